What follows belongs to an exercise in optimizing a design on an open flow for small area, a short achievable clock period and few clock cycles per item; a production flow would make more cautious choices. RTL that was checked went through simulation tests only; none was proved equivalent to the original. The runs stand in the order in which they began. Some may have run side by side, so a run need not build on the results above it, and the first need not be the original design. Not every run is shown, and edits may drop behaviour that the tests do not exercise. Function not checked in runs 5, 13 to 18 and 23: the RTL went through the layout flow alone.

<file path="design/flow/design.v">
package scfc_pkg;
  localparam int AMOUNT_W    = 32;
  localparam int PENDING_W   = 16;
  localparam int FRAME_W     = 16;
  localparam int CFG_IDX_W   = 2;
  localparam int QUEUE_DEPTH = 2;
  localparam int CMD_W       = 3 + AMOUNT_W;   
  localparam logic [AMOUNT_W-1:0]  MAX_WRITE_BYTES  = 32'd65535;
  localparam logic [FRAME_W-1:0]   FRAME_FLOOR      = 16'd2048;
  localparam logic [FRAME_W-1:0]   MAX_FRAME_RST    = 16'd16384;
  localparam logic [AMOUNT_W-1:0]  OUR_WINDOW_RST   = 32'd262144;
  localparam logic [AMOUNT_W-1:0]  PEER_WINDOW_RST  = 32'd262144;
  localparam logic [AMOUNT_W-1:0]  COUNT_MAX        = 32'hFFFF_FFFF;
  localparam logic [2:0]           REQ_TYPE_LAST    = 3'd6;
  typedef enum logic [2:0] {
    OP_WRITE      = 3'd0,
    OP_CONSUME    = 3'd1,
    OP_WIN_UPDATE = 3'd2,
    OP_SHUTDOWN   = 3'd3,
    OP_PEER_CLOSE = 3'd4,
    OP_RESET      = 3'd5,
    OP_CLOSE      = 3'd6
  } op_t;
  typedef enum logic [1:0] {
    MODE_OPEN     = 2'd0,
    MODE_HC_LOCAL = 2'd1,
    MODE_HC_REMOTE = 2'd2,
    MODE_CLOSED   = 2'd3
  } mode_t;
  typedef enum logic [1:0] {
    KIND_STATUS     = 2'd0,
    KIND_DATA       = 2'd1,
    KIND_WIN_UPDATE = 2'd2,
    KIND_CLOSE      = 2'd3
  } kind_t;
  typedef enum logic [2:0] {
    STAT_OK        = 3'd0,
    STAT_CLOSED    = 3'd1,
    STAT_WAIT      = 3'd2,
    STAT_BUSY      = 3'd3,
    STAT_ABORTED   = 3'd4,
    STAT_TOO_LONG  = 3'd5
  } status_t;
  typedef enum logic [CFG_IDX_W-1:0] {
    CFG_MAX_FRAME   = 2'd0,
    CFG_OUR_WINDOW  = 2'd1,
    CFG_PEER_WINDOW = 2'd2
  } cfg_idx_t;
  typedef enum logic {
    ST_IDLE  = 1'b0,
    ST_DRAIN = 1'b1
  } state_t;
  typedef struct packed {
    op_t                 op;
    logic [AMOUNT_W-1:0] amount;
  } cmd_t;
  typedef struct packed {
    kind_t               kind;
    logic [AMOUNT_W-1:0] length;
    status_t             status;
    logic                last;
    mode_t               mode;
  } result_t;
  typedef struct packed {
    logic valid;
    logic full;
  } q_stat_t;
  function automatic logic [AMOUNT_W-1:0] sat_add(input logic [AMOUNT_W-1:0] a,
                                                  input logic [AMOUNT_W-1:0] b);
    logic [AMOUNT_W:0] s;
    s = {1'b0, a} + {1'b0, b};
    sat_add = s[AMOUNT_W] ? COUNT_MAX : s[AMOUNT_W-1:0];
  endfunction
endpackage
module scfc_front
(
  input  logic              req_valid,
  output logic              req_ready,
  input  logic [2:0]        req_type,
  input  logic [31:0]       req_amount,
  input  scfc_pkg::q_stat_t q_stat,
  output logic              push,
  output scfc_pkg::cmd_t    push_cmd
);
  logic known;
  assign known     = (req_type <= scfc_pkg::REQ_TYPE_LAST);
  assign req_ready = !q_stat.full;
  assign push      = req_valid && !q_stat.full && known;
  always_comb begin
    push_cmd.op     = scfc_pkg::op_t'(req_type);
    push_cmd.amount = req_amount;
  end
endmodule
module scfc_queue
(
  input  logic              clk,
  input  logic              rst,
  input  logic              push,
  input  scfc_pkg::cmd_t    push_cmd,
  input  logic              pop,
  output scfc_pkg::q_stat_t q_stat,
  output scfc_pkg::cmd_t    pop_cmd
);
  localparam int PTR_W = (scfc_pkg::QUEUE_DEPTH > 1) ? $clog2(scfc_pkg::QUEUE_DEPTH) : 1;
  localparam int CNT_W = $clog2(scfc_pkg::QUEUE_DEPTH + 1);
  localparam logic [CNT_W-1:0] DEPTH_C = CNT_W'(scfc_pkg::QUEUE_DEPTH);
  localparam logic [PTR_W-1:0] LAST_P  = PTR_W'(scfc_pkg::QUEUE_DEPTH - 1);
  logic [scfc_pkg::CMD_W-1:0] entry [0:scfc_pkg::QUEUE_DEPTH-1];
  logic [PTR_W-1:0] wr_ptr;
  logic [PTR_W-1:0] rd_ptr;
  logic [CNT_W-1:0] count;
  assign q_stat.valid = (count != '0);
  assign q_stat.full  = (count == DEPTH_C);
  assign pop_cmd      = entry[rd_ptr];
  always_ff @(posedge clk) begin
    if (push) begin
      entry[wr_ptr] <= push_cmd;
    end
  end
  always_ff @(posedge clk) begin
    if (rst) begin
      wr_ptr <= '0;
      rd_ptr <= '0;
      count  <= '0;
    end else begin
      if (push) begin
        wr_ptr <= (wr_ptr == LAST_P) ? '0 : wr_ptr + 1'b1;
      end
      if (pop) begin
        rd_ptr <= (rd_ptr == LAST_P) ? '0 : rd_ptr + 1'b1;
      end
      case ({push, pop})
        2'b10:   count <= count + 1'b1;
        2'b01:   count <= count - 1'b1;
        default: count <= count;
      endcase
    end
  end
endmodule
module scfc_back
(
  input  logic              clk,
  input  logic              rst,
  input  logic              cfg_valid,
  output logic              cfg_ready,
  input  logic [1:0]        cfg_index,
  input  logic [31:0]       cfg_data,
  output logic              rsp_valid,
  input  logic              rsp_ready,
  output logic [1:0]        rsp_frame_kind,
  output logic [31:0]       rsp_frame_length,
  output logic [2:0]        rsp_status,
  output logic              rsp_last,
  output logic [1:0]        rsp_session_state,
  input  scfc_pkg::q_stat_t q_stat,
  input  scfc_pkg::cmd_t    q_cmd,
  output logic              pop
);
  logic [scfc_pkg::FRAME_W-1:0]  max_frame;
  logic [scfc_pkg::AMOUNT_W-1:0] our_window;
  scfc_pkg::state_t               state, state_next;
  scfc_pkg::mode_t                mode, mode_next;
  logic [scfc_pkg::AMOUNT_W-1:0]  credit, credit_next;
  logic [scfc_pkg::PENDING_W-1:0] pending, pending_next;
  logic [scfc_pkg::AMOUNT_W-1:0]  unacked, unacked_next;
  logic                 had, had_next;
  logic    o_valid;
  scfc_pkg::result_t o_res, o_res_next;
  logic    load;
  logic                 out_free;
  logic [scfc_pkg::FRAME_W-1:0]   lim;
  logic [scfc_pkg::PENDING_W-1:0] c_frame;
  logic [scfc_pkg::PENDING_W-1:0] chunk;
  logic [scfc_pkg::AMOUNT_W-1:0]  sum;
  logic                 aborted;
  scfc_pkg::status_t              abort_st;
  assign cfg_ready = 1'b1;
  assign out_free  = !o_valid || rsp_ready;
  assign lim     = (max_frame < scfc_pkg::FRAME_FLOOR) ? scfc_pkg::FRAME_FLOOR : max_frame;
  assign c_frame = (pending < lim) ? pending : lim;
  assign chunk   = (credit < {{(scfc_pkg::AMOUNT_W-scfc_pkg::PENDING_W){1'b0}}, c_frame})
                   ? credit[scfc_pkg::PENDING_W-1:0] : c_frame;
  assign sum      = scfc_pkg::sat_add(unacked, q_cmd.amount);
  assign aborted  = (pending != '0);
  assign abort_st = aborted ? scfc_pkg::STAT_ABORTED : scfc_pkg::STAT_OK;
  always_ff @(posedge clk) begin
    if (rst) begin
      state <= scfc_pkg::ST_IDLE;
    end else begin
      state <= state_next;
    end
  end
  always_comb begin
    state_next   = state;
    mode_next    = mode;
    credit_next  = credit;
    pending_next = pending;
    unacked_next = unacked;
    had_next     = had;
    pop          = 1'b0;
    load         = 1'b0;
    o_res_next.kind   = scfc_pkg::KIND_STATUS;
    o_res_next.length = '0;
    o_res_next.status = scfc_pkg::STAT_OK;
    o_res_next.last   = 1'b1;
    o_res_next.mode   = mode;
    unique case (state)
      scfc_pkg::ST_IDLE: begin
        if (q_stat.valid && out_free) begin
          pop = 1'b1;
          unique case (q_cmd.op)
            scfc_pkg::OP_WRITE: begin
              if (mode == scfc_pkg::MODE_CLOSED || mode == scfc_pkg::MODE_HC_LOCAL) begin
                load              = 1'b1;
                o_res_next.status = scfc_pkg::STAT_CLOSED;
              end else if (pending != '0) begin
                load              = 1'b1;
                o_res_next.status = scfc_pkg::STAT_BUSY;
              end else if (q_cmd.amount > scfc_pkg::MAX_WRITE_BYTES) begin
                load              = 1'b1;
                o_res_next.status = scfc_pkg::STAT_TOO_LONG;
              end else begin
                pending_next = q_cmd.amount[scfc_pkg::PENDING_W-1:0];
                had_next     = 1'b1;
                state_next   = scfc_pkg::ST_DRAIN;
              end
            end
            scfc_pkg::OP_CONSUME: begin
              load = 1'b1;
              if (sum >= (our_window >> 1)) begin
                o_res_next.kind   = scfc_pkg::KIND_WIN_UPDATE;
                o_res_next.length = sum;
                unacked_next      = '0;
              end else begin
                unacked_next = sum;
              end
            end
            scfc_pkg::OP_WIN_UPDATE: begin
              credit_next = scfc_pkg::sat_add(credit, q_cmd.amount);
              had_next    = aborted;
              state_next  = scfc_pkg::ST_DRAIN;
            end
            scfc_pkg::OP_SHUTDOWN: begin
              load = 1'b1;
              if (mode == scfc_pkg::MODE_OPEN) begin
                mode_next       = scfc_pkg::MODE_HC_LOCAL;
                o_res_next.kind = scfc_pkg::KIND_CLOSE;
                o_res_next.mode = scfc_pkg::MODE_HC_LOCAL;
              end else if (mode == scfc_pkg::MODE_HC_REMOTE) begin
                mode_next       = scfc_pkg::MODE_CLOSED;
                o_res_next.kind = scfc_pkg::KIND_CLOSE;
                o_res_next.mode = scfc_pkg::MODE_CLOSED;
              end else begin
                o_res_next.status = scfc_pkg::STAT_CLOSED;
              end
            end
            scfc_pkg::OP_PEER_CLOSE: begin
              load = 1'b1;
              if (mode == scfc_pkg::MODE_HC_LOCAL) begin
                mode_next       = scfc_pkg::MODE_CLOSED;
                o_res_next.mode = scfc_pkg::MODE_CLOSED;
              end else if (mode == scfc_pkg::MODE_OPEN) begin
                mode_next       = scfc_pkg::MODE_HC_REMOTE;
                o_res_next.mode = scfc_pkg::MODE_HC_REMOTE;
              end
            end
            scfc_pkg::OP_RESET: begin
              load              = 1'b1;
              pending_next      = '0;
              mode_next         = scfc_pkg::MODE_CLOSED;
              o_res_next.status = abort_st;
              o_res_next.mode   = scfc_pkg::MODE_CLOSED;
            end
            scfc_pkg::OP_CLOSE: begin
              load              = 1'b1;
              pending_next      = '0;
              mode_next         = scfc_pkg::MODE_CLOSED;
              o_res_next.status = abort_st;
              o_res_next.mode   = scfc_pkg::MODE_CLOSED;
              if (mode != scfc_pkg::MODE_CLOSED) begin
                o_res_next.kind = scfc_pkg::KIND_CLOSE;
              end
            end
            default: begin
              load = 1'b0;
            end
          endcase
        end
      end
      scfc_pkg::ST_DRAIN: begin
        if (out_free) begin
          load = 1'b1;
          if (pending != '0 && credit != '0) begin
            o_res_next.kind   = scfc_pkg::KIND_DATA;
            o_res_next.length = {{(scfc_pkg::AMOUNT_W-scfc_pkg::PENDING_W){1'b0}}, chunk};
            o_res_next.last   = 1'b0;
            credit_next       = credit - {{(scfc_pkg::AMOUNT_W-scfc_pkg::PENDING_W){1'b0}}, chunk};
            pending_next      = pending - chunk;
          end else begin
            o_res_next.status = (had && pending != '0) ? scfc_pkg::STAT_WAIT : scfc_pkg::STAT_OK;
            state_next        = scfc_pkg::ST_IDLE;
          end
        end
      end
      default: begin
        state_next = scfc_pkg::ST_IDLE;
      end
    endcase
  end
  always_ff @(posedge clk) begin
    if (rst) begin
      max_frame  <= scfc_pkg::MAX_FRAME_RST;
      our_window <= scfc_pkg::OUR_WINDOW_RST;
      mode       <= scfc_pkg::MODE_OPEN;
      credit     <= scfc_pkg::PEER_WINDOW_RST;
      pending    <= '0;
      unacked    <= '0;
      had        <= 1'b0;
    end else begin
      mode    <= mode_next;
      pending <= pending_next;
      unacked <= unacked_next;
      had     <= had_next;
      if (cfg_valid && cfg_index == scfc_pkg::CFG_PEER_WINDOW) begin
        credit <= cfg_data;
      end else begin
        credit <= credit_next;
      end
      if (cfg_valid) begin
        case (cfg_index)
          scfc_pkg::CFG_MAX_FRAME:   max_frame  <= cfg_data[scfc_pkg::FRAME_W-1:0];
          scfc_pkg::CFG_OUR_WINDOW:  our_window <= cfg_data;
          default:         max_frame  <= max_frame;
        endcase
      end
    end
  end
  always_ff @(posedge clk) begin
    if (rst) begin
      o_valid <= 1'b0;
    end else if (load) begin
      o_valid <= 1'b1;
    end else if (rsp_ready) begin
      o_valid <= 1'b0;
    end
  end
  always_ff @(posedge clk) begin
    if (load) begin
      o_res <= o_res_next;
    end
  end
  assign rsp_valid         = o_valid;
  assign rsp_frame_kind    = o_res.kind;
  assign rsp_frame_length  = o_res.length;
  assign rsp_status        = o_res.status;
  assign rsp_last          = o_res.last;
  assign rsp_session_state = o_res.mode;
endmodule
module stream_credit_flow_control
(
  input  logic        clk,
  input  logic        rst,
  input  logic        req_valid,
  output logic        req_ready,
  input  logic [2:0]  req_type,
  input  logic [31:0] req_amount,
  output logic        rsp_valid,
  input  logic        rsp_ready,
  output logic [1:0]  rsp_frame_kind,
  output logic [31:0] rsp_frame_length,
  output logic [2:0]  rsp_status,
  output logic        rsp_last,
  output logic [1:0]  rsp_session_state,
  input  logic        cfg_valid,
  output logic        cfg_ready,
  input  logic [1:0]  cfg_index,
  input  logic [31:0] cfg_data
);
  scfc_pkg::q_stat_t q_stat;
  logic    push;
  logic    pop;
  scfc_pkg::cmd_t    push_cmd;
  scfc_pkg::cmd_t    pop_cmd;
  scfc_front u_front (
    .req_valid  (req_valid),
    .req_ready  (req_ready),
    .req_type   (req_type),
    .req_amount (req_amount),
    .q_stat     (q_stat),
    .push       (push),
    .push_cmd   (push_cmd)
  );
  scfc_queue u_queue (
    .clk      (clk),
    .rst      (rst),
    .push     (push),
    .push_cmd (push_cmd),
    .pop      (pop),
    .q_stat   (q_stat),
    .pop_cmd  (pop_cmd)
  );
  scfc_back u_back (
    .clk               (clk),
    .rst               (rst),
    .cfg_valid         (cfg_valid),
    .cfg_ready         (cfg_ready),
    .cfg_index         (cfg_index),
    .cfg_data          (cfg_data),
    .rsp_valid         (rsp_valid),
    .rsp_ready         (rsp_ready),
    .rsp_frame_kind    (rsp_frame_kind),
    .rsp_frame_length  (rsp_frame_length),
    .rsp_status        (rsp_status),
    .rsp_last          (rsp_last),
    .rsp_session_state (rsp_session_state),
    .q_stat            (q_stat),
    .q_cmd             (pop_cmd),
    .pop               (pop)
  );
endmodule
</file>
<file path="design/flow/run.sh">
#!/bin/bash
# synth_recipe.tcl (not shown) runs the flow's synth.tcl, then flattens the netlist and writes it again
# the make line also repeats each setting of config.mk as NAME=value (left out here)
make -C /OpenROAD-flow-scripts/flow DESIGN_CONFIG=/design/flow/config.mk WORK_HOME=/design/flow/orfs CLKGATE_MAP_FILE= SYNTH_SCRIPT=/design/flow/synth_recipe.tcl finish
</file>
<file path="design/flow/config.mk">
export PLATFORM = sky130hd
export DESIGN_NAME = stream_credit_flow_control
export DESIGN_NICKNAME = stream_credit_flow_control
export VERILOG_FILES = /design/flow/design.v
export SDC_FILE = /design/flow/constraint.sdc
export NUM_CORES = 4
export LEC_CHECK = 0
export CAP_MARGIN = 20
export CORE_MARGIN = 2
export CORE_UTILIZATION = 40
export SLEW_MARGIN = 20
</file>
<file path="design/flow/constraint.sdc">
create_clock -name core_clock -period 9.0 [get_ports {clk}]
set_input_delay 1.8000 -clock core_clock [delete_from_list [all_inputs] [get_ports {clk}]]
set_output_delay 1.8000 -clock core_clock [all_outputs]
set_load 0.01 [all_outputs]
</file>
==> results of run 1 <==
-- timing repair --
action,CTS,global route
endpoints found under the hold margin,0,0
gates resized for setup,0,3
setup buffers,0,1
setup endpoints to repair,0,27
-- worst min-delay path: stages, from the launching register on --
cell and delay, ns:
dfxtp_1 0.31, nand2_1 0.05, a21oi_1 0.05
-- Yosys cell counts, types with 12 or more instances --
library cell and count:
nor2_1 174, xor2_1 36, a31oi_1 34, a21oi_1 163
nand2b_1 20, inv_1 121, o211ai_1 18, a211oi_1 28
a21o_1 46, xnor2_1 67, or3_1 12, nand3_1 40
nor2b_1 17, and3_1 12, nor3_1 43, and2_1 14
clkbuf_1 83, ha_1 134, o21ai_0 124, nand2_1 255
edfxtp_1 110, o22ai_1 28, dfxtp_1 137, nor4_1 22
mux2i_1 15, o21a_1 21, mux2_2 43
-- stage by stage --
| stage | utilization, % | std cells | hold slack (ns) | setup WS [ns] | instance area [um2] |
|---|---|---|---|---|---|
| global route | 47.5 | 2684 | 0.482 | 0.112 | 20000 |
| global placement | 45.0 | 2625 | 0.442 | 0.783 | 18900 |
| finish | 47.5 | 2685 | 0.453 | 0.729 | 20000 |
| detailed placement | 45.0 | 2625 | 0.446 | 0.695 | 18900 |
| CTS | 47.3 | 2681 | 0.454 | 0.622 | 19900 |
| floorplan | - | 2030 | 0.432 | 0.490 | 17100 |
-- cells by family (layout without fill, tap and decap cells) --
family	after synthesis	count (layout)	share of synthesized area [%]
flip-flops	247	247	35.3
XOR/XNOR	103	103	5.27
other	1	2	0.0219
adder cells (fa/ha/maj)	148	148	10.8
buffers and inverters	220	335	4.91
multiplexers	60	60	3.86
AND/OR/NAND/NOR	652	652	17.4
AO/OA/AOI/OAI	599	599	22.5
-- worst paths after layout --
path         depth (start not counted)                   from  slack (ns)               endpoint
max reg2reg                         33   u_back.max_frame[12]        0.73     u_back.pending[13]
min                                  2  u_back.our_window[12]        0.45  u_back.our_window[12]
min reg2reg                          2  u_back.our_window[12]        0.45  u_back.our_window[12]
max                                 33   u_back.max_frame[12]        0.73     u_back.pending[13]
-- sequential cells by signal, indices dropped and copies added, names as in the netlist, named ones only --
name	count
u_back.unacked	32
u_back.state	1
u_back.o_res	40
u_back.our_window	31
u_back.credit	32
u_queue.wr_ptr	1
u_queue.count	2
u_queue.rd_ptr	1
u_back.pending	16
u_back.max_frame	16
u_back.had	1
u_queue.entry	70
u_back.mode	2
u_back.o_valid	1
-- metal layers --
layer | GRT usage (%) | part of all wire [%]
met5 | 0 | 0
met2 | 43.6 | 46
met4 | 14.4 | 6.1
met3 | 5.50 | 7.5
met1 | 33.2 | 41
-- area by class of cell --
cell class              count  area [um2]
clock inverters            16         161
repair buffers            157        1500
clock buffers              40         828
flip-flops and latches    247        6050
inverters                 122         458
diodes                      1        2.50
multi-input cells        1563       10300
well taps                 539         674
fillers                  4105       22100
==> summary.txt, run 1 <==
Status
  – Status: finished clean

STA
  – RSZ-0062 raised after global routing: false
  – Max Slew Vio Count: 0
  – Fmax: 121 MHz
  – # setup viols final: 0
  – Final period utilization: 91.9%
  – Setup TNS: 0 ns
  – Final Hold Viols: 0
  – Final Critical Period: approximately 8.3 ns
  – Worst slew pin tran: 1.03 ns
  – Setup Skew: a little over 0.02 ns
  – Relative slew margins: between 30% and 40%

Yosys
  – Post-synth cell types: 87
  – Synth warnings: 3
  – Sequential-to-total area share from yosys stat: 35.3%
  – Area leader, netlist: edfxtp_1
  – Net Count, Synth: around 2200
  – Top cells by area, synth: edfxtp_1 (19%), dfxtp_1 (16%), ha_1 (9.8%), nand2_1 (5.6%), a21oi_1 (4.8%)
  – Mean Syn Cell Area: 8.43 um2
  – Synth top area share: 19.3%
  – Main synth FF type: dfxtp_1
  – Yosys reg bits: 247
  – Syn Inst Count: 2030
  – Asr flop ratio synth: 0%
  – Area of the mapped netlist: around 17000 um2
  – Post-synth EDFFs: 110

GRT
  – Global route overflow: 0
  – Initial antenna violation count: 0
  – Total GRT Usage: between 20% and 30%
  – Number of global-route vias before repair: 15161
  – First-pass GRT wire length: 90800 um
  – Largest net degree at the start of global routing: 80

Clock tree
  – Clock slew at reported path FFs: 0.06 ns
  – CTS tree: built
  – Clock sinks: 247
  – Clock Latency Late Sink: 0.59 ns
  – # H-tree levels: 1
  – Longest Clk Path Bufs: 3
  – Hold-fix buffers, CTS: 0
  – Root Driver: clkbuf_16
  – Num CTS Buffers: 30

Detailed routing
  – Drt first pass iters: 5
  – Drt drc: 0
  – Post-Route WL: 60100 um
  – Initial DRC count: 1177
  – ANT nets after route: 0
  – Vias per cell: approximately 6
  – Routed len/inst: about 22 um
  – Vias: 15793

Setup path
  – Worst-path fanout max: 15
  – Critical path class: flop to flop
  – CP max-delay cell: a2111oi_0
  – WP data arrival: slightly below 9 ns
  – Family with the most delay on the worst path: compound AO/OA/AOI/OAI gates
  – Startpoint types: flop
  – CP peak stage delay: 0.53 ns
  – Buf+Inv Stages, Crit Path: 4
  – Critical Path Sink Type: flop
  – CP required: 9.50 ns

Final layout
  – Synthesis-to-finish area growth: 16.7%
  – Nets@finish: 2331
  – Commonest non-fill, non-tap cell in the layout: nand2_1
  – Commonest cells after routing, fill and taps aside: nand2_1 (254), nor2_1 (171), a21oi_1 (161), dfxtp_1 (135), ha_1 (134)
  – Layout cell share with drive strength beyond 1: 8.44%

Die
  – IO Pins: between 100 and 150
  – Initial Utilization: 40.7%
  – DIE AREA: 44400 um2
  – Die Height: 211 um
  – Row count: 75
  – Core area: roughly 42000 um2
  – Die width: 211 um

Flow run
  – Max Cap Viol: 0

Placed design
  – Final HPWL DP: 45200 um
  – Final GP Congestion: approximately 0.97
  – Number of port buffers: 115

Hold path
  – Hold Path Class: flop to flop
Testbench counts, summed over its fixed seeds: cycles 10,054, items 3,200.
Power of run 1 is not shown: the default activity estimate is doubtful for this run.
==> run 2: changes to the inputs <==
==> design/flow/design.v (replaced) <==
package scfc_pkg;
  localparam logic [2:0] OP_WRITE      = 3'd0;
  localparam logic [2:0] OP_CONSUME    = 3'd1;
  localparam logic [2:0] OP_WIN_UPDATE = 3'd2;
  localparam logic [2:0] OP_SHUTDOWN   = 3'd3;
  localparam logic [2:0] OP_PEER_CLOSE = 3'd4;
  localparam logic [2:0] OP_RESET      = 3'd5;
  localparam logic [2:0] OP_CLOSE      = 3'd6;
  localparam logic [1:0] MODE_OPEN      = 2'd0;
  localparam logic [1:0] MODE_HC_LOCAL  = 2'd1;
  localparam logic [1:0] MODE_HC_REMOTE = 2'd2;
  localparam logic [1:0] MODE_CLOSED    = 2'd3;
  localparam logic [1:0] KIND_STATUS     = 2'd0;
  localparam logic [1:0] KIND_DATA       = 2'd1;
  localparam logic [1:0] KIND_WIN_UPDATE = 2'd2;
  localparam logic [1:0] KIND_CLOSE      = 2'd3;
  localparam logic [2:0] STAT_OK       = 3'd0;
  localparam logic [2:0] STAT_CLOSED   = 3'd1;
  localparam logic [2:0] STAT_WAIT     = 3'd2;
  localparam logic [2:0] STAT_BUSY     = 3'd3;
  localparam logic [2:0] STAT_ABORTED  = 3'd4;
  localparam logic [2:0] STAT_TOO_LONG = 3'd5;
  localparam logic [15:0] LIM_RST     = 16'd16384;    
  localparam logic [30:0] HALF_RST    = 31'd131072;   
  localparam logic [31:0] CREDIT_RST  = 32'd262144;
endpackage
module scfc_front
(
  input  logic        req_valid,
  input  logic [2:0]  req_type,
  input  logic [31:0] req_amount,
  output logic        keep,
  output logic        big
);
  assign keep = req_valid && (req_type != 3'd7);
  assign big  = |req_amount[31:16];
endmodule
module scfc_queue
(
  input  logic        clk,
  input  logic        rst,
  input  logic        keep,
  input  logic        big,
  input  logic [2:0]  req_type,
  input  logic [31:0] req_amount,
  input  logic        pop,
  output logic        req_ready,
  output logic        q_valid,
  output logic [2:0]  q_type,
  output logic        q_big,
  output logic [31:0] q_amount
);
  assign req_ready = !q_valid || pop;
  always_ff @(posedge clk) begin
    if (rst) begin
      q_valid <= 1'b0;
    end else if (req_ready) begin
      q_valid <= keep;
    end
  end
  always_ff @(posedge clk) begin
    if (req_ready) begin
      q_type   <= req_type;
      q_big    <= big;
      q_amount <= req_amount;
    end
  end
endmodule
module scfc_back
(
  input  logic        clk,
  input  logic        rst,
  input  logic        cfg_valid,
  output logic        cfg_ready,
  input  logic [1:0]  cfg_index,
  input  logic [31:0] cfg_data,
  output logic        rsp_valid,
  input  logic        rsp_ready,
  output logic [1:0]  rsp_frame_kind,
  output logic [31:0] rsp_frame_length,
  output logic [2:0]  rsp_status,
  output logic        rsp_last,
  output logic [1:0]  rsp_session_state,
  input  logic        q_valid,
  input  logic [2:0]  q_type,
  input  logic        q_big,
  input  logic [31:0] q_amount,
  output logic        pop
);
  logic [15:0] lim;
  logic [30:0] half;
  logic [1:0]  mode, mode_n;
  logic [31:0] credit, credit_n;
  logic [15:0] pend, pend_n;
  logic [31:0] unack, unack_n;
  logic        drn, drn_n;
  logic        ov;
  logic [1:0]  o_kind, kind_n;
  logic [31:0] o_len, len_n;
  logic [2:0]  o_stat, stat_n;
  logic        o_last, last_n;
  logic        word;
  logic adv;
  logic pnz, cnz;
  assign cfg_ready = 1'b1;
  assign adv       = !ov || rsp_ready;
  assign pop       = q_valid && !drn && adv;
  assign pnz       = |pend;
  assign cnz       = |credit;
  logic        sel_p, sel_c;
  logic [15:0] P;
  logic [31:0] C;
  assign sel_p = !drn && (q_type == scfc_pkg::OP_WRITE);
  assign sel_c = !drn && (q_type == scfc_pkg::OP_WIN_UPDATE);
  assign P = pend   | (sel_p ? q_amount[15:0] : 16'd0);
  assign C = credit | (sel_c ? q_amount : 32'd0);
  logic [16:0] d_pl, d_cp, d_cl;
  logic [15:0] d_pc, c_hi_dec;
  logic        c_hi, p_lt_l, c_lt;
  logic        data;
  logic [15:0] chunk, P2;
  logic [31:0] C2;
  assign d_pl     = {1'b0, P} - {1'b0, lim};
  assign d_cp     = {1'b0, C[15:0]} - {1'b0, P};
  assign d_cl     = {1'b0, C[15:0]} - {1'b0, lim};
  assign d_pc     = P - C[15:0];
  assign c_hi     = |C[31:16];
  assign c_hi_dec = C[31:16] - 16'd1;
  assign p_lt_l   = d_pl[16];
  assign c_lt     = !c_hi && d_cp[16] && d_cl[16];
  assign data     = (|P) && (|C);
  always_comb begin
    if (c_lt) begin
      chunk = C[15:0];
      P2    = d_pc;
      C2    = 32'd0;
    end else if (p_lt_l) begin
      chunk = P;
      P2    = 16'd0;
      C2    = {d_cp[16] ? c_hi_dec : C[31:16], d_cp[15:0]};
    end else begin
      chunk = lim;
      P2    = d_pl[15:0];
      C2    = {d_cl[16] ? c_hi_dec : C[31:16], d_cl[15:0]};
    end
  end
  logic [32:0] s_u;
  logic [31:0] s_u_sat;
  logic [33:0] cx, cy, cz, cs, cc, ct;
  logic        ge;
  assign s_u     = {1'b0, unack} + {1'b0, q_amount};
  assign s_u_sat = s_u[32] ? 32'hFFFF_FFFF : s_u[31:0];
  assign cx      = {2'b00, unack};
  assign cy      = {2'b00, q_amount};
  assign cz      = {3'b111, ~half};
  assign cs      = cx ^ cy ^ cz;
  assign cc      = {(cx[32:0] & cy[32:0]) | (cx[32:0] & cz[32:0]) | (cy[32:0] & cz[32:0]), 1'b1};
  assign ct      = cs + cc;
  assign ge      = !ct[33];
  logic [32:0] s_c;
  logic [31:0] s_c_sat;
  assign s_c     = {1'b0, credit} + {1'b0, q_amount};
  assign s_c_sat = s_c[32] ? 32'hFFFF_FFFF : s_c[31:0];
  always_comb begin
    mode_n   = mode;
    credit_n = credit;
    pend_n   = pend;
    unack_n  = unack;
    drn_n    = drn;
    word     = 1'b0;
    kind_n   = scfc_pkg::KIND_STATUS;
    len_n    = 32'd0;
    stat_n   = scfc_pkg::STAT_OK;
    last_n   = 1'b1;
    if (drn) begin
      word     = 1'b1;
      pend_n   = P2;
      credit_n = C2;
      if (data) begin
        kind_n = scfc_pkg::KIND_DATA;
        len_n  = {16'd0, chunk};
        last_n = 1'b0;
      end else begin
        stat_n = pnz ? scfc_pkg::STAT_WAIT : scfc_pkg::STAT_OK;
        drn_n  = 1'b0;
      end
    end else if (q_valid) begin
      word = 1'b1;
      case (q_type)
        scfc_pkg::OP_WRITE: begin
          if (mode[0]) begin
            stat_n = scfc_pkg::STAT_CLOSED;
          end else if (pnz) begin
            stat_n = scfc_pkg::STAT_BUSY;
          end else if (q_big) begin
            stat_n = scfc_pkg::STAT_TOO_LONG;
          end else begin
            pend_n   = P2;
            credit_n = C2;
            if (data) begin
              kind_n = scfc_pkg::KIND_DATA;
              len_n  = {16'd0, chunk};
              last_n = 1'b0;
              drn_n  = 1'b1;
            end else begin
              stat_n = (|P) ? scfc_pkg::STAT_WAIT : scfc_pkg::STAT_OK;
            end
          end
        end
        scfc_pkg::OP_CONSUME: begin
          if (ge) begin
            kind_n  = scfc_pkg::KIND_WIN_UPDATE;
            len_n   = s_u_sat;
            unack_n = 32'd0;
          end else begin
            unack_n = s_u[31:0];
          end
        end
        scfc_pkg::OP_WIN_UPDATE: begin
          if (pnz && !cnz) begin
            pend_n   = P2;
            credit_n = C2;
            if (data) begin
              kind_n = scfc_pkg::KIND_DATA;
              len_n  = {16'd0, chunk};
              last_n = 1'b0;
              drn_n  = 1'b1;
            end else begin
              stat_n = scfc_pkg::STAT_WAIT;
            end
          end else begin
            credit_n = s_c_sat;
            if (pnz) begin
              word  = 1'b0;
              drn_n = 1'b1;
            end
          end
        end
        scfc_pkg::OP_SHUTDOWN: begin
          if (mode == scfc_pkg::MODE_OPEN) begin
            mode_n = scfc_pkg::MODE_HC_LOCAL;
            kind_n = scfc_pkg::KIND_CLOSE;
          end else if (mode == scfc_pkg::MODE_HC_REMOTE) begin
            mode_n = scfc_pkg::MODE_CLOSED;
            kind_n = scfc_pkg::KIND_CLOSE;
          end else begin
            stat_n = scfc_pkg::STAT_CLOSED;
          end
        end
        scfc_pkg::OP_PEER_CLOSE: begin
          if (mode == scfc_pkg::MODE_HC_LOCAL) begin
            mode_n = scfc_pkg::MODE_CLOSED;
          end else if (mode == scfc_pkg::MODE_OPEN) begin
            mode_n = scfc_pkg::MODE_HC_REMOTE;
          end
        end
        scfc_pkg::OP_RESET: begin
          pend_n = 16'd0;
          mode_n = scfc_pkg::MODE_CLOSED;
          stat_n = pnz ? scfc_pkg::STAT_ABORTED : scfc_pkg::STAT_OK;
        end
        scfc_pkg::OP_CLOSE: begin
          pend_n = 16'd0;
          mode_n = scfc_pkg::MODE_CLOSED;
          stat_n = pnz ? scfc_pkg::STAT_ABORTED : scfc_pkg::STAT_OK;
          if (mode != scfc_pkg::MODE_CLOSED) begin
            kind_n = scfc_pkg::KIND_CLOSE;
          end
        end
        default: begin
          word = 1'b0;
        end
      endcase
    end
  end
  always_ff @(posedge clk) begin
    if (rst) begin
      mode  <= scfc_pkg::MODE_OPEN;
      pend  <= 16'd0;
      unack <= 32'd0;
      drn   <= 1'b0;
      ov    <= 1'b0;
    end else if (adv) begin
      mode  <= mode_n;
      pend  <= pend_n;
      unack <= unack_n;
      drn   <= drn_n;
      ov    <= word;
    end
  end
  always_ff @(posedge clk) begin
    if (adv) begin
      o_kind <= kind_n;
      o_len  <= len_n;
      o_stat <= stat_n;
      o_last <= last_n;
    end
  end
  always_ff @(posedge clk) begin
    if (rst) begin
      lim    <= scfc_pkg::LIM_RST;
      half   <= scfc_pkg::HALF_RST;
      credit <= scfc_pkg::CREDIT_RST;
    end else begin
      if (cfg_valid && cfg_index == 2'd0) begin
        lim <= (cfg_data[15:11] == 5'd0) ? 16'd2048 : cfg_data[15:0];
      end
      if (cfg_valid && cfg_index == 2'd1) begin
        half <= cfg_data[31:1];
      end
      if (cfg_valid && cfg_index == 2'd2) begin
        credit <= cfg_data;
      end else if (adv) begin
        credit <= credit_n;
      end
    end
  end
  assign rsp_valid         = ov;
  assign rsp_frame_kind    = o_kind;
  assign rsp_frame_length  = o_len;
  assign rsp_status        = o_stat;
  assign rsp_last          = o_last;
  assign rsp_session_state = mode;
endmodule
module stream_credit_flow_control
(
  input  logic        clk,
  input  logic        rst,
  input  logic        req_valid,
  output logic        req_ready,
  input  logic [2:0]  req_type,
  input  logic [31:0] req_amount,
  output logic        rsp_valid,
  input  logic        rsp_ready,
  output logic [1:0]  rsp_frame_kind,
  output logic [31:0] rsp_frame_length,
  output logic [2:0]  rsp_status,
  output logic        rsp_last,
  output logic [1:0]  rsp_session_state,
  input  logic        cfg_valid,
  output logic        cfg_ready,
  input  logic [1:0]  cfg_index,
  input  logic [31:0] cfg_data
);
  logic        keep, big, pop;
  logic        q_valid, q_big;
  logic [2:0]  q_type;
  logic [31:0] q_amount;
  scfc_front u_front (
    .req_valid  (req_valid),
    .req_type   (req_type),
    .req_amount (req_amount),
    .keep       (keep),
    .big        (big)
  );
  scfc_queue u_queue (
    .clk        (clk),
    .rst        (rst),
    .keep       (keep),
    .big        (big),
    .req_type   (req_type),
    .req_amount (req_amount),
    .pop        (pop),
    .req_ready  (req_ready),
    .q_valid    (q_valid),
    .q_type     (q_type),
    .q_big      (q_big),
    .q_amount   (q_amount)
  );
  scfc_back u_back (
    .clk               (clk),
    .rst               (rst),
    .cfg_valid         (cfg_valid),
    .cfg_ready         (cfg_ready),
    .cfg_index         (cfg_index),
    .cfg_data          (cfg_data),
    .rsp_valid         (rsp_valid),
    .rsp_ready         (rsp_ready),
    .rsp_frame_kind    (rsp_frame_kind),
    .rsp_frame_length  (rsp_frame_length),
    .rsp_status        (rsp_status),
    .rsp_last          (rsp_last),
    .rsp_session_state (rsp_session_state),
    .q_valid           (q_valid),
    .q_type            (q_type),
    .q_big             (q_big),
    .q_amount          (q_amount),
    .pop               (pop)
  );
endmodule
==> summary.txt, run 2 <==
Yosys
  – Synth top area share: 15.1% (-4.2 points)
  – Area leader, netlist: dfxtp_1
  – Largest family of logic cells by synthesized area: compound AO/OA/AOI/OAI gates
  – Sequential-to-total area share from yosys stat: 27.7% (-7.6 points)
  – Asr flop ratio synth: 0% (unchanged)
  – Main synth FF type: dfxtp_1
  – Mux cell area share after synthesis: 0.634% (-3.2 points)
  – Adder-cell area share of the yosys netlist: 15.6% (+4.9 points)
  – Yosys reg bits: 206 (-17%)
  – Post-synth cell types: 86 (-1.1%)
  – Syn Inst Count: 2199 (+8.3%)
  – Commonest cells post-synth: a21oi_1 (258), inv_1 (204), nand2_1 (190)
  – Net Count, Synth: 2470 (+10%)
  – Post-synthesis xor/xnor area fraction: 5.19% (-0.082 points)
  – Post-synthesis compound-gate area fraction: 27.2% (+4.7 points)
  – Mean Syn Cell Area: 7.98 um2 (-5.3%)
  – Top cells by area, synth: dfxtp_1 (15%), edfxtp_1 (13%), ha_1 (11%), a21oi_1 (7.4%), inv_1 (4.4%)
  – Post-synth EDFFs: 74 (-33%)
  – Most numerous cell in the Yosys netlist: a21oi_1
  – Synth warnings: 2 (-1)
  – Area of the mapped netlist: 17600 um2 (+2.6%)
  – Simple-Gate Fraction of Synth Area: 16.7% (-0.64 points)

Final layout
  – Commonest cells after routing, fill and taps aside: a21oi_1 (258), inv_1 (204), nand2_1 (190), nor2_1 (178), ha_1 (160)
  – Final Instance Count excl. Fillers: 2868 (+6.8%)
  – Nets@finish: 2534 (+8.7%)
  – Finished Core Util: 46.5% (-0.95 points)
  – Synthesis-to-finish area growth: 14.5%
  – N_diodes: 0 (-1)
  – Layout cell share with drive strength beyond 1: 4.60% (-3.8 points)
  – Fillers: 4339 (+5.7%)
  – FF+latch area: 4860 um2 (-20%)
  – Area of the multi-input gates: 11500 um2 (+12%)
  – Commonest non-fill, non-tap cell in the layout: a21oi_1

STA
  – RSZ-0062 raised after global routing: false
  – Final Hold Viols: 0 (unchanged)
  – Setup Skew: 0.0458 ns (+0.0253 ns)
  – Setup TNS: 0 ns (unchanged)
  – Fmax: 181 MHz (+50%)
  – Worst slew pin tran: 1.09 ns (+0.0651 ns)
  – # setup viols final: 0 (unchanged)
  – Max Slew Vio Count: 0 (unchanged)
  – Relative slew margins: 26.7% (-4.9 points)
  – Final Critical Period: 5.53 ns (-2.75 ns)
  – Final period utilization: 61.4% (-31 points)

Die
  – Die width: 213 um (+1.3%)
  – Die Height: 213 um (+1.3%)
  – Core area: 43200 um2 (+2.7%)
  – DIE AREA: 45600 um2 (+2.5%)
  – Row count: 76 (+1.3%)
  – IO Pins: 117 (unchanged)
  – Initial Utilization: 40.7% (-0.046 points)

Placed design
  – Final HPWL DP: 48800 um (+7.8%)
  – Final GP Congestion: 0.977 (+0.75%)
  – Inst Count DP: 2819 (+7.4%)
  – Number of port buffers: 115 (unchanged)

Detailed routing
  – Routed len/inst: 22.1 um (-1.5%)
  – Post-Route WL: 63200 um (+5.2%)
  – Drt drc: 0 (unchanged)
  – Max Used Layer: met4
  – Drt first pass iters: 6 (+1)
  – Metal-1 WL: 28300 um (+16%)
  – Vias: 17082 (+8.2%)
  – Vias per cell: 5.96 (+1.3%)
  – Routed met3 length: 5690 um (+27%)
  – ANT nets after route: 0 (unchanged)
  – Initial DRC count: 1652 (+40%)
  – Met2 wire len: 26700 um (-2.9%)

Clock tree
  – # Post-CTS Setup Buffers: 0 (unchanged)
  – Longest Clk Path Bufs: 3 (unchanged)
  – Clock slew at reported path FFs: 0.06 ns (about the same)
  – Clock Latency Late Sink: 0.59 ns (about the same)
  – Post-CTS resize count: 0 (unchanged)
  – Root Driver: clkbuf_16
  – # H-tree levels: 1 (unchanged)
  – Hold-fix buffers, CTS: 0 (unchanged)
  – Num CTS Buffers: 27 (-10%)
  – Clock sinks: 206 (-17%)
  – CTS tree: built

Setup path
  – Critical path class: flop to flop
  – Startpoint types: flop
  – Worst setup path startpoint: u_queue.q_type[2]
  – Critical Path Sink Type: flop
  – CP endpoint: u_back.o_len[4]
  – Crit Reg-Reg Endpoint: u_back.o_len[4]
  – R2R setup slack: 3.47 ns (+2.75 ns)
  – WP data arrival: 5.86 ns (-2.91 ns)
  – Worst-path fanout max: 63 (+48)
  – FF-to-FF path depth: 15 (-55%)
  – CP required: 9.33 ns (-0.17 ns)
  – R2r startpoint: u_queue.q_type[2]

Hold path
  – Hold Path Class: flop to flop
  – Hold path start: u_back.half[22]

Flow run
  – Max Cap Viol: 0 (unchanged)

GRT
  – Global route overflow: 0 (unchanged)
  – Initial antenna violation count: 0 (unchanged)
  – First-pass GRT wire length: 95900 um (+5.6%)
  – Largest net degree at the start of global routing: 83 (+3.8%)
  – Total GRT Usage: 27.4% (+0.67 points)
  – Number of global-route vias before repair: 16057 (+5.9%)

Status
  – Status: finished clean
run 2: cell count changes after synthesis, sizes merged, moves of 29 or more:
cell,change
a21oi,+97
a22oi,+29
edfxtp,-36
fa,+35
inv,+82
mux2,-44
nand2,-65
run 2: area by class of cell:
type | instances | share of cell area, %
Clock inverter | 17 | 0.859
Timing Repair Buffer | 142 | 6.73
Inverter | 204 | 3.81
Multi-Input combinational cell | 1682 | 57.2
Clock buffer | 32 | 3.51
Tap cell | 585 | 3.64
Sequential cell | 206 | 24.2
run 2: cell families after synthesis:
logic type	after synthesis
compound gates	751
xor+xnor	104
fa+ha+maj	197
buf+inv	311
flops	206
mux	11
other cells	1
simple gates	618
run 2: how the worst min path moves through the flow:
stage,end,slack (ns),cells after the start
final,u_back.half[22],0.47,2
after global routing,u_back.half[21],0.49,2
after CTS,u_back.half[8],0.47,2
after detailed placement,u_back.half[8],0.46,2
after global placement,u_back.half[16],0.46,2
after floorplan,u_back.pend[10],0.44,2
run 2: routing by layer:
| layer | vias up | GRT usage [%] |
|---|---|---|
| li1 | 8043 | - |
| met1 | 8167 | 39.2 |
| met2 | 726 | 40.7 |
| met3 | 146 | 5.10 |
| met4 | 0 | 10.8 |
| met5 | - | 0 |
run 2: worst max-delay path, cell delays in order (launching register included):
cell,delay (ns)
edfxtp_1,0.77
nor4b_4,0.08
buf_4,0.31
a21oi_1,0.58
inv_1,0.22
fa_1,0.52
a211oi_1,0.33
o21a_1,0.23
o31a_1,0.28
o211ai_1,0.23
a21bo_1,0.26
or3_2,0.56
buf_4,0.39
o211ai_1,0.16
o21ai_0,0.14
a21o_1,0.21
run 2: through the flow:
| step | hold slack [ns] | cell area [um2] | setup WS (ns) |
|---|---|---|---|
| 3_3_place_gp | 0.456 | 19200 | 3.59 |
| 2_1_floorplan | 0.445 | 17600 | 2.50 |
| 6_report | 0.472 | 20100 | 3.47 |
| 3_5_place_dp | 0.461 | 19200 | 3.51 |
| 5_1_grt | 0.488 | 20100 | 3.09 |
| 4_1_cts | 0.469 | 20100 | 3.52 |
Testbench counts for the RTL of run 2, summed over its fixed seeds: cycles 7,795, items 3,200.
Power of run 2 is not shown: the default activity estimate is doubtful for this run.
==> run 3: changes to the inputs <==
--- a/design/flow/design.v
+++ b/design/flow/design.v
@@ -26,2 +26,35 @@
 endpackage
+module scfc_add #(parameter int W = 16)
+(
+  input  logic [W-1:0] a,
+  input  logic [W-1:0] b,
+  input  logic         ci,
+  output logic [W-1:0] s,
+  output logic         co
+);
+  logic [W-1:0] p, g, pp, gg;
+  always_comb begin
+    p  = a ^ b;
+    g  = a & b;
+    pp = p;
+    gg = g;
+    gg[0] = g[0] | (p[0] & ci);
+    for (int l = 0; (1 << l) < W; l++) begin
+      for (int j = (2 << l) - 1; j < W; j += (2 << l)) begin
+        gg[j] = gg[j] | (pp[j] & gg[j - (1 << l)]);
+        pp[j] = pp[j] & pp[j - (1 << l)];
+      end
+    end
+    for (int l = 4; l >= 0; l--) begin
+      if ((2 << l) < W) begin
+        for (int j = 3 * (1 << l) - 1; j < W; j += (2 << l)) begin
+          gg[j] = gg[j] | (pp[j] & gg[j - (1 << l)]);
+          pp[j] = pp[j] & pp[j - (1 << l)];
+        end
+      end
+    end
+    s  = p ^ {gg[W-2:0], ci};
+    co = gg[W-1];
+  end
+endmodule
 module scfc_front
@@ -96,2 +129,3 @@
   logic        drn, drn_n;
+  logic        fx, fx_n;
   logic        ov;
@@ -116,4 +150,4 @@
   assign C = credit | (sel_c ? q_amount : 32'd0);
-  logic [16:0] d_pl, d_cp, d_cl;
-  logic [15:0] d_pc, c_hi_dec;
+  logic [15:0] X, d_px, d_cp, d_cl, c_hi_dec;
+  logic        ge_px, ge_cp, ge_cl;
   logic        c_hi, p_lt_l, c_lt;
@@ -122,11 +156,11 @@
   logic [31:0] C2;
-  assign d_pl     = {1'b0, P} - {1'b0, lim};
-  assign d_cp     = {1'b0, C[15:0]} - {1'b0, P};
-  assign d_cl     = {1'b0, C[15:0]} - {1'b0, lim};
-  assign d_pc     = P - C[15:0];
-  assign c_hi     = |C[31:16];
-  assign c_hi_dec = C[31:16] - 16'd1;
-  assign p_lt_l   = d_pl[16];
-  assign c_lt     = !c_hi && d_cp[16] && d_cl[16];
-  assign data     = (|P) && (|C);
+  assign X = fx ? o_len[15:0] : lim;
+  scfc_add #(16) u_px (.a(P),        .b(~X),    .ci(1'b1), .s(d_px),     .co(ge_px));
+  scfc_add #(16) u_cp (.a(C[15:0]),  .b(~P),    .ci(1'b1), .s(d_cp),     .co(ge_cp));
+  scfc_add #(16) u_cl (.a(C[15:0]),  .b(~lim),  .ci(1'b1), .s(d_cl),     .co(ge_cl));
+  scfc_add #(16) u_cd (.a(C[31:16]), .b(16'hFFFF), .ci(1'b0), .s(c_hi_dec), .co());
+  assign c_hi   = |C[31:16];
+  assign p_lt_l = !ge_px;
+  assign c_lt   = !c_hi && !ge_cp && !ge_cl;
+  assign data   = (|P) && (|C);
   always_comb begin
@@ -134,3 +168,2 @@
       chunk = C[15:0];
-      P2    = d_pc;
       C2    = 32'd0;
@@ -138,27 +171,31 @@
       chunk = P;
-      P2    = 16'd0;
-      C2    = {d_cp[16] ? c_hi_dec : C[31:16], d_cp[15:0]};
+      C2    = {ge_cp ? C[31:16] : c_hi_dec, d_cp};
     end else begin
       chunk = lim;
-      P2    = d_pl[15:0];
-      C2    = {d_cl[16] ? c_hi_dec : C[31:16], d_cl[15:0]};
+      C2    = {ge_cl ? C[31:16] : c_hi_dec, d_cl};
+    end
+    if (fx) begin
+      P2 = d_px;
+    end else if (c_lt) begin
+      P2 = P;
+    end else if (p_lt_l) begin
+      P2 = 16'd0;
+    end else begin
+      P2 = d_px;
     end
   end
-  logic [32:0] s_u;
-  logic [31:0] s_u_sat;
+  logic [31:0] s_in, s_sum, s_sat;
+  logic        s_co;
+  assign s_in  = (q_type == scfc_pkg::OP_WIN_UPDATE) ? credit : unack;
+  scfc_add #(32) u_sum (.a(s_in), .b(q_amount), .ci(1'b0), .s(s_sum), .co(s_co));
+  assign s_sat = s_co ? 32'hFFFF_FFFF : s_sum;
   logic [33:0] cx, cy, cz, cs, cc, ct;
   logic        ge;
-  assign s_u     = {1'b0, unack} + {1'b0, q_amount};
-  assign s_u_sat = s_u[32] ? 32'hFFFF_FFFF : s_u[31:0];
-  assign cx      = {2'b00, unack};
-  assign cy      = {2'b00, q_amount};
-  assign cz      = {3'b111, ~half};
-  assign cs      = cx ^ cy ^ cz;
-  assign cc      = {(cx[32:0] & cy[32:0]) | (cx[32:0] & cz[32:0]) | (cy[32:0] & cz[32:0]), 1'b1};
-  assign ct      = cs + cc;
-  assign ge      = !ct[33];
-  logic [32:0] s_c;
-  logic [31:0] s_c_sat;
-  assign s_c     = {1'b0, credit} + {1'b0, q_amount};
-  assign s_c_sat = s_c[32] ? 32'hFFFF_FFFF : s_c[31:0];
+  assign cx = {2'b00, unack};
+  assign cy = {2'b00, q_amount};
+  assign cz = {3'b111, ~half};
+  assign cs = cx ^ cy ^ cz;
+  assign cc = {(cx[32:0] & cy[32:0]) | (cx[32:0] & cz[32:0]) | (cy[32:0] & cz[32:0]), 1'b1};
+  scfc_add #(34) u_ge (.a(cs), .b(cc), .ci(1'b0), .s(ct), .co());
+  assign ge = !ct[33];
   always_comb begin
@@ -169,2 +206,3 @@
     drn_n    = drn;
+    fx_n     = 1'b0;
     word     = 1'b0;
@@ -182,2 +220,3 @@
         last_n = 1'b0;
+        fx_n   = c_lt;
       end else begin
@@ -204,2 +243,3 @@
               drn_n  = 1'b1;
+              fx_n   = c_lt;
             end else begin
@@ -212,6 +252,6 @@
             kind_n  = scfc_pkg::KIND_WIN_UPDATE;
-            len_n   = s_u_sat;
+            len_n   = s_sat;
             unack_n = 32'd0;
           end else begin
-            unack_n = s_u[31:0];
+            unack_n = s_sum;
           end
@@ -227,2 +267,3 @@
               drn_n  = 1'b1;
+              fx_n   = c_lt;
             end else begin
@@ -231,3 +272,3 @@
           end else begin
-            credit_n = s_c_sat;
+            credit_n = s_sat;
             if (pnz) begin
@@ -281,2 +322,3 @@
       drn   <= 1'b0;
+      fx    <= 1'b0;
       ov    <= 1'b0;
@@ -287,2 +329,3 @@
       drn   <= drn_n;
+      fx    <= fx_n;
       ov    <= word;
==> summary.txt, run 3 <==
Yosys
  – Commonest cells post-synth: nand2_1 (220), inv_1 (204), a21oi_1 (185)
  – Most numerous cell in the Yosys netlist: nand2_1
  – Mean Syn Cell Area: 8.39 um2 (+5.1%)
  – Syn Inst Count: 1816 (-17%)
  – Asr flop ratio synth: 0% (unchanged)
  – Post-synth cell types: 73 (-15%)
  – Area of the mapped netlist: 15200 um2 (-13%)
  – Main synth FF type: dfxtp_1
  – Yosys reg bits: 207 (+0.49%)
  – Sequential-to-total area share from yosys stat: 32.0% (+4.3 points)
  – Net Count, Synth: 2075 (-16%)
  – Area leader, netlist: dfxtp_1
  – Post-synth EDFFs: 74 (unchanged)
  – Synth warnings: 5 (+3)
  – Top cells by area, synth: dfxtp_1 (17%), edfxtp_1 (15%), ha_1 (9.4%), fa_1 (9.2%), a21oi_1 (6.1%)
  – Synth top area share: 17.5% (+2.4 points)

Hold path
  – Worst Hold End: u_back.unack[13]
  – Hold-critical path depth: 2 (unchanged)
  – Hold path start: u_back.unack[13]
  – Hold Path Class: flop to flop

GRT
  – First-pass GRT wire length: 80800 um (-16%)
  – Met3 usage: 4.02% (-1.1 points)
  – Initial antenna violation count: 0 (unchanged)
  – Number of global-route vias before repair: 13307 (-17%)
  – GRT busiest layer: met1
  – Largest net degree at the start of global routing: 88 (+6.0%)
  – Total GRT Usage: 26.9% (-0.48 points)
  – Global route overflow: 0 (unchanged)
  – GR Util met1: 40.6% (+1.4 points)
  – Met2 usage: 39.5% (-1.2 points)

Setup path
  – Crit Reg-Reg Endpoint: u_back.credit[19]
  – WP data arrival: 6.15 ns (+0.29 ns)
  – Startpoint types: flop
  – FF-to-FF path depth: 15 (unchanged)
  – Worst-path fanout max: 64 (+1.6%)
  – R2r startpoint: u_queue.q_type[2]
  – R2R setup slack: 3.25 ns (-0.22 ns)
  – Critical Path Sink Type: flop
  – Critical path class: flop to flop
  – CP required: 9.40 ns (+0.07 ns)

Detailed routing
  – ANT nets after route: 0 (unchanged)
  – Routed len/inst: 22.2 um (+0.49%)
  – Initial DRC count: 1377 (-17%)
  – Drt drc: 0 (unchanged)
  – Vias per cell: 5.78 (-2.9%)
  – Post-Route WL: 53500 um (-15%)
  – Vias: 13974 (-18%)
  – Drt first pass iters: 5 (-1)

STA
  – Max Slew Vio Count: 0 (unchanged)
  – Setup Skew: 0.0208 ns (-0.0250 ns)
  – Relative slew margins: 22.5% (-4.2 points)
  – # setup viols final: 0 (unchanged)
  – Final period utilization: 63.9% (+2.5 points)
  – Final Critical Period: 5.75 ns (+0.222 ns)
  – Final Hold Viols: 0 (unchanged)
  – Fmax: 174 MHz (-3.9%)
  – Worst slew pin tran: 1.15 ns (+0.0626 ns)
  – RSZ-0062 raised after global routing: false
  – Setup TNS: 0 ns (unchanged)

Clock tree
  – Num CTS Buffers: 27 (unchanged)
  – Hold-fix buffers, CTS: 0 (unchanged)
  – Post-CTS resize count: 0 (unchanged)
  – CTS tree: built
  – Longest Clk Path Bufs: 3 (unchanged)
  – Clock sinks: 207 (+0.49%)
  – # Post-CTS Setup Buffers: 0 (unchanged)
  – # H-tree levels: 1 (unchanged)
  – Clock slew at reported path FFs: 0.06 ns (about the same)
  – Root Driver: clkbuf_16
  – Clock Latency Late Sink: 0.57 ns (-0.02 ns)

Placed design
  – Final GP Congestion: 0.914 (-6.4%)
  – Final HPWL DP: 40700 um (-17%)
  – Number of port buffers: 115 (unchanged)

Final layout
  – Layout cell share with drive strength beyond 1: 4.62% (+0.020 points)
  – Nets@finish: 2143 (-15%)
  – N_diodes: 0 (unchanged)
  – Commonest non-fill, non-tap cell in the layout: nand2_1
  – Commonest cells after routing, fill and taps aside: nand2_1 (220), inv_1 (204), a21oi_1 (185), dfxtp_1 (133), nor2_1 (120)
  – Synthesis-to-finish area growth: 16.3%
  – Finished Core Util: 47.2% (+0.62 points)

Die
  – Die width: 199 um (-6.7%)
  – Initial Utilization: 40.6% (-0.097 points)
  – Core area: 37600 um2 (-13%)
  – Row count: 71 (-6.6%)
  – DIE AREA: 39700 um2 (-13%)
  – Die Height: 199 um (-6.7%)
  – IO Pins: 117 (unchanged)

Status
  – Status: finished clean

Flow run
  – Max Cap Viol: 0 (unchanged)
run 3: cell count changes after synthesis, sizes merged, moves of 21 or more:
cell,change
ha,-45
xnor2,-53
fa,+33
o21ai,-29
nor3,-21
nand2,+30
a21oi,-74
o211ai,-32
a21o,-22
nor2,-58
a22oi,-21
o21a,-23
run 3: cell families (layout without fill, tap and decap cells):
family	count (synthesis)	in the layout	synth area share [%]
XOR/XNOR	42	42	2.41
multiplexers	20	20	1.34
flip-flops	207	207	32.0
buffers and inverters	300	389	7.70
AND/OR/NAND/NOR	547	547	16.9
AO/OA/AOI/OAI	514	514	21.0
other	1	1	0.0246
adder cells (fa/ha/maj)	185	185	18.6
run 3: how the worst max path moves through the flow:
stage                      start                end  slack (ns)  depth (start not counted)
2_1_floorplan          rsp_ready          req_ready        2.49                          2
3_5_place_dp   u_queue.q_type[1]  u_back.credit[31]        3.38                         17
6_report       u_queue.q_type[2]  u_back.credit[19]        3.25                         15
5_1_grt        u_queue.q_type[1]  u_back.credit[31]        2.93                         17
3_3_place_gp   u_queue.q_type[2]  u_back.credit[17]        3.25                         15
4_1_cts        u_queue.q_type[1]  u_back.credit[31]        3.37                         17
run 3: area by class of cell:
| type | instances | area, um2 |
|---|---|---|
| Timing Repair Buffer | 134 | 1290 |
| Clock buffer | 35 | 767 |
| Clock inverter | 15 | 150 |
| Multi-Input combinational cell | 1309 | 9220 |
| Fill cell | 3710 | 19900 |
| Inverter | 205 | 769 |
| Tap cell | 511 | 639 |
| Sequential cell | 207 | 4880 |
run 3: through the flow:
stage / hold slack [ns] / worst slack (ns) / cell area (um2) / instances
2_1_floorplan: 0.432 / 2.49 / 15200 / 1816
3_3_place_gp: 0.438 / 3.25 / 16800 / 2366
3_5_place_dp: 0.443 / 3.38 / 16800 / 2366
4_1_cts: 0.451 / 3.37 / 17700 / 2416
5_1_grt: 0.465 / 2.93 / 17700 / 2416
6_report: 0.450 / 3.25 / 17700 / 2416
run 3: worst max-delay path, cell delays in order, from the launching register on:
cell and delay (ns):
edfxtp_1 0.66, nor4_4 0.96, a21o_1 0.28, inv_1 0.08, ha_1 0.22, fa_1 0.42
nand3b_1 0.21, a21oi_1 0.21, o21ai_1 0.19, o31a_1 0.37, o21a_2 0.22, buf_4 0.31
mux2i_2 0.87, o21ai_0 0.20, a31oi_1 0.27, o32ai_1 0.11
run 3: metal layers:
layer  share of wire [%]  vias to the layer above  wire length, um
met1                  46                     6714            24800
met2                  42                      655            22600
met3                 8.5                      107             4550
li1                    -                     6498                -
met4                 3.0                        0             1600
met5                   0                        -                0
Testbench counts for the RTL of run 3, summed over its fixed seeds: cycles 7,795, items 3,200.
Power of run 3 is not shown: the default activity estimate is doubtful for this run.
==> run 4: changes to the inputs <==
--- a/design/flow/config.mk
+++ b/design/flow/config.mk
@@ -10,2 +10,3 @@
 export CORE_UTILIZATION = 40
+export SETUP_SLACK_MARGIN = 4.5
 export SLEW_MARGIN = 20
==> summary.txt, run 4 <==
Status
  – Status: finished clean

Setup path
  – CP endpoint: u_back.credit[31]
  – Worst setup path startpoint: u_queue.q_type[0]
  – CP max-delay cell: or4_1
  – WP data arrival: 4.93 ns (-1.22 ns)
  – Critical Path Sink Type: flop
  – Startpoint types: flop
  – Top cell by count, worst path: fa_2
  – Family with the most delay on the worst path: compound AO/OA/AOI/OAI gates
  – Critical path depth: 20 (+5)
  – R2R setup slack: 4.50 ns (+1.25 ns)
  – Critical path class: flop to flop
  – CP required: 9.44 ns (+0.04 ns)
  – Buf+Inv Stages, Crit Path: 3 (+1)
  – CP Cell Sequence: buf_6, nor3_4, clkbuf_16, nand2_1, o21ai_2, ha_2, inv_1, fa_2, nand3b_1, a21o_1, a21boi_2, o211a_1, nor2_1, o21a_1, o21bai_1, a21oi_2, fa_2, xnor2_4, or4_1, o311a_1
  – CP peak stage delay: 0.50 ns (-0.46 ns)
  – FF-to-FF path depth: 20 (+5)
  – Crit Reg-Reg Endpoint: u_back.credit[31]
  – Worst-path fanout max: 8 (-88%)
  – R2r startpoint: u_queue.q_type[0]

Detailed routing
  – Vias per cell: 5.79 (+0.15%)
  – ANT nets after route: 0 (unchanged)
  – Drt first pass iters: 5 (unchanged)
  – Drt drc: 0 (unchanged)
  – Routed len/inst: 21.7 um (-1.9%)
  – Initial DRC count: 1480 (+7.5%)
  – Vias: 14273 (+2.1%)
  – Post-Route WL: 53600 um (about the same)

STA
  – Final Critical Period: 4.50 ns (-1.25 ns)
  – Worst slew pin tran: 1.07 ns (-0.0891 ns)
  – Setup TNS: 0 ns (unchanged)
  – Relative slew margins: 29.0% (+6.5 points)
  – Final Hold Viols: 0 (unchanged)
  – RSZ-0062 raised after global routing: true
  – # setup viols final: 0 (unchanged)
  – Setup Skew: 0.0211 ns (+0.000303 ns)
  – Max Slew Vio Count: 0 (unchanged)
  – Fmax: 222 MHz (+28%)
  – Final period utilization: 50.0% (-14 points)

Clock tree
  – Clock sinks: 207 (unchanged)
  – Clock slew at reported path FFs: 0.05 ns (about the same)
  – CTS tree: built
  – Num CTS Buffers: 27 (unchanged)
  – Clock Latency Late Sink: 0.57 ns (about the same)
  – Root Driver: clkbuf_16
  – Longest Clk Path Bufs: 3 (unchanged)
  – # H-tree levels: 1 (unchanged)

Final layout
  – Nets@finish: 2191 (+2.2%)
  – Commonest non-fill, non-tap cell in the layout: nand2_1
  – N_diodes: 0 (unchanged)
  – Post-route cell area: 18300 um2 (+3.1%)
  – Layout cell share with drive strength beyond 1: 8.19% (+3.6 points)
  – Commonest cells after routing, fill and taps aside: nand2_1 (220), inv_1 (202), a21oi_1 (177), dfxtp_1 (132), nor2_1 (118)
  – Synthesis-to-finish area growth: 19.9%

Yosys
  – Synth warnings: 5 (unchanged)
  – Post-synth EDFFs: 74 (unchanged)
  – Post-synth cell types: 73 (unchanged)
  – Mean Syn Cell Area: 8.39 um2 (unchanged)
  – Commonest cells post-synth: nand2_1 (220), inv_1 (204), a21oi_1 (185)
  – Asr flop ratio synth: 0% (unchanged)
  – Most numerous cell in the Yosys netlist: nand2_1
  – Syn Inst Count: 1816 (unchanged)
  – Top cells by area, synth: dfxtp_1 (17%), edfxtp_1 (15%), ha_1 (9.4%), fa_1 (9.2%), a21oi_1 (6.1%)
  – Area of the mapped netlist: 15200 um2 (unchanged)
  – Sequential-to-total area share from yosys stat: 32.0% (unchanged)
  – Main synth FF type: dfxtp_1
  – Area leader, netlist: dfxtp_1
  – Net Count, Synth: 2075 (unchanged)
  – Yosys reg bits: 207 (unchanged)
  – Synth top area share: 17.5% (unchanged)

Placed design
  – Number of port buffers: 115 (unchanged)
  – Post-Place Cell Area: 16800 um2 (+0.18%)
  – Final GP Congestion: 0.974 (+6.6%)
  – Final HPWL DP: 38800 um (-4.5%)

Die
  – IO Pins: 117 (unchanged)
  – Die Height: 199 um (unchanged)
  – Row count: 71 (unchanged)
  – Core area: 37600 um2 (unchanged)
  – DIE AREA: 39700 um2 (unchanged)
  – Initial Utilization: 40.6% (unchanged)
  – Die width: 199 um (unchanged)

Flow run
  – Max Cap Viol: 0 (unchanged)

GRT
  – Number of global-route vias before repair: 13544 (+1.8%)
  – First-pass GRT wire length: 80000 um (-1.0%)
  – Global route overflow: 0 (unchanged)
  – Largest net degree at the start of global routing: 90 (+2.3%)
  – Total GRT Usage: 26.5% (-0.44 points)
  – Initial antenna violation count: 0 (unchanged)

Hold path
  – Hold Path Class: flop to flop
run 4: changes by cell type in the layout (fill, tap and decap cells not counted), sizes merged, moves of 2 or more:
| cell | delta |
|---|---|
| clkdlybuf4s50 | -2 |
| buf | +43 |
| clkbuf | +8 |
| bufinv | -3 |
run 4: how the worst min path moves through the flow:
stage	start	to	slack, ns	depth (start not counted)
after floorplan	u_back.unack[0]	u_back.unack[0]	0.43	2
after global placement	u_back.unack[8]	u_back.unack[8]	0.44	2
after detailed placement	u_back.unack[11]	u_back.unack[11]	0.44	2
after CTS	u_back.unack[4]	u_back.unack[4]	0.45	2
after global routing	u_back.unack[2]	u_back.unack[2]	0.46	2
final	u_back.unack[8]	u_back.unack[8]	0.45	2
run 4: through the flow:
step / hold slack [ns] / setup WS [ns] / util [%] / std cells
floorplan: 0.432 / 4.51 / - / 1816
global placement: 0.438 / 3.62 / 44.8 / 2371
detailed placement: 0.443 / 3.62 / 44.8 / 2371
CTS: 0.451 / 4.43 / 47.7 / 2442
global route: 0.464 / 4.33 / 48.6 / 2464
finish: 0.451 / 4.50 / 48.6 / 2464
run 4: tightest hold or removal path: cells and delay by family (launching register included):
family	cells	cell delay, ns
flip-flops	1	0.30
AO/OA/AOI/OAI	1	0.05
AND/OR/NAND/NOR	1	0.05
run 4: cell type report:
cell class / instances / area (um2)
clock buffer: 38 / 778
clock inverter: 12 / 60.1
fill: 3544 / 19300
inverter: 205 / 769
multi-input combinational: 1309 / 9330
sequential: 207 / 4890
tap: 511 / 639
timing repair buffer: 182 / 1810
run 4: repair_timing:
item / in CTS / in global routing
gates cloned: 1 / 4
gates resized for setup: 27 / 39
pin swaps: 4 / 16
setup endpoints to repair: 100 / 82
hold buffers: 0 / 0
setup buffers: 20 / 18
run 4: per-layer routing:
layer | vias to the layer above | share of wire, % | track usage, %
li1 | 6576 | - | -
met1 | 6931 | 45 | 38.8
met2 | 653 | 43 | 39.8
met3 | 113 | 8.7 | 4.20
met4 | 0 | 3.4 | 8.24
met5 | - | 0 | 0
run 4: logic make-up (layout without fill, tap and decap cells):
family	Yosys count	count (layout)	synth area share, %
buffers and inverters	300	437	7.70
AND/OR/NAND/NOR	547	547	16.9
AO/OA/AOI/OAI	514	514	21.0
other	1	1	0.0246
flip-flops	207	207	32.0
adder cells (fa/ha/maj)	185	185	18.6
XOR/XNOR	42	42	2.41
multiplexers	20	20	1.34
Power of run 4 is not shown: the default activity estimate is doubtful for this run.
==> run 5: changes to the inputs <==
--- a/design/flow/design.v
+++ b/design/flow/design.v
@@ -65,2 +65,3 @@
   output logic        keep,
+  output logic [6:0]  req_oh,
   output logic        big
@@ -69,2 +70,7 @@
   assign big  = |req_amount[31:16];
+  always_comb begin
+    for (int i = 0; i < 7; i++) begin
+      req_oh[i] = (req_type == 3'(i));
+    end
+  end
 endmodule
@@ -76,3 +82,3 @@
   input  logic        big,
-  input  logic [2:0]  req_type,
+  input  logic [6:0]  req_oh,
   input  logic [31:0] req_amount,
@@ -81,3 +87,3 @@
   output logic        q_valid,
-  output logic [2:0]  q_type,
+  output logic [6:0]  q_oh,
   output logic        q_big,
@@ -95,3 +101,3 @@
     if (req_ready) begin
-      q_type   <= req_type;
+      q_oh     <= req_oh;
       q_big    <= big;
@@ -117,3 +123,3 @@
   input  logic        q_valid,
-  input  logic [2:0]  q_type,
+  input  logic [6:0]  q_oh,
   input  logic        q_big,
@@ -146,4 +152,4 @@
   logic [31:0] C;
-  assign sel_p = !drn && (q_type == scfc_pkg::OP_WRITE);
-  assign sel_c = !drn && (q_type == scfc_pkg::OP_WIN_UPDATE);
+  assign sel_p = !drn && q_oh[scfc_pkg::OP_WRITE];
+  assign sel_c = !drn && q_oh[scfc_pkg::OP_WIN_UPDATE];
   assign P = pend   | (sel_p ? q_amount[15:0] : 16'd0);
@@ -188,3 +194,3 @@
   logic        s_co;
-  assign s_in  = (q_type == scfc_pkg::OP_WIN_UPDATE) ? credit : unack;
+  assign s_in  = q_oh[scfc_pkg::OP_WIN_UPDATE] ? credit : unack;
   scfc_add #(32) u_sum (.a(s_in), .b(q_amount), .ci(1'b0), .s(s_sum), .co(s_co));
@@ -227,4 +233,4 @@
       word = 1'b1;
-      case (q_type)
-        scfc_pkg::OP_WRITE: begin
+      unique case (1'b1)
+        q_oh[scfc_pkg::OP_WRITE]: begin
           if (mode[0]) begin
@@ -249,3 +255,3 @@
         end
-        scfc_pkg::OP_CONSUME: begin
+        q_oh[scfc_pkg::OP_CONSUME]: begin
           if (ge) begin
@@ -258,3 +264,3 @@
         end
-        scfc_pkg::OP_WIN_UPDATE: begin
+        q_oh[scfc_pkg::OP_WIN_UPDATE]: begin
           if (pnz && !cnz) begin
@@ -279,3 +285,3 @@
         end
-        scfc_pkg::OP_SHUTDOWN: begin
+        q_oh[scfc_pkg::OP_SHUTDOWN]: begin
           if (mode == scfc_pkg::MODE_OPEN) begin
@@ -290,3 +296,3 @@
         end
-        scfc_pkg::OP_PEER_CLOSE: begin
+        q_oh[scfc_pkg::OP_PEER_CLOSE]: begin
           if (mode == scfc_pkg::MODE_HC_LOCAL) begin
@@ -297,3 +303,3 @@
         end
-        scfc_pkg::OP_RESET: begin
+        q_oh[scfc_pkg::OP_RESET]: begin
           pend_n = 16'd0;
@@ -302,3 +308,3 @@
         end
-        scfc_pkg::OP_CLOSE: begin
+        q_oh[scfc_pkg::OP_CLOSE]: begin
           pend_n = 16'd0;
@@ -389,3 +395,3 @@
   logic        q_valid, q_big;
-  logic [2:0]  q_type;
+  logic [6:0]  req_oh, q_oh;
   logic [31:0] q_amount;
@@ -396,2 +402,3 @@
     .keep       (keep),
+    .req_oh     (req_oh),
     .big        (big)
@@ -403,3 +410,3 @@
     .big        (big),
-    .req_type   (req_type),
+    .req_oh     (req_oh),
     .req_amount (req_amount),
@@ -408,3 +415,3 @@
     .q_valid    (q_valid),
-    .q_type     (q_type),
+    .q_oh       (q_oh),
     .q_big      (q_big),
@@ -427,3 +434,3 @@
     .q_valid           (q_valid),
-    .q_type            (q_type),
+    .q_oh              (q_oh),
     .q_big             (q_big),
--- a/design/flow/config.mk
+++ b/design/flow/config.mk
@@ -9,4 +9,4 @@
 export CORE_MARGIN = 2
-export CORE_UTILIZATION = 40
-export SETUP_SLACK_MARGIN = 4.5
+export CORE_UTILIZATION = 65
+export SETUP_SLACK_MARGIN = 5.0
 export SLEW_MARGIN = 20
==> summary.txt, run 5 <==
Setup path
  – R2r startpoint: u_queue.q_oh[2]
  – Crit Reg-Reg Endpoint: u_back.o_len[4]
  – FF-to-FF path depth: 17 (-15%)
  – CP required: 9.26 ns (-0.18 ns)
  – CP peak stage delay: 0.52 ns (+0.02 ns)
  – R2R setup slack: 4.79 ns (+0.29 ns)
  – CP Cell Sequence: buf_12, nor2b_4, buf_12, a21oi_4, nand2_1, ha_4, nand2b_1, o41ai_4, o32ai_2, a221o_1, a31o_4, a311oi_4, buf_4, clkbuf_16, a211oi_1, a21oi_1, o22ai_2
  – Worst-path fanout max: 9 (+1)
  – Worst setup path startpoint: u_queue.q_oh[2]
  – Critical Path Sink Type: flop
  – Family with the most delay on the worst path: compound AO/OA/AOI/OAI gates
  – CP max-delay cell: edfxtp_1
  – Critical path class: flop to flop
  – WP data arrival: 4.47 ns (-0.46 ns)
  – Buf+Inv Stages, Crit Path: 4 (+1)
  – Startpoint types: flop
  – Top cell by count, worst path: buf_12

Clock tree
  – Num CTS Buffers: 24 (-11%)
  – Longest Clk Path Bufs: 3 (unchanged)
  – Root Driver: clkbuf_16
  – Clock slew at reported path FFs: 0.06 ns (about the same)
  – Clock sinks: 211 (+1.9%)
  – # H-tree levels: 1 (unchanged)
  – Clock Latency Late Sink: 0.55 ns (-0.02 ns)
  – CTS tree: built
  – Hold-fix buffers, CTS: 0 (unchanged)

Final layout
  – Layout cell share with drive strength beyond 1: 16.6% (+8.4 points)
  – Commonest cells after routing, fill and taps aside: nand2_1 (196), inv_1 (179), a21oi_1 (154), nor2_1 (139), dfxtp_1 (131)
  – Nets@finish: 2249 (+2.6%)
  – Commonest non-fill, non-tap cell in the layout: nand2_1
  – Synthesis-to-finish area growth: 29.1%
  – Finished Core Util: 84.9% (+36 points)
  – Post-route cell area: 19800 um2 (+8.1%)
  – Final Instance Count excl. Fillers: 2328 (-5.5%)

Die
  – IO Pins: 117 (unchanged)
  – DIE AREA: 24800 um2 (-38%)
  – Row count: 56 (-21%)
  – Initial Utilization: 65.8% (+25 points)
  – Core area: 23300 um2 (-38%)
  – Die Height: 157 um (-21%)
  – Die width: 157 um (-21%)

Yosys
  – Syn Inst Count: 1803 (-0.72%)
  – Synth warnings: 6 (+1)
  – Mean Syn Cell Area: 8.49 um2 (+1.2%)
  – Most numerous cell in the Yosys netlist: nand2_1
  – Net Count, Synth: 2062 (-0.63%)
  – Synth top area share: 17.4% (-0.074 points)
  – Top cells by area, synth: dfxtp_1 (17%), edfxtp_1 (15%), ha_1 (9.4%), fa_1 (9.2%), a21oi_1 (5.8%)
  – Area of the mapped netlist: 15300 um2 (+0.43%)
  – Commonest cells post-synth: nand2_1 (199), inv_1 (190), a21oi_1 (176)
  – Area leader, netlist: dfxtp_1
  – Main synth FF type: dfxtp_1
  – Asr flop ratio synth: 0% (unchanged)
  – Sequential-to-total area share from yosys stat: 32.7% (+0.65 points)
  – Post-synth cell types: 70 (-4.1%)
  – Yosys reg bits: 211 (+1.9%)
  – Post-synth EDFFs: 78 (+5.4%)

GRT
  – Global route overflow: 0 (unchanged)
  – First-pass GRT wire length: 82100 um (+2.6%)
  – Number of global-route vias before repair: 14370 (+6.1%)
  – Total GRT Usage: 43.6% (+17 points)
  – Initial antenna violation count: 1 (+1)
  – Largest net degree at the start of global routing: 84 (-6.7%)

STA
  – Worst slew pin tran: 1.17 ns (+0.110 ns)
  – Fmax: 238 MHz (+6.8%)
  – Max Slew Vio Count: 0 (unchanged)
  – RSZ-0062 raised after global routing: true
  – Setup Skew: 0.0129 ns (-0.00814 ns)
  – # setup viols final: 0 (unchanged)
  – Final period utilization: 46.8% (-3.2 points)
  – Setup TNS: 0 ns (unchanged)
  – Final Hold Viols: 0 (unchanged)
  – Final Critical Period: 4.21 ns (-0.287 ns)
  – Relative slew margins: 19.6% (-9.3 points)

Detailed routing
  – Vias: 15868 (+11%)
  – Drt drc: 0 (unchanged)
  – Routed len/inst: 25.7 um (+18%)
  – ANT nets after route: 0 (unchanged)
  – Post-Route WL: 59800 um (+12%)
  – Initial DRC count: 2416 (+63%)
  – Drt first pass iters: 7 (+2)
  – Vias per cell: 6.82 (+18%)

Flow run
  – Max Cap Viol: 0 (unchanged)

Placed design
  – Final HPWL DP: 36900 um (-5.1%)
  – Inst Count DP: 2170 (-8.5%)
  – Final GP Congestion: 0.997 (+2.4%)
  – Number of port buffers: 115 (unchanged)
  – Post-Place Cell Area: 16700 um2 (-0.71%)

Hold path
  – Hold path start: u_back.unack[24]
  – Worst Hold End: u_back.unack[24]
  – Hold-critical path depth: 2 (unchanged)
  – Hold Path Class: flop to flop

Status
  – Status: finished clean
[run 5: cell count changes after synthesis, sizes merged, moves of 12 or more]
cell	change
a211oi	+12
a21o	+25
a22o	-16
a22oi	+24
inv	-13
nand2	-20
nor2	+36
o21ai	-15
o2bb2ai	-12
xnor2	+21
xor2	-17
[run 5: area by class of cell]
class | count | area [um2]
tap | 319 | 399
timing repair buffer | 249 | 2640
multi-input combinational | 1313 | 10200
inverter | 191 | 717
clock buffer | 33 | 664
clock inverter | 11 | 114
fill | 1356 | 3510
antenna | 1 | 2.50
sequential | 211 | 5010
[run 5: logic make-up after synthesis]
logic type	share of synthesized area, %
compound gates	22.0
xor+xnor	2.63
fa+ha+maj	18.6
buf+inv	7.04
flops	32.7
mux	1.19
other cells	0.0245
simple gates	15.9
[run 5: how the worst max path moves through the flow]
| stage | endpoint | slack [ns] | cells after the start |
|---|---|---|---|
| after floorplan | req_ready | 4.42 | 3 |
| after global placement | u_back.pend[5] | 3.58 | 15 |
| after detailed placement | u_back.pend[5] | 3.37 | 15 |
| after CTS | u_back.o_len[8] | 4.78 | 18 |
| after global routing | u_back.o_len[15] | 4.72 | 17 |
| final | u_back.o_len[4] | 4.79 | 17 |
[run 5: timing repair]
action,in CTS,in global routing
resized for setup,120,120
pin swaps,36,57
endpoints found under the hold margin,0,0
gates cloned,8,7
endpoints found under the setup margin,118,114
setup buffers,48,50
[run 5: worst reg2reg max path: stages, from the launching register on]
cell and delay (ns):
edfxtp_1 0.52, buf_12 0.19, nor2b_4 0.14, buf_12 0.16, a21oi_4 0.21, nand2_1 0.13
ha_4 0.20, nand2b_1 0.21, o41ai_4 0.10, o32ai_2 0.14, a221o_1 0.36, a31o_4 0.31
a311oi_4 0.48, buf_4 0.25, clkbuf_16 0.18, a211oi_1 0.06, a21oi_1 0.18, o22ai_2 0.10
[run 5: metal layers]
layer	track usage [%]	vias up	share of wire [%]
li1	-	6744	-
met1	61.3	7404	37
met2	62.6	1397	42
met3	13.5	321	15
met4	17.6	2	6.1
met5	0	-	0.028
[run 5: stage by stage]
stage	setup slack, ns	hold WS [ns]
after CTS	4.78	0.453
after detailed placement	3.37	0.445
final	4.79	0.455
after global routing	4.72	0.476
after floorplan	4.42	0.432
after global placement	3.58	0.438
Power of run 5 is not shown: the default activity estimate is doubtful for this run.
==> run 6: changes to the inputs <==
--- a/design/flow/design.v
+++ b/design/flow/design.v
@@ -233,3 +233,3 @@
       word = 1'b1;
-      unique case (1'b1)
+      case (1'b1)
         q_oh[scfc_pkg::OP_WRITE]: begin
--- a/design/flow/config.mk
+++ b/design/flow/config.mk
@@ -9,4 +9,4 @@
 export CORE_MARGIN = 2
-export CORE_UTILIZATION = 65
-export SETUP_SLACK_MARGIN = 5.0
+export CORE_UTILIZATION = 40
+export SETUP_SLACK_MARGIN = 4.5
 export SLEW_MARGIN = 20
==> summary.txt, run 6 <==
Die
  – DIE AREA: 41300 um2 (+67%)
  – Initial Utilization: 40.3% (-26 points)
  – Die Height: 203 um (+29%)
  – Core area: 39500 um2 (+70%)
  – Die width: 203 um (+29%)
  – IO Pins: 117 (unchanged)
  – Row count: 73 (+30%)

GRT
  – Global route overflow: 0 (unchanged)
  – Initial antenna violation count: 0 (-1)
  – Total GRT Usage: 26.0% (-18 points)
  – Largest net degree at the start of global routing: 84 (unchanged)
  – First-pass GRT wire length: 82600 um (+0.64%)
  – Number of global-route vias before repair: 14117 (-1.8%)

Placed design
  – Number of port buffers: 115 (unchanged)
  – Post-Place Cell Area: 17500 um2 (+4.9%)
  – Final GP Congestion: 0.921 (-7.6%)
  – Final HPWL DP: 40700 um (+10%)

STA
  – Relative slew margins: 23.6% (+3.9 points)
  – # setup viols final: 0 (unchanged)
  – Final Critical Period: 4.30 ns (+0.0905 ns)
  – Worst slew pin tran: 1.14 ns (-0.0310 ns)
  – RSZ-0062 raised after global routing: false
  – Final period utilization: 47.8% (+1.0 points)
  – Setup TNS: 0 ns (unchanged)
  – Final Hold Viols: 0 (unchanged)
  – Setup Skew: 0.0150 ns (+0.00212 ns)
  – Fmax: 233 MHz (-2.1%)
  – Max Slew Vio Count: 0 (unchanged)
  – Worst hold slack: 0.455 ns (-0.0000550 ns)

Yosys
  – Post-synth cell types: 77 (+10%)
  – Commonest cells post-synth: inv_1 (213), nand2_1 (186), a21oi_1 (141)
  – Mean Syn Cell Area: 8.72 um2 (+2.8%)
  – Post-synth EDFFs: 78 (unchanged)
  – Post-synthesis compound-gate area fraction: 22.8% (+0.77 points)
  – Largest family of logic cells by synthesized area: compound AO/OA/AOI/OAI gates
  – Top cells by area, synth: dfxtp_1 (17%), edfxtp_1 (15%), ha_1 (9.1%), fa_1 (8.8%), inv_1 (5.0%)
  – Synth top area share: 16.8% (-0.63 points)
  – Asr flop ratio synth: 0% (unchanged)
  – Net Count, Synth: 2080 (+0.87%)
  – Most numerous cell in the Yosys netlist: inv_1
  – Yosys reg bits: 211 (unchanged)
  – Mux cell area share after synthesis: 3.43% (+2.2 points)
  – Synth warnings: 6 (unchanged)
  – Syn Inst Count: 1821 (+1.0%)
  – Sequential-to-total area share from yosys stat: 31.5% (-1.2 points)
  – Post-synthesis xor/xnor area fraction: 2.21% (-0.43 points)
  – Area of the mapped netlist: 15900 um2 (+3.8%)
  – Adder-cell area share of the yosys netlist: 17.9% (-0.68 points)
  – Simple-Gate Fraction of Synth Area: 14.7% (-1.1 points)
  – Area leader, netlist: dfxtp_1
  – Main synth FF type: dfxtp_1

Detailed routing
  – Vias: 14218 (-10%)
  – Post-Route WL: 54000 um (-9.8%)
  – Drt first pass iters: 8 (+1)
  – Initial DRC count: 1109 (-54%)
  – ANT nets after route: 0 (unchanged)
  – Routed len/inst: 22.1 um (-14%)
  – Drt drc: 0 (unchanged)
  – Vias per cell: 5.81 (-15%)

Setup path
  – Worst-path fanout max: 13 (+4)
  – WP data arrival: 4.77 ns (+0.30 ns)
  – Startpoint types: flop
  – FF-to-FF path depth: 9 (-8)
  – R2r startpoint: u_back.pend[2]
  – R2R setup slack: 4.70 ns (-0.09 ns)
  – Critical path class: flop to flop
  – Crit Reg-Reg Endpoint: u_back.credit[30]
  – Critical Path Sink Type: flop
  – CP required: 9.47 ns (+0.21 ns)

Final layout
  – Commonest non-fill, non-tap cell in the layout: inv_1
  – Synthesis-to-finish area growth: 17.2%
  – Fillers: 3877 (+190%)
  – Post-route cell area: 18600 um2 (-5.8%)
  – Nets@finish: 2160 (-4.0%)
  – N_diodes: 0 (-1)
  – Layout cell share with drive strength beyond 1: 7.70% (-8.9 points)
  – Commonest cells after routing, fill and taps aside: inv_1 (213), nand2_1 (185), a21oi_1 (136), dfxtp_1 (131), nor2_1 (129)
  – Area of the multi-input gates: 9850 um2 (-3.6%)
  – FF+latch area: 5010 um2 (unchanged)

Hold path
  – Hold Path Class: flop to flop
  – Worst Hold End: u_back.unack[15]
  – Hold-critical path depth: 2 (unchanged)
  – Hold path start: u_back.unack[15]

Clock tree
  – Hold-fix buffers, CTS: 0 (unchanged)
  – Num CTS Buffers: 26 (+8.3%)
  – Longest Clk Path Bufs: 3 (unchanged)
  – Clock slew at reported path FFs: 0.06 ns (about the same)
  – # H-tree levels: 1 (unchanged)
  – CTS tree: built
  – Clock sinks: 211 (unchanged)
  – Root Driver: clkbuf_16
  – Clock Latency Late Sink: 0.57 ns (+0.02 ns)

Flow run
  – Max Cap Viol: 0 (unchanged)

Status
  – Status: finished clean
-- run 6: routing by layer --
layer  track usage [%]  vias to the layer above  share of wire, %
li1                  -                     6658                 -
met1              32.9                     6987                42
met2              45.7                      458                49
met3              2.94                      115               4.9
met4              9.54                        0               4.0
met5                 0                        -                 0
-- run 6: layout make-up --
type / instances / area share (%)
Clock inverter: 14 / 0.692
Timing Repair Buffer: 146 / 7.69
Sequential cell: 211 / 26.9
Tap cell: 525 / 3.53
Clock buffer: 34 / 3.93
Multi-Input combinational cell: 1302 / 52.9
Inverter: 214 / 4.32
-- run 6: worst max path at each step --
stage	startpoint	end	slack, ns	cells past startpoint
6_report	u_back.pend[2]	u_back.credit[30]	4.70	9
3_5_place_dp	u_back.drn	u_back.o_len[11]	3.78	12
3_3_place_gp	u_back.drn	u_back.credit[17]	3.91	14
4_1_cts	u_queue.q_amount[10]	u_back.o_len[11]	4.52	13
2_1_floorplan	rsp_ready	u_back.credit[10]	4.41	7
5_1_grt	u_back.drn	u_back.credit[15]	4.50	17
-- run 6: timing repair --
| item | 4_1_cts | 5_1_grt |
|---|---|---|
| setup endpoints to repair | 79 | 92 |
| gates resized for setup | 21 | 19 |
| pin swaps | 1 | 2 |
| setup buffers | 1 | 8 |
-- run 6: worst max-delay path, cell delays in order, from the launching register on --
cell and delay, ns:
dfxtp_1 0.33, nor4_1 0.50, nand4_1 0.59, o31ai_1 0.83, nand3_1 0.42, or2_2 0.39
a21oi_1 0.36, buf_4 0.31, nor2_1 0.16, o32ai_1 0.29
-- run 6: cell families after synthesis --
group / Yosys count
flops: 211
xor+xnor: 40
buf+inv: 308
simple gates: 497
compound gates: 526
fa+ha+maj: 185
other cells: 1
mux: 53
-- run 6: through the flow --
step / utilization (%) / cells / setup WS (ns)
6_report: 47.2 / 2446 / 4.70
5_1_grt: 47.2 / 2446 / 4.50
4_1_cts: 46.8 / 2438 / 4.52
3_5_place_dp: 44.4 / 2389 / 3.78
3_3_place_gp: 44.4 / 2388 / 3.91
2_1_floorplan: - / 1821 / 4.41
Testbench counts for the RTL of run 6, summed over its fixed seeds: cycles 7,795, items 3,200.
Power of run 6 is not shown: the default activity estimate is doubtful for this run.
==> run 7: changes to the inputs <==
--- a/design/flow/design.v
+++ b/design/flow/design.v
@@ -65,3 +65,4 @@
   output logic        keep,
-  output logic [6:0]  req_oh,
+  output logic        req_w,
+  output logic        req_wu,
   output logic        big
@@ -70,7 +71,4 @@
   assign big  = |req_amount[31:16];
-  always_comb begin
-    for (int i = 0; i < 7; i++) begin
-      req_oh[i] = (req_type == 3'(i));
-    end
-  end
+  assign req_w  = (req_type == 3'd0);
+  assign req_wu = (req_type == 3'd2);
 endmodule
@@ -82,3 +80,5 @@
   input  logic        big,
-  input  logic [6:0]  req_oh,
+  input  logic [2:0]  req_type,
+  input  logic        req_w,
+  input  logic        req_wu,
   input  logic [31:0] req_amount,
@@ -87,3 +87,5 @@
   output logic        q_valid,
-  output logic [6:0]  q_oh,
+  output logic [2:0]  q_type,
+  output logic        q_w,
+  output logic        q_wu,
   output logic        q_big,
@@ -101,3 +103,5 @@
     if (req_ready) begin
-      q_oh     <= req_oh;
+      q_type   <= req_type;
+      q_w      <= req_w;
+      q_wu     <= req_wu;
       q_big    <= big;
@@ -123,3 +127,5 @@
   input  logic        q_valid,
-  input  logic [6:0]  q_oh,
+  input  logic [2:0]  q_type,
+  input  logic        q_w,
+  input  logic        q_wu,
   input  logic        q_big,
@@ -152,4 +158,4 @@
   logic [31:0] C;
-  assign sel_p = !drn && q_oh[scfc_pkg::OP_WRITE];
-  assign sel_c = !drn && q_oh[scfc_pkg::OP_WIN_UPDATE];
+  assign sel_p = !drn && q_w;
+  assign sel_c = !drn && q_wu;
   assign P = pend   | (sel_p ? q_amount[15:0] : 16'd0);
@@ -194,3 +200,3 @@
   logic        s_co;
-  assign s_in  = q_oh[scfc_pkg::OP_WIN_UPDATE] ? credit : unack;
+  assign s_in  = q_wu ? credit : unack;
   scfc_add #(32) u_sum (.a(s_in), .b(q_amount), .ci(1'b0), .s(s_sum), .co(s_co));
@@ -233,4 +239,4 @@
       word = 1'b1;
-      case (1'b1)
-        q_oh[scfc_pkg::OP_WRITE]: begin
+      unique case (q_type)
+        scfc_pkg::OP_WRITE: begin
           if (mode[0]) begin
@@ -255,3 +261,3 @@
         end
-        q_oh[scfc_pkg::OP_CONSUME]: begin
+        scfc_pkg::OP_CONSUME: begin
           if (ge) begin
@@ -264,3 +270,3 @@
         end
-        q_oh[scfc_pkg::OP_WIN_UPDATE]: begin
+        scfc_pkg::OP_WIN_UPDATE: begin
           if (pnz && !cnz) begin
@@ -285,3 +291,3 @@
         end
-        q_oh[scfc_pkg::OP_SHUTDOWN]: begin
+        scfc_pkg::OP_SHUTDOWN: begin
           if (mode == scfc_pkg::MODE_OPEN) begin
@@ -296,3 +302,3 @@
         end
-        q_oh[scfc_pkg::OP_PEER_CLOSE]: begin
+        scfc_pkg::OP_PEER_CLOSE: begin
           if (mode == scfc_pkg::MODE_HC_LOCAL) begin
@@ -303,3 +309,3 @@
         end
-        q_oh[scfc_pkg::OP_RESET]: begin
+        scfc_pkg::OP_RESET: begin
           pend_n = 16'd0;
@@ -308,3 +314,3 @@
         end
-        q_oh[scfc_pkg::OP_CLOSE]: begin
+        scfc_pkg::OP_CLOSE: begin
           pend_n = 16'd0;
@@ -395,3 +401,4 @@
   logic        q_valid, q_big;
-  logic [6:0]  req_oh, q_oh;
+  logic [2:0]  q_type;
+  logic        req_w, req_wu, q_w, q_wu;
   logic [31:0] q_amount;
@@ -402,3 +409,4 @@
     .keep       (keep),
-    .req_oh     (req_oh),
+    .req_w      (req_w),
+    .req_wu     (req_wu),
     .big        (big)
@@ -410,3 +418,5 @@
     .big        (big),
-    .req_oh     (req_oh),
+    .req_type   (req_type),
+    .req_w      (req_w),
+    .req_wu     (req_wu),
     .req_amount (req_amount),
@@ -415,3 +425,5 @@
     .q_valid    (q_valid),
-    .q_oh       (q_oh),
+    .q_type     (q_type),
+    .q_w        (q_w),
+    .q_wu       (q_wu),
     .q_big      (q_big),
@@ -434,3 +446,5 @@
     .q_valid           (q_valid),
-    .q_oh              (q_oh),
+    .q_type            (q_type),
+    .q_w               (q_w),
+    .q_wu              (q_wu),
     .q_big             (q_big),
==> summary.txt, run 7 <==
Yosys
  – Adder-cell area share of the yosys netlist: 18.4% (+0.52 points)
  – Most numerous cell in the Yosys netlist: nand2_1
  – Synth top area share: 17.3% (+0.49 points)
  – Synth warnings: 5 (-1)
  – Post-synthesis compound-gate area fraction: 22.3% (-0.52 points)
  – Area leader, netlist: dfxtp_1
  – Syn Inst Count: 1791 (-1.6%)
  – Main synth FF type: dfxtp_1
  – Area of the mapped netlist: 15400 um2 (-2.9%)
  – Largest family of logic cells by synthesized area: compound AO/OA/AOI/OAI gates
  – Yosys reg bits: 209 (-0.95%)
  – Net Count, Synth: 2050 (-1.4%)
  – Mux cell area share after synthesis: 2.57% (-0.86 points)
  – Asr flop ratio synth: 0% (unchanged)
  – Top cells by area, synth: dfxtp_1 (17%), edfxtp_1 (15%), ha_1 (9.3%), fa_1 (9.1%), a21oi_1 (6.0%)
  – Post-synth EDFFs: 76 (-2.6%)
  – Simple-Gate Fraction of Synth Area: 15.0% (+0.26 points)
  – Mean Syn Cell Area: 8.62 um2 (-1.2%)
  – Commonest cells post-synth: nand2_1 (208), inv_1 (199), a21oi_1 (185)
  – Post-synthesis xor/xnor area fraction: 2.38% (+0.18 points)
  – Post-synth cell types: 81 (+5.2%)
  – Sequential-to-total area share from yosys stat: 32.0% (+0.54 points)

STA
  – # setup viols final: 0 (unchanged)
  – RSZ-0062 raised after global routing: false
  – Final worst setup slack: 4.60 ns (-0.105 ns)
  – Max Slew Vio Count: 0 (unchanged)
  – Worst hold slack: 0.451 ns (-0.00400 ns)
  – Setup Skew: 0.0332 ns (+0.0181 ns)
  – Setup TNS: 0 ns (unchanged)
  – Worst slew pin tran: 1.03 ns (-0.113 ns)
  – Final Hold Viols: 0 (unchanged)
  – Fmax: 227 MHz (-2.4%)
  – Final period utilization: 48.9% (+1.2 points)
  – Relative slew margins: 31.3% (+7.7 points)
  – Final Critical Period: 4.40 ns (+0.105 ns)

Placed design
  – DP Worst Slack: 3.88 ns (+0.0973 ns)
  – Inst Count DP: 2352 (-1.5%)
  – Final GP Congestion: 0.933 (+1.3%)
  – Number of port buffers: 115 (unchanged)
  – Final HPWL DP: 40500 um (-0.47%)

Setup path
  – R2r startpoint: u_queue.q_wu
  – FF-to-FF path depth: 17 (+8)
  – Startpoint types: primary input
  – Worst-path fanout max: 3 (-10)
  – CP required: 7.20 ns (-2.27 ns)
  – Critical path class: primary input to output port
  – Critical Path Sink Type: output port
  – WP data arrival: 2.60 ns (-2.17 ns)
  – R2R setup slack: 4.65 ns (-0.05 ns)
  – Crit Reg-Reg Endpoint: u_back.credit[31]

Detailed routing
  – Drt drc: 0 (unchanged)
  – Initial DRC count: 1151 (+3.8%)
  – Routed len/inst: 22.7 um (+2.8%)
  – Drt first pass iters: 5 (-3)
  – Vias per cell: 5.81 (about the same)
  – Post-Route WL: 54900 um (+1.7%)
  – Vias: 14049 (-1.2%)
  – ANT nets after route: 0 (unchanged)

GRT
  – Total GRT Usage: 26.6% (+0.56 points)
  – First-pass GRT wire length: 82300 um (-0.34%)
  – Number of global-route vias before repair: 13772 (-2.4%)
  – Largest net degree at the start of global routing: 67 (-20%)
  – Initial antenna violation count: 0 (unchanged)
  – Global route overflow: 0 (unchanged)

Clock tree
  – Num CTS Buffers: 27 (+3.8%)
  – Root Driver: clkbuf_16
  – Clock sinks: 209 (-0.95%)
  – CTS tree: built
  – # H-tree levels: 1 (unchanged)
  – Clock Latency Late Sink: 0.58 ns (about the same)
  – Hold-fix buffers, CTS: 0 (unchanged)
  – Clock slew at reported path FFs: 0.06 ns (about the same)
  – Longest Clk Path Bufs: 3 (unchanged)

Hold path
  – Hold path start: u_back.unack[29]
  – Hold Path Class: flop to flop
  – Worst Hold End: u_back.unack[29]
  – Hold-critical path depth: 2 (unchanged)

Die
  – DIE AREA: 40200 um2 (-2.8%)
  – Core area: 37800 um2 (-4.1%)
  – Die width: 200 um (-1.4%)
  – Initial Utilization: 40.8% (+0.52 points)
  – Row count: 71 (-2.7%)
  – Die Height: 200 um (-1.4%)
  – IO Pins: 117 (unchanged)

Final layout
  – Synthesis-to-finish area growth: 18.6%
  – Nets@finish: 2146 (-0.65%)
  – Layout cell share with drive strength beyond 1: 8.75% (+1.0 points)
  – Commonest non-fill, non-tap cell in the layout: nand2_1
  – Final Instance Count excl. Fillers: 2419 (-1.1%)
  – N_diodes: 0 (unchanged)
  – Commonest cells after routing, fill and taps aside: nand2_1 (207), inv_1 (195), a21oi_1 (169), o21ai_0 (132), dfxtp_1 (132)

Flow run
  – Max Cap Viol: 0 (unchanged)

Status
  – Status: finished clean
run 7: kinds of logic after synthesis:
family                     after synthesis
buffers and inverters                  287
xor gates and xnor gates                42
and+or+nand+nor                        485
other                                    1
DFF                                    209
adders and majority gates              185
muxes                                   39
AOI/OAI and AO/OA                      543
run 7: worst max path at each step:
| stage | from | end | slack [ns] |
|---|---|---|---|
| 4_1_cts | u_queue.q_wu | u_back.credit[15] | 4.53 |
| 5_1_grt | u_queue.q_wu | u_back.credit[29] | 4.50 |
| 6_report | rsp_ready | req_ready | 4.60 |
| 2_1_floorplan | u_queue.q_wu | u_back.credit[14] | 4.54 |
| 3_3_place_gp | rsp_ready | req_ready | 3.94 |
| 3_5_place_dp | rsp_ready | u_back.credit[20] | 3.88 |
run 7: what timing repair did:
action,in CTS,in global routing
pin swaps,2,8
endpoints found under the hold margin,0,0
setup endpoints to repair,65,87
gates cloned,1,1
setup buffers,2,13
resized for setup,30,35
run 7: layer usage:
| layer | vias to the layer above | part of all wire, % | GRT usage, % |
|---|---|---|---|
| li1 | 6496 | - | - |
| met1 | 6840 | 40 | 32.5 |
| met2 | 550 | 48 | 46.0 |
| met3 | 163 | 6.1 | 3.78 |
| met4 | 0 | 5.8 | 12.8 |
| met5 | - | 0 | 0 |
run 7: cell type report:
cell class | count | area, um2
clock buffers | 35 | 706
clock inverters | 15 | 111
fillers | 3727 | 19500
inverters | 200 | 751
multi-input cells | 1295 | 9630
flip-flops and latches | 209 | 4950
well taps | 511 | 639
repair buffers | 154 | 1520
run 7: critical path, stage by stage:
cell and delay (ns):
dlygate4sd2_1 0.19, nor2b_1 0.04, buf_4 0.16, o21ai_4 0.26
buf_6 0.15
run 7: through the flow:
step | area, um2 | util [%]
after floorplan | 15400 | -
after global placement | 17100 | 45.1
after detailed placement | 17100 | 45.1
after CTS | 18000 | 47.6
after global routing | 18300 | 48.4
final | 18300 | 48.4
Testbench counts for the RTL of run 7, summed over its fixed seeds: cycles 7,795, items 3,200.
Power of run 7 is not shown: the default activity estimate is doubtful for this run.
==> run 8: changes to the inputs <==
--- a/design/flow/config.mk
+++ b/design/flow/config.mk
@@ -10,3 +10,5 @@
 export CORE_UTILIZATION = 40
+export CTS_BUF_LIST = sky130_fd_sc_hd__clkbuf_4 sky130_fd_sc_hd__clkbuf_8
 export SETUP_SLACK_MARGIN = 4.5
 export SLEW_MARGIN = 20
+export TNS_END_PERCENT = 5
==> summary.txt, run 8 <==
Status
  – Status: finished clean

Die
  – Core area: 37800 um2 (unchanged)
  – DIE AREA: 40200 um2 (unchanged)
  – Die width: 200 um (unchanged)
  – IO Pins: 117 (unchanged)
  – Row count: 71 (unchanged)
  – Die Height: 200 um (unchanged)
  – Initial Utilization: 40.8% (unchanged)

STA
  – Setup TNS: 0 ns (unchanged)
  – RSZ-0062 raised after global routing: true
  – Max Slew Vio Count: 0 (unchanged)
  – # setup viols final: 0 (unchanged)
  – Final Hold Viols: 0 (unchanged)
  – Relative slew margins: 26.3% (-4.9 points)
  – Final period utilization: 49.6% (+0.65 points)
  – Worst slew pin tran: 1.11 ns (+0.0741 ns)
  – Fmax: 224 MHz (-1.3%)
  – Final Critical Period: 4.46 ns (+0.0585 ns)
  – Setup Skew: 0.0274 ns (-0.00574 ns)

Setup path
  – CP max-delay cell: edfxtp_1
  – CP peak stage delay: 0.45 ns (+0.19 ns)
  – Worst setup path startpoint: u_queue.q_wu
  – Critical path class: flop to flop
  – CP required: 9.42 ns (+2.22 ns)
  – Family with the most delay on the worst path: compound AO/OA/AOI/OAI gates
  – R2r startpoint: u_queue.q_wu
  – Worst-path fanout max: 33 (+30)
  – R2R setup slack: 4.54 ns (-0.11 ns)
  – Buf+Inv Stages, Crit Path: 2 (-1)
  – FF-to-FF path depth: 18 (+1)
  – CP endpoint: u_back.credit[31]
  – Startpoint types: flop
  – WP data arrival: 4.88 ns (+2.28 ns)
  – Crit Reg-Reg Endpoint: u_back.credit[31]
  – Critical Path Sink Type: flop
  – Critical path depth: 18 (+13)
  – CP Cell Sequence: buf_4, clkbuf_16, nand2_1, o21ai_0, ha_1, fa_1, a211oi_2, o21a_2, a2111o_1, a31oi_2, a21o_1, a21o_1, fa_1, xnor2_2, nand2_1, a41o_1, o311ai_0, a311oi_1

Final layout
  – Commonest non-fill, non-tap cell in the layout: nand2_1
  – Synthesis-to-finish area growth: 18.1%
  – Layout cell share with drive strength beyond 1: 9.83% (+1.1 points)
  – N_diodes: 0 (unchanged)
  – Nets@finish: 2158 (+0.56%)
  – Commonest cells after routing, fill and taps aside: nand2_1 (207), inv_1 (197), a21oi_1 (171), o21ai_0 (133), dfxtp_1 (132)

Yosys
  – Mean Syn Cell Area: 8.62 um2 (unchanged)
  – Top cells by area, synth: dfxtp_1 (17%), edfxtp_1 (15%), ha_1 (9.3%), fa_1 (9.1%), a21oi_1 (6.0%)
  – Post-synthesis compound-gate area fraction: 22.3% (unchanged)
  – Syn Inst Count: 1791 (unchanged)
  – Yosys reg bits: 209 (unchanged)
  – Area leader, netlist: dfxtp_1
  – Sequential-to-total area share from yosys stat: 32.0% (unchanged)
  – Largest family of logic cells by synthesized area: compound AO/OA/AOI/OAI gates
  – Main synth FF type: dfxtp_1
  – Post-synth EDFFs: 76 (unchanged)
  – Post-synthesis xor/xnor area fraction: 2.38% (unchanged)
  – Asr flop ratio synth: 0% (unchanged)
  – Area of the mapped netlist: 15400 um2 (unchanged)
  – Synth top area share: 17.3% (unchanged)
  – Simple-Gate Fraction of Synth Area: 15.0% (unchanged)
  – Commonest cells post-synth: nand2_1 (208), inv_1 (199), a21oi_1 (185)
  – Adder-cell area share of the yosys netlist: 18.4% (unchanged)
  – Net Count, Synth: 2050 (unchanged)
  – Mux cell area share after synthesis: 2.57% (unchanged)
  – Post-synth cell types: 81 (unchanged)
  – Most numerous cell in the Yosys netlist: nand2_1
  – Synth warnings: 5 (unchanged)

Clock tree
  – # H-tree levels: 2 (+1)
  – Longest Clk Path Bufs: 3 (unchanged)
  – CTS tree: built
  – Hold-fix buffers, CTS: 0 (unchanged)
  – Root Driver: clkbuf_8
  – Clock slew at reported path FFs: 0.06 ns (about the same)
  – Clock sinks: 209 (unchanged)
  – Clock Latency Late Sink: 0.58 ns (about the same)
  – Num CTS Buffers: 42 (+56%)

Placed design
  – Final GP Congestion: 0.918 (-1.6%)
  – Number of port buffers: 115 (unchanged)
  – Final HPWL DP: 41100 um (+1.4%)

Hold path
  – Hold path start: u_back.unack[11]
  – Hold Path Class: flop to flop

Detailed routing
  – Vias: 14132 (+0.59%)
  – ANT nets after route: 0 (unchanged)
  – Routed len/inst: 22.8 um (+0.71%)
  – Drt drc: 0 (unchanged)
  – Initial DRC count: 1213 (+5.4%)
  – Post-Route WL: 55800 um (+1.7%)
  – Drt first pass iters: 6 (+1)
  – Vias per cell: 5.78 (-0.40%)

GRT
  – Number of global-route vias before repair: 13910 (+1.0%)
  – Initial antenna violation count: 1 (+1)
  – Largest net degree at the start of global routing: 67 (unchanged)
  – First-pass GRT wire length: 83100 um (+0.95%)
  – Global route overflow: 0 (unchanged)
  – Total GRT Usage: 27.0% (+0.41 points)

Flow run
  – Max Cap Viol: 0 (unchanged)
-- run 8: changes by cell type in the layout (fill, tap and decap cells not counted), sizes merged --
cell | before | now
buf | 39 | 34
o21ai | 138 | 139
clkinvlp | 3 | 2
clkinv | 11 | 4
inv | 200 | 199
bufinv | 1 | 0
bufbuf | 1 | 0
clkbuf | 36 | 75
-- run 8: worst register-to-register path: stages, from the launching register on --
cell and delay [ns]:
edfxtp_1 0.45, buf_4 0.19, clkbuf_16 0.21, nand2_1 0.10, o21ai_0 0.09, ha_1 0.20, fa_1 0.45, a211oi_2 0.27
o21a_2 0.22, a2111o_1 0.25, a31oi_2 0.21, a21o_1 0.23, a21o_1 0.18, fa_1 0.42, xnor2_2 0.24, nand2_1 0.08
a41o_1 0.20, o311ai_0 0.14, a311oi_1 0.18
-- run 8: how the worst min path moves through the flow --
stage	end	slack (ns)	depth (start not counted)
after floorplan	u_back.unack[10]	0.43	2
after CTS	u_back.unack[4]	0.45	2
final	u_back.unack[11]	0.45	2
after global routing	u_back.half[2]	0.47	2
after global placement	u_back.unack[4]	0.44	2
after detailed placement	u_back.unack[4]	0.44	2
-- run 8: what timing repair did --
action                                  CTS  global route
pin swaps                                 2             4
endpoints found under the setup margin   65            83
setup buffers                             1             7
cloned                                    1             3
gates resized for setup                  14            30
-- run 8: logic make-up (layout without fill, tap and decap cells) --
logic type	after synthesis	count (layout)
AO/OA/AOI/OAI	543	544
XOR/XNOR	42	42
adder cells (fa/ha/maj)	185	185
buffers and inverters	287	427
flip-flops	209	209
multiplexers	39	39
other	1	1
AND/OR/NAND/NOR	485	485
-- run 8: area by class of cell --
cell class / instances / area, um2
fill: 3708 / 19600
tap: 511 / 639
clock buffer: 72 / 841
sequential: 209 / 4950
inverter: 200 / 751
multi-input combinational: 1296 / 9540
timing repair buffer: 150 / 1480
clock inverter: 5 / 30.0
-- run 8: per-layer routing --
metal  vias to the layer above  wire [um]  track usage [%]
met2                       576      27000             46.5
met4                         0       2910             13.2
met3                       160       3140             3.30
met1                      6861      22800             33.4
li1                       6535          -                -
met5                         -          0                0
-- run 8: through the flow --
stage | worst slack, ns | cell area (um2) | instances | utilization [%] | hold slack, ns
floorplan | 4.42 | 15400 | 1791 | - | 0.425
global placement | 3.87 | 17100 | 2354 | 45.1 | 0.436
detailed placement | 3.78 | 17100 | 2354 | 45.1 | 0.442
CTS | 4.40 | 18000 | 2433 | 47.5 | 0.455
global route | 4.38 | 18200 | 2443 | 48.2 | 0.472
finish | 4.54 | 18200 | 2443 | 48.2 | 0.451
Power of run 8 is not shown: the default activity estimate is doubtful for this run.
==> run 9: changes to the inputs <==
==> design/flow/flow/run.sh (new file) <==
#!/bin/bash
# The standard layout, with the port buffers made from the smallest buffer cell.
set -euo pipefail
export BUFFER_PORTS_ARGS="-buffer_cell sky130_fd_sc_hd__buf_1"
bash standard.sh > standard.log 2>&1
==> design/flow/standard.sh (new file) <==
#!/bin/bash
# synth_recipe.tcl (not shown) runs the flow's synth.tcl, then flattens the netlist and writes it again
# the make line also repeats each setting of config.mk as NAME=value (left out here)
make -C /OpenROAD-flow-scripts/flow DESIGN_CONFIG=/design/flow/config.mk WORK_HOME=/design/flow/orfs CLKGATE_MAP_FILE= SYNTH_SCRIPT=/design/flow/synth_recipe.tcl "${@:-finish}"
--- a/design/flow/config.mk
+++ b/design/flow/config.mk
@@ -10,5 +10,3 @@
 export CORE_UTILIZATION = 40
-export CTS_BUF_LIST = sky130_fd_sc_hd__clkbuf_4 sky130_fd_sc_hd__clkbuf_8
 export SETUP_SLACK_MARGIN = 4.5
 export SLEW_MARGIN = 20
-export TNS_END_PERCENT = 5
removed: design/flow/run.sh
==> summary.txt, run 9 <==
Status
  – Status: finished clean

STA
  – Final Hold Viols: 0 (unchanged)
  – Final Critical Period: 4.41 ns (-0.0571 ns)
  – Relative slew margins: 29.7% (+3.4 points)
  – Max Slew Vio Count: 0 (unchanged)
  – Worst slew pin tran: 1.04 ns (-0.0620 ns)
  – Setup Skew: 0.0134 ns (-0.0140 ns)
  – RSZ-0062 raised after global routing: true
  – Final period utilization: 49.0% (-0.63 points)
  – Setup TNS: 0 ns (unchanged)
  – # setup viols final: 0 (unchanged)
  – Fmax: 227 MHz (+1.3%)

Detailed routing
  – Vias: 13998 (-0.95%)
  – Routed len/inst: 23.0 um (+0.49%)
  – Initial DRC count: 1067 (-12%)
  – Vias per cell: 5.81 (+0.49%)
  – ANT nets after route: 0 (unchanged)
  – Post-Route WL: 55300 um (-0.95%)
  – Drt drc: 0 (unchanged)
  – Drt first pass iters: 6 (unchanged)

Hold path
  – Hold path start: u_back.unack[17]
  – Worst Hold End: u_back.unack[17]
  – Hold Path Class: flop to flop
  – Hold-critical path depth: 2 (unchanged)

Setup path
  – CP peak stage delay: 0.79 ns (+0.34 ns)
  – Worst-path fanout max: 18 (-45%)
  – Buf+Inv Stages, Crit Path: 1 (-1)
  – CP Cell Sequence: nor2b_1, buf_4, a21oi_1, ha_1, nor2b_1, o21ai_0, nor3b_1, and2_1, nand3_1, or3_1, o221ai_1
  – R2r startpoint: u_back.drn
  – WP data arrival: 4.87 ns (about the same)
  – CP required: 9.46 ns (+0.04 ns)
  – Critical Path Sink Type: flop
  – Critical path class: flop to flop
  – R2R setup slack: 4.59 ns (+0.06 ns)
  – Top cell by count, worst path: nor2b_1
  – Crit Reg-Reg Endpoint: u_back.pend[5]
  – Family with the most delay on the worst path: simple AND/OR/NAND/NOR gates
  – CP max-delay cell: a21oi_1
  – Startpoint types: flop
  – FF-to-FF path depth: 11 (-7)

Clock tree
  – Clock Latency Late Sink: 0.56 ns (-0.02 ns)
  – Hold-fix buffers, CTS: 0 (unchanged)
  – Num CTS Buffers: 26 (-38%)
  – # H-tree levels: 1 (-1)
  – CTS tree: built
  – Clock slew at reported path FFs: 0.07 ns (about the same)
  – Longest Clk Path Bufs: 3 (unchanged)
  – Clock sinks: 209 (unchanged)
  – Root Driver: clkbuf_16

Yosys
  – Post-synth cell types: 81 (unchanged)
  – Sequential-to-total area share from yosys stat: 32.0% (unchanged)
  – Mean Syn Cell Area: 8.62 um2 (unchanged)
  – Area leader, netlist: dfxtp_1
  – Top cells by area, synth: dfxtp_1 (17%), edfxtp_1 (15%), ha_1 (9.3%), fa_1 (9.1%), a21oi_1 (6.0%)
  – Synth warnings: 5 (unchanged)
  – Yosys reg bits: 209 (unchanged)
  – Post-synth EDFFs: 76 (unchanged)
  – Commonest cells post-synth: nand2_1 (208), inv_1 (199), a21oi_1 (185)
  – Main synth FF type: dfxtp_1
  – Area of the mapped netlist: 15400 um2 (unchanged)
  – Syn Inst Count: 1791 (unchanged)
  – Most numerous cell in the Yosys netlist: nand2_1
  – Synth top area share: 17.3% (unchanged)
  – Net Count, Synth: 2050 (unchanged)
  – Asr flop ratio synth: 0% (unchanged)

Die
  – DIE AREA: 40200 um2 (unchanged)
  – Die Height: 200 um (unchanged)
  – Initial Utilization: 40.8% (unchanged)
  – Die width: 200 um (unchanged)
  – Row count: 71 (unchanged)
  – IO Pins: 117 (unchanged)
  – Core area: 37800 um2 (unchanged)

Placed design
  – Number of port buffers: 115 (unchanged)
  – Inst Count DP: 2352 (-0.085%)
  – Final GP Congestion: 0.944 (+2.8%)
  – Final HPWL DP: 41300 um (+0.48%)
  – Post-Place Cell Area: 16400 um2 (-4.2%)

Flow run
  – Max Cap Viol: 0 (unchanged)

GRT
  – Global route overflow: 0 (unchanged)
  – Number of global-route vias before repair: 13669 (-1.7%)
  – Largest net degree at the start of global routing: 68 (+1.5%)
  – First-pass GRT wire length: 82600 um (-0.64%)
  – Total GRT Usage: 26.8% (-0.20 points)
  – Initial antenna violation count: 0 (-1)

Final layout
  – Nets@finish: 2136 (-1.0%)
  – Synthesis-to-finish area growth: 13.7%
  – Post-route cell area: 17500 um2 (-3.7%)
  – N_diodes: 0 (unchanged)
  – Fillers: 3769 (+1.6%)
  – Layout cell share with drive strength beyond 1: 7.96% (-1.9 points)
  – Commonest cells after routing, fill and taps aside: nand2_1 (207), inv_1 (197), a21oi_1 (173), o21ai_0 (132), dfxtp_1 (132)
  – Finished Core Util: 46.4% (-1.8 points)
  – Final Instance Count excl. Fillers: 2408 (-1.4%)
  – Commonest non-fill, non-tap cell in the layout: nand2_1
## run 9: cell counts after synthesis
Identical to the previous run, type by type.
## run 9: area by class of cell
cell class / instances / area, um2 / share of cell area (%)
well taps: 511 / 639 / 3.64
repair buffers: 144 / 732 / 4.17
multi-input cells: 1296 / 9570 / 54.6
clock buffers: 31 / 721 / 4.11
clock inverters: 17 / 180 / 1.03
flip-flops and latches: 209 / 4950 / 28.2
inverters: 200 / 751 / 4.28
## run 9: metrics by stage
step                hold slack [ns]  worst slack, ns
floorplan                     0.425             4.54
global placement              0.435             3.85
detailed placement            0.443             3.80
finish                        0.450             4.59
global route                  0.479             4.42
CTS                           0.457             4.52
## run 9: cells by family after synthesis
family / share of synthesized area (%)
other: 0.0243
adder cells (fa/ha/maj): 18.4
AO/OA/AOI/OAI: 22.3
buffers and inverters: 7.33
flip-flops: 32.0
multiplexers: 2.57
AND/OR/NAND/NOR: 15.0
XOR/XNOR: 2.38
## run 9: worst max path at each step
stage                             end  cells past startpoint    startpoint  slack (ns)
floorplan           u_back.credit[14]                     20  u_queue.q_wu        4.54
global placement    u_back.credit[29]                     15    u_back.drn        3.85
detailed placement    u_back.o_len[1]                     13  u_queue.q_wu        3.80
CTS                 u_back.credit[15]                     19  u_queue.q_wu        4.52
global route           u_back.pend[5]                     11    u_back.drn        4.42
finish                 u_back.pend[5]                     11    u_back.drn        4.59
## run 9: timing repair
| item | 4_1_cts | 5_1_grt |
|---|---|---|
| setup buffers | 0 | 4 |
| endpoints found under the setup margin | 63 | 88 |
| cloned | 1 | 1 |
| gates resized for setup | 18 | 24 |
| pin swaps | 1 | 4 |
## run 9: worst register-to-register path, delay by kind of cell (launching register included)
kind / cells / cell delay, ns
AO/OA/AOI/OAI: 3 / 1.37
flip-flops: 1 / 0.46
buffers and inverters: 1 / 0.24
AND/OR/NAND/NOR: 6 / 1.84
adder cells (fa/ha/maj): 1 / 0.40
## run 9: per-layer routing
metal	share of wire [%]	GRT usage (%)
met5	0	0
met4	5.5	12.6
met3	5.8	3.56
met2	48	45.9
met1	41	33.4
Power of run 9 is not shown: the default activity estimate is doubtful for this run.
==> run 10: changes to the inputs <==
==> design/flow/run.sh (new file) <==
#!/bin/bash
# synth_recipe.tcl (not shown) runs the flow's synth.tcl, then flattens the netlist and writes it again
# the make line also repeats each setting of config.mk as NAME=value (left out here)
make -C /OpenROAD-flow-scripts/flow DESIGN_CONFIG=/design/flow/config.mk WORK_HOME=/design/flow/orfs CLKGATE_MAP_FILE= SYNTH_SCRIPT=/design/flow/synth_recipe.tcl finish
--- a/design/flow/config.mk
+++ b/design/flow/config.mk
@@ -10,2 +10,4 @@
 export CORE_UTILIZATION = 40
+export CTS_CLUSTER_DIAMETER = 100
+export CTS_CLUSTER_SIZE = 40
 export SETUP_SLACK_MARGIN = 4.5
removed: design/flow/flow/run.sh
removed: design/flow/standard.sh
==> summary.txt, run 10 <==
Status
  – Status: finished clean

Yosys
  – Net Count, Synth: 2050 (unchanged)
  – Mean Syn Cell Area: 8.62 um2 (unchanged)
  – Synth top area share: 17.3% (unchanged)
  – Area leader, netlist: dfxtp_1
  – Post-synth cell types: 81 (unchanged)
  – Top cells by area, synth: dfxtp_1 (17%), edfxtp_1 (15%), ha_1 (9.3%), fa_1 (9.1%), a21oi_1 (6.0%)
  – Most numerous cell in the Yosys netlist: nand2_1
  – Area of the mapped netlist: 15400 um2 (unchanged)
  – Yosys reg bits: 209 (unchanged)
  – Synth warnings: 5 (unchanged)
  – Commonest cells post-synth: nand2_1 (208), inv_1 (199), a21oi_1 (185)
  – Syn Inst Count: 1791 (unchanged)
  – Sequential-to-total area share from yosys stat: 32.0% (unchanged)
  – Main synth FF type: dfxtp_1
  – Asr flop ratio synth: 0% (unchanged)
  – Post-synth EDFFs: 76 (unchanged)

Final layout
  – Layout cell share with drive strength beyond 1: 7.73% (-0.23 points)
  – Post-route cell area: 17900 um2 (+2.1%)
  – Commonest cells after routing, fill and taps aside: nand2_1 (207), inv_1 (196), a21oi_1 (169), o21ai_0 (133), dfxtp_1 (132)
  – N_diodes: 0 (unchanged)
  – Nets@finish: 2128 (-0.37%)
  – Synthesis-to-finish area growth: 16.1%
  – Commonest non-fill, non-tap cell in the layout: nand2_1

STA
  – Max Slew Vio Count: 0 (unchanged)
  – Relative slew margins: 28.5% (-1.2 points)
  – Final period utilization: 49.0% (about the same)
  – # setup viols final: 0 (unchanged)
  – Setup Skew: 0.0302 ns (+0.0168 ns)
  – Final Hold Viols: 0 (unchanged)
  – Setup TNS: 0 ns (unchanged)
  – RSZ-0062 raised after global routing: true
  – Final Critical Period: 4.41 ns (+0.0000400 ns)
  – Worst slew pin tran: 1.07 ns (+0.0288 ns)
  – Fmax: 227 MHz (about the same)

Die
  – DIE AREA: 40200 um2 (unchanged)
  – Die width: 200 um (unchanged)
  – Row count: 71 (unchanged)
  – IO Pins: 117 (unchanged)
  – Core area: 37800 um2 (unchanged)
  – Die Height: 200 um (unchanged)
  – Initial Utilization: 40.8% (unchanged)

Setup path
  – Worst-path fanout max: 18 (unchanged)
  – CP required: 9.39 ns (-0.07 ns)
  – Buf+Inv Stages, Crit Path: 1 (unchanged)
  – Critical path class: flop to flop
  – WP data arrival: 4.80 ns (-0.07 ns)
  – Worst setup path startpoint: u_queue.q_w
  – Startpoint types: flop
  – R2r startpoint: u_queue.q_w
  – CP Cell Sequence: nor2b_1, buf_4, a21oi_2, ha_4, a21o_1, a21oi_1, o211ai_1, or2_2, a31o_2, a21o_1, a21oi_2, o21ai_0, fa_1, xor2_1, nand2_1, o21ai_0, a211oi_1, o21ai_0
  – Family with the most delay on the worst path: compound AO/OA/AOI/OAI gates
  – CP max-delay cell: edfxtp_1
  – Top cell by count, worst path: o21ai_0
  – Critical Path Sink Type: flop
  – CP peak stage delay: 0.49 ns (-0.30 ns)

Placed design
  – Post-Place Cell Area: 17100 um2 (+4.3%)
  – Final GP Congestion: 0.933 (-1.2%)
  – Number of port buffers: 115 (unchanged)
  – Final HPWL DP: 40500 um (-1.8%)

GRT
  – Global route overflow: 0 (unchanged)
  – Total GRT Usage: 26.2% (-0.56 points)
  – Number of global-route vias before repair: 13577 (-0.67%)
  – Largest net degree at the start of global routing: 67 (-1.5%)
  – First-pass GRT wire length: 81400 um (-1.4%)
  – Initial antenna violation count: 1 (+1)

Detailed routing
  – Vias per cell: 5.83 (+0.36%)
  – Drt first pass iters: 5 (-1)
  – Vias: 13932 (-0.47%)
  – Routed len/inst: 22.8 um (-0.76%)
  – Post-Route WL: 54400 um (-1.6%)
  – ANT nets after route: 0 (unchanged)
  – Drt drc: 0 (unchanged)
  – Initial DRC count: 1202 (+13%)

Clock tree
  – Clock slew at reported path FFs: 0.11 ns (+0.04 ns)
  – Hold-fix buffers, CTS: 0 (unchanged)
  – Clock Latency Late Sink: 0.52 ns (-0.04 ns)
  – Root Driver: clkbuf_16
  – Clock sinks: 209 (unchanged)
  – Num CTS Buffers: 15 (-42%)
  – # H-tree levels: 1 (unchanged)
  – Longest Clk Path Bufs: 3 (unchanged)
  – CTS tree: built

Hold path
  – Hold Path Class: flop to flop
  – Hold path start: u_back.unack[29]

Flow run
  – Max Cap Viol: 0 (unchanged)
run 10: cell types whose count changed in the layout (fill, tap and decap cells not counted), sizes merged:
cell           delta
clkinvlp          -2
bufinv            -3
clkbuf           -16
clkinv            -8
clkdlybuf4s50   +112
a211oi            -1
buf             -110
dlygate4sd2       +1
inv               +6
bufbuf            +1
run 10: worst reg2reg max path: stages, from the launching register on:
cell and delay, ns:
edfxtp_1 0.49, nor2b_1 0.18, buf_4 0.23, a21oi_2 0.38, ha_4 0.28, a21o_1 0.15, a21oi_1 0.18, o211ai_1 0.17
or2_2 0.33, a31o_2 0.27, a21o_1 0.19, a21oi_2 0.16, o21ai_0 0.13, fa_1 0.39, xor2_1 0.15, nand2_1 0.06
o21ai_0 0.11, a211oi_1 0.29, o21ai_0 0.14
run 10: layer usage:
layer	track usage, %	vias to the layer above	share of wire, %
li1	-	6460	-
met1	32.6	6800	40
met2	45.6	538	48
met3	2.79	134	6.1
met4	12.5	0	5.7
met5	0	-	0
run 10: what timing repair did:
| item | CTS | global route |
|---|---|---|
| setup endpoints to repair | 65 | 86 |
| resized for setup | 29 | 29 |
| gates cloned | 1 | 2 |
| setup buffers | 2 | 6 |
| endpoints found under the hold margin | 0 | 0 |
| pin swaps | 2 | 6 |
run 10: kinds of logic after synthesis:
family / share of synthesized area, %
XOR/XNOR: 2.38
adder cells (fa/ha/maj): 18.4
AND/OR/NAND/NOR: 15.0
multiplexers: 2.57
flip-flops: 32.0
buffers and inverters: 7.33
AO/OA/AOI/OAI: 22.3
other: 0.0243
run 10: final timing paths:
path                                     endpoint  slack, ns  cells after the start
worst min register to register   u_back.unack[29]       0.46                      2
worst max-delay path            u_back.credit[15]       4.59                     18
worst max register to register  u_back.credit[15]       4.59                     18
worst min-delay path             u_back.unack[29]       0.46                      2
run 10: per-stage QoR:
step           hold WS [ns]  utilization (%)  cells  setup slack (ns)
2_1_floorplan         0.425                -   1791              4.54
3_3_place_gp          0.435             45.1   2352              3.94
3_5_place_dp          0.442             45.1   2352              3.88
4_1_cts               0.464             46.7   2380              4.51
5_1_grt               0.481             47.3   2388              4.42
6_report              0.462             47.3   2388              4.59
run 10: layout make-up:
type,instances,area (um2)
multi-input combinational,1295,9600
fill,3748,19900
timing repair buffer,148,1490
inverter,200,751
clock inverter,10,115
clock buffer,15,375
tap,511,639
sequential,209,4950
Power of run 10 is not shown: the default activity estimate is doubtful for this run.
==> run 11: changes to the inputs <==
--- a/design/flow/design.v
+++ b/design/flow/design.v
@@ -79,2 +79,3 @@
   input  logic        keep,
+  input  logic        keep_t,
   input  logic        big,
@@ -93,3 +94,5 @@
 );
-  assign req_ready = !q_valid || pop;
+  logic load;
+  assign load      = !q_valid || pop;
+  assign req_ready = load || !keep_t;
   always_ff @(posedge clk) begin
@@ -97,3 +100,3 @@
       q_valid <= 1'b0;
-    end else if (req_ready) begin
+    end else if (load) begin
       q_valid <= keep;
@@ -102,3 +105,3 @@
   always_ff @(posedge clk) begin
-    if (req_ready) begin
+    if (load) begin
       q_type   <= req_type;
@@ -140,2 +143,3 @@
   logic [31:0] unack, unack_n;
+  logic        uz, uz_n;   
   logic        drn, drn_n;
@@ -144,3 +148,3 @@
   logic [1:0]  o_kind, kind_n;
-  logic [31:0] o_len, len_n;
+  logic [15:0] o_len, len_n;
   logic [2:0]  o_stat, stat_n;
@@ -200,3 +204,3 @@
   logic        s_co;
-  assign s_in  = q_wu ? credit : unack;
+  assign s_in  = q_wu ? credit : (uz ? 32'd0 : unack);
   scfc_add #(32) u_sum (.a(s_in), .b(q_amount), .ci(1'b0), .s(s_sum), .co(s_co));
@@ -205,3 +209,3 @@
   logic        ge;
-  assign cx = {2'b00, unack};
+  assign cx = {2'b00, uz ? 32'd0 : unack};
   assign cy = {2'b00, q_amount};
@@ -217,2 +221,3 @@
     unack_n  = unack;
+    uz_n     = uz;
     drn_n    = drn;
@@ -221,3 +226,3 @@
     kind_n   = scfc_pkg::KIND_STATUS;
-    len_n    = 32'd0;
+    len_n    = 16'd0;
     stat_n   = scfc_pkg::STAT_OK;
@@ -230,3 +235,3 @@
         kind_n = scfc_pkg::KIND_DATA;
-        len_n  = {16'd0, chunk};
+        len_n  = chunk;
         last_n = 1'b0;
@@ -252,3 +257,3 @@
               kind_n = scfc_pkg::KIND_DATA;
-              len_n  = {16'd0, chunk};
+              len_n  = chunk;
               last_n = 1'b0;
@@ -262,8 +267,6 @@
         scfc_pkg::OP_CONSUME: begin
+          unack_n = s_sat;
+          uz_n    = ge;
           if (ge) begin
-            kind_n  = scfc_pkg::KIND_WIN_UPDATE;
-            len_n   = s_sat;
-            unack_n = 32'd0;
-          end else begin
-            unack_n = s_sum;
+            kind_n = scfc_pkg::KIND_WIN_UPDATE;
           end
@@ -276,3 +279,3 @@
               kind_n = scfc_pkg::KIND_DATA;
-              len_n  = {16'd0, chunk};
+              len_n  = chunk;
               last_n = 1'b0;
@@ -332,3 +335,3 @@
       pend  <= 16'd0;
-      unack <= 32'd0;
+      uz    <= 1'b1;
       drn   <= 1'b0;
@@ -340,2 +343,3 @@
       unack <= unack_n;
+      uz    <= uz_n;
       drn   <= drn_n;
@@ -374,3 +378,3 @@
   assign rsp_frame_kind    = o_kind;
-  assign rsp_frame_length  = o_len;
+  assign rsp_frame_length  = (o_kind == scfc_pkg::KIND_WIN_UPDATE) ? unack : {16'd0, o_len};
   assign rsp_status        = o_stat;
@@ -417,2 +421,3 @@
     .keep       (keep),
+    .keep_t     (req_type != 3'd7),
     .big        (big),
==> design/flow/flow/run.sh (new file) <==
#!/bin/bash
# The standard layout, with the port buffers made from the smallest buffer cell.
set -euo pipefail
export BUFFER_PORTS_ARGS="-buffer_cell sky130_fd_sc_hd__buf_1"
bash standard.sh > standard.log 2>&1
==> design/flow/standard.sh (new file) <==
#!/bin/bash
# synth_recipe.tcl (not shown) runs the flow's synth.tcl, then flattens the netlist and writes it again
# the make line also repeats each setting of config.mk as NAME=value (left out here)
make -C /OpenROAD-flow-scripts/flow DESIGN_CONFIG=/design/flow/config.mk WORK_HOME=/design/flow/orfs CLKGATE_MAP_FILE= SYNTH_SCRIPT=/design/flow/synth_recipe.tcl "${@:-finish}"
--- a/design/flow/config.mk
+++ b/design/flow/config.mk
@@ -11,3 +11,3 @@
 export CTS_CLUSTER_DIAMETER = 100
-export CTS_CLUSTER_SIZE = 40
+export CTS_CLUSTER_SIZE = 30
 export SETUP_SLACK_MARGIN = 4.5
removed: design/flow/run.sh
==> summary.txt, run 11 <==
Final layout
  – Final Instance Count excl. Fillers: 2260 (-5.4%)
  – Area of the multi-input gates: 9430 um2 (-1.8%)
  – Commonest cells after routing, fill and taps aside: nand2_1 (254), a21oi_1 (160), inv_1 (135), ha_1 (116), buf_1 (114)
  – Commonest non-fill, non-tap cell in the layout: nand2_1
  – Layout cell share with drive strength beyond 1: 8.65% (+0.92 points)
  – Nets@finish: 2040 (-4.1%)
  – Biggest regs: u_back.credit: 32 flops, u_back.unack: 32 flops, u_queue.q_amount: 32 flops
  – FF+latch area: 4810 um2 (-2.8%)
  – N_diodes: 0 (unchanged)
  – Finished Core Util: 45.8% (-1.6 points)
  – Fillers: 3626 (-3.3%)
  – Synthesis-to-finish area growth: 12.3%

Clock tree
  – Longest Clk Path Bufs: 2 (-1)
  – Num CTS Buffers: 17 (+2)
  – Clock Latency Late Sink: 0.48 ns (-0.04 ns)
  – # H-tree levels: 4 (+3)
  – Root Driver: clkbuf_16
  – Clock slew at reported path FFs: 0.08 ns (-0.03 ns)
  – CTS tree: built
  – Clock sinks: 194 (-7.2%)
  – Hold-fix buffers, CTS: 0 (unchanged)

Yosys
  – Synth warnings: 5 (unchanged)
  – Synth top area share: 18.5% (+1.2 points)
  – Asr flop ratio synth: 0% (unchanged)
  – Most numerous cell in the Yosys netlist: nand2_1
  – Mean Syn Cell Area: 8.89 um2 (+3.1%)
  – Net Count, Synth: 1944 (-5.2%)
  – Sequential-to-total area share from yosys stat: 32.1% (+0.084 points)
  – Area leader, netlist: edfxtp_1
  – Area of the mapped netlist: 15000 um2 (-3.1%)
  – Syn Inst Count: 1683 (-6.0%)
  – Commonest cells post-synth: nand2_1 (254), a21oi_1 (164), inv_1 (136)
  – Top cells by area, synth: edfxtp_1 (18%), dfxtp_1 (14%), ha_1 (9.7%), fa_1 (9.5%), nand2_1 (6.4%)
  – Post-synth cell types: 73 (-9.9%)
  – Post-synth EDFFs: 92 (+21%)
  – Main synth FF type: dfxtp_1
  – Yosys reg bits: 194 (-7.2%)

Die
  – Initial Utilization: 40.8% (about the same)
  – IO Pins: 117 (unchanged)
  – Die Height: 197 um (-1.5%)
  – DIE AREA: 39000 um2 (-3.0%)
  – Die width: 197 um (-1.5%)
  – Row count: 70 (-1.4%)
  – Core area: 36700 um2 (-3.0%)

STA
  – RSZ-0062 raised after global routing: true
  – Final Critical Period: 4.42 ns (+0.0113 ns)
  – Worst hold slack: 0.456 ns (-0.00608 ns)
  – Worst slew pin tran: 1.15 ns (+0.0774 ns)
  – # setup viols final: 0 (unchanged)
  – Final Hold Viols: 0 (unchanged)
  – Max Slew Vio Count: 0 (unchanged)
  – Relative slew margins: 23.2% (-5.3 points)
  – Setup TNS: 0 ns (unchanged)
  – Fmax: 226 MHz (-0.26%)
  – Final period utilization: 49.1% (+0.13 points)
  – Setup Skew: 0.0126 ns (-0.0176 ns)

Setup path
  – Top cell by count, worst path: buf_1
  – Family with the most delay on the worst path: buffers and inverters
  – Worst-path fanout max: 10 (-8)
  – CP max-delay cell: o21ai_4
  – CP peak stage delay: 0.18 ns (-0.31 ns)
  – Critical path class: primary input to output port
  – WP data arrival: 2.62 ns (-2.18 ns)
  – CP required: 7.20 ns (-2.19 ns)
  – Critical Path Sink Type: output port
  – Buf+Inv Stages, Crit Path: 3 (+2)
  – CP Cell Sequence: buf_1, nor2b_4, o21ai_4, buf_12, nand2b_1, buf_1
  – Startpoint types: primary input

Status
  – Status: finished clean

Detailed routing
  – Routed len/inst: 22.9 um (+0.69%)
  – Vias: 13456 (-3.4%)
  – Drt first pass iters: 7 (+2)
  – Drt drc: 0 (unchanged)
  – Post-Route WL: 51800 um (-4.7%)
  – ANT nets after route: 0 (unchanged)
  – Initial DRC count: 1402 (+17%)
  – Vias per cell: 5.95 (+2.1%)

Placed design
  – Final GP Congestion: 0.927 (-0.64%)
  – Inst Count DP: 2205 (-6.3%)
  – Final HPWL DP: 38300 um (-5.4%)
  – Number of port buffers: 115 (unchanged)

Hold path
  – Hold Path Class: flop to flop

GRT
  – Number of global-route vias before repair: 12894 (-5.0%)
  – Total GRT Usage: 26.2% (-0.043 points)
  – Largest net degree at the start of global routing: 49 (-27%)
  – Initial antenna violation count: 0 (-1)
  – Global route overflow: 0 (unchanged)
  – First-pass GRT wire length: 77000 um (-5.4%)

Flow run
  – Max Cap Viol: 0 (unchanged)
-- run 11: cell types whose count changed after synthesis, sizes merged, moves of 31 or more --
cell / previous run / this run
dfxtp: 133 / 102
inv: 199 / 136
nand2: 209 / 254
nand3: 29 / 65
nor2: 93 / 61
o21ai: 138 / 57
-- run 11: cells by family after synthesis --
logic type      after synthesis  synth area share [%]
fa+ha+maj                   187                  19.2
xor+xnor                     38                  2.23
buf+inv                     223                  5.82
mux                          39                  2.79
other cells                   1                0.0251
flops                       194                  32.1
simple gates                565                  18.3
compound gates              436                  19.5
-- run 11: repair_timing --
| action | 4_1_cts | 5_1_grt |
|---|---|---|
| hold endpoints to repair | 0 | 0 |
| pin swaps | 6 | 7 |
| cloned | 1 | 4 |
| endpoints found under the setup margin | 66 | 66 |
| setup buffers | 8 | 9 |
| gates resized for setup | 17 | 10 |
-- run 11: final cells by class --
cell class | count | share of cell area, %
Clock inverter | 15 | 0.916
Inverter | 136 | 3.06
Tap cell | 468 | 3.49
Timing Repair Buffer | 161 | 5.23
Sequential cell | 194 | 28.6
Multi-Input combinational cell | 1268 | 56.1
Clock buffer | 17 | 2.53
Timing Repair inverter | 1 | 0.0298
-- run 11: tightest hold or removal path: cells and delay by family (launching register included) --
kind            cells  cell delay, ns
flops               1            0.31
compound gates      1            0.05
simple gates        1            0.05
-- run 11: final timing paths --
check / from / end / slack, ns / cells past startpoint
worst min-delay path: u_back.half[14] / u_back.half[14] / 0.46 / 2
worst max register to register: u_queue.q_wu / u_back.credit[18] / 4.64 / 13
worst min register to register: u_back.half[14] / u_back.half[14] / 0.46 / 2
worst max-delay path: rsp_ready / req_ready / 4.58 / 6
-- run 11: through the flow --
| stage | worst slack (ns) | cell area, um2 |
|---|---|---|
| 2_1_floorplan | 4.22 | 15000 |
| 3_3_place_gp | 3.70 | 15900 |
| 3_5_place_dp | 3.56 | 15900 |
| 4_1_cts | 4.53 | 16600 |
| 5_1_grt | 4.50 | 16800 |
| 6_report | 4.58 | 16800 |
-- run 11: per-layer routing --
metal  wire (um)  track usage [%]  part of all wire [%]  vias up
li1            -                -                     -     6181
met1       22900             35.7                    44     6654
met2       24500             43.2                    47      554
met3        3260             3.52                   6.3       67
met4        1230             8.02                   2.4        0
met5           0                0                     0        -
Testbench counts for the RTL of run 11, summed over its fixed seeds: cycles 7,775, items 3,200.
Power of run 11 is not shown: the default activity estimate is doubtful for this run.
==> run 12: changes to the inputs <==
--- a/design/flow/config.mk
+++ b/design/flow/config.mk
@@ -10,4 +10,4 @@
 export CORE_UTILIZATION = 40
-export CTS_CLUSTER_DIAMETER = 100
-export CTS_CLUSTER_SIZE = 30
+export CTS_CLUSTER_DIAMETER = 150
+export CTS_CLUSTER_SIZE = 50
 export SETUP_SLACK_MARGIN = 4.5
==> summary.txt, run 12 <==
Status
  – Status: finished clean

Setup path
  – CP max-delay cell: o21ai_4
  – Top cell by count, worst path: buf_1
  – Critical Path Sink Type: output port
  – CP required: 7.20 ns (about the same)
  – CP peak stage delay: 0.18 ns (about the same)
  – FF-to-FF path depth: 13 (unchanged)
  – Worst-path fanout max: 10 (unchanged)
  – Startpoint types: primary input
  – WP data arrival: 2.62 ns (about the same)
  – Critical path class: primary input to output port
  – CP Cell Sequence: buf_1, nor2b_4, o21ai_4, buf_12, nand2b_1, buf_1

GRT
  – GR Util met1: 35.7% (unchanged)
  – Largest net degree at the start of global routing: 49 (unchanged)
  – Total GRT Usage: 26.2% (unchanged)
  – First-pass GRT wire length: 77000 um (unchanged)
  – Met3 usage: 3.52% (unchanged)
  – GRT busiest layer: met2
  – Met2 usage: 43.2% (unchanged)
  – Global route overflow: 0 (unchanged)
  – Initial antenna violation count: 0 (unchanged)
  – Number of global-route vias before repair: 12894 (unchanged)

Yosys
  – Area of the mapped netlist: 15000 um2 (unchanged)
  – Yosys reg bits: 194 (unchanged)
  – Top cells by area, synth: edfxtp_1 (18%), dfxtp_1 (14%), ha_1 (9.7%), fa_1 (9.5%), nand2_1 (6.4%)
  – Post-synth cell types: 73 (unchanged)
  – Area leader, netlist: edfxtp_1
  – Synth warnings: 5 (unchanged)
  – Post-synth EDFFs: 92 (unchanged)
  – Net Count, Synth: 1944 (unchanged)
  – Asr flop ratio synth: 0% (unchanged)
  – Synth top area share: 18.5% (unchanged)
  – Syn Inst Count: 1683 (unchanged)
  – Commonest cells post-synth: nand2_1 (254), a21oi_1 (164), inv_1 (136)
  – Sequential-to-total area share from yosys stat: 32.1% (unchanged)
  – Mean Syn Cell Area: 8.89 um2 (unchanged)
  – Main synth FF type: dfxtp_1
  – Most numerous cell in the Yosys netlist: nand2_1

Final layout
  – Commonest cells after routing, fill and taps aside: nand2_1 (254), a21oi_1 (160), inv_1 (135), ha_1 (116), buf_1 (114)
  – Layout cell share with drive strength beyond 1: 8.65% (unchanged)
  – Commonest non-fill, non-tap cell in the layout: nand2_1
  – Biggest regs: u_back.credit: 32 flops, u_back.unack: 32 flops, u_queue.q_amount: 32 flops
  – Fillers: 3626 (unchanged)
  – Synthesis-to-finish area growth: 12.3% (unchanged)
  – N_diodes: 0 (unchanged)
  – Nets@finish: 2040 (unchanged)

STA
  – Setup Skew: 0.0126 ns (unchanged)
  – Final period utilization: 49.1% (unchanged)
  – Max Slew Vio Count: 0 (unchanged)
  – Final Critical Period: 4.42 ns (unchanged)
  – Relative slew margins: 23.2% (unchanged)
  – # setup viols final: 0 (unchanged)
  – Worst slew pin tran: 1.15 ns (unchanged)
  – Setup TNS: 0 ns (unchanged)
  – Final Hold Viols: 0 (unchanged)
  – RSZ-0062 raised after global routing: true
  – Fmax: 226 MHz (unchanged)
  – Final worst setup slack: 4.58 ns (unchanged)

Placed design
  – Final HPWL DP: 38300 um (unchanged)
  – DP Worst Slack: 3.56 ns (unchanged)
  – Final GP Congestion: 0.927 (unchanged)
  – Number of port buffers: 115 (unchanged)

Die
  – Die Height: 197 um (unchanged)
  – Initial Utilization: 40.8% (unchanged)
  – Core area: 36700 um2 (unchanged)
  – Die width: 197 um (unchanged)
  – DIE AREA: 39000 um2 (unchanged)
  – Row count: 70 (unchanged)
  – IO Pins: 117 (unchanged)

Detailed routing
  – Vias: 13456 (unchanged)
  – Drt drc: 0 (unchanged)
  – Initial DRC count: 1402 (unchanged)
  – Vias per cell: 5.95 (unchanged)
  – Post-Route WL: 51800 um (unchanged)
  – ANT nets after route: 0 (unchanged)
  – Routed len/inst: 22.9 um (unchanged)
  – Drt first pass iters: 7 (unchanged)

Hold path
  – Hold-critical path depth: 2 (unchanged)
  – Hold Path Class: flop to flop

Clock tree
  – Root Driver: clkbuf_16
  – Longest Clk Path Bufs: 2 (unchanged)
  – # H-tree levels: 4 (unchanged)
  – Hold-fix buffers, CTS: 0 (unchanged)
  – Clock sinks: 194 (unchanged)
  – Clock Latency Late Sink: 0.48 ns (about the same)
  – Clock slew at reported path FFs: 0.08 ns (about the same)
  – CTS tree: built
  – Num CTS Buffers: 17 (unchanged)

Flow run
  – Max Cap Viol: 0 (unchanged)
==> run 12: cell counts after synthesis <==
No cell type changed its count.
==> run 12: per-layer routing <==
metal  routed length (um)  part of all wire (%)
met1                22900                    44
met2                24500                    47
met3                 3260                   6.3
met4                 1230                   2.4
met5                    0                     0
==> run 12: path summary, 6_finish.rpt <==
| check | start | to | slack (ns) |
|---|---|---|---|
| min | u_back.half[14] | u_back.half[14] | 0.46 |
| min reg2reg | u_back.half[14] | u_back.half[14] | 0.46 |
| max reg2reg | u_queue.q_wu | u_back.credit[18] | 4.64 |
| max | rsp_ready | req_ready | 4.58 |
==> run 12: metrics by stage <==
| step | std cells | area (um2) | utilization [%] | hold slack [ns] |
|---|---|---|---|---|
| after floorplan | 1683 | 15000 | - | 0.436 |
| after global placement | 2205 | 15900 | 43.3 | 0.443 |
| after detailed placement | 2205 | 15900 | 43.3 | 0.447 |
| after CTS | 2246 | 16600 | 45.3 | 0.458 |
| after global routing | 2260 | 16800 | 45.8 | 0.475 |
| final | 2260 | 16800 | 45.8 | 0.456 |
==> run 12: cells by family (layout without fill, tap and decap cells) <==
logic type / count (synthesis) / in the layout / share of synthesized area, %
fa+ha+maj: 187 / 187 / 19.2
mux: 39 / 39 / 2.79
other cells: 1 / 1 / 0.0251
compound gates: 436 / 437 / 19.5
xor+xnor: 38 / 38 / 2.23
simple gates: 565 / 566 / 18.3
buf+inv: 223 / 330 / 5.82
flops: 194 / 194 / 32.1
==> run 12: final cells by class <==
type | instances | area, um2 | share of cell area [%]
Multi-Input combinational cell | 1268 | 9430 | 56.1
Clock buffer | 17 | 425 | 2.53
Inverter | 136 | 514 | 3.06
Timing Repair Buffer | 161 | 878 | 5.23
Clock inverter | 15 | 154 | 0.916
Timing Repair inverter | 1 | 5.00 | 0.0298
Tap cell | 468 | 586 | 3.49
Sequential cell | 194 | 4810 | 28.6
==> run 12: critical path: cells and delay by family <==
kind	cells	cell delay, ns
AOI/OAI and AO/OA	1	0.18
buffers and inverters	3	0.45
and+or+nand+nor	2	0.18
==> run 12: repair_timing <==
item	CTS	global route
cloned	1	4
setup endpoints to repair	66	66
setup buffers	8	9
hold endpoints to repair	0	0
pin swaps	6	7
gates resized for setup	17	10
Power of run 12 is not shown: the default activity estimate is doubtful for this run.
==> run 13: changes to the inputs <==
--- a/design/flow/design.v
+++ b/design/flow/design.v
@@ -86,2 +86,3 @@
   input  logic        pop,
+  input  logic        drn_nx,
   output logic        req_ready,
@@ -91,2 +92,5 @@
   output logic        q_wu,
+  output logic        q_sin,
+  output logic        sel_p,
+  output logic        sel_c,
   output logic        q_big,
@@ -111,4 +115,9 @@
       q_amount <= req_amount;
+      q_sin    <= req_type[1];
     end
   end
+  always_ff @(posedge clk) begin
+    sel_p <= !drn_nx && (load ? req_w  : q_w);
+    sel_c <= !drn_nx && (load ? req_wu : q_wu);
+  end
 endmodule
@@ -135,2 +144,6 @@
   input  logic [31:0] q_amount,
+  input  logic        q_sin,
+  input  logic        sel_p,
+  input  logic        sel_c,
+  output logic        drn_nx,
   output logic        pop
@@ -157,9 +170,7 @@
   assign pop       = q_valid && !drn && adv;
+  assign drn_nx    = !rst && (adv ? drn_n : drn);
   assign pnz       = |pend;
   assign cnz       = |credit;
-  logic        sel_p, sel_c;
   logic [15:0] P;
   logic [31:0] C;
-  assign sel_p = !drn && q_w;
-  assign sel_c = !drn && q_wu;
   assign P = pend   | (sel_p ? q_amount[15:0] : 16'd0);
@@ -204,3 +215,3 @@
   logic        s_co;
-  assign s_in  = q_wu ? credit : (uz ? 32'd0 : unack);
+  assign s_in  = q_sin ? credit : (uz ? 32'd0 : unack);
   scfc_add #(32) u_sum (.a(s_in), .b(q_amount), .ci(1'b0), .s(s_sum), .co(s_co));
@@ -406,3 +417,3 @@
   logic [2:0]  q_type;
-  logic        req_w, req_wu, q_w, q_wu;
+  logic        req_w, req_wu, q_w, q_wu, q_sin, sel_p, sel_c, drn_nx;
   logic [31:0] q_amount;
@@ -428,2 +439,3 @@
     .pop        (pop),
+    .drn_nx     (drn_nx),
     .req_ready  (req_ready),
@@ -433,2 +445,5 @@
     .q_wu       (q_wu),
+    .q_sin      (q_sin),
+    .sel_p      (sel_p),
+    .sel_c      (sel_c),
     .q_big      (q_big),
@@ -454,2 +469,6 @@
     .q_wu              (q_wu),
+    .q_sin             (q_sin),
+    .sel_p             (sel_p),
+    .sel_c             (sel_c),
+    .drn_nx            (drn_nx),
     .q_big             (q_big),
==> summary.txt, run 13 <==
Status
  – Status: finished clean

Yosys
  – Post-synth cell types: 79 (+8.2%)
  – Sequential-to-total area share from yosys stat: 32.5% (+0.38 points)
  – Mean Syn Cell Area: 8.99 um2 (+1.2%)
  – Synth warnings: 5 (unchanged)
  – Asr flop ratio synth: 0% (unchanged)
  – Post-synth EDFFs: 90 (-2.2%)
  – Syn Inst Count: 1651 (-1.9%)
  – Most numerous cell in the Yosys netlist: nand2_1
  – Synth top area share: 18.2% (-0.26 points)
  – Net Count, Synth: 1912 (-1.6%)
  – Area leader, netlist: edfxtp_1
  – Area of the mapped netlist: 14800 um2 (-0.75%)
  – Yosys reg bits: 196 (+1.0%)
  – Commonest cells post-synth: nand2_1 (255), a21oi_1 (140), inv_1 (126)
  – Main synth FF type: dfxtp_1
  – Top cells by area, synth: edfxtp_1 (18%), dfxtp_1 (14%), ha_1 (9.8%), fa_1 (9.6%), nand2_1 (6.4%)

Final layout
  – Commonest cells after routing, fill and taps aside: nand2_1 (252), a21oi_1 (135), inv_1 (126), ha_1 (116), buf_1 (114)
  – Layout cell share with drive strength beyond 1: 7.61% (-1.0 points)
  – N_diodes: 0 (unchanged)
  – Synthesis-to-finish area growth: 11.0%
  – Nets@finish: 1996 (-2.2%)
  – Biggest regs: u_back.credit: 32 flops, u_back.unack: 32 flops, u_queue.q_amount: 32 flops
  – Fillers: 3596 (-0.83%)
  – Commonest non-fill, non-tap cell in the layout: nand2_1

STA
  – Final Critical Period: 4.45 ns (+0.0321 ns)
  – Worst slew pin tran: 1.12 ns (-0.0344 ns)
  – Relative slew margins: 25.7% (+2.5 points)
  – Final period utilization: 49.4% (+0.36 points)
  – # setup viols final: 0 (unchanged)
  – RSZ-0062 raised after global routing: true
  – Setup Skew: 0.0153 ns (+0.00272 ns)
  – Fmax: 225 MHz (-0.72%)
  – Setup TNS: 0 ns (unchanged)
  – Max Slew Vio Count: 0 (unchanged)
  – Final Hold Viols: 0 (unchanged)

Detailed routing
  – Metal-1 WL: 22000 um (-3.6%)
  – Post-Route WL: 50900 um (-1.8%)
  – Routed met3 length: 3330 um (+2.1%)
  – Routed len/inst: 23.0 um (+0.15%)
  – Drt drc: 0 (unchanged)
  – Met2 wire len: 24000 um (-1.8%)
  – Vias per cell: 5.90 (-0.88%)
  – Vias: 13078 (-2.8%)
  – Initial DRC count: 1245 (-11%)
  – ANT nets after route: 0 (unchanged)
  – Max Used Layer: met4
  – Drt first pass iters: 5 (-2)

Clock tree
  – Clock slew at reported path FFs: 0.07 ns (about the same)
  – CTS tree: built
  – # H-tree levels: 4 (unchanged)
  – Num CTS Buffers: 17 (unchanged)
  – Clock Latency Late Sink: 0.46 ns (-0.02 ns)
  – Clock sinks: 196 (+1.0%)
  – Root Driver: clkbuf_16
  – Longest Clk Path Bufs: 2 (unchanged)
  – Hold-fix buffers, CTS: 0 (unchanged)

Placed design
  – Final GP Congestion: 0.903 (-2.5%)
  – Number of port buffers: 115 (unchanged)
  – Final HPWL DP: 37300 um (-2.5%)

Die
  – Row count: 70 (unchanged)
  – Die width: 197 um (-0.37%)
  – Die Height: 197 um (-0.37%)
  – Initial Utilization: 40.5% (-0.21 points)
  – Core area: 36600 um2 (-0.24%)
  – DIE AREA: 38700 um2 (-0.74%)
  – IO Pins: 117 (unchanged)

Setup path
  – Critical path class: primary input to output port
  – Family with the most delay on the worst path: simple AND/OR/NAND/NOR gates
  – Critical path depth: 5 (-1)
  – Top cell by count, worst path: buf_1
  – Worst setup path startpoint: rsp_ready
  – FF-to-FF path depth: 13 (unchanged)
  – Critical Path Sink Type: output port
  – Buf+Inv Stages, Crit Path: 2 (-1)
  – CP peak stage delay: 0.42 ns (+0.24 ns)
  – Worst-path fanout max: 7 (-3)
  – CP max-delay cell: nor2b_2
  – CP Cell Sequence: buf_1, nor2b_2, o21ai_4, nand2b_1, buf_1
  – WP data arrival: 2.65 ns (+0.03 ns)
  – R2r startpoint: u_back.fx
  – Startpoint types: primary input
  – CP required: 7.20 ns (about the same)

GRT
  – First-pass GRT wire length: 78000 um (+1.2%)
  – Global route overflow: 0 (unchanged)
  – Number of global-route vias before repair: 12962 (+0.53%)
  – Largest net degree at the start of global routing: 65 (+33%)
  – Total GRT Usage: 26.8% (+0.62 points)
  – Initial antenna violation count: 0 (unchanged)

Flow run
  – Max Cap Viol: 0 (unchanged)

Hold path
  – Hold-critical path depth: 2 (unchanged)
  – Hold path start: u_back.half[14]
  – Hold Path Class: flop to flop
[run 13: layout make-up]
cell class / instances / area, um2 / share of cell area [%]
Inverter: 127 / 477 / 2.89
Sequential cell: 196 / 4830 / 29.3
Clock buffer: 21 / 460 / 2.80
Tap cell: 468 / 586 / 3.56
Timing Repair Buffer: 143 / 674 / 4.09
Multi-Input combinational cell: 1250 / 9320 / 56.6
Clock inverter: 11 / 126 / 0.767
[run 13: worst paths after layout]
kind	endpoint	slack, ns
setup / recovery	req_ready	4.55
setup reg to reg	u_back.credit[17]	4.64
hold / removal	u_back.half[14]	0.46
hold reg to reg	u_back.half[14]	0.46
[run 13: stage by stage]
step | setup WS (ns) | hold WS, ns | util, % | instances | area [um2]
after floorplan | 4.24 | 0.425 | - | 1651 | 14900
after global placement | 4.37 | 0.444 | 43.0 | 2178 | 15700
after detailed placement | 4.29 | 0.447 | 43.1 | 2179 | 15800
after CTS | 4.52 | 0.458 | 44.7 | 2212 | 16400
after global routing | 4.44 | 0.479 | 45.0 | 2216 | 16500
final | 4.55 | 0.457 | 45.0 | 2216 | 16500
[run 13: worst min-delay path, stage by stage (launching register included)]
cell,delay [ns]
dfxtp_1,0.31
nand2_1,0.05
a21oi_1,0.05
[run 13: per-layer routing]
| layer | up-vias | global-route usage (%) |
|---|---|---|
| met3 | 82 | 3.97 |
| li1 | 6032 | - |
| met5 | - | 0 |
| met2 | 531 | 44.3 |
| met1 | 6433 | 35.9 |
| met4 | 0 | 9.41 |
[run 13: logic make-up (layout without fill, tap and decap cells)]
| kind of cell | after synthesis | after routing | synth area share (%) |
|---|---|---|---|
| AO/OA/AOI/OAI | 439 | 439 | 19.8 |
| XOR/XNOR | 43 | 43 | 2.54 |
| adder cells (fa/ha/maj) | 187 | 187 | 19.4 |
| buffers and inverters | 205 | 302 | 5.48 |
| flip-flops | 196 | 196 | 32.5 |
| multiplexers | 44 | 44 | 3.15 |
| other | 1 | 1 | 0.0253 |
| AND/OR/NAND/NOR | 536 | 536 | 17.2 |
[run 13: timing repair]
action / 4_1_cts / 5_1_grt
cloned: 0 / 0
resized for setup: 3 / 18
setup buffers: 1 / 4
pin swaps: 1 / 1
setup endpoints to repair: 24 / 40
Power of run 13 is not shown: the default activity estimate is doubtful for this run.
==> run 14: changes to the inputs <==
--- a/design/flow/design.v
+++ b/design/flow/design.v
@@ -187,3 +187,12 @@
   scfc_add #(16) u_cl (.a(C[15:0]),  .b(~lim),  .ci(1'b1), .s(d_cl),     .co(ge_cl));
-  scfc_add #(16) u_cd (.a(C[31:16]), .b(16'hFFFF), .ci(1'b0), .s(c_hi_dec), .co());
+  logic        c_borrow;
+  logic [15:0] c_flip;
+  assign c_borrow = p_lt_l ? !ge_cp : !ge_cl;
+  always_comb begin
+    c_flip[0] = 1'b1;
+    for (int i = 1; i < 16; i++) begin
+      c_flip[i] = c_flip[i-1] && !C[15 + i];
+    end
+  end
+  assign c_hi_dec = C[31:16] ^ (c_flip & {16{c_borrow}});
   assign c_hi   = |C[31:16];
@@ -198,6 +207,6 @@
       chunk = P;
-      C2    = {ge_cp ? C[31:16] : c_hi_dec, d_cp};
+      C2    = {c_hi_dec, d_cp};
     end else begin
       chunk = lim;
-      C2    = {ge_cl ? C[31:16] : c_hi_dec, d_cl};
+      C2    = {c_hi_dec, d_cl};
     end
==> summary.txt, run 14 <==
Clock tree
  – CTS tree: built
  – Longest Clk Path Bufs: 2 (unchanged)
  – Hold-fix buffers, CTS: 0 (unchanged)
  – Clock Latency Late Sink: 0.46 ns (about the same)
  – Num CTS Buffers: 17 (unchanged)
  – Clock slew at reported path FFs: 0.08 ns (about the same)
  – # H-tree levels: 4 (unchanged)
  – Root Driver: clkbuf_16
  – Clock sinks: 196 (unchanged)

Final layout
  – Area of the multi-input gates: 9420 um2 (+1.1%)
  – Commonest non-fill, non-tap cell in the layout: nand2_1
  – Nets@finish: 2016 (+1.0%)
  – N_diodes: 0 (unchanged)
  – Commonest cells after routing, fill and taps aside: nand2_1 (229), a21oi_1 (136), nor2_1 (129), inv_1 (125), buf_1 (114)
  – Fillers: 3596 (unchanged)
  – Biggest regs: u_back.credit: 32 flops, u_back.unack: 32 flops, u_queue.q_amount: 32 flops
  – Synthesis-to-finish area growth: 12.2%
  – Layout cell share with drive strength beyond 1: 8.00% (+0.39 points)
  – FF+latch area: 4830 um2 (+0.13%)

Yosys
  – Mux cell area share after synthesis: 2.82% (-0.33 points)
  – Asr flop ratio synth: 0% (unchanged)
  – Post-synth EDFFs: 90 (unchanged)
  – Adder-cell area share of the yosys netlist: 18.7% (-0.63 points)
  – Mean Syn Cell Area: 8.87 um2 (-1.3%)
  – Top cells by area, synth: edfxtp_1 (18%), dfxtp_1 (14%), fa_1 (9.6%), ha_1 (9.2%), nand2_1 (5.8%)
  – Yosys reg bits: 196 (unchanged)
  – Post-synthesis compound-gate area fraction: 18.8% (-1.0 points)
  – Synth warnings: 5 (unchanged)
  – Sequential-to-total area share from yosys stat: 32.4% (-0.063 points)
  – Simple-Gate Fraction of Synth Area: 18.7% (+1.5 points)
  – Most numerous cell in the Yosys netlist: nand2_1
  – Synth top area share: 18.2% (-0.035 points)
  – Net Count, Synth: 1930 (+0.94%)
  – Post-synth cell types: 75 (-5.1%)
  – Commonest cells post-synth: nand2_1 (229), a21oi_1 (147), nor2_1 (131)
  – Post-synthesis xor/xnor area fraction: 2.83% (+0.29 points)
  – Largest family of logic cells by synthesized area: compound AO/OA/AOI/OAI gates
  – Main synth FF type: dfxtp_1
  – Area leader, netlist: edfxtp_1
  – Syn Inst Count: 1676 (+1.5%)
  – Area of the mapped netlist: 14900 um2 (+0.19%)

Detailed routing
  – Post-Route WL: 48600 um (-4.5%)
  – Routed len/inst: 21.7 um (-5.6%)
  – Vias: 12976 (-0.78%)
  – Initial DRC count: 1154 (-7.3%)
  – Drt drc: 0 (unchanged)
  – ANT nets after route: 0 (unchanged)
  – Drt first pass iters: 6 (+1)
  – Vias per cell: 5.79 (-2.0%)

Hold path
  – Hold-critical path depth: 2 (unchanged)
  – Hold Path Class: flop to flop

STA
  – Setup Skew: 0.0162 ns (+0.000934 ns)
  – Final period utilization: 50.0% (+0.60 points)
  – Max Slew Vio Count: 0 (unchanged)
  – RSZ-0062 raised after global routing: true
  – # setup viols final: 0 (unchanged)
  – Setup TNS: 0 ns (unchanged)
  – Relative slew margins: 30.8% (+5.2 points)
  – Final Critical Period: 4.50 ns (+0.0544 ns)
  – Fmax: 222 MHz (-1.2%)
  – Worst slew pin tran: 1.03 ns (-0.0807 ns)
  – Final Hold Viols: 0 (unchanged)

GRT
  – Global route overflow: 0 (unchanged)
  – Initial antenna violation count: 0 (unchanged)
  – Total GRT Usage: 25.1% (-1.7 points)
  – Number of global-route vias before repair: 12588 (-2.9%)
  – Largest net degree at the start of global routing: 64 (-1.5%)
  – First-pass GRT wire length: 73300 um (-6.0%)

Status
  – Status: finished clean

Die
  – Row count: 70 (unchanged)
  – IO Pins: 117 (unchanged)
  – Die width: 197 um (about the same)
  – DIE AREA: 38700 um2 (+0.19%)
  – Core area: 36600 um2 (unchanged)
  – Initial Utilization: 40.6% (+0.079 points)
  – Die Height: 197 um (about the same)

Placed design
  – Final GP Congestion: 0.926 (+2.6%)
  – Final HPWL DP: 36300 um (-2.7%)
  – Number of port buffers: 115 (unchanged)

Setup path
  – Worst-path fanout max: 5 (-2)
  – CP required: 9.34 ns (+2.14 ns)
  – Startpoint types: flop
  – FF-to-FF path depth: 19 (+6)
  – Critical path class: flop to flop
  – Critical Path Sink Type: flop
  – WP data arrival: 4.84 ns (+2.19 ns)

Flow run
  – Max Cap Viol: 0 (unchanged)
run 14: cells by family after synthesis:
kind of cell	after synthesis
flops	196
fa+ha+maj	180
mux	39
compound gates	422
simple gates	582
other cells	1
buf+inv	208
xor+xnor	48
run 14: what timing repair did:
item	in CTS	in global routing
pin swaps	4	19
cloned	1	1
endpoints found under the setup margin	73	42
setup buffers	2	12
gates resized for setup	21	29
run 14: layout make-up:
cell class / instances / share of cell area, %
multi-input cells: 1272 / 56.5
flip-flops and latches: 196 / 29.0
repair buffers: 147 / 4.70
well taps: 468 / 3.51
inverters: 127 / 3.01
clock buffers: 18 / 2.57
clock inverters: 14 / 0.697
repair inverters: 1 / 0.0675
run 14: worst paths after layout:
check	from	end	slack (ns)
worst min register to register	u_back.half[8]	u_back.half[8]	0.46
worst min-delay path	u_back.half[8]	u_back.half[8]	0.46
worst max register to register	u_queue.q_type[1]	u_back.credit[22]	4.50
worst max-delay path	u_queue.q_type[1]	u_back.credit[22]	4.50
run 14: metal layers:
layer  vias to the layer above  routed length (um)  global-route usage (%)
li1                       6090                   -                       -
met4                         0                1140                    7.30
met3                        59                3230                    4.09
met1                      6281               22300                    35.1
met5                         -                   0                       0
met2                       546               22000                    39.8
run 14: stage by stage:
step	hold slack [ns]	utilization, %	cells	worst slack [ns]	area, um2
4_1_cts	0.458	44.8	2229	4.42	16400
6_report	0.456	45.6	2243	4.50	16700
2_1_floorplan	0.436	-	1676	4.38	14900
3_5_place_dp	0.448	42.9	2194	3.59	15700
3_3_place_gp	0.442	42.9	2194	3.72	15700
5_1_grt	0.476	45.6	2243	4.35	16700
run 14: worst max-delay path: stages, from the launching register on:
cell and delay (ns):
edfxtp_1 0.43, buf_12 0.17, clkinv_16 0.05, mux2_4 0.31, ha_4 0.16, inv_2 0.05
fa_2 0.21, nor2b_2 0.05, o211ai_1 0.17, nand3b_1 0.15, o211a_1 0.29, or3_4 0.43
a2111oi_4 0.46, o41ai_4 0.15, a21o_1 0.17, a21o_1 0.17, fa_2 0.46, nand2b_4 0.16
a221oi_2 0.23, o22ai_1 0.10
Power of run 14 is not shown: the default activity estimate is doubtful for this run.
==> run 15: changes to the inputs <==
--- a/design/flow/design.v
+++ b/design/flow/design.v
@@ -187,12 +187,3 @@
   scfc_add #(16) u_cl (.a(C[15:0]),  .b(~lim),  .ci(1'b1), .s(d_cl),     .co(ge_cl));
-  logic        c_borrow;
-  logic [15:0] c_flip;
-  assign c_borrow = p_lt_l ? !ge_cp : !ge_cl;
-  always_comb begin
-    c_flip[0] = 1'b1;
-    for (int i = 1; i < 16; i++) begin
-      c_flip[i] = c_flip[i-1] && !C[15 + i];
-    end
-  end
-  assign c_hi_dec = C[31:16] ^ (c_flip & {16{c_borrow}});
+  scfc_add #(16) u_cd (.a(C[31:16]), .b(16'hFFFF), .ci(1'b0), .s(c_hi_dec), .co());
   assign c_hi   = |C[31:16];
@@ -207,6 +198,6 @@
       chunk = P;
-      C2    = {c_hi_dec, d_cp};
+      C2    = {ge_cp ? C[31:16] : c_hi_dec, d_cp};
     end else begin
       chunk = lim;
-      C2    = {c_hi_dec, d_cl};
+      C2    = {ge_cl ? C[31:16] : c_hi_dec, d_cl};
     end
--- a/design/flow/config.mk
+++ b/design/flow/config.mk
@@ -12,3 +12,3 @@
 export CTS_CLUSTER_SIZE = 50
-export SETUP_SLACK_MARGIN = 4.5
+export SETUP_SLACK_MARGIN = 5.0
 export SLEW_MARGIN = 20
==> summary.txt, run 15 <==
Status
  – Status: finished clean

Detailed routing
  – Drt drc: 0 (unchanged)
  – Routed len/inst: 23.2 um (+7.1%)
  – Post-Route WL: 52100 um (+7.1%)
  – ANT nets after route: 0 (unchanged)
  – Vias per cell: 5.94 (+2.6%)
  – Vias: 13321 (+2.7%)
  – Initial DRC count: 1279 (+11%)
  – Drt first pass iters: 5 (-1)

STA
  – Setup Skew: 0.0133 ns (-0.00292 ns)
  – # setup viols final: 0 (unchanged)
  – Max Slew Vio Count: 0 (unchanged)
  – Final Critical Period: 4.33 ns (-0.176 ns)
  – Final period utilization: 48.1% (-2.0 points)
  – Fmax: 231 MHz (+4.1%)
  – RSZ-0062 raised after global routing: true
  – Relative slew margins: 25.9% (-5.0 points)
  – Worst slew pin tran: 1.11 ns (+0.0757 ns)
  – Final Hold Viols: 0 (unchanged)
  – Setup TNS: 0 ns (unchanged)

Yosys
  – Net Count, Synth: 1912 (-0.93%)
  – Synth warnings: 5 (unchanged)
  – Post-synth EDFFs: 90 (unchanged)
  – Commonest cells post-synth: nand2_1 (255), a21oi_1 (140), inv_1 (126)
  – Syn Inst Count: 1651 (-1.5%)
  – Synth top area share: 18.2% (+0.035 points)
  – Area of the mapped netlist: 14800 um2 (-0.19%)
  – Yosys reg bits: 196 (unchanged)
  – Asr flop ratio synth: 0% (unchanged)
  – Top cells by area, synth: edfxtp_1 (18%), dfxtp_1 (14%), ha_1 (9.8%), fa_1 (9.6%), nand2_1 (6.4%)
  – Most numerous cell in the Yosys netlist: nand2_1
  – Main synth FF type: dfxtp_1
  – Mean Syn Cell Area: 8.99 um2 (+1.3%)
  – Post-synth cell types: 79 (+5.3%)
  – Sequential-to-total area share from yosys stat: 32.5% (+0.063 points)
  – Area leader, netlist: edfxtp_1

Die
  – IO Pins: 117 (unchanged)
  – Initial Utilization: 40.5% (-0.079 points)
  – Die Height: 197 um (about the same)
  – Core area: 36600 um2 (unchanged)
  – Row count: 70 (unchanged)
  – DIE AREA: 38700 um2 (-0.19%)
  – Die width: 197 um (about the same)

Setup path
  – Top cell by count, worst path: buf_6
  – Critical Path Sink Type: output port
  – Crit Reg-Reg Endpoint: u_back.credit[19]
  – CP required: 7.20 ns (-2.14 ns)
  – FF-to-FF path depth: 18 (-1)
  – Startpoint types: primary input
  – Worst-path fanout max: 2 (-3)
  – R2R setup slack: 5.09 ns (+0.59 ns)
  – CP peak stage delay: 0.16 ns (-0.30 ns)
  – CP max-delay cell: nor2b_4
  – R2r startpoint: u_queue.q_type[1]
  – CP Cell Sequence: buf_6, nor2b_4, o21ai_4, buf_12, nand2b_4, buf_6
  – WP data arrival: 2.53 ns (-2.31 ns)
  – Critical path class: primary input to output port
  – Worst setup path startpoint: rsp_ready

Final layout
  – N_diodes: 0 (unchanged)
  – Nets@finish: 2024 (+0.40%)
  – Commonest non-fill, non-tap cell in the layout: nand2_1
  – Biggest regs: u_back.credit: 32 flops, u_back.unack: 32 flops, u_queue.q_amount: 32 flops
  – Layout cell share with drive strength beyond 1: 11.1% (+3.1 points)
  – Fillers: 3595 (-0.028%)
  – Post-route cell area: 17100 um2 (+2.3%)
  – Synthesis-to-finish area growth: 15.0%
  – Commonest cells after routing, fill and taps aside: nand2_1 (250), inv_1 (125), a21oi_1 (122), ha_1 (115), buf_1 (112)

Hold path
  – Worst Hold End: u_back.half[14]
  – Hold Path Class: flop to flop
  – Hold-critical path depth: 2 (unchanged)
  – Hold path start: u_back.half[14]

Clock tree
  – # H-tree levels: 4 (unchanged)
  – Longest Clk Path Bufs: 2 (unchanged)
  – Clock sinks: 196 (unchanged)
  – Clock slew at reported path FFs: 0.07 ns (about the same)
  – Clock Latency Late Sink: 0.47 ns (about the same)
  – Root Driver: clkbuf_16
  – CTS tree: built
  – Num CTS Buffers: 17 (unchanged)

Placed design
  – Post-Place Cell Area: 15800 um2 (+0.41%)
  – Final GP Congestion: 0.922 (-0.41%)
  – Number of port buffers: 115 (unchanged)
  – Final HPWL DP: 37100 um (+2.1%)

GRT
  – Largest net degree at the start of global routing: 65 (+1.6%)
  – Global route overflow: 0 (unchanged)
  – First-pass GRT wire length: 77800 um (+6.0%)
  – Total GRT Usage: 26.8% (+1.8 points)
  – Initial antenna violation count: 1 (+1)
  – Number of global-route vias before repair: 12874 (+2.3%)

Flow run
  – Max Cap Viol: 0 (unchanged)
-- run 15: changes by cell type after synthesis, sizes merged, moves of 11 or more --
cell,change
nor3,-14
nand2,+26
o21ai,+19
a221oi,-14
a31oi,+12
nand3,+13
nor2,-57
a22oi,+16
a211oi,-11
o21a,-18
o211ai,+16
-- run 15: layout make-up --
| cell class | instances | area (um2) | share of cell area (%) |
|---|---|---|---|
| clock buffers | 19 | 443 | 2.60 |
| clock inverters | 13 | 159 | 0.931 |
| inverters | 127 | 480 | 2.82 |
| multi-input cells | 1251 | 9500 | 55.7 |
| flip-flops and latches | 196 | 4830 | 28.3 |
| well taps | 468 | 586 | 3.43 |
| repair buffers | 170 | 1060 | 6.23 |
-- run 15: worst max-delay path by stage --
stage           endpoint  slack [ns]  cells past startpoint
2_1_floorplan  req_ready        4.24                      4
3_3_place_gp   req_ready        4.02                      6
3_5_place_dp   req_ready        3.98                      6
4_1_cts        req_ready        4.66                      6
5_1_grt        req_ready        4.66                      6
6_report       req_ready        4.67                      6
-- run 15: logic make-up (layout without fill, tap and decap cells) --
group,after synthesis,count (layout),synth area share (%)
AOI/OAI and AO/OA,439,439,19.8
xor gates and xnor gates,43,43,2.54
adders and majority gates,187,187,19.4
buffers and inverters,205,329,5.48
DFF,196,196,32.5
muxes,44,44,3.15
other,1,1,0.0253
and+or+nand+nor,536,537,17.2
-- run 15: stage by stage --
step	utilization [%]	instances	setup slack, ns	hold slack (ns)
after CTS	45.6	2226	4.66	0.457
after global routing	46.6	2244	4.66	0.470
after floorplan	-	1651	4.24	0.425
final	46.6	2244	4.67	0.455
after detailed placement	43.0	2179	3.98	0.447
after global placement	43.0	2178	4.02	0.442
-- run 15: timing repair --
action,in CTS,in global routing
endpoints found under the setup margin,94,75
pin swaps,5,14
setup buffers,12,15
gates resized for setup,51,44
cloned,3,3
hold buffers,0,0
endpoints found under the hold margin,0,0
-- run 15: worst max-delay path, delay by kind of cell --
family | cells | cell delay, ns
simple gates | 2 | 0.29
buf+inv | 3 | 0.36
compound gates | 1 | 0.08
-- run 15: metal layers --
metal	share of wire, %	GRT usage [%]	vias up
li1	-	-	6096
met1	43	36.2	6561
met2	46	42.9	570
met3	7.8	4.57	94
met4	3.4	10.7	0
met5	0	0	-
Power of run 15 is not shown: the default activity estimate is doubtful for this run.
==> run 16: changes to the inputs <==
--- a/design/flow/config.mk
+++ b/design/flow/config.mk
@@ -9,3 +9,3 @@
 export CORE_MARGIN = 2
-export CORE_UTILIZATION = 40
+export CORE_UTILIZATION = 55
 export CTS_CLUSTER_DIAMETER = 150
==> summary.txt, run 16 <==
Status
  – Status: finished clean

Die
  – Initial Utilization: 55.5% (+15 points)
  – DIE AREA: 28300 um2 (-27%)
  – Core area: 26700 um2 (-27%)
  – IO Pins: 117 (unchanged)
  – Die width: 168 um (-14%)
  – Row count: 60 (-14%)
  – Die Height: 168 um (-14%)

Clock tree
  – Root Driver: clkbuf_16
  – Clock sinks: 196 (unchanged)
  – Num CTS Buffers: 17 (unchanged)
  – Clock Latency Late Sink: 0.45 ns (-0.02 ns)
  – Clock slew at reported path FFs: 0.08 ns (about the same)
  – Longest Clk Path Bufs: 2 (unchanged)
  – Hold-fix buffers, CTS: 0 (unchanged)
  – # H-tree levels: 4 (unchanged)
  – CTS tree: built

Setup path
  – CP required: 7.20 ns (about the same)
  – Top cell by count, worst path: buf_6
  – WP data arrival: 2.37 ns (-0.16 ns)
  – Critical Path Sink Type: output port
  – CP peak stage delay: 0.15 ns (about the same)
  – Critical path class: primary input to output port
  – Family with the most delay on the worst path: simple AND/OR/NAND/NOR gates
  – Buf+Inv Stages, Crit Path: 2 (-1)
  – CP Cell Sequence: buf_6, nor2b_4, o21ai_4, nand2b_4, buf_6
  – Critical path depth: 5 (-1)
  – Startpoint types: primary input
  – FF-to-FF path depth: 10 (-8)
  – Worst-path fanout max: 2 (unchanged)
  – CP max-delay cell: nand2b_4

Detailed routing
  – Routed met3 length: 4350 um (+7.9%)
  – ANT nets after route: 0 (unchanged)
  – Max Used Layer: met4
  – Drt first pass iters: 6 (+1)
  – Vias per cell: 6.32 (+6.5%)
  – Met2 wire len: 23100 um (-2.6%)
  – Metal-1 WL: 22200 um (-1.3%)
  – Drt drc: 0 (unchanged)
  – Routed len/inst: 24.1 um (+3.8%)
  – Post-Route WL: 50700 um (-2.5%)
  – Vias: 13317 (-0.030%)
  – Initial DRC count: 1273 (-0.47%)

Yosys
  – Post-synth cell types: 79 (unchanged)
  – Area leader, netlist: edfxtp_1
  – Yosys reg bits: 196 (unchanged)
  – Top cells by area, synth: edfxtp_1 (18%), dfxtp_1 (14%), ha_1 (9.8%), fa_1 (9.6%), nand2_1 (6.4%)
  – Synth warnings: 5 (unchanged)
  – Net Count, Synth: 1912 (unchanged)
  – Main synth FF type: dfxtp_1
  – Synth top area share: 18.2% (unchanged)
  – Post-synth EDFFs: 90 (unchanged)
  – Area of the mapped netlist: 14800 um2 (unchanged)
  – Sequential-to-total area share from yosys stat: 32.5% (unchanged)
  – Most numerous cell in the Yosys netlist: nand2_1
  – Syn Inst Count: 1651 (unchanged)
  – Asr flop ratio synth: 0% (unchanged)
  – Commonest cells post-synth: nand2_1 (255), a21oi_1 (140), inv_1 (126)
  – Mean Syn Cell Area: 8.99 um2 (unchanged)

Final layout
  – Biggest regs: u_back.credit: 32 flops, u_back.unack: 32 flops, u_queue.q_amount: 32 flops
  – Layout cell share with drive strength beyond 1: 9.85% (-1.3 points)
  – N_diodes: 0 (unchanged)
  – Final Instance Count excl. Fillers: 2107 (-6.1%)
  – Commonest cells after routing, fill and taps aside: nand2_1 (253), inv_1 (126), a21oi_1 (123), ha_1 (116), buf_1 (112)
  – Synthesis-to-finish area growth: 12.1%
  – Nets@finish: 2014 (-0.49%)
  – Commonest non-fill, non-tap cell in the layout: nand2_1

GRT
  – Number of global-route vias before repair: 12757 (-0.91%)
  – First-pass GRT wire length: 75400 um (-3.1%)
  – Largest net degree at the start of global routing: 60 (-7.7%)
  – Total GRT Usage: 35.1% (+8.3 points)
  – Global route overflow: 0 (unchanged)
  – Initial antenna violation count: 0 (-1)

STA
  – Final period utilization: 46.3% (-1.8 points)
  – Setup TNS: 0 ns (unchanged)
  – RSZ-0062 raised after global routing: true
  – Max Slew Vio Count: 0 (unchanged)
  – Fmax: 240 MHz (+3.8%)
  – Final worst setup slack: 4.83 ns (+0.160 ns)
  – Relative slew margins: 19.3% (-6.6 points)
  – Final Hold Viols: 0 (unchanged)
  – Setup Skew: 0.0151 ns (+0.00176 ns)
  – Final Critical Period: 4.17 ns (-0.160 ns)
  – # setup viols final: 0 (unchanged)
  – Worst slew pin tran: 1.20 ns (+0.0893 ns)

Hold path
  – Hold Path Class: flop to flop
  – Hold-critical path depth: 2 (unchanged)

Placed design
  – DP Worst Slack: 4.26 ns (+0.276 ns)
  – Final HPWL DP: 37000 um (-0.36%)
  – Number of port buffers: 115 (unchanged)
  – Final GP Congestion: 0.918 (-0.47%)
  – Inst Count DP: 2051 (-5.9%)

Flow run
  – Max Cap Viol: 0 (unchanged)
-- run 16: kinds of logic (layout without fill, tap and decap cells) --
kind of cell,after synthesis,in the layout,share of synthesized area [%]
and+or+nand+nor,536,537,17.2
AOI/OAI and AO/OA,439,439,19.8
buffers and inverters,205,319,5.48
DFF,196,196,32.5
adders and majority gates,187,187,19.4
muxes,44,44,3.15
xor gates and xnor gates,43,43,2.54
other,1,1,0.0253
-- run 16: final cells by class --
class / instances / area (um2)
fillers: 2352 / 10100
multi-input cells: 1251 / 9450
flip-flops and latches: 196 / 4830
repair buffers: 160 / 881
inverters: 127 / 477
clock buffers: 19 / 433
well taps: 341 / 427
clock inverters: 13 / 146
-- run 16: metrics by stage --
stage | instance area (um2) | util [%] | hold slack (ns)
3_5_place_dp | 15600 | 58.4 | 0.449
2_1_floorplan | 14900 | - | 0.425
3_3_place_gp | 15600 | 58.3 | 0.439
6_report | 16600 | 62.3 | 0.460
4_1_cts | 16400 | 61.2 | 0.460
5_1_grt | 16600 | 62.3 | 0.477
-- run 16: final timing paths --
check,from,end,slack [ns]
worst max-delay path,rsp_ready,req_ready,4.83
worst min-delay path,u_back.half[19],u_back.half[19],0.46
worst max register to register,u_queue.q_amount[9],u_back.pend[7],5.03
worst min register to register,u_back.half[19],u_back.half[19],0.46
-- run 16: repair_timing --
item | 4_1_cts | 5_1_grt
setup buffers | 6 | 14
pin swaps | 5 | 7
cloned | 1 | 3
gates resized for setup | 33 | 34
endpoints found under the setup margin | 92 | 89
-- run 16: layer usage --
layer | GRT usage [%] | vias to the layer above
met5 | 0 | -
met2 | 56.5 | 649
met1 | 50.1 | 6526
li1 | - | 6069
met4 | 8.70 | 0
met3 | 5.08 | 73
-- run 16: tightest hold or removal path, cell delays in order (launching register included) --
cell and delay, ns:
dfxtp_1 0.31, nand2_1 0.05, a21oi_1 0.05
Power of run 16 is not shown: the default activity estimate is doubtful for this run.
==> run 17: changes to the inputs <==
--- a/design/flow/config.mk
+++ b/design/flow/config.mk
@@ -9,3 +9,3 @@
 export CORE_MARGIN = 2
-export CORE_UTILIZATION = 55
+export CORE_UTILIZATION = 75
 export CTS_CLUSTER_DIAMETER = 150
==> summary.txt, run 17 <==
Placed design
  – Final HPWL DP: 34200 um (-7.5%)
  – DP Worst Slack: 4.10 ns (-0.161 ns)
  – Number of port buffers: 115 (unchanged)
  – Final GP Congestion: 1.01 (+10%)

Yosys
  – Net Count, Synth: 1912 (unchanged)
  – Mean Syn Cell Area: 8.99 um2 (unchanged)
  – Area of the mapped netlist: 14800 um2 (unchanged)
  – Main synth FF type: dfxtp_1
  – Commonest cells post-synth: nand2_1 (255), a21oi_1 (140), inv_1 (126)
  – Most numerous cell in the Yosys netlist: nand2_1
  – Area leader, netlist: edfxtp_1
  – Post-synth EDFFs: 90 (unchanged)
  – Synth warnings: 5 (unchanged)
  – Asr flop ratio synth: 0% (unchanged)
  – Top cells by area, synth: edfxtp_1 (18%), dfxtp_1 (14%), ha_1 (9.8%), fa_1 (9.6%), nand2_1 (6.4%)
  – Post-synth cell types: 79 (unchanged)
  – Sequential-to-total area share from yosys stat: 32.5% (unchanged)
  – Yosys reg bits: 196 (unchanged)
  – Synth top area share: 18.2% (unchanged)
  – Syn Inst Count: 1651 (unchanged)

STA
  – Setup TNS: 0 ns (unchanged)
  – Setup Skew: 0.0156 ns (+0.000552 ns)
  – Worst slew pin tran: 1.04 ns (-0.156 ns)
  – Max Slew Vio Count: 0 (unchanged)
  – Relative slew margins: 30.3% (+11 points)
  – Final worst setup slack: 4.72 ns (-0.115 ns)
  – Final Critical Period: 4.28 ns (+0.115 ns)
  – Final period utilization: 47.6% (+1.3 points)
  – # setup viols final: 0 (unchanged)
  – Fmax: 234 MHz (-2.7%)
  – Final Hold Viols: 0 (unchanged)
  – RSZ-0062 raised after global routing: true

GRT
  – Largest net degree at the start of global routing: 60 (unchanged)
  – Number of global-route vias before repair: 13608 (+6.7%)
  – Global route overflow: 0 (unchanged)
  – Total GRT Usage: 47.7% (+13 points)
  – First-pass GRT wire length: 74100 um (-1.7%)
  – Initial antenna violation count: 0 (unchanged)

Die
  – DIE AREA: 20900 um2 (-26%)
  – Die width: 145 um (-14%)
  – Initial Utilization: 76.3% (+21 points)
  – Die Height: 145 um (-14%)
  – Core area: 19500 um2 (-27%)
  – IO Pins: 117 (unchanged)
  – Row count: 51 (-15%)

Setup path
  – Top cell by count, worst path: buf_6
  – Critical Path Sink Type: output port
  – CP Cell Sequence: buf_6, nor2b_4, o21ai_4, buf_12, nand2b_4, buf_6
  – WP data arrival: 2.48 ns (+0.11 ns)
  – R2r startpoint: u_queue.q_type[1]
  – R2R setup slack: 4.92 ns (-0.11 ns)
  – Startpoint types: primary input
  – Worst setup path startpoint: rsp_ready
  – Buf+Inv Stages, Crit Path: 3 (+1)
  – CP required: 7.20 ns (about the same)
  – CP max-delay cell: buf_12
  – Worst-path fanout max: 2 (unchanged)
  – Critical path class: primary input to output port
  – CP peak stage delay: 0.14 ns (about the same)
  – Family with the most delay on the worst path: buffers and inverters

Clock tree
  – Root Driver: clkbuf_16
  – Longest Clk Path Bufs: 2 (unchanged)
  – Clock slew at reported path FFs: 0.08 ns (about the same)
  – # H-tree levels: 4 (unchanged)
  – Clock sinks: 196 (unchanged)
  – Clock Latency Late Sink: 0.46 ns (about the same)
  – CTS tree: built
  – Num CTS Buffers: 17 (unchanged)

Final layout
  – Biggest regs: u_back.credit: 32 flops, u_back.unack: 32 flops, u_queue.q_amount: 32 flops
  – Commonest cells after routing, fill and taps aside: nand2_1 (252), inv_1 (125), a21oi_1 (124), ha_1 (116), buf_1 (112)
  – Layout cell share with drive strength beyond 1: 9.97% (+0.11 points)
  – N_diodes: 0 (unchanged)
  – Nets@finish: 2014 (unchanged)
  – Commonest non-fill, non-tap cell in the layout: nand2_1
  – Synthesis-to-finish area growth: 11.8%

Detailed routing
  – Post-Route WL: 50200 um (-1.2%)
  – ANT nets after route: 0 (unchanged)
  – Initial DRC count: 1863 (+46%)
  – Vias: 14270 (+7.2%)
  – Drt first pass iters: 7 (+1)
  – Drt drc: 0 (unchanged)
  – Routed len/inst: 24.7 um (+2.5%)
  – Vias per cell: 7.03 (+11%)

Hold path
  – Hold path start: u_back.half[14]
  – Hold Path Class: flop to flop

Status
  – Status: finished clean

Flow run
  – Max Cap Viol: 0 (unchanged)
[run 17: cell counts after synthesis]
Identical to the previous run, type by type.
[run 17: final timing paths]
| kind | cells past startpoint | endpoint |
|---|---|---|
| worst min register to register | 2 | u_back.half[14] |
| worst max register to register | 15 | u_back.credit[0] |
| worst max-delay path | 6 | req_ready |
| worst min-delay path | 2 | u_back.half[14] |
[run 17: cell type report]
type                       instances  area (um2)
tap                              265         332
timing repair buffer             159         936
multi-input combinational       1252        9460
sequential                       196        4830
clock inverter                    15         138
fill                            1157        2870
clock buffer                      17         425
inverter                         127         477
[run 17: logic make-up after synthesis]
group                      after synthesis  share of synthesized area (%)
muxes                                   44                           3.15
adders and majority gates              187                           19.4
buffers and inverters                  205                           5.48
AOI/OAI and AO/OA                      439                           19.8
xor gates and xnor gates                43                           2.54
DFF                                    196                           32.5
and+or+nand+nor                        536                           17.2
other                                    1                         0.0253
[run 17: worst register-to-register path, stage by stage (launching register included)]
cell	delay, ns
edfxtp_1	0.46
buf_4	0.20
clkbuf_16	0.19
nand2_1	0.09
o21ai_0	0.11
ha_1	0.37
nand2_1	0.08
nor2_1	0.35
nand4_1	0.18
a21oi_2	0.26
buf_4	0.18
o211ai_4	0.10
buf_4	0.22
nand2_1	0.43
o21ai_0	0.17
a2111oi_0	0.53
[run 17: what timing repair did]
item / CTS / global route
setup endpoints to repair: 95 / 74
hold buffers: 0 / 0
pin swaps: 7 / 6
resized for setup: 40 / 24
cloned: 4 / 2
setup buffers: 8 / 13
[run 17: per-layer routing]
layer / wire (um) / track usage (%)
met3: 7390 / 17.1
met4: 3140 / 28.4
met2: 22000 / 72.3
met5: 0 / 0
met1: 17600 / 58.8
[run 17: stage by stage]
stage	area, um2	hold slack, ns	instances	util, %
finish	16600	0.459	2031	85.3
detailed placement	15400	0.448	1970	79.4
CTS	16300	0.459	2014	83.8
global placement	15400	0.443	1970	79.4
global route	16600	0.480	2031	85.3
floorplan	14900	0.425	1651	-
Power of run 17 is not shown: the default activity estimate is doubtful for this run.
==> run 18: changes to the inputs <==
--- a/design/flow/config.mk
+++ b/design/flow/config.mk
@@ -9,3 +9,3 @@
 export CORE_MARGIN = 2
-export CORE_UTILIZATION = 75
+export CORE_UTILIZATION = 65
 export CTS_CLUSTER_DIAMETER = 150
==> summary.txt, run 18 <==
STA
  – Final Hold Viols: 0 (unchanged)
  – Max Slew Vio Count: 0 (unchanged)
  – Relative slew margins: 27.6% (-2.7 points)
  – Final period utilization: 47.7% (+0.17 points)
  – Fmax: 233 MHz (-0.35%)
  – RSZ-0062 raised after global routing: true
  – # setup viols final: 0 (unchanged)
  – Final Critical Period: 4.30 ns (+0.0150 ns)
  – Setup Skew: 0.0176 ns (+0.00199 ns)
  – Setup TNS: 0 ns (unchanged)
  – Worst slew pin tran: 1.08 ns (+0.0330 ns)

Hold path
  – Hold path start: u_back.half[0]
  – Hold Path Class: flop to flop
  – Hold-critical path depth: 2 (unchanged)
  – Worst Hold End: u_back.half[0]

Clock tree
  – Clock slew at reported path FFs: 0.07 ns (about the same)
  – CTS tree: built
  – # H-tree levels: 4 (unchanged)
  – Longest Clk Path Bufs: 2 (unchanged)
  – Hold-fix buffers, CTS: 0 (unchanged)
  – Clock Latency Late Sink: 0.45 ns (about the same)
  – Clock sinks: 196 (unchanged)
  – Root Driver: clkbuf_16
  – Num CTS Buffers: 17 (unchanged)

Die
  – Row count: 55 (+7.8%)
  – IO Pins: 117 (unchanged)
  – Die width: 155 um (+7.2%)
  – DIE AREA: 24100 um2 (+15%)
  – Die Height: 155 um (+7.2%)
  – Initial Utilization: 66.0% (-10 points)
  – Core area: 22500 um2 (+16%)

Yosys
  – Area of the mapped netlist: 14800 um2 (unchanged)
  – Sequential-to-total area share from yosys stat: 32.5% (unchanged)
  – Syn Inst Count: 1651 (unchanged)
  – Synth warnings: 5 (unchanged)
  – Synth top area share: 18.2% (unchanged)
  – Area leader, netlist: edfxtp_1
  – Top cells by area, synth: edfxtp_1 (18%), dfxtp_1 (14%), ha_1 (9.8%), fa_1 (9.6%), nand2_1 (6.4%)
  – Net Count, Synth: 1912 (unchanged)
  – Post-synth EDFFs: 90 (unchanged)
  – Commonest cells post-synth: nand2_1 (255), a21oi_1 (140), inv_1 (126)
  – Main synth FF type: dfxtp_1
  – Yosys reg bits: 196 (unchanged)
  – Post-synth cell types: 79 (unchanged)
  – Most numerous cell in the Yosys netlist: nand2_1
  – Asr flop ratio synth: 0% (unchanged)
  – Mean Syn Cell Area: 8.99 um2 (unchanged)

GRT
  – Total GRT Usage: 39.0% (-8.7 points)
  – Largest net degree at the start of global routing: 62 (+3.3%)
  – First-pass GRT wire length: 71600 um (-3.4%)
  – Initial antenna violation count: 1 (+1)
  – Number of global-route vias before repair: 12938 (-4.9%)
  – Global route overflow: 0 (unchanged)

Detailed routing
  – Drt first pass iters: 6 (-1)
  – Post-Route WL: 47300 um (-5.7%)
  – Drt drc: 0 (unchanged)
  – Vias per cell: 6.58 (-6.4%)
  – Vias: 13444 (-5.8%)
  – Routed len/inst: 23.1 um (-6.3%)
  – ANT nets after route: 0 (unchanged)
  – Initial DRC count: 1825 (-2.0%)

Setup path
  – Crit Reg-Reg Endpoint: u_back.credit[15]
  – Critical path class: primary input to output port
  – R2r startpoint: u_queue.sel_c
  – Worst-path fanout max: 2 (unchanged)
  – R2R setup slack: 5.09 ns (+0.17 ns)
  – CP required: 7.20 ns (about the same)
  – FF-to-FF path depth: 17 (+2)
  – Startpoint types: primary input
  – Critical Path Sink Type: output port
  – WP data arrival: 2.50 ns (+0.02 ns)

Final layout
  – Final Instance Count excl. Fillers: 2044 (+0.64%)
  – Commonest non-fill, non-tap cell in the layout: nand2_1
  – Fillers: 1730 (+50%)
  – Commonest cells after routing, fill and taps aside: nand2_1 (252), a21oi_1 (125), inv_1 (125), ha_1 (116), buf_1 (112)
  – Biggest regs: u_back.credit: 32 flops, u_back.unack: 32 flops, u_queue.q_amount: 32 flops
  – Layout cell share with drive strength beyond 1: 9.33% (-0.64 points)
  – Nets@finish: 2006 (-0.40%)
  – Synthesis-to-finish area growth: 11.1%

Placed design
  – Final GP Congestion: 0.953 (-6.1%)
  – Final HPWL DP: 34000 um (-0.63%)
  – Inst Count DP: 1990 (+1.0%)
  – Number of port buffers: 115 (unchanged)

Flow run
  – Max Cap Viol: 0 (unchanged)

Status
  – Status: finished clean
-- run 18: layer usage --
metal / up-vias / track usage (%) / part of all wire, %
met5: - / 0 / 0
met4: 0 / 12.8 / 3.4
met3: 130 / 8.61 / 11
met2: 828 / 62.1 / 45
met1: 6427 / 53.2 / 40
li1: 6059 / - / -
-- run 18: cells by family (layout without fill, tap and decap cells) --
kind of cell / after synthesis / in the layout / share of synthesized area [%]
DFF: 196 / 196 / 32.5
xor gates and xnor gates: 43 / 43 / 2.54
AOI/OAI and AO/OA: 439 / 439 / 19.8
muxes: 44 / 44 / 3.15
buffers and inverters: 205 / 311 / 5.48
and+or+nand+nor: 536 / 537 / 17.2
other: 1 / 2 / 0.0253
adders and majority gates: 187 / 187 / 19.4
-- run 18: how the worst max path moves through the flow --
stage	end	from	slack, ns
2_1_floorplan	req_ready	rsp_ready	4.24
3_3_place_gp	req_ready	rsp_ready	4.12
3_5_place_dp	req_ready	rsp_ready	4.11
4_1_cts	req_ready	rsp_ready	4.70
5_1_grt	req_ready	rsp_ready	4.69
6_report	req_ready	rsp_ready	4.70
-- run 18: what timing repair did --
| item | CTS | global route |
|---|---|---|
| resized for setup | 36 | 21 |
| pin swaps | 4 | 6 |
| setup endpoints to repair | 93 | 59 |
| cloned | 2 | 2 |
| setup buffers | 7 | 9 |
-- run 18: layout make-up --
| cell class | count | area, um2 | share of cell area [%] |
|---|---|---|---|
| Sequential cell | 196 | 4830 | 29.3 |
| Multi-Input combinational cell | 1251 | 9400 | 57.0 |
| Clock inverter | 15 | 139 | 0.842 |
| Antenna cell | 1 | 2.50 | 0.0152 |
| Inverter | 127 | 477 | 2.89 |
| Timing Repair Buffer | 152 | 863 | 5.23 |
| Clock buffer | 17 | 425 | 2.58 |
| Tap cell | 285 | 357 | 2.16 |
-- run 18: worst max-delay path: stages --
cell and delay (ns):
buf_6 0.09, nor2b_4 0.14, o21ai_4 0.08, buf_12 0.14, nand2b_4 0.13, buf_6 0.11
-- run 18: stage by stage --
stage	area [um2]	utilization, %	setup slack [ns]	hold WS (ns)
after floorplan	14900	-	4.24	0.425
after global placement	15500	68.8	4.12	0.440
after detailed placement	15500	68.8	4.11	0.448
after CTS	16300	72.3	4.70	0.458
after global routing	16500	73.3	4.69	0.473
final	16500	73.3	4.70	0.457
Power of run 18 is not shown: the default activity estimate is doubtful for this run.
==> run 19: changes to the inputs <==
--- a/design/flow/design.v
+++ b/design/flow/design.v
@@ -79,3 +79,2 @@
   input  logic        keep,
-  input  logic        keep_t,
   input  logic        big,
@@ -87,2 +86,4 @@
   input  logic        drn_nx,
+  input  logic        ov_nx,
+  input  logic        rsp_ready,
   output logic        req_ready,
@@ -98,5 +99,10 @@
 );
-  logic load;
-  assign load      = !q_valid || pop;
-  assign req_ready = load || !keep_t;
+  logic load, q_valid_nx, rr_a, rr_b;
+  assign load       = !q_valid || pop;
+  assign q_valid_nx = !rst && (load ? keep : q_valid);
+  always_ff @(posedge clk) begin
+    rr_a <= !q_valid_nx || (!drn_nx && !ov_nx);
+    rr_b <= !drn_nx;
+  end
+  assign req_ready = rr_a || (rr_b && rsp_ready);
   always_ff @(posedge clk) begin
@@ -148,2 +154,3 @@
   output logic        drn_nx,
+  output logic        ov_nx,
   output logic        pop
@@ -171,2 +178,3 @@
   assign drn_nx    = !rst && (adv ? drn_n : drn);
+  assign ov_nx     = !rst && (adv ? word : ov);
   assign pnz       = |pend;
@@ -417,3 +425,3 @@
   logic [2:0]  q_type;
-  logic        req_w, req_wu, q_w, q_wu, q_sin, sel_p, sel_c, drn_nx;
+  logic        req_w, req_wu, q_w, q_wu, q_sin, sel_p, sel_c, drn_nx, ov_nx;
   logic [31:0] q_amount;
@@ -432,3 +440,2 @@
     .keep       (keep),
-    .keep_t     (req_type != 3'd7),
     .big        (big),
@@ -440,2 +447,4 @@
     .drn_nx     (drn_nx),
+    .ov_nx      (ov_nx),
+    .rsp_ready  (rsp_ready),
     .req_ready  (req_ready),
@@ -473,2 +482,3 @@
     .drn_nx            (drn_nx),
+    .ov_nx             (ov_nx),
     .q_big             (q_big),
--- a/design/flow/config.mk
+++ b/design/flow/config.mk
@@ -9,3 +9,3 @@
 export CORE_MARGIN = 2
-export CORE_UTILIZATION = 65
+export CORE_UTILIZATION = 55
 export CTS_CLUSTER_DIAMETER = 150
@@ -14 +14,2 @@
 export SLEW_MARGIN = 20
+export TNS_END_PERCENT = 10
==> summary.txt, run 19 <==
Setup path
  – R2R setup slack: 5.07 ns (-0.02 ns)
  – CP Cell Sequence: buf_1, a21o_1, buf_1
  – Startpoint types: primary input
  – CP max-delay cell: a21o_1
  – Worst-path fanout max: 2 (unchanged)
  – CP peak stage delay: 0.15 ns (about the same)
  – Critical path class: primary input to output port
  – Family with the most delay on the worst path: buffers and inverters
  – Top cell by count, worst path: buf_1
  – WP data arrival: 2.15 ns (-0.35 ns)
  – CP required: 7.20 ns (about the same)
  – Critical Path Sink Type: output port
  – Buf+Inv Stages, Crit Path: 2 (-1)

Detailed routing
  – Drt drc: 0 (unchanged)
  – Vias per cell: 6.22 (-5.5%)
  – Initial DRC count: 1243 (-32%)
  – ANT nets after route: 0 (unchanged)
  – Vias: 13283 (-1.2%)
  – Drt first pass iters: 5 (-1)
  – Post-Route WL: 51700 um (+9.2%)
  – Routed len/inst: 24.2 um (+4.5%)

Flow run
  – Max Cap Viol: 0 (unchanged)

Yosys
  – Post-synth cell types: 66 (-16%)
  – Synth top area share: 18.1% (-0.072 points)
  – Area of the mapped netlist: 14900 um2 (+0.40%)
  – Yosys reg bits: 198 (+1.0%)
  – Sequential-to-total area share from yosys stat: 32.6% (+0.14 points)
  – Synth warnings: 5 (unchanged)
  – Most numerous cell in the Yosys netlist: nand2_1
  – Area leader, netlist: edfxtp_1
  – Asr flop ratio synth: 0% (unchanged)
  – Syn Inst Count: 1694 (+2.6%)
  – Net Count, Synth: 1955 (+2.2%)
  – Top cells by area, synth: edfxtp_1 (18%), dfxtp_1 (15%), ha_1 (9.7%), fa_1 (9.5%), nand2_1 (6.4%)
  – Mean Syn Cell Area: 8.80 um2 (-2.2%)
  – Post-synth EDFFs: 90 (unchanged)
  – Commonest cells post-synth: nand2_1 (255), a21oi_1 (141), inv_1 (135)
  – Main synth FF type: dfxtp_1

Final layout
  – Layout cell share with drive strength beyond 1: 9.02% (-0.31 points)
  – Nets@finish: 2044 (+1.9%)
  – Finished Core Util: 62.4% (-11 points)
  – Commonest non-fill, non-tap cell in the layout: nand2_1
  – Synthesis-to-finish area growth: 12.1%
  – Fillers: 2454 (+42%)
  – Biggest regs: u_back.credit: 32 flops, u_back.unack: 32 flops, u_queue.q_amount: 32 flops
  – Commonest cells after routing, fill and taps aside: nand2_1 (254), inv_1 (134), a21oi_1 (133), ha_1 (115), buf_1 (114)
  – Area of the multi-input gates: 9400 um2 (about the same)
  – N_diodes: 0 (-1)
  – FF+latch area: 4870 um2 (+0.83%)

GRT
  – Initial antenna violation count: 1 (unchanged)
  – Largest net degree at the start of global routing: 60 (-3.2%)
  – First-pass GRT wire length: 78500 um (+9.6%)
  – Number of global-route vias before repair: 12986 (+0.37%)
  – Total GRT Usage: 36.5% (-2.5 points)
  – Global route overflow: 0 (unchanged)

Clock tree
  – Root Driver: clkbuf_16
  – Clock Latency Late Sink: 0.46 ns (about the same)
  – Longest Clk Path Bufs: 2 (unchanged)
  – CTS tree: built
  – Clock slew at reported path FFs: 0.07 ns (about the same)
  – Hold-fix buffers, CTS: 0 (unchanged)
  – # H-tree levels: 4 (unchanged)
  – Num CTS Buffers: 17 (unchanged)
  – Clock sinks: 198 (+1.0%)

STA
  – Relative slew margins: 27.1% (-0.51 points)
  – Final Critical Period: 3.95 ns (-0.345 ns)
  – Worst hold slack: 0.458 ns (+0.000473 ns)
  – Final period utilization: 43.9% (-3.8 points)
  – # setup viols final: 0 (unchanged)
  – Final Hold Viols: 0 (unchanged)
  – Worst slew pin tran: 1.08 ns (+0.00751 ns)
  – Fmax: 253 MHz (+8.7%)
  – Setup Skew: 0.0180 ns (+0.000363 ns)
  – Final worst setup slack: 5.05 ns (+0.345 ns)
  – Max Slew Vio Count: 0 (unchanged)
  – Setup TNS: 0 ns (unchanged)
  – RSZ-0062 raised after global routing: true

Placed design
  – Final GP Congestion: 0.963 (+1.0%)
  – Final HPWL DP: 36500 um (+7.5%)
  – Number of port buffers: 115 (unchanged)
  – DP Worst Slack: 3.82 ns (-0.288 ns)

Die
  – DIE AREA: 28400 um2 (+18%)
  – Die width: 169 um (+8.7%)
  – Core area: 26800 um2 (+19%)
  – Row count: 60 (+9.1%)
  – Die Height: 169 um (+8.7%)
  – Initial Utilization: 55.6% (-10 points)
  – IO Pins: 117 (unchanged)

Status
  – Status: finished clean

Hold path
  – Hold Path Class: flop to flop
run 19: changes by cell type in the layout (fill, tap and decap cells not counted), moves of 12 or more:
cell      before  now
a211oi_1       6   27
a31oi_1       20    8
nor3_1        16   48
o211ai_1      24   11
o21a_1         2   14
o21ai_0       70   92
o221ai_1      15    0
run 19: metal layers:
metal / vias up / track usage, % / part of all wire (%)
met5: - / 0 / 0
met4: 0 / 10.4 / 2.6
met3: 96 / 6.99 / 9.0
met2: 643 / 56.5 / 44
met1: 6415 / 52.3 / 44
li1: 6129 / - / -
run 19: final cells by class:
| class | instances | share of cell area (%) |
|---|---|---|
| Sequential cell | 198 | 29.1 |
| Timing Repair Buffer | 156 | 5.08 |
| Inverter | 136 | 3.21 |
| Multi-Input combinational cell | 1273 | 56.2 |
| Clock inverter | 14 | 1.10 |
| Timing Repair inverter | 1 | 0.0674 |
| Clock buffer | 18 | 2.63 |
| Tap cell | 341 | 2.55 |
run 19: repair_timing:
item / CTS / global route
cloned: 0 / 3
endpoints found under the hold margin: 0 / 0
pin swaps: 2 / 18
gates resized for setup: 32 / 34
endpoints found under the setup margin: 103 / 74
setup buffers: 5 / 8
run 19: cells by family after synthesis:
family          count (synthesis)  synth area share (%)
simple gates                  556                  17.3
compound gates                433                  18.7
buf+inv                       223                  5.76
flops                         198                  32.6
fa+ha+maj                     187                  19.3
mux                            51                  3.63
xor+xnor                       45                  2.64
other cells                     1                0.0252
run 19: final timing paths:
path,cells after the start,to,from
min reg2reg,2,u_back.half[9],u_back.half[9]
min,2,u_back.half[9],u_back.half[9]
max,3,req_ready,rsp_ready
max reg2reg,9,u_back.pend[8],u_back.pend[0]
run 19: worst reg2reg max path, stage by stage (launching register included):
cell	delay (ns)
dfxtp_1	0.36
nor4_1	0.44
nand3_1	0.24
or3_1	0.59
o21ai_2	0.19
a31oi_1	0.27
a211o_1	0.35
a211o_1	0.46
or3_1	0.68
o221ai_2	0.27
run 19: per-stage QoR:
stage / area [um2] / std cells
2_1_floorplan: 14900 / 1694
3_3_place_gp: 15700 / 2088
3_5_place_dp: 15700 / 2088
4_1_cts: 16500 / 2125
5_1_grt: 16700 / 2137
6_report: 16700 / 2137
Testbench counts for the RTL of run 19, summed over its fixed seeds: cycles 7,795, items 3,200.
Power of run 19 is not shown: the default activity estimate is doubtful for this run.
==> run 20: changes to the inputs <==
--- a/design/flow/config.mk
+++ b/design/flow/config.mk
@@ -14,2 +14 @@
 export SLEW_MARGIN = 20
-export TNS_END_PERCENT = 10
==> summary.txt, run 20 <==
STA
  – Final Critical Period: 3.94 ns (-0.00865 ns)
  – Worst hold slack: 0.458 ns (+0.000348 ns)
  – Final period utilization: 43.8% (-0.096 points)
  – # setup viols final: 0 (unchanged)
  – Setup Skew: 0.0150 ns (-0.00298 ns)
  – RSZ-0062 raised after global routing: true
  – Setup TNS: 0 ns (unchanged)
  – Relative slew margins: 27.9% (+0.82 points)
  – Worst slew pin tran: 1.07 ns (-0.0122 ns)
  – Fmax: 254 MHz (+0.22%)
  – Max Slew Vio Count: 0 (unchanged)
  – Final Hold Viols: 0 (unchanged)

Final layout
  – Layout cell share with drive strength beyond 1: 9.87% (+0.85 points)
  – Nets@finish: 2051 (+0.34%)
  – Synthesis-to-finish area growth: 12.9%
  – Commonest non-fill, non-tap cell in the layout: nand2_1
  – Commonest cells after routing, fill and taps aside: nand2_1 (254), inv_1 (134), a21oi_1 (130), ha_1 (116), buf_1 (114)
  – Biggest regs: u_back.credit: 32 flops, u_back.unack: 32 flops, u_queue.q_amount: 32 flops
  – N_diodes: 0 (unchanged)
  – Final Instance Count excl. Fillers: 2144 (+0.33%)

Yosys
  – Syn Inst Count: 1694 (unchanged)
  – Synth top area share: 18.1% (unchanged)
  – Main synth FF type: dfxtp_1
  – Sequential-to-total area share from yosys stat: 32.6% (unchanged)
  – Area of the mapped netlist: 14900 um2 (unchanged)
  – Mean Syn Cell Area: 8.80 um2 (unchanged)
  – Post-synth EDFFs: 90 (unchanged)
  – Area leader, netlist: edfxtp_1
  – Top cells by area, synth: edfxtp_1 (18%), dfxtp_1 (15%), ha_1 (9.7%), fa_1 (9.5%), nand2_1 (6.4%)
  – Synth warnings: 5 (unchanged)
  – Yosys reg bits: 198 (unchanged)
  – Asr flop ratio synth: 0% (unchanged)
  – Net Count, Synth: 1955 (unchanged)
  – Most numerous cell in the Yosys netlist: nand2_1
  – Commonest cells post-synth: nand2_1 (255), a21oi_1 (141), inv_1 (135)
  – Post-synth cell types: 66 (unchanged)

Clock tree
  – Hold-fix buffers, CTS: 0 (unchanged)
  – Clock Latency Late Sink: 0.45 ns (about the same)
  – Root Driver: clkbuf_16
  – Longest Clk Path Bufs: 2 (unchanged)
  – CTS tree: built
  – Num CTS Buffers: 17 (unchanged)
  – Clock sinks: 198 (unchanged)
  – Clock slew at reported path FFs: 0.07 ns (about the same)
  – # H-tree levels: 4 (unchanged)

Detailed routing
  – Vias: 13310 (+0.20%)
  – Post-Route WL: 49000 um (-5.1%)
  – Initial DRC count: 1170 (-5.9%)
  – Routed len/inst: 22.9 um (-5.4%)
  – Drt drc: 0 (unchanged)
  – Vias per cell: 6.21 (-0.12%)
  – Drt first pass iters: 5 (unchanged)
  – ANT nets after route: 0 (unchanged)

Setup path
  – Critical path class: primary input to output port
  – FF-to-FF path depth: 17 (+8)
  – R2R setup slack: 5.12 ns (+0.05 ns)
  – Startpoint types: primary input
  – Crit Reg-Reg Endpoint: u_back.credit[29]
  – Critical Path Sink Type: output port
  – Worst-path fanout max: 2 (unchanged)
  – R2r startpoint: u_queue.q_type[1]
  – WP data arrival: 2.14 ns (about the same)
  – CP required: 7.20 ns (about the same)

Die
  – Row count: 60 (unchanged)
  – Die Height: 169 um (unchanged)
  – Initial Utilization: 55.6% (unchanged)
  – Die width: 169 um (unchanged)
  – Core area: 26800 um2 (unchanged)
  – DIE AREA: 28400 um2 (unchanged)
  – IO Pins: 117 (unchanged)

Hold path
  – Hold path start: u_back.half[11]
  – Hold-critical path depth: 2 (unchanged)
  – Worst Hold End: u_back.half[11]
  – Hold Path Class: flop to flop

Placed design
  – Final HPWL DP: 35800 um (-2.1%)
  – Inst Count DP: 2084 (-0.19%)
  – Final GP Congestion: 0.920 (-4.4%)
  – Number of port buffers: 115 (unchanged)

GRT
  – Largest net degree at the start of global routing: 60 (unchanged)
  – Total GRT Usage: 34.7% (-1.8 points)
  – Number of global-route vias before repair: 12660 (-2.5%)
  – First-pass GRT wire length: 74900 um (-4.5%)
  – Global route overflow: 0 (unchanged)
  – Initial antenna violation count: 0 (-1)

Flow run
  – Max Cap Viol: 0 (unchanged)

Status
  – Status: finished clean
[run 20: kinds of logic after synthesis]
logic type	Yosys count	share of synthesized area, %
flops	198	32.6
other cells	1	0.0252
mux	51	3.63
fa+ha+maj	187	19.3
buf+inv	223	5.76
simple gates	556	17.3
xor+xnor	45	2.64
compound gates	433	18.7
[run 20: worst max path at each step]
stage                      startpoint           endpoint  slack, ns  depth (start not counted)
floorplan                         rst    u_back.unack[0]       5.00                          3
global placement    u_queue.q_type[1]  u_back.credit[23]       3.79                         20
detailed placement  u_queue.q_type[1]  u_back.credit[23]       3.71                         20
CTS                 u_queue.q_type[1]  u_back.credit[23]       4.95                         20
global route        u_queue.q_type[1]  u_back.credit[29]       4.92                         17
finish                      rsp_ready          req_ready       5.06                          3
[run 20: worst max-delay path, cell delays in order]
cell and delay, ns:
buf_1 0.08, a21o_1 0.14, buf_1 0.12
[run 20: area by class of cell]
class	count	area (um2)
fillers	2425	9980
flip-flops and latches	198	4870
clock inverters	15	165
repair inverters	1	11.3
clock buffers	17	425
repair buffers	163	911
multi-input cells	1273	9480
well taps	341	427
inverters	136	537
[run 20: metrics by stage]
step / util, % / setup WS (ns) / area, um2
after global routing: 62.8 / 4.92 / 16800
after detailed placement: 58.3 / 3.71 / 15600
after CTS: 61.5 / 4.95 / 16500
after global placement: 58.3 / 3.79 / 15600
final: 62.8 / 5.06 / 16800
after floorplan: - / 5.00 / 14900
[run 20: routing by layer]
metal  up-vias  share of wire [%]  global-route usage [%]  routed length [um]
met5         -                  0                       0                   0
met4         0                2.0                    8.02                 965
met3        64                8.3                    5.19                4050
met2       617                 44                    53.7               21600
met1      6491                 46                    51.4               22400
li1       6138                  -                       -                   -
[run 20: timing repair]
action / in CTS / in global routing
pin swaps: 6 / 14
endpoints found under the hold margin: 0 / 0
cloned: 1 / 1
endpoints found under the setup margin: 96 / 65
resized for setup: 41 / 39
setup buffers: 5 / 20
Power of run 20 is not shown: the default activity estimate is doubtful for this run.
==> run 21: changes to the inputs <==
--- a/design/flow/config.mk
+++ b/design/flow/config.mk
@@ -10,2 +10,3 @@
 export CORE_UTILIZATION = 55
+export CTS_BUF_LIST = sky130_fd_sc_hd__clkbuf_8
 export CTS_CLUSTER_DIAMETER = 150
==> summary.txt, run 21 <==
Status
  – Status: finished clean

Detailed routing
  – Vias: 13372 (+0.47%)
  – Routed len/inst: 23.1 um (+0.83%)
  – ANT nets after route: 0 (unchanged)
  – Drt drc: 0 (unchanged)
  – Drt first pass iters: 5 (unchanged)
  – Vias per cell: 6.22 (+0.23%)
  – Initial DRC count: 1226 (+4.8%)
  – Post-Route WL: 49600 um (+1.1%)

Yosys
  – Syn Inst Count: 1694 (unchanged)
  – Post-synth EDFFs: 90 (unchanged)
  – Synth top area share: 18.1% (unchanged)
  – Main synth FF type: dfxtp_1
  – Area of the mapped netlist: 14900 um2 (unchanged)
  – Area leader, netlist: edfxtp_1
  – Post-synth cell types: 66 (unchanged)
  – Net Count, Synth: 1955 (unchanged)
  – Most numerous cell in the Yosys netlist: nand2_1
  – Synth warnings: 5 (unchanged)
  – Post-synthesis compound-gate area fraction: 18.7% (unchanged)
  – Mux cell area share after synthesis: 3.63% (unchanged)
  – Post-synthesis xor/xnor area fraction: 2.64% (unchanged)
  – Sequential-to-total area share from yosys stat: 32.6% (unchanged)
  – Adder-cell area share of the yosys netlist: 19.3% (unchanged)
  – Commonest cells post-synth: nand2_1 (255), a21oi_1 (141), inv_1 (135)
  – Asr flop ratio synth: 0% (unchanged)
  – Largest family of logic cells by synthesized area: adder cells
  – Top cells by area, synth: edfxtp_1 (18%), dfxtp_1 (15%), ha_1 (9.7%), fa_1 (9.5%), nand2_1 (6.4%)
  – Simple-Gate Fraction of Synth Area: 17.3% (unchanged)
  – Yosys reg bits: 198 (unchanged)
  – Mean Syn Cell Area: 8.80 um2 (unchanged)

Clock tree
  – Clock slew at reported path FFs: 0.12 ns (+0.05 ns)
  – # H-tree levels: 4 (unchanged)
  – Hold-fix buffers, CTS: 0 (unchanged)
  – Root Driver: clkbuf_8
  – Clock Latency Late Sink: 0.49 ns (+0.04 ns)
  – CTS tree: built
  – Num CTS Buffers: 17 (unchanged)
  – Longest Clk Path Bufs: 2 (unchanged)
  – Clock sinks: 198 (unchanged)

Final layout
  – Nets@finish: 2056 (+0.24%)
  – Layout cell share with drive strength beyond 1: 10.5% (+0.64 points)
  – Biggest regs: u_back.credit: 32 flops, u_back.unack: 32 flops, u_queue.q_amount: 32 flops
  – Synthesis-to-finish area growth: 12.6%
  – Finished Core Util: 62.6% (-0.17 points)
  – N_diodes: 0 (unchanged)
  – Commonest cells after routing, fill and taps aside: nand2_1 (253), inv_1 (134), a21oi_1 (131), buf_1 (114), ha_1 (113)
  – Commonest non-fill, non-tap cell in the layout: nand2_1
  – Fillers: 2455 (+1.2%)

GRT
  – Total GRT Usage: 34.6% (-0.073 points)
  – Global route overflow: 0 (unchanged)
  – Initial antenna violation count: 0 (unchanged)
  – Met2 usage: 53.4% (-0.32 points)
  – Met3 usage: 6.43% (+1.2 points)
  – GRT busiest layer: met2
  – GR Util met1: 51.0% (-0.37 points)
  – Largest net degree at the start of global routing: 60 (unchanged)
  – First-pass GRT wire length: 74500 um (-0.54%)
  – Number of global-route vias before repair: 12626 (-0.27%)

Placed design
  – Final HPWL DP: 35800 um (unchanged)
  – DP Worst Slack: 3.71 ns (unchanged)
  – Number of port buffers: 115 (unchanged)
  – Final GP Congestion: 0.920 (unchanged)

Flow run
  – Max Cap Viol: 0 (unchanged)

Setup path
  – Worst-path fanout max: 12 (+10)
  – Critical path class: flop to flop
  – Startpoint types: flop
  – WP data arrival: 4.34 ns (+2.20 ns)
  – CP required: 9.35 ns (+2.15 ns)
  – Critical Path Sink Type: flop

Die
  – Row count: 60 (unchanged)
  – Die width: 169 um (unchanged)
  – Die Height: 169 um (unchanged)
  – DIE AREA: 28400 um2 (unchanged)
  – Core area: 26800 um2 (unchanged)
  – IO Pins: 117 (unchanged)
  – Initial Utilization: 55.6% (unchanged)

STA
  – Relative slew margins: 27.0% (-0.96 points)
  – Final period utilization: 44.3% (+0.51 points)
  – Final Critical Period: 3.99 ns (+0.0456 ns)
  – # setup viols final: 0 (unchanged)
  – Max Slew Vio Count: 0 (unchanged)
  – Setup TNS: 0 ns (unchanged)
  – Worst slew pin tran: 1.09 ns (+0.0142 ns)
  – Final worst setup slack: 5.01 ns (-0.0456 ns)
  – Fmax: 251 MHz (-1.1%)
  – RSZ-0062 raised after global routing: true
  – Final Hold Viols: 0 (unchanged)
  – Setup Skew: 0.0191 ns (+0.00416 ns)

Hold path
  – Hold Path Class: flop to flop
run 21: cell count changes in the layout (fill, tap and decap cells not counted), sizes merged:
cell    delta
clkbuf     +1
buf        +4
run 21: stage by stage:
stage          instance area (um2)  instances  hold WS, ns
6_report                     16800       2149        0.461
5_1_grt                      16800       2149        0.476
4_1_cts                      16300       2123        0.463
3_5_place_dp                 15600       2084        0.448
3_3_place_gp                 15600       2083        0.443
2_1_floorplan                14900       1694        0.436
run 21: worst max-delay path, stage by stage (launching register included):
cell	delay (ns)
edfxtp_1	0.45
buf_12	0.18
buf_12	0.13
inv_8	0.12
mux2_2	0.37
ha_4	0.29
nand4_1	0.17
buf_4	0.20
nor4_4	0.19
o211ai_1	0.16
nand3_2	0.12
nand2b_1	0.15
inv_1	0.08
o21a_1	0.22
fa_1	0.38
xor2_1	0.16
nand2_1	0.12
a221oi_2	0.25
nor4_1	0.08
run 21: worst paths after layout:
path	slack (ns)	start	endpoint	depth (start not counted)
worst min-delay path	0.46	u_back.half[10]	u_back.half[10]	2
worst max register to register	5.01	u_queue.q_type[1]	u_back.credit[29]	18
worst min register to register	0.46	u_back.half[10]	u_back.half[10]	2
worst max-delay path	5.01	u_queue.q_type[1]	u_back.credit[29]	18
run 21: final cells by class:
| class | count | area (um2) | share of cell area [%] |
|---|---|---|---|
| multi-input combinational | 1273 | 9540 | 56.9 |
| tap | 341 | 427 | 2.54 |
| sequential | 198 | 4870 | 29.0 |
| timing repair buffer | 168 | 987 | 5.89 |
| timing repair inverter | 1 | 11.3 | 0.0671 |
| clock inverter | 15 | 165 | 0.985 |
| clock buffer | 17 | 234 | 1.39 |
| inverter | 136 | 537 | 3.20 |
run 21: metal layers:
| metal | vias up | share of wire (%) | routed length, um |
|---|---|---|---|
| li1 | 6147 | - | - |
| met1 | 6511 | 46 | 22600 |
| met2 | 651 | 44 | 21800 |
| met3 | 63 | 8.7 | 4330 |
| met4 | 0 | 1.7 | 818 |
| met5 | - | 0 | 0 |
run 21: kinds of logic after synthesis:
group,after synthesis
compound gates,433
xor+xnor,45
fa+ha+maj,187
buf+inv,223
flops,198
mux,51
other cells,1
simple gates,556
run 21: repair_timing:
action	CTS	global route
gates cloned	1	2
hold endpoints to repair	0	0
endpoints found under the setup margin	99	63
gates resized for setup	41	51
pin swaps	4	18
setup buffers	6	23
Power of run 21 is not shown: the default activity estimate is doubtful for this run.
==> run 22: changes to the inputs <==
--- a/design/flow/config.mk
+++ b/design/flow/config.mk
@@ -10,5 +10,5 @@
 export CORE_UTILIZATION = 55
-export CTS_BUF_LIST = sky130_fd_sc_hd__clkbuf_8
 export CTS_CLUSTER_DIAMETER = 150
 export CTS_CLUSTER_SIZE = 50
+export PLACE_DENSITY = 0.8
 export SETUP_SLACK_MARGIN = 5.0
==> summary.txt, run 22 <==
GRT
  – First-pass GRT wire length: 72100 um (-3.2%)
  – Initial antenna violation count: 0 (unchanged)
  – Largest net degree at the start of global routing: 60 (unchanged)
  – Number of global-route vias before repair: 13173 (+4.3%)
  – Total GRT Usage: 32.7% (-1.9 points)
  – Global route overflow: 0 (unchanged)

Yosys
  – Top cells by area, synth: edfxtp_1 (18%), dfxtp_1 (15%), ha_1 (9.7%), fa_1 (9.5%), nand2_1 (6.4%)
  – Commonest cells post-synth: nand2_1 (255), a21oi_1 (141), inv_1 (135)
  – Synth warnings: 5 (unchanged)
  – Area of the mapped netlist: 14900 um2 (unchanged)
  – Post-synthesis xor/xnor area fraction: 2.64% (unchanged)
  – Main synth FF type: dfxtp_1
  – Syn Inst Count: 1694 (unchanged)
  – Net Count, Synth: 1955 (unchanged)
  – Area leader, netlist: edfxtp_1
  – Largest family of logic cells by synthesized area: adder cells
  – Most numerous cell in the Yosys netlist: nand2_1
  – Post-synth EDFFs: 90 (unchanged)
  – Post-synthesis compound-gate area fraction: 18.7% (unchanged)
  – Sequential-to-total area share from yosys stat: 32.6% (unchanged)
  – Yosys reg bits: 198 (unchanged)
  – Asr flop ratio synth: 0% (unchanged)
  – Post-synth cell types: 66 (unchanged)
  – Mean Syn Cell Area: 8.80 um2 (unchanged)
  – Simple-Gate Fraction of Synth Area: 17.3% (unchanged)
  – Mux cell area share after synthesis: 3.63% (unchanged)
  – Adder-cell area share of the yosys netlist: 19.3% (unchanged)
  – Synth top area share: 18.1% (unchanged)

STA
  – RSZ-0062 raised after global routing: true
  – Fmax: 253 MHz (+0.91%)
  – Setup Skew: 0.0154 ns (-0.00378 ns)
  – Final Critical Period: 3.95 ns (-0.0358 ns)
  – Setup TNS: 0 ns (unchanged)
  – Final period utilization: 43.9% (-0.40 points)
  – Worst slew pin tran: 1.09 ns (+0.000521 ns)
  – Final Hold Viols: 0 (unchanged)
  – Final worst setup slack: 5.05 ns (+0.0358 ns)
  – # setup viols final: 0 (unchanged)
  – Relative slew margins: 27.5% (+0.55 points)
  – Max Slew Vio Count: 0 (unchanged)

Final layout
  – Biggest regs: u_back.credit: 32 flops, u_back.unack: 32 flops, u_queue.q_amount: 32 flops
  – Commonest cells after routing, fill and taps aside: nand2_1 (254), inv_1 (135), a21oi_1 (131), ha_1 (116), buf_1 (113)
  – Nets@finish: 2034 (-1.1%)
  – Synthesis-to-finish area growth: 11.2%
  – Commonest non-fill, non-tap cell in the layout: nand2_1
  – Final Instance Count excl. Fillers: 2127 (-1.0%)
  – N_diodes: 0 (unchanged)
  – Layout cell share with drive strength beyond 1: 8.62% (-1.9 points)

Hold path
  – Hold Path Class: flop to flop

Setup path
  – Worst-path fanout max: 2 (-10)
  – Critical path class: primary input to output port
  – CP required: 7.20 ns (-2.15 ns)
  – Critical Path Sink Type: output port
  – Startpoint types: primary input
  – WP data arrival: 2.15 ns (-2.19 ns)

Placed design
  – Final HPWL DP: 34200 um (-4.3%)
  – Final GP Congestion: 1.00 (+9.1%)
  – DP Worst Slack: 3.86 ns (+0.158 ns)
  – Inst Count DP: 2084 (unchanged)
  – Number of port buffers: 115 (unchanged)

Detailed routing
  – Initial DRC count: 1546 (+26%)
  – Drt drc: 0 (unchanged)
  – Vias per cell: 6.38 (+2.5%)
  – ANT nets after route: 0 (unchanged)
  – Post-Route WL: 47100 um (-5.0%)
  – Drt first pass iters: 6 (+1)
  – Routed len/inst: 22.1 um (-4.0%)
  – Vias: 13570 (+1.5%)

Die
  – Die width: 169 um (unchanged)
  – DIE AREA: 28400 um2 (unchanged)
  – Die Height: 169 um (unchanged)
  – Initial Utilization: 55.6% (unchanged)
  – Core area: 26800 um2 (unchanged)
  – IO Pins: 117 (unchanged)
  – Row count: 60 (unchanged)

Clock tree
  – Hold-fix buffers, CTS: 0 (unchanged)
  – # H-tree levels: 4 (unchanged)
  – Clock sinks: 198 (unchanged)
  – Longest Clk Path Bufs: 2 (unchanged)
  – CTS tree: built
  – Num CTS Buffers: 17 (unchanged)
  – Clock Latency Late Sink: 0.44 ns (-0.05 ns)
  – Root Driver: clkbuf_16
  – Clock slew at reported path FFs: 0.07 ns (-0.05 ns)

Flow run
  – Max Cap Viol: 0 (unchanged)

Status
  – Status: finished clean
==> run 22: what timing repair did <==
action                                 CTS  global route
setup buffers                            5             4
cloned                                   0             2
resized for setup                       29            39
pin swaps                                3             9
setup endpoints to repair               96            54
endpoints found under the hold margin    0             0
==> run 22: per-layer routing <==
layer / track usage (%) / vias up / part of all wire [%]
met5: 0 / - / 0
met4: 12.6 / 0 / 3.6
met3: 6.50 / 138 / 12
met1: 44.4 / 6495 / 39
met2: 51.8 / 833 / 45
li1: - / 6104 / -
==> run 22: critical path, cell delays in order <==
cell and delay [ns]:
buf_1 0.08, a21o_1 0.15, clkbuf_2 0.12
==> run 22: path summary, 6_finish.rpt <==
| check | from | to | slack [ns] | cells after the start |
|---|---|---|---|---|
| setup / recovery | rsp_ready | req_ready | 5.05 | 3 |
| hold / removal | u_back.half[16] | u_back.half[16] | 0.46 | 2 |
| setup reg to reg | u_queue.q_type[1] | u_back.credit[29] | 5.07 | 17 |
| hold reg to reg | u_back.half[16] | u_back.half[16] | 0.46 | 2 |
==> run 22: cells by family (layout without fill, tap and decap cells) <==
group,Yosys count,in the layout
simple gates,556,556
compound gates,433,433
buf+inv,223,315
flops,198,198
fa+ha+maj,187,187
mux,51,51
xor+xnor,45,45
other cells,1,1
==> run 22: layout make-up <==
class                      instances  area, um2
inverter                         136        537
multi-input combinational       1273       9410
sequential                       198       4870
clock buffer                      19        443
timing repair buffer             147        762
clock inverter                    13        121
fill                            2249      10200
tap                              341        427
==> run 22: metrics by stage <==
stage / area (um2) / hold slack, ns / utilization, %
after global routing: 16600 / 0.471 / 61.8
after global placement: 15600 / 0.442 / 58.3
final: 16600 / 0.457 / 61.8
after CTS: 16300 / 0.457 / 60.9
after floorplan: 14900 / 0.436 / -
after detailed placement: 15600 / 0.447 / 58.3
Power of run 22 is not shown: the default activity estimate is doubtful for this run.
==> run 23: changes to the inputs <==
--- a/design/flow/design.v
+++ b/design/flow/design.v
@@ -121,3 +121,3 @@
       q_amount <= req_amount;
-      q_sin    <= req_type[1];
+      q_sin    <= req_type[1] && !req_type[0];
     end
--- a/design/flow/config.mk
+++ b/design/flow/config.mk
@@ -12,3 +12,2 @@
 export CTS_CLUSTER_SIZE = 50
-export PLACE_DENSITY = 0.8
 export SETUP_SLACK_MARGIN = 5.0
==> summary.txt, run 23 <==
Placed design
  – Number of port buffers: 115 (unchanged)
  – Final HPWL DP: 35700 um (+4.2%)
  – Final GP Congestion: 0.932 (-7.1%)

Detailed routing
  – ANT nets after route: 0 (unchanged)
  – Initial DRC count: 1302 (-16%)
  – Post-Route WL: 48900 um (+3.7%)
  – Routed len/inst: 22.7 um (+2.5%)
  – Vias: 13347 (-1.6%)
  – Vias per cell: 6.20 (-2.8%)
  – Drt drc: 0 (unchanged)
  – Drt first pass iters: 6 (unchanged)

Yosys
  – Commonest cells post-synth: nand2_1 (257), a21oi_1 (133), inv_1 (131)
  – Synth top area share: 18.0% (-0.15 points)
  – Largest family of logic cells by synthesized area: adder cells
  – Main synth FF type: dfxtp_1
  – Most numerous cell in the Yosys netlist: nand2_1
  – Post-synth EDFFs: 91 (+1.1%)
  – Top cells by area, synth: edfxtp_1 (18%), dfxtp_1 (14%), ha_1 (9.6%), fa_1 (9.4%), nand2_1 (6.3%)
  – Asr flop ratio synth: 0% (unchanged)
  – Net Count, Synth: 1975 (+1.0%)
  – Mux cell area share after synthesis: 3.50% (-0.13 points)
  – Post-synthesis xor/xnor area fraction: 2.25% (-0.40 points)
  – Simple-Gate Fraction of Synth Area: 18.7% (+1.4 points)
  – Mean Syn Cell Area: 8.87 um2 (+0.79%)
  – Yosys reg bits: 199 (+0.51%)
  – Post-synthesis compound-gate area fraction: 18.7% (-0.035 points)
  – Area leader, netlist: edfxtp_1
  – Area of the mapped netlist: 15200 um2 (+2.0%)
  – Synth warnings: 5 (unchanged)
  – Adder-cell area share of the yosys netlist: 18.9% (-0.37 points)
  – Post-synth cell types: 76 (+15%)
  – Syn Inst Count: 1714 (+1.2%)
  – Sequential-to-total area share from yosys stat: 32.2% (-0.44 points)

Clock tree
  – Root Driver: clkbuf_16
  – Num CTS Buffers: 17 (unchanged)
  – CTS tree: built
  – Clock sinks: 199 (+0.51%)
  – Longest Clk Path Bufs: 2 (unchanged)
  – # H-tree levels: 4 (unchanged)
  – Clock Latency Late Sink: 0.47 ns (+0.03 ns)
  – Hold-fix buffers, CTS: 0 (unchanged)
  – Clock slew at reported path FFs: 0.09 ns (+0.02 ns)

Setup path
  – Buf+Inv Stages, Crit Path: 2 (unchanged)
  – Critical Path Sink Type: output port
  – CP Cell Sequence: buf_1, a21o_1, buf_1
  – Critical path class: primary input to output port
  – CP peak stage delay: 0.15 ns (about the same)
  – Worst-path fanout max: 2 (unchanged)
  – Family with the most delay on the worst path: buffers and inverters
  – CP required: 7.20 ns (about the same)
  – CP max-delay cell: a21o_1
  – WP data arrival: 2.15 ns (about the same)
  – Top cell by count, worst path: buf_1
  – Startpoint types: primary input

GRT
  – Initial antenna violation count: 0 (unchanged)
  – Number of global-route vias before repair: 13130 (-0.33%)
  – First-pass GRT wire length: 74900 um (+3.8%)
  – Largest net degree at the start of global routing: 73 (+22%)
  – Global route overflow: 0 (unchanged)
  – Total GRT Usage: 34.2% (+1.5 points)

Die
  – DIE AREA: 29000 um2 (+1.9%)
  – Die Height: 170 um (+0.96%)
  – Initial Utilization: 56.2% (+0.63 points)
  – Die width: 170 um (+0.96%)
  – Core area: 27000 um2 (+0.84%)
  – IO Pins: 117 (unchanged)
  – Row count: 60 (unchanged)

Final layout
  – Commonest cells after routing, fill and taps aside: nand2_1 (255), inv_1 (131), a21oi_1 (129), ha_1 (116), buf_1 (114)
  – Layout cell share with drive strength beyond 1: 8.17% (-0.45 points)
  – Commonest non-fill, non-tap cell in the layout: nand2_1
  – Biggest regs: u_back.credit: 32 flops, u_back.unack: 32 flops, u_queue.q_amount: 32 flops
  – Synthesis-to-finish area growth: 10.4%
  – Nets@finish: 2060 (+1.3%)
  – N_diodes: 0 (unchanged)

STA
  – Worst slew pin tran: 0.969 ns (-0.117 ns)
  – RSZ-0062 raised after global routing: false
  – Relative slew margins: 35.4% (+7.9 points)
  – Final Critical Period: 3.95 ns (-0.00306 ns)
  – Setup Skew: 0.0196 ns (+0.00419 ns)
  – Max Slew Vio Count: 0 (unchanged)
  – # setup viols final: 0 (unchanged)
  – Final Hold Viols: 0 (unchanged)
  – Setup TNS: 0 ns (unchanged)
  – Final period utilization: 43.9% (about the same)
  – Fmax: 253 MHz (about the same)

Flow run
  – Max Cap Viol: 0 (unchanged)

Status
  – Status: finished clean

Hold path
  – Hold Path Class: flop to flop
-- run 23: cell types whose count changed in the layout (fill, tap and decap cells not counted), sizes merged, moves of 11 or more --
cell | before | now
a22oi | 26 | 11
nor3 | 49 | 38
xnor2 | 30 | 14
nor2 | 77 | 101
o211ai | 11 | 28
a211oi | 28 | 17
nand3 | 32 | 20
-- run 23: worst register-to-register path, cell delays in order (launching register included) --
cell      delay [ns]
edfxtp_1        0.62
nor4_1          0.78
nand2_1         0.32
o41ai_1         0.80
nand2_1         0.26
nand2_1         0.23
or2_2           0.45
a21oi_1         0.13
-- run 23: per-layer routing --
metal | up-vias | global-route usage, % | wire length, um
li1 | 6177 | - | -
met1 | 6396 | 47.4 | 21100
met2 | 672 | 53.7 | 21900
met3 | 102 | 6.21 | 4270
met4 | 0 | 12.4 | 1640
met5 | - | 0 | 0
-- run 23: cells by family (layout without fill, tap and decap cells) --
logic type	Yosys count	after routing
adders and majority gates	187	187
xor gates and xnor gates	39	39
and+or+nand+nor	590	590
muxes	49	49
DFF	199	199
other	1	1
buffers and inverters	215	312
AOI/OAI and AO/OA	434	435
-- run 23: cell type report --
class	count	area, um2
inverters	131	492
multi-input cells	1301	9560
well taps	341	427
clock inverters	13	140
fillers	2450	10200
repair buffers	149	806
flip-flops and latches	199	4900
clock buffers	19	453
-- run 23: worst paths after layout --
check,cells past startpoint,end,slack (ns),start
max,3,req_ready,5.05,rsp_ready
min,2,u_back.half[21],0.46,u_back.half[21]
max reg2reg,7,u_back.o_len[3],5.14,u_queue.q_amount[11]
min reg2reg,2,u_back.half[21],0.46,u_back.half[21]
-- run 23: timing repair --
action | CTS | global route
endpoints found under the setup margin | 71 | 87
pin swaps | 2 | 2
setup buffers | 3 | 5
hold endpoints to repair | 0 | 0
gates resized for setup | 14 | 22
cloned | 1 | 2
-- run 23: metrics by stage --
stage,area (um2),hold WS (ns),setup slack [ns],utilization (%),instances
6_report,16800,0.460,5.05,62.1,2153
5_1_grt,16800,0.479,5.00,62.1,2153
4_1_cts,16600,0.462,5.00,61.4,2145
3_5_place_dp,15900,0.451,4.62,58.7,2109
3_3_place_gp,15900,0.444,4.43,58.7,2107
2_1_floorplan,15200,0.436,5.21,-,1714
Power of run 23 is not shown: the default activity estimate is doubtful for this run.
==> run 24: changes to the inputs <==
--- a/design/flow/design.v
+++ b/design/flow/design.v
@@ -91,4 +91,2 @@
   output logic [2:0]  q_type,
-  output logic        q_w,
-  output logic        q_wu,
   output logic        q_sin,
@@ -117,4 +115,2 @@
       q_type   <= req_type;
-      q_w      <= req_w;
-      q_wu     <= req_wu;
       q_big    <= big;
@@ -125,4 +121,4 @@
   always_ff @(posedge clk) begin
-    sel_p <= !drn_nx && (load ? req_w  : q_w);
-    sel_c <= !drn_nx && (load ? req_wu : q_wu);
+    sel_p <= !drn_nx && (load ? req_w  : (q_type == 3'd0));
+    sel_c <= !drn_nx && (load ? req_wu : (q_type == 3'd2));
   end
@@ -146,4 +142,2 @@
   input  logic [2:0]  q_type,
-  input  logic        q_w,
-  input  logic        q_wu,
   input  logic        q_big,
@@ -425,3 +419,3 @@
   logic [2:0]  q_type;
-  logic        req_w, req_wu, q_w, q_wu, q_sin, sel_p, sel_c, drn_nx, ov_nx;
+  logic        req_w, req_wu, q_sin, sel_p, sel_c, drn_nx, ov_nx;
   logic [31:0] q_amount;
@@ -452,4 +446,2 @@
     .q_type     (q_type),
-    .q_w        (q_w),
-    .q_wu       (q_wu),
     .q_sin      (q_sin),
@@ -476,4 +468,2 @@
     .q_type            (q_type),
-    .q_w               (q_w),
-    .q_wu              (q_wu),
     .q_sin             (q_sin),
==> summary.txt, run 24 <==
STA
  – Setup TNS: 0 ns (unchanged)
  – Worst hold slack: 0.457 ns (-0.00345 ns)
  – Worst slew pin tran: 1.08 ns (+0.107 ns)
  – Fmax: 253 MHz (about the same)
  – Final period utilization: 43.9% (about the same)
  – # setup viols final: 0 (unchanged)
  – Setup Skew: 0.0187 ns (-0.000865 ns)
  – Final Critical Period: 3.95 ns (+0.000610 ns)
  – Relative slew margins: 27.6% (-7.8 points)
  – Max Slew Vio Count: 0 (unchanged)
  – RSZ-0062 raised after global routing: true
  – Final Hold Viols: 0 (unchanged)

Placed design
  – Final HPWL DP: 38000 um (+6.5%)
  – Inst Count DP: 2094 (-0.71%)
  – Final GP Congestion: 0.968 (+3.8%)
  – Number of port buffers: 115 (unchanged)

Clock tree
  – Clock Latency Late Sink: 0.47 ns (about the same)
  – Clock slew at reported path FFs: 0.07 ns (-0.02 ns)
  – # H-tree levels: 4 (unchanged)
  – Num CTS Buffers: 17 (unchanged)
  – Clock sinks: 197 (-1.0%)
  – Longest Clk Path Bufs: 2 (unchanged)
  – Root Driver: clkbuf_16
  – CTS tree: built

Final layout
  – Nets@finish: 2044 (-0.78%)
  – Fillers: 2446 (-0.16%)
  – Commonest cells after routing, fill and taps aside: nand2_1 (253), a21oi_1 (162), inv_1 (129), ha_1 (116), buf_1 (114)
  – Biggest regs: u_back.credit: 32 flops, u_back.unack: 32 flops, u_queue.q_amount: 32 flops
  – N_diodes: 0 (unchanged)
  – Commonest non-fill, non-tap cell in the layout: nand2_1
  – Layout cell share with drive strength beyond 1: 8.13% (-0.039 points)
  – Synthesis-to-finish area growth: 11.2%
  – Finished Core Util: 62.0% (about the same)
  – Final Instance Count excl. Fillers: 2137 (-0.74%)

Yosys
  – Synth top area share: 18.3% (+0.30 points)
  – Main synth FF type: dfxtp_1
  – Most numerous cell in the Yosys netlist: nand2_1
  – Net Count, Synth: 1961 (-0.71%)
  – Yosys reg bits: 197 (-1.0%)
  – Area leader, netlist: edfxtp_1
  – Syn Inst Count: 1700 (-0.82%)
  – Post-synth EDFFs: 91 (unchanged)
  – Area of the mapped netlist: 14900 um2 (-1.7%)
  – Post-synth cell types: 70 (-7.9%)
  – Sequential-to-total area share from yosys stat: 32.5% (+0.28 points)
  – Commonest cells post-synth: nand2_1 (256), a21oi_1 (175), inv_1 (129)
  – Top cells by area, synth: edfxtp_1 (18%), dfxtp_1 (14%), ha_1 (9.7%), fa_1 (9.5%), nand2_1 (6.4%)
  – Mean Syn Cell Area: 8.79 um2 (-0.85%)
  – Synth warnings: 5 (unchanged)
  – Asr flop ratio synth: 0% (unchanged)

Setup path
  – Buf+Inv Stages, Crit Path: 2 (unchanged)
  – WP data arrival: 2.15 ns (about the same)
  – Top cell by count, worst path: buf_1
  – FF-to-FF path depth: 14 (+7)
  – CP Cell Sequence: buf_1, a21o_1, buf_1
  – Worst-path fanout max: 2 (unchanged)
  – CP required: 7.20 ns (about the same)
  – Critical path class: primary input to output port
  – Critical path depth: 3 (unchanged)
  – Startpoint types: primary input
  – Critical Path Sink Type: output port
  – CP peak stage delay: 0.15 ns (about the same)
  – CP max-delay cell: a21o_1
  – Family with the most delay on the worst path: buffers and inverters

GRT
  – First-pass GRT wire length: 77000 um (+2.9%)
  – Initial antenna violation count: 1 (+1)
  – Number of global-route vias before repair: 12990 (-1.1%)
  – Largest net degree at the start of global routing: 67 (-8.2%)
  – Total GRT Usage: 36.1% (+1.9 points)
  – Global route overflow: 0 (unchanged)

Die
  – IO Pins: 117 (unchanged)
  – Core area: 26800 um2 (-0.83%)
  – Die width: 169 um (-0.82%)
  – DIE AREA: 28500 um2 (-1.6%)
  – Die Height: 169 um (-0.82%)
  – Row count: 60 (unchanged)
  – Initial Utilization: 55.8% (-0.47 points)

Hold path
  – Hold-critical path depth: 2 (unchanged)
  – Hold Path Class: flop to flop

Detailed routing
  – Drt drc: 0 (unchanged)
  – Vias: 13420 (+0.55%)
  – Routed len/inst: 23.9 um (+5.3%)
  – ANT nets after route: 0 (unchanged)
  – Vias per cell: 6.28 (+1.3%)
  – Initial DRC count: 1360 (+4.5%)
  – Post-Route WL: 51000 um (+4.5%)
  – Drt first pass iters: 7 (+1)

Status
  – Status: finished clean

Flow run
  – Max Cap Viol: 0 (unchanged)
==> run 24: logic make-up (layout without fill, tap and decap cells) <==
family	after synthesis	count (layout)	share of synthesized area, %
other	1	1	0.0251
flip-flops	197	197	32.5
multiplexers	55	55	3.94
XOR/XNOR	44	44	2.58
AO/OA/AOI/OAI	439	439	18.2
AND/OR/NAND/NOR	567	567	18.1
buffers and inverters	210	306	5.41
adder cells (fa/ha/maj)	187	187	19.2
==> run 24: cell type report <==
cell class / count / area [um2] / area share (%)
multi-input cells: 1293 / 9500 / 57.2
flip-flops and latches: 197 / 4860 / 29.2
repair buffers: 144 / 782 / 4.70
inverters: 130 / 488 / 2.94
well taps: 341 / 427 / 2.57
clock buffers: 17 / 425 / 2.56
clock inverters: 15 / 138 / 0.828
==> run 24: worst register-to-register path, stage by stage (launching register included) <==
cell and delay, ns:
edfxtp_1 0.53, a21o_1 0.27, inv_1 0.10, ha_1 0.15
inv_1 0.05, fa_1 0.42, a211oi_2 0.31, o21ai_1 0.18
nand4_1 0.21, a32oi_4 0.20, buf_12 0.24, or3_1 0.47
nand2_2 0.21, mux2_1 0.35, o21ai_1 0.13
==> run 24: timing repair <==
item | 4_1_cts | 5_1_grt
pin swaps | 2 | 5
endpoints found under the setup margin | 68 | 77
setup buffers | 2 | 6
gates resized for setup | 19 | 27
hold buffers | 0 | 0
cloned | 1 | 2
==> run 24: stage by stage <==
stage                     setup slack [ns]  area (um2)
final                                 5.05       16600
after global routing                  4.90       16600
after CTS                             4.91       16400
after detailed placement              4.34       15700
after global placement                4.23       15700
after floorplan                       5.08       15000
==> run 24: path summary, 6_finish.rpt <==
| path | start | endpoint | slack (ns) |
|---|---|---|---|
| worst min register to register | u_back.half[13] | u_back.half[13] | 0.46 |
| worst max register to register | u_queue.q_amount[0] | u_back.credit[20] | 5.11 |
| worst max-delay path | rsp_ready | req_ready | 5.05 |
| worst min-delay path | u_back.half[13] | u_back.half[13] | 0.46 |
==> run 24: metal layers <==
layer	wire, um	GRT usage, %	share of wire, %
met3	5260	8.18	10
met5	0	0	0
met1	21600	49.9	42
met2	22600	56.0	44
met4	1630	12.6	3.2
Testbench counts for the RTL of run 24, summed over its fixed seeds: cycles 7,795, items 3,200.
Power of run 24 is not shown: the default activity estimate is doubtful for this run.
==> run 25: changes to the inputs <==
--- a/design/flow/config.mk
+++ b/design/flow/config.mk
@@ -12,3 +12,3 @@
 export CTS_CLUSTER_SIZE = 50
-export SETUP_SLACK_MARGIN = 5.0
+export SETUP_SLACK_MARGIN = 4.8
 export SLEW_MARGIN = 20
==> summary.txt, run 25 <==
Status
  – Status: finished clean

Yosys
  – Most numerous cell in the Yosys netlist: nand2_1
  – Simple-Gate Fraction of Synth Area: 18.1% (unchanged)
  – Mux cell area share after synthesis: 3.94% (unchanged)
  – Post-synth EDFFs: 91 (unchanged)
  – Syn Inst Count: 1700 (unchanged)
  – Asr flop ratio synth: 0% (unchanged)
  – Area leader, netlist: edfxtp_1
  – Yosys reg bits: 197 (unchanged)
  – Top cells by area, synth: edfxtp_1 (18%), dfxtp_1 (14%), ha_1 (9.7%), fa_1 (9.5%), nand2_1 (6.4%)
  – Adder-cell area share of the yosys netlist: 19.2% (unchanged)
  – Net Count, Synth: 1961 (unchanged)
  – Synth top area share: 18.3% (unchanged)
  – Post-synth cell types: 70 (unchanged)
  – Area of the mapped netlist: 14900 um2 (unchanged)
  – Synth warnings: 5 (unchanged)
  – Post-synthesis xor/xnor area fraction: 2.58% (unchanged)
  – Sequential-to-total area share from yosys stat: 32.5% (unchanged)
  – Post-synthesis compound-gate area fraction: 18.2% (unchanged)
  – Largest family of logic cells by synthesized area: adder cells
  – Mean Syn Cell Area: 8.79 um2 (unchanged)
  – Commonest cells post-synth: nand2_1 (256), a21oi_1 (175), inv_1 (129)
  – Main synth FF type: dfxtp_1

Detailed routing
  – Post-Route WL: 49200 um (-3.5%)
  – Vias per cell: 6.15 (-2.1%)
  – ANT nets after route: 0 (unchanged)
  – Drt first pass iters: 5 (-2)
  – Initial DRC count: 1369 (+0.66%)
  – Drt drc: 0 (unchanged)
  – Routed len/inst: 23.0 um (-3.6%)
  – Vias: 13147 (-2.0%)

STA
  – Worst hold slack: 0.456 ns (-0.00129 ns)
  – Setup TNS: 0 ns (unchanged)
  – Fmax: 244 MHz (-3.5%)
  – RSZ-0062 raised after global routing: true
  – # setup viols final: 0 (unchanged)
  – Setup Skew: 0.0165 ns (-0.00223 ns)
  – Relative slew margins: 20.9% (-6.7 points)
  – Final Critical Period: 4.10 ns (+0.144 ns)
  – Final period utilization: 45.5% (+1.6 points)
  – Final Hold Viols: 0 (unchanged)
  – Worst slew pin tran: 1.18 ns (+0.0999 ns)
  – Max Slew Vio Count: 0 (unchanged)

Clock tree
  – Clock sinks: 197 (unchanged)
  – Clock Latency Late Sink: 0.45 ns (-0.02 ns)
  – Longest Clk Path Bufs: 2 (unchanged)
  – # H-tree levels: 4 (unchanged)
  – Clock slew at reported path FFs: 0.08 ns (about the same)
  – CTS tree: built
  – Num CTS Buffers: 17 (unchanged)
  – Root Driver: clkbuf_16
  – Hold-fix buffers, CTS: 0 (unchanged)

Die
  – Die width: 169 um (unchanged)
  – IO Pins: 117 (unchanged)
  – Initial Utilization: 55.8% (unchanged)
  – DIE AREA: 28500 um2 (unchanged)
  – Core area: 26800 um2 (unchanged)
  – Die Height: 169 um (unchanged)
  – Row count: 60 (unchanged)

Final layout
  – Synthesis-to-finish area growth: 10.7%
  – Area of the multi-input gates: 9440 um2 (-0.70%)
  – Layout cell share with drive strength beyond 1: 7.29% (-0.84 points)
  – Commonest cells after routing, fill and taps aside: nand2_1 (253), a21oi_1 (169), inv_1 (129), ha_1 (116), buf_1 (114)
  – FF+latch area: 4860 um2 (about the same)
  – Biggest regs: u_back.credit: 32 flops, u_back.unack: 32 flops, u_queue.q_amount: 32 flops
  – Nets@finish: 2046 (+0.098%)
  – Commonest non-fill, non-tap cell in the layout: nand2_1
  – N_diodes: 0 (unchanged)
  – Fillers: 2385 (-2.5%)

GRT
  – Total GRT Usage: 34.7% (-1.4 points)
  – Met3 usage: 7.93% (-0.26 points)
  – GRT busiest layer: met2
  – Number of global-route vias before repair: 12551 (-3.4%)
  – Initial antenna violation count: 0 (-1)
  – First-pass GRT wire length: 74700 um (-3.0%)
  – Global route overflow: 0 (unchanged)
  – GR Util met1: 49.0% (-0.90 points)
  – Largest net degree at the start of global routing: 68 (+1.5%)
  – Met2 usage: 53.7% (-2.3 points)

Setup path
  – Startpoint types: flop
  – FF-to-FF path depth: 15 (+1)
  – Critical path class: flop to flop
  – Worst-path fanout max: 17 (+15)
  – CP required: 9.36 ns (+2.16 ns)
  – Critical Path Sink Type: flop
  – WP data arrival: 4.45 ns (+2.30 ns)

Placed design
  – Final HPWL DP: 36500 um (-3.8%)
  – Final GP Congestion: 0.923 (-4.7%)
  – Number of port buffers: 115 (unchanged)

Hold path
  – Hold Path Class: flop to flop
  – Hold-critical path depth: 2 (unchanged)

Flow run
  – Max Cap Viol: 0 (unchanged)
-- run 25: cell types whose count changed in the layout (fill, tap and decap cells not counted), sizes merged --
cell / previous run / this run
bufinv: 0 / 1
bufbuf: 1 / 0
clkinv: 5 / 3
clkinvlp: 1 / 2
buf: 140 / 143
-- run 25: through the flow --
| step | setup WS, ns | area [um2] | utilization (%) | std cells |
|---|---|---|---|---|
| after floorplan | 4.92 | 14900 | - | 1700 |
| after global placement | 4.44 | 15700 | 58.6 | 2095 |
| after detailed placement | 4.47 | 15700 | 58.6 | 2095 |
| after CTS | 4.80 | 16300 | 61.0 | 2130 |
| after global routing | 4.64 | 16500 | 61.7 | 2139 |
| final | 4.90 | 16500 | 61.7 | 2139 |
-- run 25: per-layer routing --
metal / vias to the layer above / share of wire (%)
li1: 6140 / -
met1: 6337 / 44
met2: 598 / 44
met3: 72 / 9.6
met4: 0 / 2.4
met5: - / 0
-- run 25: logic make-up (layout without fill, tap and decap cells) --
kind of cell / after synthesis / count (layout)
xor gates and xnor gates: 44 / 44
other: 1 / 1
DFF: 197 / 197
muxes: 55 / 55
buffers and inverters: 210 / 308
adders and majority gates: 187 / 187
and+or+nand+nor: 567 / 567
AOI/OAI and AO/OA: 439 / 439
-- run 25: worst max-delay path, cell delays in order, from the launching register on --
cell and delay [ns]:
dfxtp_2 0.58, a21o_1 0.23, ha_1 0.16, inv_1 0.05, fa_1 0.43, a211oi_1 0.29, o21a_1 0.24, a211oi_1 0.12
or3_1 0.38, a21o_1 0.21, a21o_1 0.20, fa_1 0.38, xnor2_1 0.14, o21ai_0 0.24, a21oi_1 0.12, a211oi_1 0.24
-- run 25: layout make-up --
type,instances,area share (%)
multi-input combinational,1293,57.1
sequential,197,29.4
timing repair buffer,146,4.49
inverter,130,2.95
tap,341,2.58
clock buffer,17,2.57
clock inverter,15,0.968
-- run 25: path summary, 6_finish.rpt --
check / startpoint / endpoint / slack [ns]
max: u_queue.sel_p / u_back.credit[15] / 4.90
min: u_back.half[15] / u_back.half[15] / 0.46
max reg2reg: u_queue.sel_p / u_back.credit[15] / 4.90
min reg2reg: u_back.half[15] / u_back.half[15] / 0.46
-- run 25: repair_timing --
item | CTS | global route
endpoints found under the setup margin | 66 | 61
setup buffers | 3 | 7
cloned | 0 | 1
pin swaps | 1 | 2
resized for setup | 9 | 23
endpoints found under the hold margin | 0 | 0
Power of run 25 is not shown: the default activity estimate is doubtful for this run.

[port drivers added, routing unchanged]
The flow's constraints put no driver on any port. The routed layouts listed below were extracted and timed again, unchanged, in two steps. Step 1 (the two cells are an assumption about what drives the block):
set clk [get_ports {clk}]
set_driving_cell -lib_cell sky130_fd_sc_hd__clkbuf_16 $clk
set_driving_cell -lib_cell sky130_fd_sc_hd__buf_2 [delete_from_list [all_inputs] $clk]
Step 2, shift: input delay + t, output delay - t, t = (earliest + latest rising clock arrival at the registers) / 2. This alone moves slack from input paths to output paths. a / b / c = ideal / step 1 / step 2; a / b = the first two.
| run | t (ns) | setup WS [ns] | cell pins on the clock port's net |
|---|---|---|---|
| run 1 | 0.639 | 0.729 / 0.729 / 0.729 | 1 |
| run 2 | 0.619 | 3.474 / 3.474 / 3.474 | 1 |
| run 3 | 0.611 | 3.252 / 3.252 / 3.252 | 1 |
| run 4 | 0.615 | 4.504 / 4.504 / 4.429 | 1 |
| run 5 | 0.593 | 4.792 / 4.792 / 4.578 | 1 |
| run 6 | 0.619 | 4.701 / 4.701 / 4.215 | 1 |
| run 7 | 0.619 | 4.596 / 4.569 / 4.025 | 1 |
| run 8 | 0.619 | 4.537 / 4.537 / 3.984 | 1 |
| run 9 | 0.609 | 4.594 / 4.594 / 4.482 | 1 |
| run 10 | 0.556 | 4.594 / 4.584 / 4.069 | 1 |
| run 11 | 0.530 | 4.583 / 4.561 / 4.220 | 1 |
| run 12 | 0.530 | 4.583 / 4.561 / 4.220 | 1 |
| run 13 | 0.512 | 4.551 / 4.531 / 4.531 | 1 |
| run 14 | 0.503 | 4.497 / 4.497 / 4.497 | 1 |
| run 15 | 0.514 | 4.673 / 4.642 / 4.642 | 1 |
| run 16 | 0.493 | 4.833 / 4.799 / 4.579 | 1 |
| run 17 | 0.506 | 4.718 / 4.686 / 4.565 | 1 |
| run 18 | 0.496 | 4.703 / 4.671 / 4.570 | 1 |
| run 19 | 0.506 | 5.047 / 5.027 / 4.814 | 1 |
| run 20 | 0.495 | 5.056 / 5.035 / 4.984 | 1 |
| run 21 | 0.532 | 5.010 / 5.010 / 4.983 | 1 |
| run 22 | 0.490 | 5.046 / 5.020 / 4.883 | 1 |
| run 23 | 0.512 | 5.049 / 5.029 / 4.690 | 1 |
| run 24 | 0.511 | 5.049 / 5.029 / 4.771 | 1 |
| run 25 | 0.498 | 4.905 / 4.905 / 4.514 | 1 |
After both steps setup and hold are still met in every run listed. For run 7, which loses most, drivers alone change the setup slack by -0.027 ns; drivers and shift together by -0.571 ns.
